What follows belongs to an exercise in optimizing a design on an open flow for small area; a production flow would make more cautious choices.
Only simulation tests tie the RTL to the original design; equivalence was not proved.
Runs are listed by start time; runs that overlapped did not see each other's results, and the first one shown may already differ from the original design.
The series may have gaps, and a smaller design here may also do less where the tests do not look.
The clock port is modelled as an ideal driver; clocking choices that lean on that would not hold on a real chip.
Power figures rest on the tool's default switching activity, not on a simulated workload.

==> flow/design.v <==
module cmac_rx_monitor #(
   parameter int          MIN_FRAME_BYTES  = 64,
   parameter int          MAX_FRAME_BYTES  = 9600,
   parameter int          CNT_W            = 12,   
   parameter int          BYTES_W          = 24,   
   parameter logic [CNT_W-1:0] GOOD_FRAMES_INIT = '0    
) (
   input  logic               user_clk,
   input  logic               user_resetn,
   input  logic               clear,
   input  logic [511:0]       s_axis_tdata,
   input  logic [63:0]        s_axis_tkeep,
   input  logic               s_axis_tuser,
   input  logic               s_axis_tlast,
   input  logic               s_axis_tvalid,
   output logic               s_axis_tready,
   output logic [511:0]       m_axis_tdata,
   output logic [63:0]        m_axis_tkeep,
   output logic               m_axis_tuser,
   output logic               m_axis_tlast,
   output logic               m_axis_tvalid,
   input  logic               m_axis_tready,
   output logic [CNT_W-1:0]   good_frames,
   output logic [CNT_W-1:0]   bad_frames,
   output logic [CNT_W-1:0]   runt_frames,
   output logic [CNT_W-1:0]   oversize_frames,
   output logic [BYTES_W-1:0] good_bytes,
   output logic               frame_done,
   output logic [15:0]        last_frame_len
);
   typedef struct packed {
      logic [511:0] tdata;
      logic [63:0]  tkeep;
      logic         tuser;
      logic         tlast;
   } beat_t;
   function automatic logic [6:0] popcount(input logic [63:0] k);
      popcount = '0;
      for (int i = 0; i < 64; i++) popcount = popcount + {6'd0, k[i]};
   endfunction
   function automatic logic [CNT_W-1:0] sat_inc(input logic [CNT_W-1:0] c);
      sat_inc = (c == '1) ? c : c + 1'b1;
   endfunction
   beat_t main_q, skid_q, in_beat;
   logic  main_vld, skid_vld, rdy_q, skid_nxt;
   logic  in_hs, out_hs, frame_end;
   assign in_beat   = {s_axis_tdata, s_axis_tkeep, s_axis_tuser, s_axis_tlast};
   assign in_hs     = s_axis_tvalid & rdy_q;
   assign out_hs    = main_vld & m_axis_tready;
   assign frame_end = in_hs & s_axis_tlast;
   assign s_axis_tready = rdy_q;
   assign m_axis_tvalid = main_vld;
   assign m_axis_tdata  = main_q.tdata;
   assign m_axis_tkeep  = main_q.tkeep;
   assign m_axis_tuser  = main_q.tuser;
   assign m_axis_tlast  = main_q.tlast;
   assign skid_nxt = skid_vld ? !out_hs : (in_hs & main_vld & !out_hs);
   always_ff @(posedge user_clk or negedge user_resetn) begin
      if (!user_resetn) begin
         main_vld <= 1'b0;
         skid_vld <= 1'b0;
         rdy_q    <= 1'b0;
         main_q   <= '0;
         skid_q   <= '0;
      end else begin
         skid_vld <= skid_nxt;
         rdy_q    <= !skid_nxt;
         if (skid_vld) begin
            if (out_hs) main_q <= skid_q;
         end else if (in_hs) begin
            if (!main_vld || out_hs) begin
               main_q   <= in_beat;
               main_vld <= 1'b1;
            end else begin
               skid_q <= in_beat;
            end
         end else if (out_hs) begin
            main_vld <= 1'b0;
         end
      end
   end
   logic [6:0]  beat_bytes;
   logic [16:0] sum;
   logic [15:0] acc_q, frame_len;
   logic [BYTES_W:0] bytes_sum;
   logic        fmt_err_q, beat_err, keep_contig, is_runt, is_over, frame_bad;
   assign beat_bytes  = popcount(s_axis_tkeep);
   assign sum         = {1'b0, acc_q} + {10'b0, beat_bytes};
   assign frame_len   = sum[16] ? 16'hFFFF : sum[15:0];
   assign keep_contig = (s_axis_tkeep != '0) && ((s_axis_tkeep & (s_axis_tkeep + 64'd1)) == '0);
   assign beat_err    = s_axis_tlast ? !keep_contig : (s_axis_tkeep != '1);
   assign is_runt     = frame_len < 16'(MIN_FRAME_BYTES);
   assign is_over     = frame_len > 16'(MAX_FRAME_BYTES);
   assign frame_bad   = s_axis_tuser | fmt_err_q | beat_err | is_runt | is_over;
   assign bytes_sum   = {1'b0, good_bytes} + {{(BYTES_W-15){1'b0}}, frame_len};
   always_ff @(posedge user_clk or negedge user_resetn) begin
      if (!user_resetn) begin
         acc_q           <= '0;
         fmt_err_q       <= 1'b0;
         frame_done      <= 1'b0;
         last_frame_len  <= '0;
         good_frames     <= GOOD_FRAMES_INIT;
         bad_frames      <= '0;
         runt_frames     <= '0;
         oversize_frames <= '0;
         good_bytes      <= '0;
      end else begin
         frame_done <= frame_end;
         if (in_hs) begin
            if (s_axis_tlast) begin
               acc_q          <= '0;
               fmt_err_q      <= 1'b0;
               last_frame_len <= frame_len;
            end else begin
               acc_q     <= frame_len;
               fmt_err_q <= fmt_err_q | beat_err;
            end
         end
         if (clear) begin
            good_frames     <= '0;
            bad_frames      <= '0;
            runt_frames     <= '0;
            oversize_frames <= '0;
            good_bytes      <= '0;
         end else if (frame_end) begin
            if (frame_bad) begin
               bad_frames <= sat_inc(bad_frames);
            end else begin
               good_frames <= sat_inc(good_frames);
               good_bytes  <= bytes_sum[BYTES_W] ? '1 : bytes_sum[BYTES_W-1:0];
            end
            if (is_runt) runt_frames     <= sat_inc(runt_frames);
            if (is_over) oversize_frames <= sat_inc(oversize_frames);
         end
      end
   end
endmodule
==> flow/run.sh <==
#!/bin/bash
# synth_recipe.tcl (not shown) runs the flow's synth.tcl, then flattens the netlist and writes it again
# the make line also repeats each setting of config.mk as NAME=value (left out here)
make -C /OpenROAD-flow-scripts/flow DESIGN_CONFIG=/design/flow/config.mk WORK_HOME=/design/flow/orfs CLKGATE_MAP_FILE= SYNTH_SCRIPT=/design/flow/synth_recipe.tcl finish
==> flow/config.mk <==
export PLATFORM = sky130hd
export DESIGN_NAME = cmac_rx_monitor
export DESIGN_NICKNAME = cmac_rx_monitor
export VERILOG_FILES = /design/flow/design.v
export SDC_FILE = /design/flow/constraint.sdc
export NUM_CORES = 4
export LEC_CHECK = 0
export CAP_MARGIN = 20
export CORE_MARGIN = 2
export CORE_UTILIZATION = 40
export SLEW_MARGIN = 20
==> flow/constraint.sdc <==
create_clock -name core_clock -period 13.0 [get_ports {user_clk}]
set_input_delay 2.6000 -clock core_clock [delete_from_list [all_inputs] [get_ports {user_clk}]]
set_output_delay 2.6000 -clock core_clock [all_outputs]
set_load 0.01 [all_outputs]
==> impl_metrics.env, run 1 <==
export IMPL_status="timing/DRC/antenna clean"
export IMPL_synth_edff_count=0
export IMPL_slew_headroom_pct=19.4
export IMPL_vias=42600
export IMPL_slowest_stage="clkdlybuf4s50_1"
export IMPL_wl_met2_um=105000
export IMPL_drt_pass1_iterations=7
export IMPL_highest_layer="met5"
export IMPL_ys_flop_type="dfrtp_1"
export IMPL_syn_cell_area_um2=56700
export IMPL_rsz0062_at_grt="false"
export IMPL_critical_path_class="input pin to register"
export IMPL_hold_class="register to register"
export IMPL_dp_hpwl_um=158000
export IMPL_grt_max_degree=237
export IMPL_place_area_um2=71300
export IMPL_ys_ff_latch=1265
export IMPL_dieArea_um2=145000
export IMPL_post_route_util_pct=54.0
export IMPL_layout_setup_ws_ns=1.55
export IMPL_fp_dieW_um=381
export IMPL_timing_hold_ws_ns=0.496
export IMPL_final_cells=8051
export IMPL_hold_depth=2
export IMPL_synthCells=4829
export IMPL_syn_to_final_growth_pct=34.5
export IMPL_rows=138
export IMPL_placed_cells=7750
export IMPL_yosys_warnings=1
export IMPL_endpoint_kind="register"
export IMPL_crit_family="adder cells"
export IMPL_required_ns=13.61
export IMPL_worst_path_buf_inv=10
export IMPL_total_power_mw=23.1
export IMPL_synth_area_per_cell_um2=11.7
export IMPL_fp_coreArea_um2=141000
export IMPL_synthArstFlopShare_pct=100
export IMPL_drt_met1_wl_um=80200
export IMPL_cts_root_buf="clkbuf_16"
export IMPL_fp_dieH_um=381
export IMPL_fin_area_um2=76300
export IMPL_ios=1252
export IMPL_fin_setup_tns_ns=0
export IMPL_drt_vias_per_instance=5.29
export IMPL_hold_end="acc_q[2]"
export IMPL_maxCapViolCount=0
export IMPL_syn_nets=5519
export IMPL_drt_initial_drc_count=2908
export IMPL_vdd_ir_drop_max_mv=1.02
export IMPL_powerDensity_nw_per_um2=302
export IMPL_cts_buffers=145
export IMPL_clock_sinks=1265
export IMPL_max_freq_mhz=87.4
export IMPL_ant_nets=0
export IMPL_final_net_count=6697
export IMPL_min_from="acc_q[2]"
export IMPL_cts_resized=0
export IMPL_r2r_cells=29
export IMPL_cpPeakStageDelay_ns=0.60
export IMPL_crit_fanout=10
export IMPL_worstMarginPinSlew_ns=1.21
export IMPL_dp_slack_ns=0.873
export IMPL_postCtsSetupBuffers=0
export IMPL_cts_tree="done"
export IMPL_grt_overflow_total=0
export IMPL_path_common_cell="fa_1"
export IMPL_hold_viol=0
export IMPL_htree_levels=4
export IMPL_antenna_found_initial=78
export IMPL_reg2reg_from="acc_q[0]"
export IMPL_setup_worst_path_start_class="input pin"
export IMPL_setup_viol_count_final=0
export IMPL_fin_crit_sh_pct=88.1
export IMPL_r2r_slack_ns=4.47
export IMPL_holdBufCountCts=0
export IMPL_rr_endpoint="good_bytes[5]"
export IMPL_routed_wirelength_um=212000
export IMPL_io_buffer_count=1251
export IMPL_slew_viol_final=0
export IMPL_grt_pass1_wl_um=305000
export IMPL_wl_per_cell_um=26.4
export IMPL_clock_path_buffers=3
export IMPL_grt_pass1_vias=42500
export IMPL_cp_arrival_ns=12.06
export IMPL_skew_ns=0.0251
export IMPL_drc=0
export IMPL_initial_core_util_pct=40.2
export IMPL_globalplace_congestion=0.961
export IMPL_wl_met3_um=16900
export IMPL_grt_total_usage_pct=28.7
export IMPL_synth_seq_area_share_pct=55.8
export IMPL_path_clk_slew_ns=0.06
export IMPL_fin_crit_ns=11.45
export IMPL_drive_above_1_share_pct=15.0
export IMPL_yosys_cell_types_count=67
export IMPL_clock_latency_ns=0.78
export IMPL_p_leak_nw=32.2
==> cell usage after synthesis (25+ instances only) <==
library cell | instances | area [um2]
clkbuf_1 | 283 | 1060
ha_1 | 50 | 626
dfrtp_1 | 1265 | 31700
nand3_1 | 50 | 250
nor2_1 | 657 | 2470
inv_1 | 127 | 477
o21ai_0 | 73 | 365
a21oi_1 | 628 | 3140
xor2_1 | 28 | 245
nand2_1 | 90 | 338
nor3_1 | 25 | 125
nand4_1 | 41 | 257
nor4_1 | 27 | 169
fa_1 | 57 | 1140
mux2_2 | 583 | 6570
mux2i_1 | 584 | 5850
==> cells by family (layout without fill, tap and decap cells) <==
| logic type | Yosys count | count (layout) | synth area share (%) |
|---|---|---|---|
| AO/OA/AOI/OAI | 827 | 827 | 7.99 |
| XOR/XNOR | 38 | 38 | 0.587 |
| adder cells (fa/ha/maj) | 107 | 107 | 3.11 |
| buffers and inverters | 431 | 1726 | 2.89 |
| flip-flops | 1265 | 1265 | 55.8 |
| multiplexers | 1167 | 1167 | 21.9 |
| other | 0 | 37 | 0 |
| AND/OR/NAND/NOR | 994 | 994 | 7.74 |
==> layout make-up <==
cell class              instances  area (um2)
multi-input cells            3133       23500
clock buffers                 217        4260
flip-flops and latches       1265       31700
diodes                         37        92.6
fillers                     12400       64900
repair buffers               1335       13300
clock inverters                47         702
inverters                     127         477
well taps                    1890        2360
==> flip-flops by register name, indices dropped and copies added, names as in the netlist <==
signal,count
acc_q,16
bad_frames,12
fmt_err_q,1
frame_done,1
good_bytes,24
good_frames,12
last_frame_len,16
main_q,578
main_vld,1
oversize_frames,12
rdy_q,1
runt_frames,12
skid_q,578
skid_vld,1
==> per-layer routing <==
layer / GRT usage, % / vias to the layer above
li1: - / 19400
met2: 48.5 / 1403
met1: 33.0 / 21400
met4: 13.1 / 32
met5: 0 / -
met3: 9.38 / 437
==> report_power, final <==
group          switching, mW  internal (mW)  total (mW)
logic                   6.47           5.46        11.9
clock network           1.71           2.54        4.25
registers               1.05           5.85        6.89
total                   9.23           13.8        23.1
==> cell usage in the layout, fill, tap and decap left out, types with 41 or more instances in the layout <==
cell type | Yosys | final
a21oi_1 | 628 | 627
mux2i_1 | 584 | 584
o21ai_0 | 73 | 73
mux2_2 | 583 | 583
clkdlybuf4s50_1 | 0 | 1249
fa_1 | 57 | 57
inv_1 | 127 | 127
nand4_1 | 41 | 41
ha_1 | 50 | 50
nor2_1 | 657 | 657
nand3_1 | 50 | 50
dfrtp_1 | 1265 | 1264
buf_4 | 0 | 73
clkbuf_16 | 0 | 149
nand2_1 | 90 | 90
==> how the worst max path moves through the flow <==
stage / cells after the start / slack [ns] / to / startpoint
finish: 35 / 1.55 / good_bytes[19] / s_axis_tkeep[35]
floorplan: 33 / 2.02 / good_bytes[10] / s_axis_tkeep[9]
detailed placement: 33 / 0.87 / good_bytes[5] / s_axis_tkeep[35]
global route: 35 / 1.13 / good_bytes[19] / s_axis_tkeep[35]
global placement: 33 / 1.01 / good_bytes[1] / s_axis_tkeep[35]
CTS: 33 / 1.71 / good_bytes[5] / s_axis_tkeep[35]
==> worst reg2reg max path: cells and delay by family, from the launching register on <==
kind | cells | cell delay (ns)
flip-flops | 1 | 0.35
AO/OA/AOI/OAI | 8 | 1.56
buffers and inverters | 6 | 0.84
AND/OR/NAND/NOR | 4 | 1.02
adder cells (fa/ha/maj) | 11 | 4.67
==> run 2, diff against run 1 <==
--- a/flow/design.v
+++ b/flow/design.v
@@ -28,12 +28,7 @@
    output logic               frame_done,
    output logic [15:0]        last_frame_len
 );
-   typedef struct packed {
-      logic [511:0] tdata;
-      logic [63:0]  tkeep;
-      logic         tuser;
-      logic         tlast;
-   } beat_t;
+   localparam int BW = 512 + 64 + 2;
    function automatic logic [6:0] popcount(input logic [63:0] k);
       popcount = '0;
       for (int i = 0; i < 64; i++) popcount = popcount + {6'd0, k[i]};
@@ -41,42 +36,32 @@
    function automatic logic [CNT_W-1:0] sat_inc(input logic [CNT_W-1:0] c);
       sat_inc = (c == '1) ? c : c + 1'b1;
    endfunction
-   beat_t main_q, skid_q, in_beat;
+   logic [BW-1:0] main_q, skid_q, skid_d, in_beat;
    logic  main_vld, skid_vld, rdy_q, skid_nxt;
-   logic  in_hs, out_hs, frame_end;
+   logic  in_hs, out_hs, frame_end, main_ld;
    assign in_beat   = {s_axis_tdata, s_axis_tkeep, s_axis_tuser, s_axis_tlast};
    assign in_hs     = s_axis_tvalid & rdy_q;
    assign out_hs    = main_vld & m_axis_tready;
    assign frame_end = in_hs & s_axis_tlast;
    assign s_axis_tready = rdy_q;
    assign m_axis_tvalid = main_vld;
-   assign m_axis_tdata  = main_q.tdata;
-   assign m_axis_tkeep  = main_q.tkeep;
-   assign m_axis_tuser  = main_q.tuser;
-   assign m_axis_tlast  = main_q.tlast;
+   assign {m_axis_tdata, m_axis_tkeep, m_axis_tuser, m_axis_tlast} = main_q;
    assign skid_nxt = skid_vld ? !out_hs : (in_hs & main_vld & !out_hs);
+   assign skid_d  = skid_vld ? skid_q : in_beat;
+   assign main_ld = out_hs | !main_vld;
+   always_ff @(posedge user_clk) begin
+      skid_q <= skid_d;
+      if (main_ld) main_q <= skid_d;
+   end
    always_ff @(posedge user_clk or negedge user_resetn) begin
       if (!user_resetn) begin
          main_vld <= 1'b0;
          skid_vld <= 1'b0;
          rdy_q    <= 1'b0;
-         main_q   <= '0;
-         skid_q   <= '0;
       end else begin
          skid_vld <= skid_nxt;
          rdy_q    <= !skid_nxt;
-         if (skid_vld) begin
-            if (out_hs) main_q <= skid_q;
-         end else if (in_hs) begin
-            if (!main_vld || out_hs) begin
-               main_q   <= in_beat;
-               main_vld <= 1'b1;
-            end else begin
-               skid_q <= in_beat;
-            end
-         end else if (out_hs) begin
-            main_vld <= 1'b0;
-         end
+         main_vld <= skid_vld | in_hs | (main_vld & !out_hs);
       end
    end
    logic [6:0]  beat_bytes;
@@ -84,15 +69,19 @@
    logic [15:0] acc_q, frame_len;
    logic [BYTES_W:0] bytes_sum;
    logic        fmt_err_q, beat_err, keep_contig, is_runt, is_over, frame_bad;
+   logic [62:0] keep_step;
    assign beat_bytes  = popcount(s_axis_tkeep);
    assign sum         = {1'b0, acc_q} + {10'b0, beat_bytes};
    assign frame_len   = sum[16] ? 16'hFFFF : sum[15:0];
-   assign keep_contig = (s_axis_tkeep != '0) && ((s_axis_tkeep & (s_axis_tkeep + 64'd1)) == '0);
-   assign beat_err    = s_axis_tlast ? !keep_contig : (s_axis_tkeep != '1);
+   for (genvar i = 0; i < 63; i++) begin : g_step
+      assign keep_step[i] = s_axis_tkeep[i] | !s_axis_tkeep[i+1];
+   end
+   assign keep_contig = s_axis_tkeep[0] & (&keep_step);
+   assign beat_err    = s_axis_tlast ? !keep_contig : !beat_bytes[6];
    assign is_runt     = frame_len < 16'(MIN_FRAME_BYTES);
    assign is_over     = frame_len > 16'(MAX_FRAME_BYTES);
    assign frame_bad   = s_axis_tuser | fmt_err_q | beat_err | is_runt | is_over;
-   assign bytes_sum   = {1'b0, good_bytes} + {{(BYTES_W-15){1'b0}}, frame_len};
+   assign bytes_sum   = {1'b0, good_bytes} + {{(BYTES_W-13){1'b0}}, frame_len[13:0]};
    always_ff @(posedge user_clk or negedge user_resetn) begin
       if (!user_resetn) begin
          acc_q           <= '0;
==> run 2 against run 1 <==
The run now fails in I/O pin placement. Synthesized cell count decreased by 42%. Area after synthesis decreased by 22%.
==> impl_metrics.env, run 2 <==
export IMPL_status="aborted with a tool error"
export IMPL_lastStage="I/O pin placement"
export IMPL_firstError="[ERROR PPL-0024] Number of IO pins (1252) exceeds maximum number of available positions (1216). Increase the die perimeter from 1346.86um to 1702.72um."
export IMPL_yosys_cell_types_count=84
export IMPL_synthCells=2813
export IMPL_synth_seq_area_share_pct=71.5
export IMPL_synthArstFlopShare_pct=8.62
export IMPL_ys_ff_latch=1265
export IMPL_synth_edff_count=578
export IMPL_fp_dieW_um=337
export IMPL_synth_common_cells="dfxtp_1 (578), edfxtp_1 (578), mux2_2 (533)"
export IMPL_ys_flop_type="edfxtp_1"
export IMPL_yosys_warnings=1
export IMPL_fp_dieH_um=337
export IMPL_synth_top_area_share_pct=39.2
export IMPL_synth_area_per_cell_um2=15.7
export IMPL_rows=122
export IMPL_synthTopCellsByArea="edfxtp_1 (39%), dfxtp_1 (26%), mux2_2 (14%)"
export IMPL_initial_core_util_pct=40.2
export IMPL_syn_nets=3492
export IMPL_yosysTopAreaCell="edfxtp_1"
export IMPL_syn_cell_area_um2=44300
[run 2: changes by cell type after synthesis, sizes merged, moves of 578 or more]
| cell | previous run | this run |
|---|---|---|
| nor2 | 657 | 77 |
| dfrtp | 1265 | 109 |
| edfxtp | 0 | 578 |
| mux2i | 584 | 5 |
| a21oi | 628 | 49 |
| dfxtp | 0 | 578 |
[run 2: kinds of logic after synthesis]
| logic type | synth area share [%] |
|---|---|
| compound gates | 4.09 |
| xor+xnor | 0.851 |
| fa+ha+maj | 3.66 |
| buf+inv | 2.05 |
| flops | 71.5 |
| mux | 13.7 |
| simple gates | 4.15 |
==> run 3, diff against run 2 <==
--- a/flow/config.mk
+++ b/flow/config.mk
@@ -6,6 +6,6 @@
 export NUM_CORES = 4
 export LEC_CHECK = 0
 export CAP_MARGIN = 20
-export CORE_MARGIN = 2
-export CORE_UTILIZATION = 40
+export CORE_AREA = 5 5 435 435
+export DIE_AREA = 0 0 440 440
 export SLEW_MARGIN = 20
==> run 3 against run 2 <==
Now clean on timing, DRC and antenna. Area after synthesis is the same. Synthesized cell count unchanged.
==> impl_metrics.env, run 3 <==
export IMPL_status="timing/DRC/antenna clean"
export IMPL_globalplace_congestion=0.915
export IMPL_final_net_count=4839
export IMPL_synth_edff_count=578
export IMPL_slowest_stage="fa_1"
export IMPL_setup_worst_path_start_class="input pin"
export IMPL_dieArea_um2=194000
export IMPL_crit_fanout=7
export IMPL_wl_met2_um=84700
export IMPL_routed_wirelength_um=174000
export IMPL_fp_dieW_um=440
export IMPL_grt_max_degree=151
export IMPL_worstMarginPinSlew_ns=1.13
export IMPL_syn_to_final_growth_pct=46.1
export IMPL_clock_sinks=1265
export IMPL_maxCapViolCount=0
export IMPL_drive_above_1_share_pct=19.4
export IMPL_highest_layer="met5"
export IMPL_total_power_mw=21.5
export IMPL_p_leak_nw=24.3
export IMPL_grt_total_usage_pct=17.2
export IMPL_cts_buffers=145
export IMPL_powerDensity_nw_per_um2=333
export IMPL_layout_commonest_cell="clkdlybuf4s50_1"
export IMPL_drt_pass1_iterations=5
export IMPL_drc=0
export IMPL_synth_common_cells="dfxtp_1 (578), edfxtp_1 (578), mux2_2 (533)"
export IMPL_grt_pass1_vias=28600
export IMPL_yosys_warnings=1
export IMPL_drt_met1_wl_um=66900
export IMPL_grt_overflow_total=0
export IMPL_dp_hpwl_um=138000
export IMPL_postCtsSetupBuffers=0
export IMPL_synthArstFlopShare_pct=8.62
export IMPL_drt_vias_per_instance=4.19
export IMPL_critical_path_class="input pin to register"
export IMPL_hold_class="register to register"
export IMPL_io_buffer_count=1251
export IMPL_ant_nets=0
export IMPL_setup_viol_count_final=0
export IMPL_reg_top3="main_q (578), skid_q (578), good_bytes (24)"
export IMPL_synth_area_per_cell_um2=15.7
export IMPL_wl_met3_um=15400
export IMPL_cts_tree="done"
export IMPL_mostFrequentLayoutCells="clkdlybuf4s50_1 (1249), edfxtp_1 (578), dfxtp_1 (578), mux2_2 (533), clkbuf_16 (150)"
export IMPL_slew_viol_final=0
export IMPL_synthTopCellsByArea="edfxtp_1 (39%), dfxtp_1 (26%), mux2_2 (14%)"
export IMPL_rows=157
export IMPL_drt_initial_drc_count=1641
export IMPL_vias=28400
export IMPL_cpPeakStageDelay_ns=0.70
export IMPL_fin_crit_sh_pct=94.2
export IMPL_fp_coreArea_um2=183000
export IMPL_rsz0062_at_grt="false"
export IMPL_ys_ff_latch=1265
export IMPL_skew_ns=0.0261
export IMPL_vdd_ir_drop_max_mv=0.928
export IMPL_wl_per_cell_um=25.7
export IMPL_yosysTopAreaCell="edfxtp_1"
export IMPL_initial_core_util_pct=24.1
export IMPL_multiInputGateArea_um2=11700
export IMPL_fin_crit_ns=12.24
export IMPL_htree_levels=4
export IMPL_synth_top_area_share_pct=39.2
export IMPL_timing_hold_ws_ns=0.468
export IMPL_clock_latency_ns=0.78
export IMPL_synth_seq_area_share_pct=71.5
export IMPL_required_ns=13.69
export IMPL_cts_resized=0
export IMPL_ys_flop_type="edfxtp_1"
export IMPL_fin_area_um2=64700
export IMPL_synthCells=2813
export IMPL_yosys_cell_types_count=84
export IMPL_syn_nets=3492
export IMPL_slew_headroom_pct=24.4
export IMPL_cts_root_buf="clkbuf_16"
export IMPL_path_clk_slew_ns=0.06
export IMPL_clock_path_buffers=3
export IMPL_fillers=17800
export IMPL_max_freq_mhz=81.7
export IMPL_path_common_cell="fa_1"
export IMPL_fp_dieH_um=440
export IMPL_seq_area_um2=31700
export IMPL_holdBufCountCts=0
export IMPL_grt_pass1_wl_um=231000
export IMPL_syn_cell_area_um2=44300
export IMPL_hold_viol=0
export IMPL_cp_arrival_ns=12.93
export IMPL_antenna_found_initial=67
export IMPL_endpoint_kind="register"
export IMPL_place_area_um2=59900
export IMPL_ios=1252
[run 3: cell counts after synthesis]
Identical to the previous run, type by type.
[run 3: cell type report]
class                   count  area share [%]
well taps                2464            4.77
inverters                 134           0.778
diodes                     18          0.0696
multi-input cells        1315            18.1
clock buffers             192            6.22
flip-flops and latches   1265            48.9
repair buffers           1299            20.0
clock inverters            75            1.09
[run 3: stage by stage]
stage / cells / utilization (%) / TNS [ns] / setup slack (ns)
2_1_floorplan: 2813 / - / 0 / 1.37
3_3_place_gp: 6477 / 32.7 / -0.0111 / -0.00641
3_5_place_dp: 6477 / 32.7 / -0.479 / -0.0662
4_1_cts: 6744 / 35.2 / 0 / 0.758
5_1_grt: 6750 / 35.2 / 0 / 0.171
6_report: 6762 / 35.3 / 0 / 0.755
[run 3: routing by layer]
metal | vias up | global-route usage, %
met5 | - | 0
met4 | 38 | 6.57
met3 | 274 | 6.35
met2 | 1088 | 28.9
met1 | 14100 | 20.0
li1 | 12900 | -
[run 3: worst paths after layout]
check                                   to  slack, ns  cells after the start        startpoint
max in group asynchronous         skid_vld       9.66                      2       user_resetn
min in group asynchronous  good_frames[10]       1.87                      1       user_resetn
setup reg to reg            good_bytes[14]       8.42                     17          acc_q[0]
hold reg to reg                skid_q[434]       0.47                      1       skid_q[434]
hold / removal                 skid_q[434]       0.47                      1       skid_q[434]
setup / recovery            good_bytes[15]       0.76                     38  s_axis_tkeep[17]
[run 3: cells by family after synthesis]
kind of cell	count (synthesis)	synth area share, %
multiplexers	540	13.7
AND/OR/NAND/NOR	367	4.15
adder cells (fa/ha/maj)	96	3.66
AO/OA/AOI/OAI	269	4.09
XOR/XNOR	43	0.851
buffers and inverters	233	2.05
flip-flops	1265	71.5
[run 3: worst max-delay path, delay by kind of cell]
| kind | cells | cell delay, ns |
|---|---|---|
| adders and majority gates | 13 | 5.71 |
| AOI/OAI and AO/OA | 10 | 2.07 |
| and+or+nand+nor | 8 | 1.47 |
| buffers and inverters | 7 | 1.02 |
[run 3: power by group]
group,switching (mW),internal (mW),total (mW)
Sequential,0.517,6.02,6.54
Clock,1.69,2.36,4.05
Combinational,6.18,4.75,10.9
==> run 4, diff against run 3 <==
==> flow/flow/run.sh (new file) <==
#!/bin/bash
# Standard ORFS layout with two changes: every port still gets its own buffer, but a
# minimum-size one (buf_1) instead of the default pick, and CTS inserts no dummy loads.
set -euo pipefail
export BUFFER_PORTS_ARGS="-buffer_cell sky130_fd_sc_hd__buf_1"
export CTS_ARGS="-sink_clustering_enable -repair_clock_nets -dont_use_dummy_load -buf_list sky130_fd_sc_hd__clkbuf_8 -sink_clustering_size 16 -sink_clustering_max_diameter 60"
bash standard.sh finish > standard.log 2>&1
==> flow/standard.sh (new file) <==
#!/bin/bash
# synth_recipe.tcl (not shown) runs the flow's synth.tcl, then flattens the netlist and writes it again
# the make line also repeats each setting of config.mk as NAME=value (left out here)
make -C /OpenROAD-flow-scripts/flow DESIGN_CONFIG=/design/flow/config.mk WORK_HOME=/design/flow/orfs CLKGATE_MAP_FILE= SYNTH_SCRIPT=/design/flow/synth_recipe.tcl "${@:-finish}"
--- a/flow/config.mk
+++ b/flow/config.mk
@@ -7,5 +7,8 @@
 export LEC_CHECK = 0
 export CAP_MARGIN = 20
 export CORE_AREA = 5 5 435 435
+export CTS_BUF_LIST = sky130_fd_sc_hd__clkbuf_8
+export CTS_CLUSTER_DIAMETER = 60
+export CTS_CLUSTER_SIZE = 16
 export DIE_AREA = 0 0 440 440
 export SLEW_MARGIN = 20
removed: flow/run.sh
==> run 4 against run 3 <==
Clock skew increased by 0.052 ns. Core utilization is 6.0 points lower. Area after synthesis unchanged. Global-route usage fell by 0.78 points. Largest cell class unchanged. Largest power group unchanged.
==> impl_metrics.env, run 4 <==
export IMPL_maxCapViolCount=0
export IMPL_ys_flop_type="edfxtp_1"
export IMPL_setup_viol_count_final=0
export IMPL_rsz0062_at_grt="false"
export IMPL_synth_area_per_cell_um2=15.7
export IMPL_routed_wirelength_um=167000
export IMPL_dp_slack_ns=0.306
export IMPL_synth_common_cells="dfxtp_1 (578), edfxtp_1 (578), mux2_2 (533)"
export IMPL_status="timing/DRC/antenna clean"
export IMPL_r2r_cells=18
export IMPL_hold_viol=0
export IMPL_dp_hpwl_um=135000
export IMPL_grt_pass1_wl_um=222000
export IMPL_yosys_warnings=1
export IMPL_path_common_cell="fa_1"
export IMPL_netSwitchingPower_mw=7.75
export IMPL_hold_depth=2
export IMPL_clock_latency_ns=0.83
export IMPL_placed_cells=6463
export IMPL_mostFrequentLayoutCells="buf_1 (1249), edfxtp_1 (578), dfxtp_1 (578), mux2_2 (533), inv_1 (133)"
export IMPL_grt_overflow_total=0
export IMPL_cts_tree="done"
export IMPL_synthTopCellsByArea="edfxtp_1 (39%), dfxtp_1 (26%), mux2_2 (14%)"
export IMPL_postCtsSetupBuffers=0
export IMPL_layout_commonest_cell="buf_1"
export IMPL_wl_per_cell_um=25.3
export IMPL_drt_vias_per_instance=4.23
export IMPL_syn_cell_area_um2=44300
export IMPL_cp_arrival_ns=12.57
export IMPL_fillers=18900
export IMPL_fin_setup_tns_ns=0
export IMPL_clockPowerShare_pct=11.3
export IMPL_powerDensity_nw_per_um2=337
export IMPL_fin_crit_sh_pct=91.1
export IMPL_clock_sinks=1265
export IMPL_setup_worst_path_start_class="input pin"
export IMPL_endpoint_kind="register"
export IMPL_grt_max_degree=157
export IMPL_startpoint="s_axis_tkeep[15]"
export IMPL_drt_pass1_iterations=6
export IMPL_ys_ff_latch=1265
export IMPL_worstMarginPinSlew_ns=1.08
export IMPL_cts_resized=0
export IMPL_layout_setup_ws_ns=1.16
export IMPL_syn_to_final_growth_pct=21.1
export IMPL_reg_top3="main_q (578), skid_q (578), good_bytes (24)"
export IMPL_yosysTopAreaCell="edfxtp_1"
export IMPL_max_freq_mhz=84.4
export IMPL_fp_coreArea_um2=183000
export IMPL_fin_crit_ns=11.84
export IMPL_synth_top_area_share_pct=39.2
export IMPL_drc=0
export IMPL_synthArstFlopShare_pct=8.62
export IMPL_reg2reg_from="acc_q[0]"
export IMPL_critical_path_class="input pin to register"
export IMPL_fp_dieH_um=440
export IMPL_clock_path_buffers=3
export IMPL_cts_root_buf="clkbuf_8"
export IMPL_vias=27900
export IMPL_seqPwrFrac_pct=36.2
export IMPL_initial_core_util_pct=24.1
export IMPL_antenna_found_initial=44
export IMPL_min_from="skid_q[42]"
export IMPL_drt_initial_drc_count=1915
export IMPL_power_internal_mw=10.3
export IMPL_path_clk_slew_ns=0.09
export IMPL_cpPeakStageDelay_ns=0.58
export IMPL_synth_edff_count=578
export IMPL_rows=157
export IMPL_grt_pass1_vias=27900
export IMPL_globalplace_congestion=0.960
export IMPL_power_frac_comb_pct=52.4
export IMPL_io_buffer_count=1251
export IMPL_holdBufCountCts=0
export IMPL_ios=1252
export IMPL_vdd_ir_drop_max_mv=1.17
export IMPL_total_power_mw=18.1
export IMPL_fp_dieW_um=440
export IMPL_grt_total_usage_pct=16.4
export IMPL_yosys_cell_types_count=84
export IMPL_slowest_stage="fa_1"
export IMPL_dieArea_um2=194000
export IMPL_skew_ns=0.0785
export IMPL_htree_levels=3
export IMPL_crit_fanout=10
export IMPL_hold_class="register to register"
export IMPL_slew_headroom_pct=27.8
export IMPL_synth_seq_area_share_pct=71.5
export IMPL_place_area_um2=52000
export IMPL_p_leak_nw=19.3
export IMPL_final_cells=6594
export IMPL_final_net_count=4796
export IMPL_drive_above_1_share_pct=17.4
export IMPL_ant_nets=0
export IMPL_cts_buffers=116
export IMPL_syn_nets=3492
export IMPL_fin_area_um2=53600
export IMPL_switching_share_pct=42.9
export IMPL_required_ns=13.72
export IMPL_slew_viol_final=0
export IMPL_synthCells=2813
run 4: layout make-up:
type,instances,area [um2],share of cell area (%)
antenna,15,37.5,0.0700
clock buffer,116,1600,2.98
inverter,134,503,0.938
multi-input combinational,1315,11700,21.9
sequential,1265,31700,59.0
tap,2464,3080,5.75
timing repair buffer,1285,5020,9.36
run 4: power groups by stage:
stage                     registers (mW)  logic (mW)  clock network [mW]
after floorplan                     6.95        6.10                   0
after global placement              6.61        9.32                   0
after detailed placement            6.64        9.45                   0
after CTS                           6.56        9.50                2.15
after global routing                6.68        10.3                2.30
final                               6.54        9.47                2.05
run 4: logic make-up (layout without fill, tap and decap cells):
group | after synthesis | count (layout) | share of synthesized area (%)
xor gates and xnor gates | 43 | 43 | 0.851
buffers and inverters | 233 | 1535 | 2.05
DFF | 1265 | 1265 | 71.5
other | 0 | 15 | 0
muxes | 540 | 540 | 13.7
adders and majority gates | 96 | 96 | 3.66
AOI/OAI and AO/OA | 269 | 269 | 4.09
and+or+nand+nor | 367 | 367 | 4.15
run 4: path summary, 6_finish.rpt:
path,end,slack (ns)
min,skid_q[42],0.46
min in group asynchronous,good_bytes[14],1.89
max reg2reg,good_bytes[22],8.18
max,good_bytes[22],1.16
max in group asynchronous,runt_frames[3],9.82
min reg2reg,skid_q[42],0.46
run 4: critical path, delay by kind of cell:
kind / cells / cell delay, ns
compound gates: 10 / 2.13
buf+inv: 7 / 1.13
fa+ha+maj: 11 / 5.13
simple gates: 7 / 1.55
run 4: metal layers:
layer	vias to the layer above	wire (um)	track usage, %
li1	12600	-	-
met1	14000	65800	20.3
met2	1044	82800	28.1
met3	211	14000	4.75
met4	16	4100	3.98
met5	-	119	0
run 4: per-stage QoR:
stage	utilization [%]	hold WS [ns]
after detailed placement	28.3	0.455
after global routing	29.2	0.481
final	29.2	0.465
after CTS	29.2	0.470
after floorplan	-	0.431
after global placement	28.3	0.451
==> run 5, diff against run 4 <==
--- a/flow/design.v
+++ b/flow/design.v
@@ -29,13 +29,6 @@
    output logic [15:0]        last_frame_len
 );
    localparam int BW = 512 + 64 + 2;
-   function automatic logic [6:0] popcount(input logic [63:0] k);
-      popcount = '0;
-      for (int i = 0; i < 64; i++) popcount = popcount + {6'd0, k[i]};
-   endfunction
-   function automatic logic [CNT_W-1:0] sat_inc(input logic [CNT_W-1:0] c);
-      sat_inc = (c == '1) ? c : c + 1'b1;
-   endfunction
    logic [BW-1:0] main_q, skid_q, skid_d, in_beat;
    logic  main_vld, skid_vld, rdy_q, skid_nxt;
    logic  in_hs, out_hs, frame_end, main_ld;
@@ -64,24 +57,220 @@
          main_vld <= skid_vld | in_hs | (main_vld & !out_hs);
       end
    end
-   logic [6:0]  beat_bytes;
    logic [16:0] sum;
    logic [15:0] acc_q, frame_len;
-   logic [BYTES_W:0] bytes_sum;
    logic        fmt_err_q, beat_err, keep_contig, is_runt, is_over, frame_bad;
    logic [62:0] keep_step;
-   assign beat_bytes  = popcount(s_axis_tkeep);
-   assign sum         = {1'b0, acc_q} + {10'b0, beat_bytes};
+   logic cs_s1, cs_c2, cs_s3, cs_c4, cs_s5, cs_c6, cs_s7, cs_c8, cs_s9, cs_c10, cs_s11, cs_c12, cs_s13, cs_c14, cs_s15, cs_c16, cs_s17, cs_c18, cs_s19, cs_c20, cs_s21, cs_c22, cs_s23, cs_c24, cs_s25, cs_c26, cs_s27, cs_c28, cs_s29, cs_c30, cs_s31, cs_c32, cs_s33, cs_c34, cs_s35, cs_c36, cs_s37, cs_c38, cs_s39, cs_c40, cs_s41, cs_c42, cs_s43, cs_c44, cs_s45, cs_c46, cs_s47, cs_c48, cs_s49, cs_c50, cs_s51, cs_c52, cs_s53, cs_c54, cs_s55, cs_c56, cs_s57, cs_c58, cs_s59, cs_c60, cs_s61, cs_c62, cs_s63, cs_c64, cs_s65, cs_c66, cs_s67, cs_c68, cs_s69, cs_c70, cs_s71, cs_c72, cs_s73, cs_c74, cs_s75, cs_c76, cs_s77, cs_c78, cs_s79, cs_c80, cs_s81, cs_c82, cs_s83, cs_c84, cs_s85, cs_c86, cs_s87, cs_c88, cs_s89, cs_c90, cs_s91, cs_c92, cs_s93, cs_c94, cs_s95, cs_c96, cs_s97, cs_c98, cs_s99, cs_c100, cs_s101, cs_c102, cs_s103, cs_c104, cs_s105, cs_c106, cs_s107, cs_c108, cs_s109, cs_c110, cs_s111, cs_c112, cs_s113, cs_c114, cs_s115, cs_c116, cs_s117, cs_c118, cs_s119, cs_c120, cs_s121, cs_c122, cs_s123, cs_c124, cs_s125, cs_c126, cs_s127, cs_c128, cs_s129, cs_c130, cs_s131, cs_c132, cs_s133, cs_c134, cs_s135, cs_c136, cs_s137, cs_c138, cs_s139, cs_c140, cs_s141, cs_c142, cs_s143, cs_c144, cs_s145, cs_c146, cs_s147, cs_c148, cs_s149, cs_c150, cs_s151, cs_c152, cs_s153, cs_c154, cs_s155, cs_c156, cs_s157, cs_c158, cs_s159, cs_c160, cs_s161, cs_c162, cs_s163, cs_c164, cs_s165, cs_c166, cs_s167, cs_c168;
+   assign cs_s1 = s_axis_tkeep[0] ^ s_axis_tkeep[1] ^ s_axis_tkeep[2];
+   assign cs_c2 = (s_axis_tkeep[0] & s_axis_tkeep[1]) | (s_axis_tkeep[0] & s_axis_tkeep[2]) | (s_axis_tkeep[1] & s_axis_tkeep[2]);
+   assign cs_s3 = s_axis_tkeep[3] ^ s_axis_tkeep[4] ^ s_axis_tkeep[5];
+   assign cs_c4 = (s_axis_tkeep[3] & s_axis_tkeep[4]) | (s_axis_tkeep[3] & s_axis_tkeep[5]) | (s_axis_tkeep[4] & s_axis_tkeep[5]);
+   assign cs_s5 = s_axis_tkeep[6] ^ s_axis_tkeep[7] ^ s_axis_tkeep[8];
+   assign cs_c6 = (s_axis_tkeep[6] & s_axis_tkeep[7]) | (s_axis_tkeep[6] & s_axis_tkeep[8]) | (s_axis_tkeep[7] & s_axis_tkeep[8]);
+   assign cs_s7 = s_axis_tkeep[9] ^ s_axis_tkeep[10] ^ s_axis_tkeep[11];
+   assign cs_c8 = (s_axis_tkeep[9] & s_axis_tkeep[10]) | (s_axis_tkeep[9] & s_axis_tkeep[11]) | (s_axis_tkeep[10] & s_axis_tkeep[11]);
+   assign cs_s9 = s_axis_tkeep[12] ^ s_axis_tkeep[13] ^ s_axis_tkeep[14];
+   assign cs_c10 = (s_axis_tkeep[12] & s_axis_tkeep[13]) | (s_axis_tkeep[12] & s_axis_tkeep[14]) | (s_axis_tkeep[13] & s_axis_tkeep[14]);
+   assign cs_s11 = s_axis_tkeep[15] ^ s_axis_tkeep[16] ^ s_axis_tkeep[17];
+   assign cs_c12 = (s_axis_tkeep[15] & s_axis_tkeep[16]) | (s_axis_tkeep[15] & s_axis_tkeep[17]) | (s_axis_tkeep[16] & s_axis_tkeep[17]);
+   assign cs_s13 = s_axis_tkeep[18] ^ s_axis_tkeep[19] ^ s_axis_tkeep[20];
+   assign cs_c14 = (s_axis_tkeep[18] & s_axis_tkeep[19]) | (s_axis_tkeep[18] & s_axis_tkeep[20]) | (s_axis_tkeep[19] & s_axis_tkeep[20]);
+   assign cs_s15 = s_axis_tkeep[21] ^ s_axis_tkeep[22] ^ s_axis_tkeep[23];
+   assign cs_c16 = (s_axis_tkeep[21] & s_axis_tkeep[22]) | (s_axis_tkeep[21] & s_axis_tkeep[23]) | (s_axis_tkeep[22] & s_axis_tkeep[23]);
+   assign cs_s17 = s_axis_tkeep[24] ^ s_axis_tkeep[25] ^ s_axis_tkeep[26];
+   assign cs_c18 = (s_axis_tkeep[24] & s_axis_tkeep[25]) | (s_axis_tkeep[24] & s_axis_tkeep[26]) | (s_axis_tkeep[25] & s_axis_tkeep[26]);
+   assign cs_s19 = s_axis_tkeep[27] ^ s_axis_tkeep[28] ^ s_axis_tkeep[29];
+   assign cs_c20 = (s_axis_tkeep[27] & s_axis_tkeep[28]) | (s_axis_tkeep[27] & s_axis_tkeep[29]) | (s_axis_tkeep[28] & s_axis_tkeep[29]);
+   assign cs_s21 = s_axis_tkeep[30] ^ s_axis_tkeep[31] ^ s_axis_tkeep[32];
+   assign cs_c22 = (s_axis_tkeep[30] & s_axis_tkeep[31]) | (s_axis_tkeep[30] & s_axis_tkeep[32]) | (s_axis_tkeep[31] & s_axis_tkeep[32]);
+   assign cs_s23 = s_axis_tkeep[33] ^ s_axis_tkeep[34];
+   assign cs_c24 = s_axis_tkeep[33] & s_axis_tkeep[34];
+   assign cs_s25 = s_axis_tkeep[35] ^ s_axis_tkeep[36] ^ s_axis_tkeep[37];
+   assign cs_c26 = (s_axis_tkeep[35] & s_axis_tkeep[36]) | (s_axis_tkeep[35] & s_axis_tkeep[37]) | (s_axis_tkeep[36] & s_axis_tkeep[37]);
+   assign cs_s27 = s_axis_tkeep[38] ^ s_axis_tkeep[39] ^ s_axis_tkeep[40];
+   assign cs_c28 = (s_axis_tkeep[38] & s_axis_tkeep[39]) | (s_axis_tkeep[38] & s_axis_tkeep[40]) | (s_axis_tkeep[39] & s_axis_tkeep[40]);
+   assign cs_s29 = s_axis_tkeep[41] ^ s_axis_tkeep[42] ^ s_axis_tkeep[43];
+   assign cs_c30 = (s_axis_tkeep[41] & s_axis_tkeep[42]) | (s_axis_tkeep[41] & s_axis_tkeep[43]) | (s_axis_tkeep[42] & s_axis_tkeep[43]);
+   assign cs_s31 = s_axis_tkeep[44] ^ s_axis_tkeep[45] ^ s_axis_tkeep[46];
+   assign cs_c32 = (s_axis_tkeep[44] & s_axis_tkeep[45]) | (s_axis_tkeep[44] & s_axis_tkeep[46]) | (s_axis_tkeep[45] & s_axis_tkeep[46]);
+   assign cs_s33 = s_axis_tkeep[47] ^ s_axis_tkeep[48] ^ s_axis_tkeep[49];
+   assign cs_c34 = (s_axis_tkeep[47] & s_axis_tkeep[48]) | (s_axis_tkeep[47] & s_axis_tkeep[49]) | (s_axis_tkeep[48] & s_axis_tkeep[49]);
+   assign cs_s35 = s_axis_tkeep[50] ^ s_axis_tkeep[51] ^ s_axis_tkeep[52];
+   assign cs_c36 = (s_axis_tkeep[50] & s_axis_tkeep[51]) | (s_axis_tkeep[50] & s_axis_tkeep[52]) | (s_axis_tkeep[51] & s_axis_tkeep[52]);
+   assign cs_s37 = s_axis_tkeep[53] ^ s_axis_tkeep[54] ^ s_axis_tkeep[55];
+   assign cs_c38 = (s_axis_tkeep[53] & s_axis_tkeep[54]) | (s_axis_tkeep[53] & s_axis_tkeep[55]) | (s_axis_tkeep[54] & s_axis_tkeep[55]);
+   assign cs_s39 = s_axis_tkeep[56] ^ s_axis_tkeep[57] ^ s_axis_tkeep[58];
+   assign cs_c40 = (s_axis_tkeep[56] & s_axis_tkeep[57]) | (s_axis_tkeep[56] & s_axis_tkeep[58]) | (s_axis_tkeep[57] & s_axis_tkeep[58]);
+   assign cs_s41 = s_axis_tkeep[59] ^ s_axis_tkeep[60] ^ s_axis_tkeep[61];
+   assign cs_c42 = (s_axis_tkeep[59] & s_axis_tkeep[60]) | (s_axis_tkeep[59] & s_axis_tkeep[61]) | (s_axis_tkeep[60] & s_axis_tkeep[61]);
+   assign cs_s43 = s_axis_tkeep[62] ^ s_axis_tkeep[63] ^ acc_q[0];
+   assign cs_c44 = (s_axis_tkeep[62] & s_axis_tkeep[63]) | (s_axis_tkeep[62] & acc_q[0]) | (s_axis_tkeep[63] & acc_q[0]);
+   assign cs_s45 = cs_s1 ^ cs_s3 ^ cs_s5;
+   assign cs_c46 = (cs_s1 & cs_s3) | (cs_s1 & cs_s5) | (cs_s3 & cs_s5);
+   assign cs_s47 = cs_s7 ^ cs_s9;
+   assign cs_c48 = cs_s7 & cs_s9;
+   assign cs_s49 = acc_q[1] ^ cs_c2 ^ cs_c4;
+   assign cs_c50 = (acc_q[1] & cs_c2) | (acc_q[1] & cs_c4) | (cs_c2 & cs_c4);
+   assign cs_s51 = cs_c6 ^ cs_c8 ^ cs_c10;
+   assign cs_c52 = (cs_c6 & cs_c8) | (cs_c6 & cs_c10) | (cs_c8 & cs_c10);
+   assign cs_s53 = cs_c12 ^ cs_c14 ^ cs_c16;
+   assign cs_c54 = (cs_c12 & cs_c14) | (cs_c12 & cs_c16) | (cs_c14 & cs_c16);
+   assign cs_s55 = cs_s11 ^ cs_s13 ^ cs_s15;
+   assign cs_c56 = (cs_s11 & cs_s13) | (cs_s11 & cs_s15) | (cs_s13 & cs_s15);
+   assign cs_s57 = cs_s17 ^ cs_s19 ^ cs_s21;
+   assign cs_c58 = (cs_s17 & cs_s19) | (cs_s17 & cs_s21) | (cs_s19 & cs_s21);
+   assign cs_s59 = cs_s23 ^ cs_s25 ^ cs_s27;
+   assign cs_c60 = (cs_s23 & cs_s25) | (cs_s23 & cs_s27) | (cs_s25 & cs_s27);
+   assign cs_s61 = cs_c18 ^ cs_c20 ^ cs_c22;
+   assign cs_c62 = (cs_c18 & cs_c20) | (cs_c18 & cs_c22) | (cs_c20 & cs_c22);
+   assign cs_s63 = cs_c24 ^ cs_c26 ^ cs_c28;
+   assign cs_c64 = (cs_c24 & cs_c26) | (cs_c24 & cs_c28) | (cs_c26 & cs_c28);
+   assign cs_s65 = cs_c30 ^ cs_c32 ^ cs_c34;
+   assign cs_c66 = (cs_c30 & cs_c32) | (cs_c30 & cs_c34) | (cs_c32 & cs_c34);
+   assign cs_s67 = cs_c36 ^ cs_c38 ^ cs_s49;
+   assign cs_c68 = (cs_c36 & cs_c38) | (cs_c36 & cs_s49) | (cs_c38 & cs_s49);
+   assign cs_s69 = cs_s51 ^ cs_s53;
+   assign cs_c70 = cs_s51 & cs_s53;
+   assign cs_s71 = cs_s29 ^ cs_s31 ^ cs_s33;
+   assign cs_c72 = (cs_s29 & cs_s31) | (cs_s29 & cs_s33) | (cs_s31 & cs_s33);
+   assign cs_s73 = cs_s35 ^ cs_s37 ^ cs_s39;
+   assign cs_c74 = (cs_s35 & cs_s37) | (cs_s35 & cs_s39) | (cs_s37 & cs_s39);
+   assign cs_s75 = cs_c40 ^ cs_c42 ^ cs_c44;
+   assign cs_c76 = (cs_c40 & cs_c42) | (cs_c40 & cs_c44) | (cs_c42 & cs_c44);
+   assign cs_s77 = cs_c46 ^ cs_c48 ^ cs_s61;
+   assign cs_c78 = (cs_c46 & cs_c48) | (cs_c46 & cs_s61) | (cs_c48 & cs_s61);
+   assign cs_s79 = cs_s63 ^ cs_s65 ^ cs_s67;
+   assign cs_c80 = (cs_s63 & cs_s65) | (cs_s63 & cs_s67) | (cs_s65 & cs_s67);
+   assign cs_s81 = acc_q[2] ^ cs_c50 ^ cs_c52;
+   assign cs_c82 = (acc_q[2] & cs_c50) | (acc_q[2] & cs_c52) | (cs_c50 & cs_c52);
+   assign cs_s83 = cs_c54 ^ cs_c62;
+   assign cs_c84 = cs_c54 & cs_c62;
+   assign cs_s85 = cs_s41 ^ cs_s43 ^ cs_s45;
+   assign cs_c86 = (cs_s41 & cs_s43) | (cs_s41 & cs_s45) | (cs_s43 & cs_s45);
+   assign cs_s87 = cs_s47 ^ cs_s55;
+   assign cs_c88 = cs_s47 & cs_s55;
+   assign cs_s89 = cs_s69 ^ cs_c56 ^ cs_c58;
+   assign cs_c90 = (cs_s69 & cs_c56) | (cs_s69 & cs_c58) | (cs_c56 & cs_c58);
+   assign cs_s91 = cs_c60 ^ cs_s75 ^ cs_s77;
+   assign cs_c92 = (cs_c60 & cs_s75) | (cs_c60 & cs_s77) | (cs_s75 & cs_s77);
+   assign cs_s93 = cs_s79 ^ cs_c72;
+   assign cs_c94 = cs_s79 & cs_c72;
+   assign cs_s95 = cs_c64 ^ cs_c66 ^ cs_c68;
+   assign cs_c96 = (cs_c64 & cs_c66) | (cs_c64 & cs_c68) | (cs_c66 & cs_c68);
+   assign cs_s97 = cs_c70 ^ cs_s81 ^ cs_s83;
+   assign cs_c98 = (cs_c70 & cs_s81) | (cs_c70 & cs_s83) | (cs_s81 & cs_s83);
+   assign cs_s99 = cs_c76 ^ cs_c78 ^ cs_c80;
+   assign cs_c100 = (cs_c76 & cs_c78) | (cs_c76 & cs_c80) | (cs_c78 & cs_c80);
+   assign cs_s101 = cs_s57 ^ cs_s59 ^ cs_s71;
+   assign cs_c102 = (cs_s57 & cs_s59) | (cs_s57 & cs_s71) | (cs_s59 & cs_s71);
+   assign cs_s103 = cs_c74 ^ cs_s89 ^ cs_s91;
+   assign cs_c104 = (cs_c74 & cs_s89) | (cs_c74 & cs_s91) | (cs_s89 & cs_s91);
+   assign cs_s105 = cs_s93 ^ cs_c86;
+   assign cs_c106 = cs_s93 & cs_c86;
+   assign cs_s107 = cs_s95 ^ cs_s97 ^ cs_s99;
+   assign cs_c108 = (cs_s95 & cs_s97) | (cs_s95 & cs_s99) | (cs_s97 & cs_s99);
+   assign cs_s109 = cs_c90 ^ cs_c92 ^ cs_c94;
+   assign cs_c110 = (cs_c90 & cs_c92) | (cs_c90 & cs_c94) | (cs_c92 & cs_c94);
+   assign cs_s111 = acc_q[3] ^ cs_c82 ^ cs_c84;
+   assign cs_c112 = (acc_q[3] & cs_c82) | (acc_q[3] & cs_c84) | (cs_c82 & cs_c84);
+   assign cs_s113 = cs_c96 ^ cs_c98 ^ cs_c100;
+   assign cs_c114 = (cs_c96 & cs_c98) | (cs_c96 & cs_c100) | (cs_c98 & cs_c100);
+   assign cs_s115 = cs_s73 ^ cs_s85;
+   assign cs_c116 = cs_s73 & cs_s85;
+   assign cs_s117 = cs_c88 ^ cs_s103 ^ cs_s105;
+   assign cs_c118 = (cs_c88 & cs_s103) | (cs_c88 & cs_s105) | (cs_s103 & cs_s105);
+   assign cs_s119 = cs_s107 ^ cs_s109 ^ cs_c104;
+   assign cs_c120 = (cs_s107 & cs_s109) | (cs_s107 & cs_c104) | (cs_s109 & cs_c104);
+   assign cs_s121 = cs_s111 ^ cs_s113 ^ cs_c108;
+   assign cs_c122 = (cs_s111 & cs_s113) | (cs_s111 & cs_c108) | (cs_s113 & cs_c108);
+   assign cs_s123 = acc_q[4] ^ cs_c112;
+   assign cs_c124 = acc_q[4] & cs_c112;
+   assign cs_s125 = cs_s87 ^ cs_s101;
+   assign cs_c126 = cs_s87 & cs_s101;
+   assign cs_s127 = cs_c102 ^ cs_s117 ^ cs_c116;
+   assign cs_c128 = (cs_c102 & cs_s117) | (cs_c102 & cs_c116) | (cs_s117 & cs_c116);
+   assign cs_s129 = cs_c106 ^ cs_s119 ^ cs_c118;
+   assign cs_c130 = (cs_c106 & cs_s119) | (cs_c106 & cs_c118) | (cs_s119 & cs_c118);
+   assign cs_s131 = cs_c110 ^ cs_s121 ^ cs_c120;
+   assign cs_c132 = (cs_c110 & cs_s121) | (cs_c110 & cs_c120) | (cs_s121 & cs_c120);
+   assign cs_s133 = cs_c114 ^ cs_s123 ^ cs_c122;
+   assign cs_c134 = (cs_c114 & cs_s123) | (cs_c114 & cs_c122) | (cs_s123 & cs_c122);
+   assign cs_s135 = acc_q[5] ^ cs_c124;
+   assign cs_c136 = acc_q[5] & cs_c124;
+   assign cs_s137 = cs_s115 ^ cs_s125;
+   assign cs_c138 = cs_s115 & cs_s125;
+   assign cs_s139 = cs_s127 ^ cs_c126 ^ cs_c138;
+   assign cs_c140 = (cs_s127 & cs_c126) | (cs_s127 & cs_c138) | (cs_c126 & cs_c138);
+   assign cs_s141 = cs_s129 ^ cs_c128 ^ cs_c140;
+   assign cs_c142 = (cs_s129 & cs_c128) | (cs_s129 & cs_c140) | (cs_c128 & cs_c140);
+   assign cs_s143 = cs_s131 ^ cs_c130 ^ cs_c142;
+   assign cs_c144 = (cs_s131 & cs_c130) | (cs_s131 & cs_c142) | (cs_c130 & cs_c142);
+   assign cs_s145 = cs_s133 ^ cs_c132 ^ cs_c144;
+   assign cs_c146 = (cs_s133 & cs_c132) | (cs_s133 & cs_c144) | (cs_c132 & cs_c144);
+   assign cs_s147 = cs_s135 ^ cs_c134 ^ cs_c146;
+   assign cs_c148 = (cs_s135 & cs_c134) | (cs_s135 & cs_c146) | (cs_c134 & cs_c146);
+   assign cs_s149 = acc_q[6] ^ cs_c136 ^ cs_c148;
+   assign cs_c150 = (acc_q[6] & cs_c136) | (acc_q[6] & cs_c148) | (cs_c136 & cs_c148);
+   assign cs_s151 = acc_q[7] ^ cs_c150;
+   assign cs_c152 = acc_q[7] & cs_c150;
+   assign cs_s153 = acc_q[8] ^ cs_c152;
+   assign cs_c154 = acc_q[8] & cs_c152;
+   assign cs_s155 = acc_q[9] ^ cs_c154;
+   assign cs_c156 = acc_q[9] & cs_c154;
+   assign cs_s157 = acc_q[10] ^ cs_c156;
+   assign cs_c158 = acc_q[10] & cs_c156;
+   assign cs_s159 = acc_q[11] ^ cs_c158;
+   assign cs_c160 = acc_q[11] & cs_c158;
+   assign cs_s161 = acc_q[12] ^ cs_c160;
+   assign cs_c162 = acc_q[12] & cs_c160;
+   assign cs_s163 = acc_q[13] ^ cs_c162;
+   assign cs_c164 = acc_q[13] & cs_c162;
+   assign cs_s165 = acc_q[14] ^ cs_c164;
+   assign cs_c166 = acc_q[14] & cs_c164;
+   assign cs_s167 = acc_q[15] ^ cs_c166;
+   assign cs_c168 = acc_q[15] & cs_c166;
+   assign sum = {cs_c168, cs_s167, cs_s165, cs_s163, cs_s161, cs_s159, cs_s157, cs_s155, cs_s153, cs_s151, cs_s149, cs_s147, cs_s145, cs_s143, cs_s141, cs_s139, cs_s137};
    assign frame_len   = sum[16] ? 16'hFFFF : sum[15:0];
    for (genvar i = 0; i < 63; i++) begin : g_step
       assign keep_step[i] = s_axis_tkeep[i] | !s_axis_tkeep[i+1];
    end
    assign keep_contig = s_axis_tkeep[0] & (&keep_step);
-   assign beat_err    = s_axis_tlast ? !keep_contig : !beat_bytes[6];
+   assign beat_err    = !(keep_contig & (s_axis_tlast | s_axis_tkeep[63]));
    assign is_runt     = frame_len < 16'(MIN_FRAME_BYTES);
    assign is_over     = frame_len > 16'(MAX_FRAME_BYTES);
    assign frame_bad   = s_axis_tuser | fmt_err_q | beat_err | is_runt | is_over;
-   assign bytes_sum   = {1'b0, good_bytes} + {{(BYTES_W-13){1'b0}}, frame_len[13:0]};
+   logic             inc_good, inc_bad, inc_runt, inc_over, add_bytes;
+   logic [CNT_W:0]   cy_good, cy_bad, cy_runt, cy_over;
+   logic [CNT_W-1:0] nx_good, nx_bad, nx_runt, nx_over;
+   logic [BYTES_W:0] cy_bytes;
+   logic [BYTES_W-1:0] nx_bytes, addend;
+   assign inc_good  = frame_end & !frame_bad;
+   assign inc_bad   = frame_end & frame_bad;
+   assign inc_runt  = frame_end & is_runt;
+   assign inc_over  = frame_end & is_over;
+   assign add_bytes = inc_good;
+   assign cy_good[0] = inc_good & !(&good_frames);
+   assign cy_bad[0]  = inc_bad  & !(&bad_frames);
+   assign cy_runt[0] = inc_runt & !(&runt_frames);
+   assign cy_over[0] = inc_over & !(&oversize_frames);
+   for (genvar i = 0; i < CNT_W; i++) begin : g_cnt
+      assign nx_good[i]   = good_frames[i] ^ cy_good[i];
+      assign cy_good[i+1] = good_frames[i] & cy_good[i];
+      assign nx_bad[i]    = bad_frames[i] ^ cy_bad[i];
+      assign cy_bad[i+1]  = bad_frames[i] & cy_bad[i];
+      assign nx_runt[i]   = runt_frames[i] ^ cy_runt[i];
+      assign cy_runt[i+1] = runt_frames[i] & cy_runt[i];
+      assign nx_over[i]   = oversize_frames[i] ^ cy_over[i];
+      assign cy_over[i+1] = oversize_frames[i] & cy_over[i];
+   end
+   assign addend      = add_bytes ? {{(BYTES_W-14){1'b0}}, frame_len[13:0]} : '0;
+   assign cy_bytes[0] = 1'b0;
+   for (genvar i = 0; i < BYTES_W; i++) begin : g_bytes
+      assign nx_bytes[i]   = good_bytes[i] ^ addend[i] ^ cy_bytes[i];
+      assign cy_bytes[i+1] = (good_bytes[i] & addend[i]) | (good_bytes[i] & cy_bytes[i]) |
+                             (addend[i] & cy_bytes[i]);
+   end
    always_ff @(posedge user_clk or negedge user_resetn) begin
       if (!user_resetn) begin
          acc_q           <= '0;
@@ -111,15 +300,12 @@
             runt_frames     <= '0;
             oversize_frames <= '0;
             good_bytes      <= '0;
-         end else if (frame_end) begin
-            if (frame_bad) begin
-               bad_frames <= sat_inc(bad_frames);
-            end else begin
-               good_frames <= sat_inc(good_frames);
-               good_bytes  <= bytes_sum[BYTES_W] ? '1 : bytes_sum[BYTES_W-1:0];
-            end
-            if (is_runt) runt_frames     <= sat_inc(runt_frames);
-            if (is_over) oversize_frames <= sat_inc(oversize_frames);
+         end else begin
+            good_frames     <= nx_good;
+            bad_frames      <= nx_bad;
+            runt_frames     <= nx_runt;
+            oversize_frames <= nx_over;
+            good_bytes      <= nx_bytes | {BYTES_W{cy_bytes[BYTES_W]}};
          end
       end
    end
==> run 5 against run 4 <==
Via count is 4.8% lower. Sequential cell count stayed put. Global-route usage is 1.2 points higher. Final cell count is 2.4% lower. Synthesized cell count is 10% lower. Now fails the layout checks on setup timing. Setup slack worse by 4.5 ns. Largest power group is now registers. Highest routed layer unchanged. Final area is 0.42% higher. Critical path type unchanged. Critical path depth is 29 higher.
==> impl_metrics.env, run 5 <==
export IMPL_fin_crit_sh_pct=126
export IMPL_cts_tree="done"
export IMPL_drive_above_1_share_pct=23.0
export IMPL_yosys_warnings=1
export IMPL_vias=26600
export IMPL_hold_viol=0
export IMPL_seqPwrFrac_pct=45.3
export IMPL_synth_seq_area_share_pct=73.5
export IMPL_endpoint_kind="register"
export IMPL_power_frac_comb_pct=39.5
export IMPL_yosysTopAreaCell="edfxtp_1"
export IMPL_cts_root_buf="clkbuf_8"
export IMPL_post_route_util_pct=29.4
export IMPL_synthTopCellsByArea="edfxtp_1 (40%), dfxtp_1 (27%), mux2_2 (14%)"
export IMPL_rows=157
export IMPL_htree_levels=4
export IMPL_drt_pass1_iterations=6
export IMPL_switching_share_pct=36.9
export IMPL_fin_crit_ns=16.35
export IMPL_grt_pass1_vias=26500
export IMPL_path_common_cell="fa_2"
export IMPL_initial_core_util_pct=23.5
export IMPL_synth_top_area_share_pct=40.3
export IMPL_layout_commonest_cell="buf_1"
export IMPL_slew_headroom_pct=16.4
export IMPL_slowest_stage="fa_1"
export IMPL_synthArstFlopShare_pct=8.62
export IMPL_synth_common_cells="dfxtp_1 (578), edfxtp_1 (578), mux2_2 (553)"
export IMPL_synth_area_per_cell_um2=17.1
export IMPL_cp_arrival_ns=17.00
export IMPL_setup_viol_count_final=24
export IMPL_fp_dieW_um=440
export IMPL_worstMarginPinSlew_ns=1.25
export IMPL_drt_vias_per_instance=4.12
export IMPL_status="finished with violations"
export IMPL_synth_edff_count=578
export IMPL_grt_pass1_wl_um=232000
export IMPL_cpPeakStageDelay_ns=0.53
export IMPL_clock_sinks=1265
export IMPL_mostFrequentLayoutCells="buf_1 (1244), edfxtp_1 (578), dfxtp_1 (578), mux2_2 (553), clkbuf_8 (131)"
export IMPL_worst_path_buf_inv=12
export IMPL_drt_initial_drc_count=1735
export IMPL_ios=1252
export IMPL_max_freq_mhz=61.2
export IMPL_fillers=18800
export IMPL_required_ns=13.65
export IMPL_syn_cell_area_um2=43100
export IMPL_ys_ff_latch=1265
export IMPL_skew_ns=0.0775
export IMPL_power_internal_mw=9.14
export IMPL_grt_total_usage_pct=17.6
export IMPL_reg_top3="main_q (578), skid_q (578), good_bytes (24)"
export IMPL_syn_nets=3260
export IMPL_setup_worst_path_start_class="input pin"
export IMPL_dp_hpwl_um=145000
export IMPL_synthCells=2526
export IMPL_fp_dieH_um=440
export IMPL_powerDensity_nw_per_um2=269
export IMPL_clock_path_buffers=3
export IMPL_grt_max_degree=165
export IMPL_maxCapViolCount=0
export IMPL_grt_overflow_total=0
export IMPL_dieArea_um2=194000
export IMPL_yosys_cell_types_count=44
export IMPL_crit_family="adder cells"
export IMPL_path_clk_slew_ns=0.06
export IMPL_fp_coreArea_um2=183000
export IMPL_ys_flop_type="edfxtp_1"
export IMPL_rsz0062_at_grt="true"
export IMPL_globalplace_congestion=0.930
export IMPL_netSwitchingPower_mw=5.34
export IMPL_vdd_ir_drop_max_mv=0.341
export IMPL_slew_viol_final=0
export IMPL_crit_fanout=7
export IMPL_critical_path_class="input pin to register"
export IMPL_final_net_count=4678
export IMPL_layout_setup_ws_ns=-3.35
export IMPL_clock_latency_ns=0.85
export IMPL_placed_cells=6269
export IMPL_p_leak_nw=19.8
export IMPL_antenna_found_initial=109
export IMPL_routed_wirelength_um=177000
export IMPL_wl_per_cell_um=27.5
export IMPL_clockPowerShare_pct=15.2
export IMPL_syn_to_final_growth_pct=25.0
export IMPL_final_cells=6439
export IMPL_violations="setup timing"
export IMPL_ant_nets=0
export IMPL_io_buffer_count=1251
export IMPL_drc=0
export IMPL_cts_buffers=131
export IMPL_hold_class="register to register"
-- run 5: changes by cell type after synthesis, sizes merged, moves of 28 or more --
cell,before,now
a21oi,49,8
ha,40,76
inv,133,100
nand2,129,56
nand3,30,2
nor2b,9,46
o21ai,102,53
-- run 5: final cells by class --
cell class              count  area, um2  area share (%)
well taps                2464       3080            5.72
clock buffers             131       1800            3.35
diodes                     33       82.6           0.153
inverters                 101        397           0.736
flip-flops and latches   1265      31700            58.8
multi-input cells        1072      11100            20.6
repair buffers           1373       5740            10.7
-- run 5: layer usage --
metal | vias up | share of wire [%] | track usage [%]
met1 | 13400 | 41 | 22.3
met4 | 40 | 3.0 | 4.91
met2 | 1087 | 48 | 28.8
met5 | - | 0.15 | 0
li1 | 11700 | - | -
met3 | 326 | 8.4 | 5.45
-- run 5: worst paths after layout --
| path | start | endpoint | slack [ns] | depth (start not counted) |
|---|---|---|---|---|
| max in group asynchronous | user_resetn | last_frame_len[10] | 10.17 | 3 |
| hold reg to reg | skid_q[563] | skid_q[563] | 0.47 | 1 |
| hold / removal | skid_q[563] | skid_q[563] | 0.47 | 1 |
| setup reg to reg | acc_q[1] | good_bytes[11] | -1.63 | 60 |
| setup / recovery | s_axis_tkeep[1] | good_bytes[11] | -3.35 | 64 |
| min in group asynchronous | user_resetn | good_bytes[18] | 1.76 | 1 |
-- run 5: timing repair --
| action | CTS | global route |
|---|---|---|
| setup buffers | 3 | 0 |
| endpoints found under the setup margin | 24 | 24 |
| pin swaps | 24 | 6 |
| gates cloned | 2 | 0 |
| resized for setup | 28 | 30 |
| hold buffers | 0 | 0 |
-- run 5: logic make-up (layout without fill, tap and decap cells) --
kind of cell | after synthesis | in the layout | share of synthesized area [%]
AOI/OAI and AO/OA | 88 | 88 | 1.21
xor gates and xnor gates | 5 | 5 | 0.102
adders and majority gates | 151 | 151 | 5.69
buffers and inverters | 189 | 1605 | 1.70
DFF | 1265 | 1265 | 73.5
muxes | 553 | 553 | 14.5
other | 0 | 33 | 0
and+or+nand+nor | 275 | 275 | 3.38
-- run 5: through the flow --
step / worst slack [ns] / power (mW) / hold slack [ns] / setup TNS, ns / cell area (um2)
2_1_floorplan: -4.09 / 9.41 / 0.431 / -96.94 / 43400
3_3_place_gp: -4.73 / 12.3 / 0.446 / -114.00 / 51700
3_5_place_dp: -4.96 / 12.4 / 0.456 / -120.52 / 51700
4_1_cts: -3.30 / 14.7 / 0.470 / -77.92 / 53600
5_1_grt: -3.69 / 15.3 / 0.479 / -86.86 / 53800
6_report: -3.35 / 14.5 / 0.466 / -78.83 / 53900
-- run 5: power groups by stage --
stage	logic [mW]	registers (mW)	clock network, mW
after floorplan	2.48	6.93	0
after global placement	5.70	6.63	0
after detailed placement	5.72	6.65	0
after CTS	5.80	6.58	2.32
after global routing	6.13	6.68	2.47
final	5.72	6.55	2.20
==> run 6, diff against run 5 <==
==> flow/flow/run.sh (replaced) <==
#!/bin/bash
# Standard ORFS layout with two changes: every port still gets its own buffer, but a
# minimum-size one (buf_1) instead of the default pick, and CTS inserts no dummy loads.
set -euo pipefail
export BUFFER_PORTS_ARGS="-buffer_cell sky130_fd_sc_hd__buf_1"
export CTS_ARGS="-sink_clustering_enable -repair_clock_nets -dont_use_dummy_load -buf_list sky130_fd_sc_hd__clkbuf_16 -sink_clustering_size 30 -sink_clustering_max_diameter 70"
bash standard.sh finish > standard.log 2>&1
--- a/flow/config.mk
+++ b/flow/config.mk
@@ -7,8 +7,8 @@
 export LEC_CHECK = 0
 export CAP_MARGIN = 20
 export CORE_AREA = 5 5 435 435
-export CTS_BUF_LIST = sky130_fd_sc_hd__clkbuf_8
-export CTS_CLUSTER_DIAMETER = 60
-export CTS_CLUSTER_SIZE = 16
+export CTS_BUF_LIST = sky130_fd_sc_hd__clkbuf_16
+export CTS_CLUSTER_DIAMETER = 70
+export CTS_CLUSTER_SIZE = 30
 export DIE_AREA = 0 0 440 440
 export SLEW_MARGIN = 20
==> run 6 against run 5 <==
Still fails the layout checks on setup timing. Synthesized cell count stayed put. Global-route usage is 0.11 points lower. Sequential power hardly changed.
==> impl_metrics.env, run 6 <==
export IMPL_status="finished with violations"
export IMPL_violations="setup timing"
export IMPL_grt_pass1_vias=26200
export IMPL_initial_core_util_pct=23.5
export IMPL_htree_levels=3
export IMPL_cpPeakStageDelay_ns=0.53
export IMPL_path_clk_slew_ns=0.06
export IMPL_startpoint="s_axis_tkeep[5]"
export IMPL_synth_top_area_share_pct=40.3
export IMPL_fp_dieH_um=440
export IMPL_hold_end="skid_q[59]"
export IMPL_netSwitchingPower_mw=5.38
export IMPL_drc=0
export IMPL_syn_cell_area_um2=43100
export IMPL_yosysTopAreaCell="edfxtp_1"
export IMPL_power_internal_mw=9.53
export IMPL_setup_viol_count_final=24
export IMPL_skew_ns=0.0879
export IMPL_syn_to_final_growth_pct=26.2
export IMPL_fin_crit_sh_pct=127
export IMPL_cp_arrival_ns=17.03
export IMPL_p_leak_nw=20.0
export IMPL_total_power_mw=14.9
export IMPL_dieArea_um2=194000
export IMPL_antenna_found_initial=111
export IMPL_synth_comb_area_leader="multiplexers"
export IMPL_seq_area_um2=31700
export IMPL_reg2reg_from="acc_q[1]"
export IMPL_maxCapViolCount=0
export IMPL_globalplace_congestion=0.930
export IMPL_slowest_stage="fa_1"
export IMPL_final_net_count=4642
export IMPL_holdBufCountCts=0
export IMPL_io_buffer_count=1251
export IMPL_synth_area_mux_share_pct=14.5
export IMPL_grt_pass1_wl_um=231000
export IMPL_r2r_slack_ns=-1.61
export IMPL_crit_fanout=9
export IMPL_synth_xor_area_share_pct=0.102
export IMPL_slew_viol_final=0
export IMPL_layout_setup_ws_ns=-3.49
export IMPL_clock_path_buffers=3
export IMPL_grt_total_usage_pct=17.4
export IMPL_ios=1252
export IMPL_hold_class="register to register"
export IMPL_synthCells=2526
export IMPL_yosys_warnings=1
export IMPL_synth_simple_area_share_pct=3.38
export IMPL_endpoint_kind="register"
export IMPL_grt_overflow_total=0
export IMPL_synth_seq_area_share_pct=73.5
export IMPL_drt_initial_drc_count=1810
export IMPL_critical_path_class="input pin to register"
export IMPL_drt_pass1_iterations=5
export IMPL_synthArstFlopShare_pct=8.62
export IMPL_rsz0062_at_grt="true"
export IMPL_clockPowerShare_pct=17.6
export IMPL_fillers=18700
export IMPL_vias=26400
export IMPL_fp_dieW_um=440
export IMPL_drive_above_1_share_pct=22.2
export IMPL_hold_viol=0
export IMPL_routed_wirelength_um=177000
export IMPL_ant_nets=0
export IMPL_seqPwrFrac_pct=44.0
export IMPL_timing_hold_ws_ns=0.466
export IMPL_grt_max_degree=165
export IMPL_ys_flop_type="edfxtp_1"
export IMPL_place_area_um2=51700
export IMPL_cts_tree="done"
export IMPL_power_frac_comb_pct=38.5
export IMPL_post_route_util_pct=29.6
export IMPL_rows=157
export IMPL_mostFrequentLayoutCells="buf_1 (1244), edfxtp_1 (578), dfxtp_1 (578), mux2_2 (553), buf_4 (114)"
export IMPL_layout_commonest_cell="buf_1"
export IMPL_worstMarginPinSlew_ns=1.27
export IMPL_path_common_cell="fa_2"
export IMPL_synth_compound_area_share_pct=1.21
export IMPL_powerDensity_nw_per_um2=274
export IMPL_yosys_cell_types_count=44
export IMPL_wl_per_cell_um=27.6
export IMPL_synth_edff_count=578
export IMPL_fp_coreArea_um2=183000
export IMPL_ys_ff_latch=1265
export IMPL_r2r_cells=60
export IMPL_vdd_ir_drop_max_mv=0.339
export IMPL_fin_crit_ns=16.49
export IMPL_clock_latency_ns=0.74
export IMPL_synthTopCellsByArea="edfxtp_1 (40%), dfxtp_1 (27%), mux2_2 (14%)"
export IMPL_switching_share_pct=36.1
export IMPL_fin_area_um2=54400
export IMPL_required_ns=13.54
export IMPL_reg_top3="main_q (578), skid_q (578), good_bytes (24)"
export IMPL_syn_nets=3260
export IMPL_rr_endpoint="good_bytes[15]"
export IMPL_max_freq_mhz=60.6
export IMPL_hold_depth=2
export IMPL_synth_common_cells="dfxtp_1 (578), edfxtp_1 (578), mux2_2 (553)"
export IMPL_cts_buffers=95
export IMPL_dp_hpwl_um=145000
export IMPL_multiInputGateArea_um2=11100
export IMPL_slew_headroom_pct=15.2
export IMPL_setup_worst_path_start_class="input pin"
export IMPL_cts_root_buf="clkbuf_16"
export IMPL_clock_sinks=1265
export IMPL_drt_vias_per_instance=4.12
export IMPL_synth_area_per_cell_um2=17.1
export IMPL_min_from="skid_q[59]"
export IMPL_synth_adder_area_share_pct=5.69
[run 6: how the worst max path moves through the flow]
stage	endpoint	cells past startpoint	slack, ns
2_1_floorplan	good_bytes[11]	64	-4.09
3_3_place_gp	good_bytes[11]	61	-4.73
3_5_place_dp	good_bytes[8]	61	-4.96
4_1_cts	good_bytes[11]	64	-3.49
5_1_grt	good_bytes[15]	64	-3.89
6_report	good_bytes[15]	64	-3.49
[run 6: logic make-up after synthesis]
logic type,count (synthesis)
multiplexers,553
XOR/XNOR,5
flip-flops,1265
AND/OR/NAND/NOR,275
buffers and inverters,189
adder cells (fa/ha/maj),151
AO/OA/AOI/OAI,88
[run 6: metal layers]
metal  vias up  share of wire [%]  GRT usage [%]
met5         -               0.17              0
met3       300                8.2           5.52
met2      1022                 47           28.7
met1     13300                 41           22.1
li1      11700                  -              -
met4        44                3.3           4.91
[run 6: through the flow]
stage                     TNS, ns  setup WS, ns  std cells
after global placement    -114.00         -4.73       6269
after floorplan            -96.94         -4.09       2526
after global routing       -91.96         -3.89       6373
after detailed placement  -120.52         -4.96       6269
final                      -82.76         -3.49       6394
after CTS                  -82.95         -3.49       6368
[run 6: area by class of cell]
class	instances	share of cell area [%]
inverter	101	0.725
tap	2464	5.67
multi-input combinational	1072	20.3
clock buffer	95	4.37
sequential	1265	58.2
timing repair buffer	1373	10.5
antenna	24	0.110
[run 6: power by group through the flow]
stage | Clock [mW] | Sequential (mW) | Combinational, mW
2_1_floorplan | 0 | 6.93 | 2.48
3_3_place_gp | 0 | 6.63 | 5.70
3_5_place_dp | 0 | 6.65 | 5.72
4_1_cts | 2.72 | 6.58 | 5.80
5_1_grt | 2.87 | 6.69 | 6.13
6_report | 2.62 | 6.56 | 5.73
[run 6: critical path, delay by kind of cell]
| kind | cells | cell delay, ns |
|---|---|---|
| buf+inv | 12 | 0.73 |
| fa+ha+maj | 45 | 12.85 |
| simple gates | 7 | 0.80 |
[run 6: timing repair]
action	CTS	global route
resized for setup	30	17
hold endpoints to repair	0	0
pin swaps	25	4
setup buffers	3	1
setup endpoints to repair	24	26
cloned	1	0
==> run 7, diff against run 6 <==
==> flow/design.v (replaced) <==
module cmac_rx_monitor #(
   parameter int          MIN_FRAME_BYTES  = 64,
   parameter int          MAX_FRAME_BYTES  = 9600,
   parameter int          CNT_W            = 12,   
   parameter int          BYTES_W          = 24,   
   parameter logic [CNT_W-1:0] GOOD_FRAMES_INIT = '0    
) (
   input  logic               user_clk,
   input  logic               user_resetn,
   input  logic               clear,
   input  logic [511:0]       s_axis_tdata,
   input  logic [63:0]        s_axis_tkeep,
   input  logic               s_axis_tuser,
   input  logic               s_axis_tlast,
   input  logic               s_axis_tvalid,
   output logic               s_axis_tready,
   output logic [511:0]       m_axis_tdata,
   output logic [63:0]        m_axis_tkeep,
   output logic               m_axis_tuser,
   output logic               m_axis_tlast,
   output logic               m_axis_tvalid,
   input  logic               m_axis_tready,
   output logic [CNT_W-1:0]   good_frames,
   output logic [CNT_W-1:0]   bad_frames,
   output logic [CNT_W-1:0]   runt_frames,
   output logic [CNT_W-1:0]   oversize_frames,
   output logic [BYTES_W-1:0] good_bytes,
   output logic               frame_done,
   output logic [15:0]        last_frame_len
);
   localparam int BW = 512 + 64 + 2;
   logic [BW-1:0] main_q, skid_q, skid_d, in_beat;
   logic  main_vld, skid_vld, rdy_q, skid_nxt;
   logic  in_hs, out_hs, frame_end, main_ld;
   assign in_beat   = {s_axis_tdata, s_axis_tkeep, s_axis_tuser, s_axis_tlast};
   assign in_hs     = s_axis_tvalid & rdy_q;
   assign out_hs    = main_vld & m_axis_tready;
   assign frame_end = in_hs & s_axis_tlast;
   assign s_axis_tready = rdy_q;
   assign m_axis_tvalid = main_vld;
   assign {m_axis_tdata, m_axis_tkeep, m_axis_tuser, m_axis_tlast} = main_q;
   assign skid_nxt = skid_vld ? !out_hs : (in_hs & main_vld & !out_hs);
   assign skid_d  = skid_vld ? skid_q : in_beat;
   assign main_ld = out_hs | !main_vld;
   always_ff @(posedge user_clk) begin
      skid_q <= skid_d;
      if (main_ld) main_q <= skid_d;
   end
   always_ff @(posedge user_clk or negedge user_resetn) begin
      if (!user_resetn) begin
         main_vld <= 1'b0;
         skid_vld <= 1'b0;
         rdy_q    <= 1'b0;
      end else begin
         skid_vld <= skid_nxt;
         rdy_q    <= !skid_nxt;
         main_vld <= skid_vld | in_hs | (main_vld & !out_hs);
      end
   end
   logic [16:0] sum;
   logic [15:0] acc_q, frame_len;
   logic        fmt_err_q, beat_err, keep_contig, is_runt, is_over, frame_bad;
   logic [62:0] keep_step;
   logic [7:0]  low_sum;
   logic [9:0]  cy_hi;
   logic [8:0]  acc_hi_inc;
   logic cs_s1, cs_c2, cs_s3, cs_c4, cs_s5, cs_c6, cs_s7, cs_c8, cs_s9, cs_c10, cs_s11, cs_c12, cs_s13, cs_c14, cs_s15, cs_c16, cs_s17, cs_c18, cs_s19, cs_c20, cs_s21, cs_c22, cs_s23, cs_c24, cs_s25, cs_c26, cs_s27, cs_c28, cs_s29, cs_c30, cs_s31, cs_c32, cs_s33, cs_c34, cs_s35, cs_c36, cs_s37, cs_c38, cs_s39, cs_c40, cs_s41, cs_c42, cs_s43, cs_c44, cs_s45, cs_c46, cs_s47, cs_c48, cs_s49, cs_c50, cs_s51, cs_c52, cs_s53, cs_c54, cs_s55, cs_c56, cs_s57, cs_c58, cs_s59, cs_c60, cs_s61, cs_c62, cs_s63, cs_c64, cs_s65, cs_c66, cs_s67, cs_c68, cs_s69, cs_c70, cs_s71, cs_c72, cs_s73, cs_c74, cs_s75, cs_c76, cs_s77, cs_c78, cs_s79, cs_c80, cs_s81, cs_c82, cs_s83, cs_c84, cs_s85, cs_c86, cs_s87, cs_c88, cs_s89, cs_c90, cs_s91, cs_c92, cs_s93, cs_c94, cs_s95, cs_c96, cs_s97, cs_c98, cs_s99, cs_c100, cs_s101, cs_c102, cs_s103, cs_c104, cs_s105, cs_c106, cs_s107, cs_c108, cs_s109, cs_c110, cs_s111, cs_c112, cs_s113, cs_c114, cs_s115, cs_c116, cs_s117, cs_c118, cs_s119, cs_c120, cs_s121, cs_c122, cs_s123, cs_c124, cs_s125, cs_c126, cs_s127, cs_c128, cs_s129, cs_c130, cs_s131, cs_c132, cs_s133, cs_c134, cs_s135, cs_c136, cs_s137, cs_c138, cs_s139, cs_c140, cs_s141, cs_c142, cs_s143, cs_c144, cs_s145, cs_c146, cs_s147, cs_c148, cs_s149, cs_c150;
   assign cs_s1 = ~(~s_axis_tkeep[0] ^ s_axis_tkeep[1] ^ s_axis_tkeep[2]);
   assign cs_c2 = ~((~s_axis_tkeep[0] & ~s_axis_tkeep[1]) | (~s_axis_tkeep[0] & ~s_axis_tkeep[2]) | (~s_axis_tkeep[1] & ~s_axis_tkeep[2]));
   assign cs_s3 = ~(~s_axis_tkeep[3] ^ s_axis_tkeep[4] ^ s_axis_tkeep[5]);
   assign cs_c4 = ~((~s_axis_tkeep[3] & ~s_axis_tkeep[4]) | (~s_axis_tkeep[3] & ~s_axis_tkeep[5]) | (~s_axis_tkeep[4] & ~s_axis_tkeep[5]));
   assign cs_s5 = ~(~s_axis_tkeep[6] ^ s_axis_tkeep[7] ^ s_axis_tkeep[8]);
   assign cs_c6 = ~((~s_axis_tkeep[6] & ~s_axis_tkeep[7]) | (~s_axis_tkeep[6] & ~s_axis_tkeep[8]) | (~s_axis_tkeep[7] & ~s_axis_tkeep[8]));
   assign cs_s7 = ~(~s_axis_tkeep[9] ^ s_axis_tkeep[10] ^ s_axis_tkeep[11]);
   assign cs_c8 = ~((~s_axis_tkeep[9] & ~s_axis_tkeep[10]) | (~s_axis_tkeep[9] & ~s_axis_tkeep[11]) | (~s_axis_tkeep[10] & ~s_axis_tkeep[11]));
   assign cs_s9 = ~(~s_axis_tkeep[12] ^ s_axis_tkeep[13] ^ s_axis_tkeep[14]);
   assign cs_c10 = ~((~s_axis_tkeep[12] & ~s_axis_tkeep[13]) | (~s_axis_tkeep[12] & ~s_axis_tkeep[14]) | (~s_axis_tkeep[13] & ~s_axis_tkeep[14]));
   assign cs_s11 = ~(~s_axis_tkeep[15] ^ s_axis_tkeep[16] ^ s_axis_tkeep[17]);
   assign cs_c12 = ~((~s_axis_tkeep[15] & ~s_axis_tkeep[16]) | (~s_axis_tkeep[15] & ~s_axis_tkeep[17]) | (~s_axis_tkeep[16] & ~s_axis_tkeep[17]));
   assign cs_s13 = ~(~s_axis_tkeep[18] ^ s_axis_tkeep[19] ^ s_axis_tkeep[20]);
   assign cs_c14 = ~((~s_axis_tkeep[18] & ~s_axis_tkeep[19]) | (~s_axis_tkeep[18] & ~s_axis_tkeep[20]) | (~s_axis_tkeep[19] & ~s_axis_tkeep[20]));
   assign cs_s15 = ~(~s_axis_tkeep[21] ^ s_axis_tkeep[22] ^ s_axis_tkeep[23]);
   assign cs_c16 = ~((~s_axis_tkeep[21] & ~s_axis_tkeep[22]) | (~s_axis_tkeep[21] & ~s_axis_tkeep[23]) | (~s_axis_tkeep[22] & ~s_axis_tkeep[23]));
   assign cs_s17 = ~(~s_axis_tkeep[24] ^ s_axis_tkeep[25] ^ s_axis_tkeep[26]);
   assign cs_c18 = ~((~s_axis_tkeep[24] & ~s_axis_tkeep[25]) | (~s_axis_tkeep[24] & ~s_axis_tkeep[26]) | (~s_axis_tkeep[25] & ~s_axis_tkeep[26]));
   assign cs_s19 = ~(~s_axis_tkeep[27] ^ s_axis_tkeep[28] ^ s_axis_tkeep[29]);
   assign cs_c20 = ~((~s_axis_tkeep[27] & ~s_axis_tkeep[28]) | (~s_axis_tkeep[27] & ~s_axis_tkeep[29]) | (~s_axis_tkeep[28] & ~s_axis_tkeep[29]));
   assign cs_s21 = ~(~s_axis_tkeep[30] ^ s_axis_tkeep[31] ^ s_axis_tkeep[32]);
   assign cs_c22 = ~((~s_axis_tkeep[30] & ~s_axis_tkeep[31]) | (~s_axis_tkeep[30] & ~s_axis_tkeep[32]) | (~s_axis_tkeep[31] & ~s_axis_tkeep[32]));
   assign cs_s23 = s_axis_tkeep[33] ^ s_axis_tkeep[34];
   assign cs_c24 = s_axis_tkeep[33] & s_axis_tkeep[34];
   assign cs_s25 = ~(~s_axis_tkeep[35] ^ s_axis_tkeep[36] ^ s_axis_tkeep[37]);
   assign cs_c26 = ~((~s_axis_tkeep[35] & ~s_axis_tkeep[36]) | (~s_axis_tkeep[35] & ~s_axis_tkeep[37]) | (~s_axis_tkeep[36] & ~s_axis_tkeep[37]));
   assign cs_s27 = ~(~s_axis_tkeep[38] ^ s_axis_tkeep[39] ^ s_axis_tkeep[40]);
   assign cs_c28 = ~((~s_axis_tkeep[38] & ~s_axis_tkeep[39]) | (~s_axis_tkeep[38] & ~s_axis_tkeep[40]) | (~s_axis_tkeep[39] & ~s_axis_tkeep[40]));
   assign cs_s29 = ~(~s_axis_tkeep[41] ^ s_axis_tkeep[42] ^ s_axis_tkeep[43]);
   assign cs_c30 = ~((~s_axis_tkeep[41] & ~s_axis_tkeep[42]) | (~s_axis_tkeep[41] & ~s_axis_tkeep[43]) | (~s_axis_tkeep[42] & ~s_axis_tkeep[43]));
   assign cs_s31 = ~(~s_axis_tkeep[44] ^ s_axis_tkeep[45] ^ s_axis_tkeep[46]);
   assign cs_c32 = ~((~s_axis_tkeep[44] & ~s_axis_tkeep[45]) | (~s_axis_tkeep[44] & ~s_axis_tkeep[46]) | (~s_axis_tkeep[45] & ~s_axis_tkeep[46]));
   assign cs_s33 = ~(~s_axis_tkeep[47] ^ s_axis_tkeep[48] ^ s_axis_tkeep[49]);
   assign cs_c34 = ~((~s_axis_tkeep[47] & ~s_axis_tkeep[48]) | (~s_axis_tkeep[47] & ~s_axis_tkeep[49]) | (~s_axis_tkeep[48] & ~s_axis_tkeep[49]));
   assign cs_s35 = ~(~s_axis_tkeep[50] ^ s_axis_tkeep[51] ^ s_axis_tkeep[52]);
   assign cs_c36 = ~((~s_axis_tkeep[50] & ~s_axis_tkeep[51]) | (~s_axis_tkeep[50] & ~s_axis_tkeep[52]) | (~s_axis_tkeep[51] & ~s_axis_tkeep[52]));
   assign cs_s37 = ~(~s_axis_tkeep[53] ^ s_axis_tkeep[54] ^ s_axis_tkeep[55]);
   assign cs_c38 = ~((~s_axis_tkeep[53] & ~s_axis_tkeep[54]) | (~s_axis_tkeep[53] & ~s_axis_tkeep[55]) | (~s_axis_tkeep[54] & ~s_axis_tkeep[55]));
   assign cs_s39 = ~(~s_axis_tkeep[56] ^ s_axis_tkeep[57] ^ s_axis_tkeep[58]);
   assign cs_c40 = ~((~s_axis_tkeep[56] & ~s_axis_tkeep[57]) | (~s_axis_tkeep[56] & ~s_axis_tkeep[58]) | (~s_axis_tkeep[57] & ~s_axis_tkeep[58]));
   assign cs_s41 = ~(~s_axis_tkeep[59] ^ s_axis_tkeep[60] ^ s_axis_tkeep[61]);
   assign cs_c42 = ~((~s_axis_tkeep[59] & ~s_axis_tkeep[60]) | (~s_axis_tkeep[59] & ~s_axis_tkeep[61]) | (~s_axis_tkeep[60] & ~s_axis_tkeep[61]));
   assign cs_s43 = ~(~s_axis_tkeep[62] ^ s_axis_tkeep[63] ^ acc_q[0]);
   assign cs_c44 = ~((~s_axis_tkeep[62] & ~s_axis_tkeep[63]) | (~s_axis_tkeep[62] & ~acc_q[0]) | (~s_axis_tkeep[63] & ~acc_q[0]));
   assign cs_s45 = ~(~cs_s1 ^ cs_s3 ^ cs_s5);
   assign cs_c46 = ~((~cs_s1 & ~cs_s3) | (~cs_s1 & ~cs_s5) | (~cs_s3 & ~cs_s5));
   assign cs_s47 = cs_s7 ^ cs_s9;
   assign cs_c48 = cs_s7 & cs_s9;
   assign cs_s49 = ~(~acc_q[1] ^ cs_c2 ^ cs_c4);
   assign cs_c50 = ~((~acc_q[1] & ~cs_c2) | (~acc_q[1] & ~cs_c4) | (~cs_c2 & ~cs_c4));
   assign cs_s51 = ~(~cs_c6 ^ cs_c8 ^ cs_c10);
   assign cs_c52 = ~((~cs_c6 & ~cs_c8) | (~cs_c6 & ~cs_c10) | (~cs_c8 & ~cs_c10));
   assign cs_s53 = ~(~cs_c12 ^ cs_c14 ^ cs_c16);
   assign cs_c54 = ~((~cs_c12 & ~cs_c14) | (~cs_c12 & ~cs_c16) | (~cs_c14 & ~cs_c16));
   assign cs_s55 = ~(~cs_s11 ^ cs_s13 ^ cs_s15);
   assign cs_c56 = ~((~cs_s11 & ~cs_s13) | (~cs_s11 & ~cs_s15) | (~cs_s13 & ~cs_s15));
   assign cs_s57 = ~(~cs_s17 ^ cs_s19 ^ cs_s21);
   assign cs_c58 = ~((~cs_s17 & ~cs_s19) | (~cs_s17 & ~cs_s21) | (~cs_s19 & ~cs_s21));
   assign cs_s59 = ~(~cs_s23 ^ cs_s25 ^ cs_s27);
   assign cs_c60 = ~((~cs_s23 & ~cs_s25) | (~cs_s23 & ~cs_s27) | (~cs_s25 & ~cs_s27));
   assign cs_s61 = ~(~cs_c18 ^ cs_c20 ^ cs_c22);
   assign cs_c62 = ~((~cs_c18 & ~cs_c20) | (~cs_c18 & ~cs_c22) | (~cs_c20 & ~cs_c22));
   assign cs_s63 = ~(~cs_c24 ^ cs_c26 ^ cs_c28);
   assign cs_c64 = ~((~cs_c24 & ~cs_c26) | (~cs_c24 & ~cs_c28) | (~cs_c26 & ~cs_c28));
   assign cs_s65 = ~(~cs_c30 ^ cs_c32 ^ cs_c34);
   assign cs_c66 = ~((~cs_c30 & ~cs_c32) | (~cs_c30 & ~cs_c34) | (~cs_c32 & ~cs_c34));
   assign cs_s67 = ~(~cs_c36 ^ cs_c38 ^ cs_s49);
   assign cs_c68 = ~((~cs_c36 & ~cs_c38) | (~cs_c36 & ~cs_s49) | (~cs_c38 & ~cs_s49));
   assign cs_s69 = cs_s51 ^ cs_s53;
   assign cs_c70 = cs_s51 & cs_s53;
   assign cs_s71 = ~(~cs_s29 ^ cs_s31 ^ cs_s33);
   assign cs_c72 = ~((~cs_s29 & ~cs_s31) | (~cs_s29 & ~cs_s33) | (~cs_s31 & ~cs_s33));
   assign cs_s73 = ~(~cs_s35 ^ cs_s37 ^ cs_s39);
   assign cs_c74 = ~((~cs_s35 & ~cs_s37) | (~cs_s35 & ~cs_s39) | (~cs_s37 & ~cs_s39));
   assign cs_s75 = ~(~cs_c40 ^ cs_c42 ^ cs_c44);
   assign cs_c76 = ~((~cs_c40 & ~cs_c42) | (~cs_c40 & ~cs_c44) | (~cs_c42 & ~cs_c44));
   assign cs_s77 = ~(~cs_c46 ^ cs_c48 ^ cs_s61);
   assign cs_c78 = ~((~cs_c46 & ~cs_c48) | (~cs_c46 & ~cs_s61) | (~cs_c48 & ~cs_s61));
   assign cs_s79 = ~(~cs_s63 ^ cs_s65 ^ cs_s67);
   assign cs_c80 = ~((~cs_s63 & ~cs_s65) | (~cs_s63 & ~cs_s67) | (~cs_s65 & ~cs_s67));
   assign cs_s81 = ~(~acc_q[2] ^ cs_c50 ^ cs_c52);
   assign cs_c82 = ~((~acc_q[2] & ~cs_c50) | (~acc_q[2] & ~cs_c52) | (~cs_c50 & ~cs_c52));
   assign cs_s83 = cs_c54 ^ cs_c62;
   assign cs_c84 = cs_c54 & cs_c62;
   assign cs_s85 = ~(~cs_s41 ^ cs_s43 ^ cs_s45);
   assign cs_c86 = ~((~cs_s41 & ~cs_s43) | (~cs_s41 & ~cs_s45) | (~cs_s43 & ~cs_s45));
   assign cs_s87 = cs_s47 ^ cs_s55;
   assign cs_c88 = cs_s47 & cs_s55;
   assign cs_s89 = ~(~cs_s69 ^ cs_c56 ^ cs_c58);
   assign cs_c90 = ~((~cs_s69 & ~cs_c56) | (~cs_s69 & ~cs_c58) | (~cs_c56 & ~cs_c58));
   assign cs_s91 = ~(~cs_c60 ^ cs_s75 ^ cs_s77);
   assign cs_c92 = ~((~cs_c60 & ~cs_s75) | (~cs_c60 & ~cs_s77) | (~cs_s75 & ~cs_s77));
   assign cs_s93 = cs_s79 ^ cs_c72;
   assign cs_c94 = cs_s79 & cs_c72;
   assign cs_s95 = ~(~cs_c64 ^ cs_c66 ^ cs_c68);
   assign cs_c96 = ~((~cs_c64 & ~cs_c66) | (~cs_c64 & ~cs_c68) | (~cs_c66 & ~cs_c68));
   assign cs_s97 = ~(~cs_c70 ^ cs_s81 ^ cs_s83);
   assign cs_c98 = ~((~cs_c70 & ~cs_s81) | (~cs_c70 & ~cs_s83) | (~cs_s81 & ~cs_s83));
   assign cs_s99 = ~(~cs_c76 ^ cs_c78 ^ cs_c80);
   assign cs_c100 = ~((~cs_c76 & ~cs_c78) | (~cs_c76 & ~cs_c80) | (~cs_c78 & ~cs_c80));
   assign cs_s101 = ~(~cs_s57 ^ cs_s59 ^ cs_s71);
   assign cs_c102 = ~((~cs_s57 & ~cs_s59) | (~cs_s57 & ~cs_s71) | (~cs_s59 & ~cs_s71));
   assign cs_s103 = ~(~cs_c74 ^ cs_s89 ^ cs_s91);
   assign cs_c104 = ~((~cs_c74 & ~cs_s89) | (~cs_c74 & ~cs_s91) | (~cs_s89 & ~cs_s91));
   assign cs_s105 = cs_s93 ^ cs_c86;
   assign cs_c106 = cs_s93 & cs_c86;
   assign cs_s107 = ~(~cs_s95 ^ cs_s97 ^ cs_s99);
   assign cs_c108 = ~((~cs_s95 & ~cs_s97) | (~cs_s95 & ~cs_s99) | (~cs_s97 & ~cs_s99));
   assign cs_s109 = ~(~cs_c90 ^ cs_c92 ^ cs_c94);
   assign cs_c110 = ~((~cs_c90 & ~cs_c92) | (~cs_c90 & ~cs_c94) | (~cs_c92 & ~cs_c94));
   assign cs_s111 = ~(~acc_q[3] ^ cs_c82 ^ cs_c84);
   assign cs_c112 = ~((~acc_q[3] & ~cs_c82) | (~acc_q[3] & ~cs_c84) | (~cs_c82 & ~cs_c84));
   assign cs_s113 = ~(~cs_c96 ^ cs_c98 ^ cs_c100);
   assign cs_c114 = ~((~cs_c96 & ~cs_c98) | (~cs_c96 & ~cs_c100) | (~cs_c98 & ~cs_c100));
   assign cs_s115 = cs_s73 ^ cs_s85;
   assign cs_c116 = cs_s73 & cs_s85;
   assign cs_s117 = ~(~cs_c88 ^ cs_s103 ^ cs_s105);
   assign cs_c118 = ~((~cs_c88 & ~cs_s103) | (~cs_c88 & ~cs_s105) | (~cs_s103 & ~cs_s105));
   assign cs_s119 = ~(~cs_s107 ^ cs_s109 ^ cs_c104);
   assign cs_c120 = ~((~cs_s107 & ~cs_s109) | (~cs_s107 & ~cs_c104) | (~cs_s109 & ~cs_c104));
   assign cs_s121 = ~(~cs_s111 ^ cs_s113 ^ cs_c108);
   assign cs_c122 = ~((~cs_s111 & ~cs_s113) | (~cs_s111 & ~cs_c108) | (~cs_s113 & ~cs_c108));
   assign cs_s123 = acc_q[4] ^ cs_c112;
   assign cs_c124 = acc_q[4] & cs_c112;
   assign cs_s125 = cs_s87 ^ cs_s101;
   assign cs_c126 = cs_s87 & cs_s101;
   assign cs_s127 = ~(~cs_c102 ^ cs_s117 ^ cs_c116);
   assign cs_c128 = ~((~cs_c102 & ~cs_s117) | (~cs_c102 & ~cs_c116) | (~cs_s117 & ~cs_c116));
   assign cs_s129 = ~(~cs_c106 ^ cs_s119 ^ cs_c118);
   assign cs_c130 = ~((~cs_c106 & ~cs_s119) | (~cs_c106 & ~cs_c118) | (~cs_s119 & ~cs_c118));
   assign cs_s131 = ~(~cs_c110 ^ cs_s121 ^ cs_c120);
   assign cs_c132 = ~((~cs_c110 & ~cs_s121) | (~cs_c110 & ~cs_c120) | (~cs_s121 & ~cs_c120));
   assign cs_s133 = ~(~cs_c114 ^ cs_s123 ^ cs_c122);
   assign cs_c134 = ~((~cs_c114 & ~cs_s123) | (~cs_c114 & ~cs_c122) | (~cs_s123 & ~cs_c122));
   assign cs_s135 = acc_q[5] ^ cs_c124;
   assign cs_c136 = acc_q[5] & cs_c124;
   assign cs_s137 = cs_s115 ^ cs_s125;
   assign cs_c138 = cs_s115 & cs_s125;
   assign cs_s139 = ~(~cs_s127 ^ cs_c126 ^ cs_c138);
   assign cs_c140 = ~((~cs_s127 & ~cs_c126) | (~cs_s127 & ~cs_c138) | (~cs_c126 & ~cs_c138));
   assign cs_s141 = ~(~cs_s129 ^ cs_c128 ^ cs_c140);
   assign cs_c142 = ~((~cs_s129 & ~cs_c128) | (~cs_s129 & ~cs_c140) | (~cs_c128 & ~cs_c140));
   assign cs_s143 = ~(~cs_s131 ^ cs_c130 ^ cs_c142);
   assign cs_c144 = ~((~cs_s131 & ~cs_c130) | (~cs_s131 & ~cs_c142) | (~cs_c130 & ~cs_c142));
   assign cs_s145 = ~(~cs_s133 ^ cs_c132 ^ cs_c144);
   assign cs_c146 = ~((~cs_s133 & ~cs_c132) | (~cs_s133 & ~cs_c144) | (~cs_c132 & ~cs_c144));
   assign cs_s147 = ~(~cs_s135 ^ cs_c134 ^ cs_c146);
   assign cs_c148 = ~((~cs_s135 & ~cs_c134) | (~cs_s135 & ~cs_c146) | (~cs_c134 & ~cs_c146));
   assign cs_s149 = ~(~acc_q[6] ^ cs_c136 ^ cs_c148);
   assign cs_c150 = ~((~acc_q[6] & ~cs_c136) | (~acc_q[6] & ~cs_c148) | (~cs_c136 & ~cs_c148));
   assign low_sum = {cs_c150, cs_s149, cs_s147, cs_s145, cs_s143, cs_s141, cs_s139, cs_s137};
   assign cy_hi[0] = 1'b1;
   for (genvar i = 0; i < 9; i++) begin : g_acc_hi
      assign acc_hi_inc[i] = acc_q[7+i] ^ cy_hi[i];
      assign cy_hi[i+1]    = acc_q[7+i] & cy_hi[i];
   end
   assign sum         = {low_sum[7] ? {cy_hi[9], acc_hi_inc} : {1'b0, acc_q[15:7]}, low_sum[6:0]};
   assign frame_len   = sum[16] ? 16'hFFFF : sum[15:0];
   for (genvar i = 0; i < 63; i++) begin : g_step
      assign keep_step[i] = s_axis_tkeep[i] | !s_axis_tkeep[i+1];
   end
   assign keep_contig = s_axis_tkeep[0] & (&keep_step);
   assign beat_err    = !(keep_contig & (s_axis_tlast | s_axis_tkeep[63]));
   assign is_runt     = frame_len < 16'(MIN_FRAME_BYTES);
   assign is_over     = frame_len > 16'(MAX_FRAME_BYTES);
   assign frame_bad   = s_axis_tuser | fmt_err_q | beat_err | is_runt | is_over;
   logic             inc_good, inc_bad, inc_runt, inc_over;
   logic [CNT_W-1:0] nx_good, nx_bad, nx_runt, nx_over;
   logic [BYTES_W-1:0] nx_bytes;
   assign inc_good  = frame_end & !frame_bad;
   assign inc_bad   = frame_end & frame_bad;
   assign inc_runt  = frame_end & is_runt;
   assign inc_over  = frame_end & is_over;
   logic [CNT_W:0] all_good, all_bad, all_runt, all_over;
   assign all_good[0] = 1'b1;
   assign all_bad[0]  = 1'b1;
   assign all_runt[0] = 1'b1;
   assign all_over[0] = 1'b1;
   for (genvar i = 0; i < CNT_W; i++) begin : g_cnt
      assign all_good[i+1] = all_good[i] & good_frames[i];
      assign all_bad[i+1]  = all_bad[i]  & bad_frames[i];
      assign all_runt[i+1] = all_runt[i] & runt_frames[i];
      assign all_over[i+1] = all_over[i] & oversize_frames[i];
      assign nx_good[i] = good_frames[i]     ^ (inc_good & !all_good[CNT_W] & all_good[i]);
      assign nx_bad[i]  = bad_frames[i]      ^ (inc_bad  & !all_bad[CNT_W]  & all_bad[i]);
      assign nx_runt[i] = runt_frames[i]     ^ (inc_runt & !all_runt[CNT_W] & all_runt[i]);
      assign nx_over[i] = oversize_frames[i] ^ (inc_over & !all_over[CNT_W] & all_over[i]);
   end
   logic [BYTES_W:0] bytes_sum;
   assign bytes_sum = {1'b0, good_bytes} + {{(BYTES_W-13){1'b0}}, sum[13:0]};
   assign nx_bytes  = !inc_good ? good_bytes : bytes_sum[BYTES_W] ? '1 : bytes_sum[BYTES_W-1:0];
   always_ff @(posedge user_clk or negedge user_resetn) begin
      if (!user_resetn) begin
         acc_q           <= '0;
         fmt_err_q       <= 1'b0;
         frame_done      <= 1'b0;
         last_frame_len  <= '0;
         good_frames     <= GOOD_FRAMES_INIT;
         bad_frames      <= '0;
         runt_frames     <= '0;
         oversize_frames <= '0;
         good_bytes      <= '0;
      end else begin
         frame_done <= frame_end;
         if (in_hs) begin
            if (s_axis_tlast) begin
               acc_q          <= '0;
               fmt_err_q      <= 1'b0;
               last_frame_len <= frame_len;
            end else begin
               acc_q     <= frame_len;
               fmt_err_q <= fmt_err_q | beat_err;
            end
         end
         if (clear) begin
            good_frames     <= '0;
            bad_frames      <= '0;
            runt_frames     <= '0;
            oversize_frames <= '0;
            good_bytes      <= '0;
         end else begin
            good_frames     <= nx_good;
            bad_frames      <= nx_bad;
            runt_frames     <= nx_runt;
            oversize_frames <= nx_over;
            good_bytes      <= nx_bytes;
         end
      end
   end
endmodule
==> flow/flow/run.sh (replaced) <==
#!/bin/bash
# Standard ORFS layout with two changes: every port still gets its own buffer, but a
# minimum-size one (buf_1) instead of the default pick, and CTS inserts no dummy loads.
set -euo pipefail
export BUFFER_PORTS_ARGS="-buffer_cell sky130_fd_sc_hd__buf_1"
export CTS_ARGS="-sink_clustering_enable -repair_clock_nets -dont_use_dummy_load -buf_list sky130_fd_sc_hd__clkbuf_8 -sink_clustering_size 16 -sink_clustering_max_diameter 60"
bash standard.sh finish > standard.log 2>&1
--- a/flow/config.mk
+++ b/flow/config.mk
@@ -7,8 +7,8 @@
 export LEC_CHECK = 0
 export CAP_MARGIN = 20
 export CORE_AREA = 5 5 435 435
-export CTS_BUF_LIST = sky130_fd_sc_hd__clkbuf_16
-export CTS_CLUSTER_DIAMETER = 70
-export CTS_CLUSTER_SIZE = 30
+export CTS_BUF_LIST = sky130_fd_sc_hd__clkbuf_8
+export CTS_CLUSTER_DIAMETER = 60
+export CTS_CLUSTER_SIZE = 16
 export DIE_AREA = 0 0 440 440
 export SLEW_MARGIN = 20
==> run 7 against run 6 <==
Now clean on timing, DRC and antenna. Synthesized cell count grew 4.9%. Setup slack gained 5.5 ns. Sequential power shrank 2%. Sequential cell count is the same. Area after synthesis grew 1.5%. Core utilization shrank 0.74 points.
==> impl_metrics.env, run 7 <==
export IMPL_status="timing/DRC/antenna clean"
export IMPL_io_buffer_count=1251
export IMPL_worst_path_buf_inv=7
export IMPL_drive_above_1_share_pct=18.5
export IMPL_fillers=18900
export IMPL_yosys_warnings=1
export IMPL_syn_to_final_growth_pct=21.2
export IMPL_grt_overflow_total=0
export IMPL_yosys_cell_types_count=68
export IMPL_synth_area_per_cell_um2=16.5
export IMPL_final_cells=6427
export IMPL_initial_core_util_pct=23.8
export IMPL_vias=27100
export IMPL_synth_most_common_cell="mux2_2"
export IMPL_fin_area_um2=53000
export IMPL_antenna_found_initial=60
export IMPL_globalplace_congestion=0.957
export IMPL_rsz0062_at_grt="false"
export IMPL_synth_top_area_share_pct=39.7
export IMPL_synth_edff_count=578
export IMPL_placed_cells=6291
export IMPL_slew_headroom_pct=30.1
export IMPL_fin_setup_tns_ns=0
export IMPL_fin_crit_ns=11.02
export IMPL_layout_commonest_cell="buf_1"
export IMPL_ios=1252
export IMPL_required_ns=13.66
export IMPL_skew_ns=0.0830
export IMPL_max_freq_mhz=90.8
export IMPL_postCtsSetupBuffers=0
export IMPL_drt_vias_per_instance=4.22
export IMPL_dp_hpwl_um=124000
export IMPL_maxCapViolCount=0
export IMPL_critical_path_class="input pin to register"
export IMPL_cts_root_buf="clkbuf_8"
export IMPL_cp_arrival_ns=11.68
export IMPL_ys_ff_latch=1265
export IMPL_yosysTopAreaCell="edfxtp_1"
export IMPL_drc=0
export IMPL_syn_cell_area_um2=43700
export IMPL_slew_viol_final=0
export IMPL_ys_flop_type="edfxtp_1"
export IMPL_wl_per_cell_um=24.3
export IMPL_path_clk_slew_ns=0.07
export IMPL_p_leak_nw=18.9
export IMPL_crit_fanout=34
export IMPL_endpoint_kind="register"
export IMPL_cts_resized=0
export IMPL_synthTopCellsByArea="edfxtp_1 (40%), dfxtp_1 (26%), mux2_2 (15%)"
export IMPL_ant_nets=0
export IMPL_final_net_count=4630
export IMPL_clock_sinks=1265
export IMPL_htree_levels=3
export IMPL_hold_viol=0
export IMPL_drt_pass1_iterations=7
export IMPL_cts_buffers=115
export IMPL_clock_path_buffers=3
export IMPL_grt_pass1_wl_um=209000
export IMPL_routed_wirelength_um=156000
export IMPL_grt_max_degree=167
export IMPL_setup_worst_path_start_class="input pin"
export IMPL_syn_nets=3336
export IMPL_vdd_ir_drop_max_mv=0.441
export IMPL_crit_family="adder cells"
export IMPL_powerDensity_nw_per_um2=264
export IMPL_path_common_cell="fa_1"
export IMPL_fp_dieH_um=440
export IMPL_cpPeakStageDelay_ns=0.63
export IMPL_post_route_util_pct=28.9
export IMPL_multiInputGateArea_um2=11500
export IMPL_grt_pass1_vias=26900
export IMPL_place_area_um2=51400
export IMPL_slowest_stage="nor2_1"
export IMPL_worstMarginPinSlew_ns=1.05
export IMPL_hold_class="register to register"
export IMPL_dieArea_um2=194000
export IMPL_reg_top3="main_q (578), skid_q (578), good_bytes (24)"
export IMPL_synth_seq_area_share_pct=72.4
export IMPL_mostFrequentLayoutCells="buf_1 (1249), mux2_2 (581), edfxtp_1 (578), dfxtp_1 (578)"
export IMPL_holdBufCountCts=0
export IMPL_drt_initial_drc_count=2106
export IMPL_timing_hold_ws_ns=0.467
export IMPL_rows=157
export IMPL_cts_tree="done"
export IMPL_synthCells=2650
export IMPL_setup_viol_count_final=0
export IMPL_synth_common_cells="mux2_2 (581), dfxtp_1 (578), edfxtp_1 (578)"
export IMPL_seq_area_um2=31700
export IMPL_clock_latency_ns=0.85
export IMPL_grt_total_usage_pct=15.3
export IMPL_fp_dieW_um=440
export IMPL_fp_coreArea_um2=183000
export IMPL_synthArstFlopShare_pct=8.62
export IMPL_fin_crit_sh_pct=84.7
## run 7: changes by cell type after synthesis, sizes merged, moves of 12 or more
cell and change:
a21oi +26, nor2b -32, inv -34, a211oi +12, nand3 +15, nor2 +31, ha -37, mux2 +28
clkbuf +14, xor2 +26, and3 +14
## run 7: area by class of cell
type / instances / area share, %
Antenna cell: 21 / 0.0991
Multi-Input combinational cell: 1224 / 21.6
Inverter: 67 / 0.474
Sequential cell: 1265 / 59.7
Clock buffer: 115 / 2.99
Timing Repair Buffer: 1271 / 9.27
Tap cell: 2464 / 5.82
## run 7: path summary, 6_finish.rpt
check                      slack [ns]              to  cells after the start             from
max                              1.98   good_bytes[8]                     29  s_axis_tkeep[3]
min                              0.47     skid_q[339]                      1      skid_q[339]
min in group asynchronous        1.81  runt_frames[0]                      1      user_resetn
max in group asynchronous        9.79        skid_vld                      2      user_resetn
max reg2reg                      3.86   good_bytes[8]                     27         acc_q[1]
min reg2reg                      0.47     skid_q[339]                      1      skid_q[339]
## run 7: metal layers
metal | wire, um | vias to the layer above | GRT usage [%]
met5 | 226 | - | 0
met4 | 5320 | 36 | 5.20
met3 | 12800 | 244 | 4.56
met2 | 73700 | 1081 | 24.7
met1 | 63800 | 13700 | 19.5
li1 | - | 12100 | -
## run 7: report_power, final
group | switching, mW | internal [mW]
combinational | 3.43 | 2.08
clock | 1.27 | 0.780
sequential | 0.472 | 5.98
total | 5.17 | 8.84
## run 7: worst reg2reg max path, stage by stage (launching register included)
cell	delay (ns)
dfrtp_1	0.45
fa_1	0.58
inv_1	0.07
fa_1	0.54
inv_1	0.06
fa_1	0.41
inv_1	0.09
fa_1	0.42
fa_1	0.54
inv_1	0.05
fa_1	0.46
fa_1	0.49
fa_1	0.40
fa_1	0.47
fa_1	0.42
inv_1	0.11
fa_1	0.20
fa_1	0.17
buf_4	0.33
xnor2_1	0.17
ha_1	0.39
a21o_1	0.23
or4_1	0.39
o21ai_0	0.27
o21ai_0	0.19
and3_1	0.25
nor2_1	0.63
a211oi_1	0.18
## run 7: logic make-up after synthesis
kind of cell	count (synthesis)	synth area share, %
and+or+nand+nor	339	3.95
AOI/OAI and AO/OA	160	2.43
xor gates and xnor gates	40	0.801
muxes	582	15.0
adders and majority gates	103	4.04
DFF	1265	72.4
buffers and inverters	161	1.42
## run 7: through the flow
| stage | power, mW | setup slack (ns) |
|---|---|---|
| floorplan | 9.97 | 1.72 |
| global placement | 12.0 | 1.27 |
| detailed placement | 12.1 | 1.15 |
| CTS | 14.2 | 2.20 |
| global route | 14.9 | 1.57 |
| finish | 14.0 | 1.98 |
==> run 8, diff against run 7 <==
--- a/flow/config.mk
+++ b/flow/config.mk
@@ -7,8 +7,6 @@
 export LEC_CHECK = 0
 export CAP_MARGIN = 20
 export CORE_AREA = 5 5 435 435
-export CTS_BUF_LIST = sky130_fd_sc_hd__clkbuf_8
-export CTS_CLUSTER_DIAMETER = 60
-export CTS_CLUSTER_SIZE = 16
 export DIE_AREA = 0 0 440 440
+export PLACE_DENSITY = 0.75
 export SLEW_MARGIN = 20
==> run 8 against run 7 <==
Worst hold slack got worse by 0.045 ns. Setup slack got worse by 0.32 ns. Sequential cell count unchanged. Synthesized cell count stayed put. Global-route usage increased by 1.2 points. Largest cell class unchanged. Highest routed layer unchanged.
==> impl_metrics.env, run 8 <==
export IMPL_status="timing/DRC/antenna clean"
export IMPL_yosys_warnings=1
export IMPL_use_met1_pct=20.1
export IMPL_setup_worst_path_start_class="input pin"
export IMPL_slew_headroom_pct=32.8
export IMPL_slew_viol_final=0
export IMPL_grt_pass1_vias=27900
export IMPL_post_route_util_pct=28.9
export IMPL_met3_usage_pct=4.70
export IMPL_synth_edff_count=578
export IMPL_ios=1252
export IMPL_placed_cells=6300
export IMPL_cts_buffers=112
export IMPL_worstMarginPinSlew_ns=1.01
export IMPL_postCtsSetupBuffers=0
export IMPL_cts_resized=0
export IMPL_synth_seq_area_share_pct=72.4
export IMPL_ys_flop_type="edfxtp_1"
export IMPL_routed_wirelength_um=168000
export IMPL_initial_core_util_pct=23.8
export IMPL_use_met2_pct=27.0
export IMPL_drive_above_1_share_pct=18.6
export IMPL_synth_top_area_share_pct=39.7
export IMPL_synth_simple_area_share_pct=3.95
export IMPL_fp_dieH_um=440
export IMPL_total_power_mw=14.2
export IMPL_syn_to_final_growth_pct=21.3
export IMPL_synth_area_per_cell_um2=16.5
export IMPL_clock_path_buffers=3
export IMPL_endpoint_kind="register"
export IMPL_synthArstFlopShare_pct=8.62
export IMPL_synth_adder_area_share_pct=4.04
export IMPL_grt_total_usage_pct=16.5
export IMPL_p_leak_nw=18.9
export IMPL_clock_latency_ns=0.85
export IMPL_htree_levels=3
export IMPL_fin_crit_ns=11.34
export IMPL_drt_vias_per_instance=4.26
export IMPL_drt_initial_drc_count=1996
export IMPL_cp_arrival_ns=11.99
export IMPL_skew_ns=0.134
export IMPL_grt_overflow_total=0
export IMPL_globalplace_congestion=0.953
export IMPL_required_ns=13.65
export IMPL_grt_busiest_layer="met2"
export IMPL_drc=0
export IMPL_antenna_found_initial=108
export IMPL_yosysTopAreaCell="edfxtp_1"
export IMPL_syn_nets=3336
export IMPL_cts_root_buf="clkbuf_8"
export IMPL_rows=157
export IMPL_min_from="skid_q[310]"
export IMPL_syn_cell_area_um2=43700
export IMPL_fp_dieW_um=440
export IMPL_synthTopCellsByArea="edfxtp_1 (40%), dfxtp_1 (26%), mux2_2 (15%)"
export IMPL_vias=27500
export IMPL_hold_viol=0
export IMPL_powerDensity_nw_per_um2=268
export IMPL_synth_comb_area_leader="multiplexers"
export IMPL_dp_hpwl_um=137000
export IMPL_synth_most_common_cell="mux2_2"
export IMPL_reg_top3="main_q (578), skid_q (578), good_bytes (24)"
export IMPL_yosys_cell_types_count=68
export IMPL_ant_nets=0
export IMPL_critical_path_class="input pin to register"
export IMPL_final_net_count=4636
export IMPL_grt_max_degree=127
export IMPL_synth_compound_area_share_pct=2.43
export IMPL_dieArea_um2=194000
export IMPL_fp_coreArea_um2=183000
export IMPL_layout_commonest_cell="buf_1"
export IMPL_drt_pass1_iterations=5
export IMPL_grt_pass1_wl_um=224000
export IMPL_io_buffer_count=1251
export IMPL_startpoint="s_axis_tkeep[1]"
export IMPL_clock_sinks=1265
export IMPL_path_clk_slew_ns=0.10
export IMPL_wl_per_cell_um=26.0
export IMPL_synth_xor_area_share_pct=0.801
export IMPL_mostFrequentLayoutCells="buf_1 (1249), mux2_2 (581), edfxtp_1 (578), dfxtp_1 (578), nor2_1 (115)"
export IMPL_maxCapViolCount=0
export IMPL_cts_tree="done"
export IMPL_fillers=18700
export IMPL_synth_area_mux_share_pct=15.0
export IMPL_holdBufCountCts=0
export IMPL_rsz0062_at_grt="false"
export IMPL_reg2reg_from="acc_q[1]"
export IMPL_synthCells=2650
export IMPL_fin_crit_sh_pct=87.2
export IMPL_crit_fanout=22
export IMPL_vdd_ir_drop_max_mv=0.447
export IMPL_timing_hold_ws_ns=0.422
export IMPL_fin_setup_tns_ns=0
export IMPL_setup_viol_count_final=0
export IMPL_hold_class="register to register"
export IMPL_final_cells=6447
export IMPL_max_freq_mhz=88.2
export IMPL_ys_ff_latch=1265
export IMPL_synth_common_cells="mux2_2 (581), dfxtp_1 (578), edfxtp_1 (578)"
-- run 8: cell count changes in the layout (fill, tap and decap cells not counted), sizes merged --
cell	delta
buf	+9
clkbuf	-3
diode	+14
-- run 8: power by group --
part,switching [mW],internal (mW)
clock network,1.26,0.760
logic,3.61,2.10
registers,0.518,5.98
total,5.39,8.84
-- run 8: worst paths after layout --
check | endpoint | slack (ns) | cells past startpoint
max reg2reg | good_frames[3] | 3.67 | 26
min | main_q[310] | 0.42 | 1
min in group asynchronous | bad_frames[2] | 1.78 | 1
max | good_frames[3] | 1.66 | 28
min reg2reg | main_q[310] | 0.42 | 1
max in group asynchronous | acc_q[8] | 9.76 | 2
-- run 8: per-stage QoR --
step           cell area, um2  worst slack (ns)
3_5_place_dp            51400             0.960
5_1_grt                 53000              1.36
6_report                53000              1.66
3_3_place_gp            51400              1.08
2_1_floorplan           43700              1.72
4_1_cts                 52900              1.91
-- run 8: logic make-up (layout without fill, tap and decap cells) --
kind of cell    count (synthesis)  after routing
buf+inv                       161           1459
xor+xnor                       40             40
compound gates                160            160
other cells                     0             35
simple gates                  339            339
mux                           582            582
fa+ha+maj                     103            103
flops                        1265           1265
-- run 8: layout make-up --
type                    count  area, um2  area share, %
multi-input cells        1224      11500           21.6
well taps                2464       3080           5.81
flip-flops and latches   1265      31700           59.7
diodes                     35       87.6          0.165
repair buffers           1280       4940           9.32
clock buffers             112       1540           2.91
inverters                  67        251          0.474
-- run 8: critical path, stage by stage --
cell	delay (ns)
buf_1	0.27
fa_1	0.50
fa_1	0.48
inv_1	0.05
fa_1	0.54
inv_1	0.06
fa_1	0.42
inv_1	0.09
fa_1	0.43
fa_1	0.56
inv_1	0.05
fa_1	0.46
fa_1	0.49
fa_1	0.41
fa_1	0.47
fa_1	0.48
inv_1	0.13
fa_1	0.22
fa_1	0.71
buf_4	0.30
nor4b_1	0.07
a31oi_1	0.31
a31oi_1	0.12
a311oi_4	0.36
o211ai_4	0.23
or2_1	0.50
nor3b_1	0.29
mux2_2	0.36
-- run 8: metal layers --
metal / wire length, um / vias up
li1: - / 12100
met1: 64400 / 13800
met2: 80500 / 1233
met3: 15300 / 335
met4: 7260 / 52
met5: 333 / -
==> run 9, diff against run 8 <==
==> flow/flow/run.sh (replaced) <==
#!/bin/bash
# Standard ORFS layout with two changes: every port still gets its own buffer, but a
# minimum-size one (buf_1) instead of the default pick, and CTS inserts no dummy loads.
set -euo pipefail
export BUFFER_PORTS_ARGS="-buffer_cell sky130_fd_sc_hd__buf_1"
export CTS_ARGS="-sink_clustering_enable -repair_clock_nets -dont_use_dummy_load -buf_list sky130_fd_sc_hd__clkbuf_8 -sink_clustering_size 20 -sink_clustering_max_diameter 60"
bash standard.sh finish > standard.log 2>&1
==> run 9 against run 8 <==
Critical path type unchanged. Wire length is 0.13% higher. Highest routed layer unchanged. Register-to-register slack better by 0.07 ns. Clock skew up 0.016 ns. Still clean. Final cell count is 0.22% lower.
==> impl_metrics.env, run 9 <==
export IMPL_clock_latency_ns=0.90
export IMPL_min_from="skid_q[97]"
export IMPL_io_buffer_count=1251
export IMPL_netSwitchingPower_mw=5.38
export IMPL_hold_viol=0
export IMPL_yosysTopAreaCell="edfxtp_1"
export IMPL_layout_commonest_cell="buf_1"
export IMPL_final_cells=6433
export IMPL_dp_hpwl_um=137000
export IMPL_reg2reg_from="acc_q[1]"
export IMPL_syn_to_final_growth_pct=20.9
export IMPL_rows=157
export IMPL_yosys_warnings=1
export IMPL_dp_slack_ns=0.960
export IMPL_switching_share_pct=38.0
export IMPL_status="timing/DRC/antenna clean"
export IMPL_r2r_slack_ns=3.74
export IMPL_total_power_mw=14.2
export IMPL_power_internal_mw=8.79
export IMPL_post_route_util_pct=28.8
export IMPL_grt_pass1_wl_um=223000
export IMPL_r2r_cells=27
export IMPL_synth_edff_count=578
export IMPL_drc=0
export IMPL_critical_path_class="input pin to register"
export IMPL_powerDensity_nw_per_um2=268
export IMPL_vdd_ir_drop_max_mv=0.442
export IMPL_fp_dieH_um=440
export IMPL_slew_viol_final=0
export IMPL_power_frac_comb_pct=40.4
export IMPL_slowest_stage="fa_1"
export IMPL_synthCells=2650
export IMPL_grt_total_usage_pct=16.5
export IMPL_ios=1252
export IMPL_maxCapViolCount=0
export IMPL_worstMarginPinSlew_ns=1.02
export IMPL_globalplace_congestion=0.953
export IMPL_clock_sinks=1265
export IMPL_ant_nets=0
export IMPL_cp_arrival_ns=11.97
export IMPL_synth_seq_area_share_pct=72.4
export IMPL_final_net_count=4627
export IMPL_yosys_cell_types_count=68
export IMPL_synthTopCellsByArea="edfxtp_1 (40%), dfxtp_1 (26%), mux2_2 (15%)"
export IMPL_fin_setup_tns_ns=0
export IMPL_cpPeakStageDelay_ns=0.70
export IMPL_holdBufCountCts=0
export IMPL_vias=27700
export IMPL_drt_initial_drc_count=2009
export IMPL_syn_cell_area_um2=43700
export IMPL_placed_cells=6300
export IMPL_drt_vias_per_instance=4.31
export IMPL_setup_viol_count_final=0
export IMPL_path_common_cell="fa_1"
export IMPL_cts_root_buf="clkbuf_8"
export IMPL_worstSetupEndpoint="good_frames[1]"
export IMPL_max_freq_mhz=88.5
export IMPL_syn_nets=3336
export IMPL_fin_crit_sh_pct=86.9
export IMPL_fp_coreArea_um2=183000
export IMPL_synth_area_per_cell_um2=16.5
export IMPL_fin_crit_ns=11.30
export IMPL_required_ns=13.67
export IMPL_postCtsSetupBuffers=0
export IMPL_ys_flop_type="edfxtp_1"
export IMPL_hold_class="register to register"
export IMPL_antenna_found_initial=113
export IMPL_skew_ns=0.150
export IMPL_cts_tree="done"
export IMPL_mostFrequentLayoutCells="buf_1 (1249), mux2_2 (581), edfxtp_1 (578), dfxtp_1 (578), nor2_1 (115)"
export IMPL_crit_fanout=22
export IMPL_wl_per_cell_um=26.1
export IMPL_p_leak_nw=18.9
export IMPL_reg_top3="main_q (578), skid_q (578), good_bytes (24)"
export IMPL_slew_headroom_pct=32.0
export IMPL_fillers=18700
export IMPL_grt_max_degree=127
export IMPL_routed_wirelength_um=168000
export IMPL_drt_pass1_iterations=6
export IMPL_layout_setup_ws_ns=1.70
export IMPL_clock_path_buffers=3
export IMPL_synthArstFlopShare_pct=8.62
export IMPL_htree_levels=3
export IMPL_synth_common_cells="mux2_2 (581), dfxtp_1 (578), edfxtp_1 (578)"
export IMPL_cts_buffers=103
export IMPL_ys_ff_latch=1265
export IMPL_rr_endpoint="good_frames[1]"
export IMPL_grt_pass1_vias=27700
export IMPL_seqPwrFrac_pct=45.9
export IMPL_endpoint_kind="register"
export IMPL_grt_overflow_total=0
export IMPL_setup_worst_path_start_class="input pin"
export IMPL_cts_resized=0
export IMPL_synth_top_area_share_pct=39.7
export IMPL_fp_dieW_um=440
export IMPL_clockPowerShare_pct=13.7
export IMPL_drive_above_1_share_pct=18.4
export IMPL_rsz0062_at_grt="false"
export IMPL_synth_most_common_cell="mux2_2"
export IMPL_initial_core_util_pct=23.8
export IMPL_dieArea_um2=194000
export IMPL_startpoint="s_axis_tkeep[1]"
export IMPL_path_clk_slew_ns=0.12
-- run 9: cell counts after synthesis --
Identical to the previous run, type by type.
-- run 9: cells by family (layout without fill, tap and decap cells) --
family,after synthesis,count (layout),share of synthesized area [%]
AO/OA/AOI/OAI,160,160,2.43
flip-flops,1265,1265,72.4
XOR/XNOR,40,40,0.801
buffers and inverters,161,1450,1.42
adder cells (fa/ha/maj),103,103,4.04
other,0,30,0
AND/OR/NAND/NOR,339,339,3.95
multiplexers,582,582,15.0
-- run 9: final cells by class --
class                   count  area, um2  area share (%)
flip-flops and latches   1265      31700            59.8
multi-input cells        1224      11500            21.7
repair buffers           1280       4940            9.35
well taps                2464       3080            5.83
clock buffers             103       1420            2.68
inverters                  67        251           0.475
diodes                     30       75.1           0.142
-- run 9: worst min path at each step --
stage                   to  slack (ns)  cells past startpoint
2_1_floorplan   skid_q[14]        0.43                      2
3_3_place_gp   skid_q[390]        0.45                      1
3_5_place_dp    skid_q[85]        0.46                      1
4_1_cts        main_q[422]        0.45                      1
5_1_grt        main_q[422]        0.47                      1
6_report        main_q[97]        0.46                      1
-- run 9: power groups by stage --
stage	combinational [mW]	clock [mW]	sequential, mW
global route	6.14	2.19	6.63
detailed placement	5.73	0	6.59
global placement	5.66	0	6.54
CTS	5.77	2.03	6.51
floorplan	3.05	0	6.92
finish	5.73	1.94	6.50
-- run 9: worst max-delay path, delay by kind of cell --
| kind | cells | cell delay, ns |
|---|---|---|
| XOR/XNOR | 1 | 0.15 |
| buffers and inverters | 6 | 0.63 |
| AND/OR/NAND/NOR | 4 | 1.15 |
| AO/OA/AOI/OAI | 4 | 1.06 |
| adder cells (fa/ha/maj) | 14 | 6.35 |
-- run 9: metal layers --
layer | up-vias | track usage [%] | part of all wire (%)
li1 | 12100 | - | -
met1 | 13900 | 19.9 | 39
met2 | 1275 | 27.2 | 48
met3 | 363 | 4.90 | 8.7
met4 | 60 | 7.31 | 4.6
met5 | - | 0 | 0.22
-- run 9: per-stage QoR --
stage          hold WS [ns]  instance area (um2)
3_3_place_gp          0.450                51400
5_1_grt               0.465                52900
2_1_floorplan         0.431                43700
6_report              0.456                52900
4_1_cts               0.446                52800
3_5_place_dp          0.456                51400
==> run 10, diff against run 9 <==
==> flow/flow/run.sh (replaced) <==
#!/bin/bash
# Standard ORFS layout with two changes: every port still gets its own buffer, but a
# minimum-size one (buf_1) instead of the default pick, and CTS inserts no dummy loads.
set -euo pipefail
export BUFFER_PORTS_ARGS="-buffer_cell sky130_fd_sc_hd__buf_1"
export CTS_ARGS="-sink_clustering_enable -repair_clock_nets -dont_use_dummy_load -buf_list sky130_fd_sc_hd__clkbuf_4 -sink_clustering_size 10 -sink_clustering_max_diameter 40"
bash standard.sh finish > standard.log 2>&1
==> run 10 against run 9 <==
Sequential cell count unchanged. Sequential power barely moved. Sequential share of layout area decreased by 0.092 points. Count of clock-buffer cells in the layout up 93. Synthesized cell count is the same.
==> impl_metrics.env, run 10 <==
export IMPL_status="timing/DRC/antenna clean"
export IMPL_dp_slack_ns=0.960
export IMPL_clockPowerShare_pct=13.8
export IMPL_skew_ns=0.174
export IMPL_required_ns=13.97
export IMPL_postCtsSetupBuffers=0
export IMPL_setup_worst_path_start_class="input pin"
export IMPL_synth_common_cells="mux2_2 (581), dfxtp_1 (578), edfxtp_1 (578)"
export IMPL_slowest_stage="fa_1"
export IMPL_hold_class="register to register"
export IMPL_final_cells=6537
export IMPL_wl_per_cell_um=25.8
export IMPL_path_clk_slew_ns=0.08
export IMPL_fp_coreArea_um2=183000
export IMPL_power_frac_comb_pct=40.4
export IMPL_synthTopCellsByArea="edfxtp_1 (40%), dfxtp_1 (26%), mux2_2 (15%)"
export IMPL_layout_commonest_cell="buf_1"
export IMPL_crit_family="adder cells"
export IMPL_rsz0062_at_grt="false"
export IMPL_syn_cell_area_um2=43700
export IMPL_synth_top_area_share_pct=39.7
export IMPL_cts_tree="done"
export IMPL_initial_core_util_pct=23.8
export IMPL_vdd_ir_drop_max_mv=0.453
export IMPL_synth_area_per_cell_um2=16.5
export IMPL_endpoint_kind="register"
export IMPL_yosys_warnings=1
export IMPL_yosys_cell_types_count=68
export IMPL_grt_pass1_vias=28400
export IMPL_placed_cells=6300
export IMPL_switching_share_pct=38.3
export IMPL_fin_setup_tns_ns=0
export IMPL_synth_edff_count=578
export IMPL_netSwitchingPower_mw=5.43
export IMPL_dp_hpwl_um=137000
export IMPL_routed_wirelength_um=168000
export IMPL_antenna_found_initial=109
export IMPL_seqPwrFrac_pct=45.8
export IMPL_synth_seq_area_share_pct=72.4
export IMPL_synthCells=2650
export IMPL_grt_overflow_total=0
export IMPL_grt_max_degree=127
export IMPL_clock_latency_ns=1.20
export IMPL_dieArea_um2=194000
export IMPL_cts_buffers=196
export IMPL_slew_headroom_pct=31.3
export IMPL_worstMarginPinSlew_ns=1.03
export IMPL_clock_sinks=1265
export IMPL_fp_dieW_um=440
export IMPL_globalplace_congestion=0.953
export IMPL_yosysTopAreaCell="edfxtp_1"
export IMPL_max_freq_mhz=90.8
export IMPL_vias=28200
export IMPL_ys_flop_type="edfxtp_1"
export IMPL_grt_total_usage_pct=16.6
export IMPL_layout_setup_ws_ns=1.98
export IMPL_path_common_cell="fa_1"
export IMPL_clock_path_buffers=3
export IMPL_reg_top3="main_q (578), skid_q (578), good_bytes (24)"
export IMPL_ys_ff_latch=1265
export IMPL_htree_levels=4
export IMPL_maxCapViolCount=0
export IMPL_cpPeakStageDelay_ns=0.72
export IMPL_critical_path_class="input pin to register"
export IMPL_final_net_count=4720
export IMPL_hold_viol=0
export IMPL_mostFrequentLayoutCells="buf_1 (1249), mux2_2 (581), edfxtp_1 (578), dfxtp_1 (578), clkbuf_4 (197)"
export IMPL_worst_path_buf_inv=9
export IMPL_drt_pass1_iterations=7
export IMPL_powerDensity_nw_per_um2=268
export IMPL_fin_crit_sh_pct=84.7
export IMPL_io_buffer_count=1251
export IMPL_cts_root_buf="clkbuf_4"
export IMPL_post_route_util_pct=28.9
export IMPL_holdBufCountCts=0
export IMPL_grt_pass1_wl_um=225000
export IMPL_drive_above_1_share_pct=20.3
export IMPL_drc=0
export IMPL_drt_vias_per_instance=4.32
export IMPL_ios=1252
export IMPL_fin_crit_ns=11.02
export IMPL_rows=157
export IMPL_cp_arrival_ns=11.99
export IMPL_syn_to_final_growth_pct=21.1
export IMPL_p_leak_nw=19.0
export IMPL_setup_viol_count_final=0
export IMPL_slew_viol_final=0
export IMPL_synthArstFlopShare_pct=8.62
export IMPL_synth_most_common_cell="mux2_2"
export IMPL_cts_resized=0
export IMPL_ant_nets=0
export IMPL_drt_initial_drc_count=2020
export IMPL_syn_nets=3336
export IMPL_crit_fanout=22
export IMPL_fp_dieH_um=440
export IMPL_power_internal_mw=8.77
[run 10: through the flow]
step	power, mW	instance area [um2]	hold WS [ns]
after floorplan	9.97	43700	0.431
after global placement	12.2	51400	0.450
after detailed placement	12.3	51400	0.456
after CTS	14.3	52900	0.461
after global routing	15.0	52900	0.483
final	14.2	53000	0.467
[run 10: cell families after synthesis]
group | share of synthesized area [%]
AO/OA/AOI/OAI | 2.43
AND/OR/NAND/NOR | 3.95
multiplexers | 15.0
buffers and inverters | 1.42
XOR/XNOR | 0.801
adder cells (fa/ha/maj) | 4.04
flip-flops | 72.4
[run 10: path summary, 6_finish.rpt]
kind | to | cells after the start | slack (ns) | startpoint
setup / recovery | good_bytes[10] | 30 | 1.98 | s_axis_tkeep[1]
hold / removal | main_q[503] | 1 | 0.47 | skid_q[503]
setup reg to reg | good_bytes[10] | 28 | 3.68 | acc_q[1]
hold reg to reg | main_q[503] | 1 | 0.47 | skid_q[503]
max in group asynchronous | skid_vld | 2 | 10.03 | user_resetn
min in group asynchronous | bad_frames[3] | 1 | 1.42 | user_resetn
[run 10: power by group through the flow]
| stage | combinational [mW] | clock (mW) | sequential [mW] |
|---|---|---|---|
| floorplan | 3.05 | 0 | 6.92 |
| detailed placement | 5.73 | 0 | 6.59 |
| finish | 5.74 | 1.96 | 6.50 |
| global route | 6.14 | 2.24 | 6.63 |
| global placement | 5.66 | 0 | 6.54 |
| CTS | 5.77 | 2.07 | 6.51 |
[run 10: layout make-up]
class	instances	area, um2
Multi-Input combinational cell	1224	11500
Antenna cell	41	103
Sequential cell	1265	31700
Clock buffer	196	1470
Fill cell	18800	130000
Tap cell	2464	3080
Inverter	67	251
Timing Repair Buffer	1280	4940
[run 10: layer usage]
| layer | global-route usage [%] | part of all wire (%) | vias to the layer above |
|---|---|---|---|
| met4 | 7.64 | 4.9 | 54 |
| met3 | 5.44 | 9.4 | 376 |
| met5 | 0 | 0.22 | - |
| met1 | 19.9 | 38 | 14100 |
| li1 | - | - | 12300 |
| met2 | 27.0 | 47 | 1388 |
==> run 11, diff against run 10 <==
==> flow/flow/run.sh (replaced) <==
#!/bin/bash
# Standard ORFS layout with two changes: every port still gets its own buffer, but a
# minimum-size one (buf_1) instead of the default pick, and CTS inserts no dummy loads.
set -euo pipefail
export BUFFER_PORTS_ARGS="-buffer_cell sky130_fd_sc_hd__buf_1"
export CTS_ARGS="-sink_clustering_enable -repair_clock_nets -dont_use_dummy_load -buf_list sky130_fd_sc_hd__clkbuf_8 -sink_clustering_size 18 -sink_clustering_max_diameter 70"
bash standard.sh finish > standard.log 2>&1
--- a/flow/config.mk
+++ b/flow/config.mk
@@ -8,5 +8,4 @@
 export CAP_MARGIN = 20
 export CORE_AREA = 5 5 435 435
 export DIE_AREA = 0 0 440 440
-export PLACE_DENSITY = 0.75
 export SLEW_MARGIN = 20
==> run 11 against run 10 <==
Sequential share of layout area grew 0.18 points. Synthesized cell count is the same. Final area shrank 0.29%. Clock power is essentially flat. Critical endpoint is now good_bytes[8]. First-iteration DRC count shrank 3.5%.
==> impl_metrics.env, run 11 <==
export IMPL_synth_common_cells="mux2_2 (581), dfxtp_1 (578), edfxtp_1 (578)"
export IMPL_path_common_cell="fa_1"
export IMPL_drive_above_1_share_pct=18.2
export IMPL_vias=27000
export IMPL_synth_simple_area_share_pct=3.95
export IMPL_syn_cell_area_um2=43700
export IMPL_rsz0062_at_grt="false"
export IMPL_reg_top3="main_q (578), skid_q (578), good_bytes (24)"
export IMPL_mostFrequentLayoutCells="buf_1 (1249), mux2_2 (581), edfxtp_1 (578), dfxtp_1 (578), nor2_1 (115)"
export IMPL_clock_latency_ns=0.88
export IMPL_drt_initial_drc_count=1950
export IMPL_endpoint_kind="register"
export IMPL_yosys_cell_types_count=68
export IMPL_crit_fanout=34
export IMPL_setup_viol_count_final=0
export IMPL_layout_commonest_cell="buf_1"
export IMPL_synthCells=2650
export IMPL_syn_nets=3336
export IMPL_post_route_util_pct=28.8
export IMPL_status="timing/DRC/antenna clean"
export IMPL_drt_pass1_iterations=5
export IMPL_grt_pass1_vias=27000
export IMPL_yosys_warnings=1
export IMPL_ys_ff_latch=1265
export IMPL_final_net_count=4617
export IMPL_synth_compound_area_share_pct=2.43
export IMPL_worst_path_buf_inv=7
export IMPL_htree_levels=3
export IMPL_cts_resized=0
export IMPL_grt_pass1_wl_um=209000
export IMPL_dieArea_um2=194000
export IMPL_holdBufCountCts=0
export IMPL_synth_area_per_cell_um2=16.5
export IMPL_path_clk_slew_ns=0.10
export IMPL_rows=157
export IMPL_grt_total_usage_pct=15.2
export IMPL_synth_edff_count=578
export IMPL_timing_hold_ws_ns=0.458
export IMPL_synth_xor_area_share_pct=0.801
export IMPL_maxCapViolCount=0
export IMPL_fin_crit_sh_pct=85.4
export IMPL_synth_seq_area_share_pct=72.4
export IMPL_ios=1252
export IMPL_cpPeakStageDelay_ns=0.64
export IMPL_cts_buffers=102
export IMPL_fp_dieW_um=440
export IMPL_io_buffer_count=1251
export IMPL_cts_root_buf="clkbuf_8"
export IMPL_dp_hpwl_um=124000
export IMPL_synthTopCellsByArea="edfxtp_1 (40%), dfxtp_1 (26%), mux2_2 (15%)"
export IMPL_initial_core_util_pct=23.8
export IMPL_clock_path_buffers=3
export IMPL_grt_max_degree=167
export IMPL_grt_overflow_total=0
export IMPL_p_leak_nw=18.8
export IMPL_antenna_found_initial=59
export IMPL_max_freq_mhz=90.1
export IMPL_hold_viol=0
export IMPL_synth_top_area_share_pct=39.7
export IMPL_yosysTopAreaCell="edfxtp_1"
export IMPL_fp_coreArea_um2=183000
export IMPL_synth_most_common_cell="mux2_2"
export IMPL_setup_worst_path_start_class="input pin"
export IMPL_postCtsSetupBuffers=0
export IMPL_vdd_ir_drop_max_mv=0.441
export IMPL_cp_arrival_ns=11.72
export IMPL_syn_to_final_growth_pct=20.8
export IMPL_dp_slack_ns=1.15
export IMPL_slowest_stage="nor2_1"
export IMPL_worstMarginPinSlew_ns=1.08
export IMPL_ant_nets=0
export IMPL_synthArstFlopShare_pct=8.62
export IMPL_synth_area_mux_share_pct=15.0
export IMPL_slew_viol_final=0
export IMPL_wl_per_cell_um=24.3
export IMPL_layout_setup_ws_ns=1.90
export IMPL_critical_path_class="input pin to register"
export IMPL_total_power_mw=13.9
export IMPL_globalplace_congestion=0.957
export IMPL_hold_class="register to register"
export IMPL_slew_headroom_pct=28.0
export IMPL_fin_crit_ns=11.10
export IMPL_fp_dieH_um=440
export IMPL_cts_tree="done"
export IMPL_synth_comb_area_leader="multiplexers"
export IMPL_required_ns=13.62
export IMPL_powerDensity_nw_per_um2=263
export IMPL_fin_setup_tns_ns=0
export IMPL_synth_adder_area_share_pct=4.04
export IMPL_drt_vias_per_instance=4.21
export IMPL_clock_sinks=1265
export IMPL_skew_ns=0.0923
export IMPL_crit_family="adder cells"
export IMPL_drc=0
export IMPL_ys_flop_type="edfxtp_1"
export IMPL_routed_wirelength_um=156000
run 11: cell types whose count changed in the layout (fill, tap and decap cells not counted), sizes merged:
cell and change:
clkbuf -94, diode -23, buf -9
run 11: cell type report:
cell class | instances | area (um2)
clock buffers | 102 | 1400
fillers | 18900 | 131000
diodes | 18 | 45.0
well taps | 2464 | 3080
inverters | 67 | 251
multi-input cells | 1224 | 11500
repair buffers | 1271 | 4910
flip-flops and latches | 1265 | 31700
run 11: path summary, 6_finish.rpt:
path	to	slack, ns	cells after the start	from
worst max register to register	good_bytes[8]	3.77	27	acc_q[1]
max in group asynchronous	skid_vld	9.80	2	user_resetn
worst max-delay path	good_bytes[8]	1.90	29	s_axis_tkeep[3]
worst min register to register	main_q[321]	0.46	1	skid_q[321]
worst min-delay path	main_q[321]	0.46	1	skid_q[321]
min in group asynchronous	oversize_frames[1]	1.84	1	user_resetn
run 11: cell families after synthesis:
kind of cell	after synthesis
mux	582
xor+xnor	40
flops	1265
compound gates	160
fa+ha+maj	103
simple gates	339
buf+inv	161
run 11: stage by stage:
step	area, um2	std cells
global placement	51400	6291
detailed placement	51400	6291
finish	52800	6411
floorplan	43700	2650
global route	52800	6405
CTS	52800	6393
run 11: metal layers:
layer  routed length, um  part of all wire, %  track usage [%]  vias to the layer above
li1                    -                    -                -                    12100
met1               63700                   41             19.4                    13500
met2               73000                   47             24.5                     1123
met3               13000                  8.3             4.72                      252
met4                6050                  3.9             5.55                       40
met5                 263                 0.17                0                        -
run 11: report_power, final:
group | total [mW] | internal (mW) | switching, mW
sequential | 6.45 | 5.98 | 0.471
clock | 1.95 | 0.697 | 1.25
combinational | 5.51 | 2.08 | 3.44
==> run 12, diff against run 11 <==
==> flow/flow/run.sh (replaced) <==
#!/bin/bash
# Standard ORFS layout (standard.sh) with three changes:
#  - every port still gets its own buffer, but a minimum-size one (buf_1);
#  - CTS uses clkbuf_8, clusters of up to 18 sinks within 70 um, and no dummy loads;
#  - after CTS, each leaf clock buffer gets the smallest clkbuf whose flip-flop clock
#    pins keep a placement-estimated slew under 115 ps (flow/clk_leaf_resize.tcl).
# ORFS writes each step's full log under orfs/logs/; make's own output goes to standard.log.
set -euo pipefail
export BUFFER_PORTS_ARGS="-buffer_cell sky130_fd_sc_hd__buf_1"
export CTS_ARGS="-sink_clustering_enable -repair_clock_nets -dont_use_dummy_load -buf_list sky130_fd_sc_hd__clkbuf_8 -sink_clustering_size 18 -sink_clustering_max_diameter 70"
export POST_CTS_TCL="$PWD/flow/clk_leaf_resize.tcl"
export CLK_SLEW_TARGET=0.115
bash standard.sh finish > standard.log 2>&1
==> flow/flow/clk_leaf_resize.tcl (new file) <==
# Give each clock-tree leaf buffer (one that drives only flip-flop clock pins) the
# smallest clkbuf whose worst sink slew, with placement-estimated wires, stays under
# CLK_SLEW_TARGET (ns).
set_propagated_clock [all_clocks]
estimate_parasitics -placement
set target $::env(CLK_SLEW_TARGET)
set cands {sky130_fd_sc_hd__clkbuf_2 sky130_fd_sc_hd__clkbuf_4 sky130_fd_sc_hd__clkbuf_8 sky130_fd_sc_hd__clkbuf_16}
proc leaf_worst_slew {net} {
  set w 0
  foreach it [$net getITerms] {
    if {[$it getIoType] ne "INPUT"} continue
    set pin [get_pins [[$it getInst] getName]/[[$it getMTerm] getName]]
    foreach e {rise fall} { foreach a {min max} {
      set s [get_property $pin slew_${a}_$e]
      if {$s > $w} { set w $s }
    } }
  }
  return $w
}
set block [ord::get_db_block]
set db [ord::get_db]
set before 0.0; set after 0.0; set worst 0.0
foreach inst [$block getInsts] {
  set m [[$inst getMaster] getName]
  if {[lsearch $cands $m] < 0} continue
  set out [$inst findITerm X]
  set net [$out getNet]
  if {$net eq "NULL" || [$net getSigType] ne "CLOCK"} continue
  set leaf 1
  foreach it [$net getITerms] {
    if {[$it getInst] eq $inst} continue
    if {[[$it getMTerm] getName] ne "CLK"} { set leaf 0 }
  }
  if {!$leaf} continue
  set before [expr {$before + [[$inst getMaster] getWidth]}]
  set chosen $m
  foreach cand $cands {
    replace_cell [$inst getName] $cand
    estimate_parasitics -placement
    if {[leaf_worst_slew $net] <= $target} { set chosen $cand; break }
  }
  if {[[$inst getMaster] getName] ne $chosen} {
    replace_cell [$inst getName] $chosen
    estimate_parasitics -placement
  }
  set after [expr {$after + [[$inst getMaster] getWidth]}]
  set worst [expr {max($worst, [leaf_worst_slew $net])}]
  puts "leaf [$inst getName]: $m -> $chosen"
}
if {[catch {detailed_placement} msg]} { error "detailed placement after clock leaf resizing failed: $msg" }
check_placement -verbose
estimate_parasitics -placement
puts [format "leaf buffer area %.1f -> %.1f um2, worst leaf slew %.1f ps" [expr {$before*2.72/1000}] [expr {$after*2.72/1000}] [expr {$worst*1e3}]]
==> run 12 against run 11 <==
Die area unchanged. First-iteration DRC count decreased by 3.0%. Largest cell class unchanged. Still clean. Critical path depth unchanged. Non-clock buffer count unchanged. Final area decreased by 0.30%. Critical endpoint is now good_bytes[1].
==> impl_metrics.env, run 12 <==
export IMPL_fin_crit_sh_pct=85.0
export IMPL_drc=0
export IMPL_drt_vias_per_instance=4.22
export IMPL_yosys_cell_types_count=68
export IMPL_power_internal_mw=8.67
export IMPL_status="timing/DRC/antenna clean"
export IMPL_final_net_count=4617
export IMPL_power_frac_comb_pct=39.9
export IMPL_cp_arrival_ns=11.68
export IMPL_r2r_slack_ns=3.84
export IMPL_slew_headroom_pct=28.2
export IMPL_synthArstFlopShare_pct=8.62
export IMPL_dieArea_um2=194000
export IMPL_path_common_cell="fa_1"
export IMPL_rows=157
export IMPL_yosys_warnings=1
export IMPL_io_buffer_count=1251
export IMPL_grt_total_usage_pct=15.2
export IMPL_vias=27100
export IMPL_synthCells=2650
export IMPL_rsz0062_at_grt="false"
export IMPL_slew_viol_final=0
export IMPL_globalplace_congestion=0.957
export IMPL_worstMarginPinSlew_ns=1.08
export IMPL_startpoint="s_axis_tkeep[3]"
export IMPL_fillers=18900
export IMPL_syn_to_final_growth_pct=20.4
export IMPL_syn_nets=3336
export IMPL_fp_coreArea_um2=183000
export IMPL_grt_overflow_total=0
export IMPL_powerDensity_nw_per_um2=262
export IMPL_fin_setup_tns_ns=0
export IMPL_drt_pass1_iterations=7
export IMPL_synth_edff_count=578
export IMPL_maxCapViolCount=0
export IMPL_reg_top3="main_q (578), skid_q (578), good_bytes (24)"
export IMPL_hold_viol=0
export IMPL_routed_wirelength_um=156000
export IMPL_worstSetupEndpoint="good_bytes[1]"
export IMPL_fin_crit_ns=11.06
export IMPL_wl_per_cell_um=24.3
export IMPL_grt_pass1_wl_um=209000
export IMPL_ant_nets=0
export IMPL_required_ns=13.63
export IMPL_max_freq_mhz=90.4
export IMPL_setup_viol_count_final=0
export IMPL_fp_dieW_um=440
export IMPL_grt_max_degree=167
export IMPL_grt_pass1_vias=27000
export IMPL_ios=1252
export IMPL_switching_share_pct=37.2
export IMPL_mostFrequentLayoutCells="buf_1 (1249), mux2_2 (581), edfxtp_1 (578), dfxtp_1 (578), nor2_1 (115)"
export IMPL_yosysTopAreaCell="edfxtp_1"
export IMPL_synth_common_cells="mux2_2 (581), dfxtp_1 (578), edfxtp_1 (578)"
export IMPL_hold_class="register to register"
export IMPL_layout_commonest_cell="buf_1"
export IMPL_clock_sinks=1265
export IMPL_synth_top_area_share_pct=39.7
export IMPL_critical_path_class="input pin to register"
export IMPL_ys_ff_latch=1265
export IMPL_crit_fanout=34
export IMPL_drt_initial_drc_count=1891
export IMPL_setup_worst_path_start_class="input pin"
export IMPL_skew_ns=0.0927
export IMPL_cpPeakStageDelay_ns=0.63
export IMPL_drive_above_1_share_pct=18.2
export IMPL_netSwitchingPower_mw=5.14
export IMPL_path_clk_slew_ns=0.11
export IMPL_reg2reg_from="acc_q[1]"
export IMPL_synth_seq_area_share_pct=72.4
export IMPL_vdd_ir_drop_max_mv=0.435
export IMPL_syn_cell_area_um2=43700
export IMPL_rr_endpoint="good_bytes[1]"
export IMPL_dp_hpwl_um=124000
export IMPL_antenna_found_initial=62
export IMPL_synth_area_per_cell_um2=16.5
export IMPL_clockPowerShare_pct=13.4
export IMPL_clock_latency_ns=0.86
export IMPL_initial_core_util_pct=23.8
export IMPL_ys_flop_type="edfxtp_1"
export IMPL_cts_tree="done"
export IMPL_layout_setup_ws_ns=1.94
export IMPL_synthTopCellsByArea="edfxtp_1 (40%), dfxtp_1 (26%), mux2_2 (15%)"
export IMPL_seqPwrFrac_pct=46.7
export IMPL_slowest_stage="nor2_1"
export IMPL_p_leak_nw=18.8
export IMPL_dp_slack_ns=1.15
export IMPL_r2r_cells=27
export IMPL_synth_most_common_cell="mux2_2"
export IMPL_endpoint_kind="register"
export IMPL_fp_dieH_um=440
-- run 12: cell counts after synthesis --
No cell type changed its count.
-- run 12: cells by family (layout without fill, tap and decap cells) --
logic type | count (synthesis) | in the layout | share of synthesized area, %
DFF | 1265 | 1265 | 72.4
muxes | 582 | 582 | 15.0
and+or+nand+nor | 339 | 339 | 3.95
buffers and inverters | 161 | 1440 | 1.42
AOI/OAI and AO/OA | 160 | 160 | 2.43
adders and majority gates | 103 | 103 | 4.04
xor gates and xnor gates | 40 | 40 | 0.801
other | 0 | 21 | 0
-- run 12: routing by layer --
metal / up-vias / share of wire [%] / global-route usage (%)
li1: 12100 / - / -
met1: 13600 / 41 / 19.4
met2: 1102 / 47 / 24.5
met3: 267 / 8.2 / 4.72
met4: 44 / 4.0 / 5.55
met5: - / 0.18 / 0
-- run 12: cell type report --
| type | instances | area [um2] | share of cell area, % |
|---|---|---|---|
| flip-flops and latches | 1265 | 31700 | 60.1 |
| multi-input cells | 1224 | 11500 | 21.8 |
| diodes | 21 | 52.6 | 0.0998 |
| clock buffers | 102 | 1240 | 2.35 |
| well taps | 2464 | 3080 | 5.85 |
| repair buffers | 1271 | 4910 | 9.33 |
| inverters | 67 | 251 | 0.478 |
-- run 12: metrics by stage --
| step | cell area [um2] | hold WS (ns) | instances | utilization [%] | power [mW] |
|---|---|---|---|---|---|
| floorplan | 43700 | 0.431 | 2650 | - | 9.97 |
| global placement | 51400 | 0.448 | 6291 | 28.0 | 12.0 |
| finish | 52700 | 0.461 | 6414 | 28.7 | 13.8 |
| detailed placement | 51400 | 0.457 | 6291 | 28.0 | 12.1 |
| global route | 52600 | 0.468 | 6406 | 28.7 | 14.7 |
-- run 12: how the worst min path moves through the flow --
| stage | endpoint | depth (start not counted) | slack (ns) | from |
|---|---|---|---|---|
| global placement | skid_q[14] | 2 | 0.45 | skid_q[14] |
| floorplan | skid_q[14] | 2 | 0.43 | skid_q[14] |
| global route | main_q[397] | 1 | 0.47 | skid_q[397] |
| detailed placement | skid_q[45] | 1 | 0.46 | skid_q[45] |
| finish | main_q[321] | 1 | 0.46 | skid_q[321] |
-- run 12: critical path: cells and delay by family --
family                     cells  cell delay [ns]
adders and majority gates     14             5.92
and+or+nand+nor                3             1.26
AOI/OAI and AO/OA              4             0.87
buffers and inverters          7             0.86
xor gates and xnor gates       1             0.16
-- run 12: power by group through the flow --
stage / Clock [mW] / Combinational (mW) / Sequential (mW)
floorplan: 0 / 3.05 / 6.92
global placement: 0 / 5.47 / 6.50
detailed placement: 0 / 5.51 / 6.54
global route: 2.09 / 6.00 / 6.58
finish: 1.85 / 5.51 / 6.45
==> run 13, diff against run 12 <==
==> flow/flow/run.sh (replaced) <==
#!/bin/bash
# Standard ORFS layout (standard.sh) with three changes:
#  - every port still gets its own buffer, but a minimum-size one (buf_1);
#  - CTS uses clkbuf_8, clusters of up to 22 sinks within 70 um, and no dummy loads;
#  - after CTS, each leaf clock buffer gets the smallest clkbuf whose flip-flop clock
#    pins keep a placement-estimated slew under 115 ps (flow/clk_leaf_resize.tcl).
# ORFS writes each step's full log under orfs/logs/; make's own output goes to standard.log.
set -euo pipefail
export BUFFER_PORTS_ARGS="-buffer_cell sky130_fd_sc_hd__buf_1"
export CTS_ARGS="-sink_clustering_enable -repair_clock_nets -dont_use_dummy_load -buf_list sky130_fd_sc_hd__clkbuf_8 -sink_clustering_size 22 -sink_clustering_max_diameter 70"
export POST_CTS_TCL="$PWD/flow/clk_leaf_resize.tcl"
export CLK_SLEW_TARGET=0.115
bash standard.sh finish > standard.log 2>&1
--- a/flow/config.mk
+++ b/flow/config.mk
@@ -8,4 +8,5 @@
 export CAP_MARGIN = 20
 export CORE_AREA = 5 5 435 435
 export DIE_AREA = 0 0 440 440
+export PLACE_DENSITY = 0.85
 export SLEW_MARGIN = 20
==> run 13 against run 12 <==
Clock power up 9%. Worst hold slack better by 0.0044 ns. Non-clock buffer count up 4. Synthesized cell count is the same. Total power increased by 2.9%. Global-route usage rose by 1.3 points. Via count is 2.7% higher. Critical endpoint is now good_bytes[13]. Largest cell class unchanged.
==> impl_metrics.env, run 13 <==
export IMPL_grt_max_degree=153
export IMPL_wl_per_cell_um=26.4
export IMPL_mostFrequentLayoutCells="buf_1 (1249), mux2_2 (581), edfxtp_1 (578), dfxtp_1 (578), nor2_1 (115)"
export IMPL_synthCells=2650
export IMPL_reg_top3="main_q (578), skid_q (578), good_bytes (24)"
export IMPL_drt_vias_per_instance=4.32
export IMPL_path_common_cell="fa_1"
export IMPL_status="timing/DRC/antenna clean"
export IMPL_fin_crit_ns=11.47
export IMPL_rows=157
export IMPL_seq_area_um2=31700
export IMPL_clock_latency_ns=0.80
export IMPL_critical_path_class="input pin to register"
export IMPL_switching_share_pct=37.7
export IMPL_total_power_mw=14.2
export IMPL_drt_initial_drc_count=2568
export IMPL_endpoint_kind="register"
export IMPL_hold_viol=0
export IMPL_clockPowerShare_pct=14.2
export IMPL_cpPeakStageDelay_ns=0.70
export IMPL_fin_setup_tns_ns=0
export IMPL_io_buffer_count=1251
export IMPL_ant_nets=0
export IMPL_drive_above_1_share_pct=18.0
export IMPL_seqPwrFrac_pct=45.9
export IMPL_worstMarginPinSlew_ns=1.09
export IMPL_slowest_stage="nor2_1"
export IMPL_max_freq_mhz=87.2
export IMPL_powerDensity_nw_per_um2=268
export IMPL_power_frac_comb_pct=39.9
export IMPL_fp_coreArea_um2=183000
export IMPL_drt_pass1_iterations=5
export IMPL_netSwitchingPower_mw=5.36
export IMPL_slew_viol_final=0
export IMPL_fin_area_um2=53000
export IMPL_grt_overflow_total=0
export IMPL_synth_top_area_share_pct=39.7
export IMPL_cts_tree="done"
export IMPL_path_clk_slew_ns=0.11
export IMPL_setup_viol_count_final=0
export IMPL_syn_cell_area_um2=43700
export IMPL_grt_total_usage_pct=16.6
export IMPL_synth_edff_count=578
export IMPL_fp_dieH_um=440
export IMPL_required_ns=13.64
export IMPL_grt_pass1_vias=27400
export IMPL_hold_class="register to register"
export IMPL_cp_arrival_ns=12.11
export IMPL_fin_crit_sh_pct=88.2
export IMPL_rsz0062_at_grt="false"
export IMPL_yosysTopAreaCell="edfxtp_1"
export IMPL_syn_nets=3336
export IMPL_maxCapViolCount=0
export IMPL_synthTopCellsByArea="edfxtp_1 (40%), dfxtp_1 (26%), mux2_2 (15%)"
export IMPL_antenna_found_initial=125
export IMPL_skew_ns=0.0821
export IMPL_p_leak_nw=18.9
export IMPL_vdd_ir_drop_max_mv=0.373
export IMPL_dieArea_um2=194000
export IMPL_fp_dieW_um=440
export IMPL_ys_ff_latch=1265
export IMPL_multiInputGateArea_um2=11500
export IMPL_synth_seq_area_share_pct=72.4
export IMPL_drc=0
export IMPL_slew_headroom_pct=27.0
export IMPL_clock_sinks=1265
export IMPL_synth_area_per_cell_um2=16.5
export IMPL_grt_pass1_wl_um=224000
export IMPL_synthArstFlopShare_pct=8.62
export IMPL_initial_core_util_pct=23.8
export IMPL_power_internal_mw=8.84
export IMPL_yosys_cell_types_count=68
export IMPL_setup_worst_path_start_class="input pin"
export IMPL_layout_commonest_cell="buf_1"
export IMPL_ios=1252
export IMPL_crit_fanout=21
export IMPL_syn_to_final_growth_pct=21.1
export IMPL_routed_wirelength_um=170000
export IMPL_final_net_count=4607
export IMPL_place_area_um2=51400
export IMPL_fillers=18500
export IMPL_synth_common_cells="mux2_2 (581), dfxtp_1 (578), edfxtp_1 (578)"
export IMPL_synth_most_common_cell="mux2_2"
export IMPL_ys_flop_type="edfxtp_1"
export IMPL_dp_hpwl_um=138000
export IMPL_globalplace_congestion=0.948
export IMPL_vias=27800
export IMPL_yosys_warnings=1
[run 13: changes by cell type in the layout (fill, tap and decap cells not counted), sizes merged]
cell,change
buf,+4
diode,+27
clkbuf,-14
[run 13: metrics by stage]
| stage | hold slack, ns | util [%] | setup WS (ns) | std cells |
|---|---|---|---|---|
| 2_1_floorplan | 0.431 | - | 1.72 | 2650 |
| 3_3_place_gp | 0.449 | 28.0 | 0.959 | 6295 |
| 3_5_place_dp | 0.456 | 28.0 | 0.821 | 6295 |
| 5_1_grt | 0.486 | 28.8 | 1.11 | 6408 |
| 6_report | 0.466 | 28.9 | 1.53 | 6431 |
[run 13: layout make-up]
type / instances / area share (%)
Sequential cell: 1265 / 59.8
Multi-Input combinational cell: 1224 / 21.7
Timing Repair Buffer: 1275 / 9.26
Tap cell: 2464 / 5.82
Clock buffer: 88 / 2.79
Inverter: 67 / 0.475
Antenna cell: 48 / 0.227
[run 13: per-layer routing]
layer / share of wire, % / wire length, um / vias up / GRT usage, %
met5: 0.23 / 383 / - / 0
met4: 5.5 / 9270 / 56 / 8.26
met3: 10 / 17400 / 319 / 5.71
met2: 46 / 77400 / 1369 / 25.9
met1: 38 / 65100 / 14000 / 20.5
li1: - / - / 12100 / -
[run 13: power by group through the flow]
stage	sequential, mW	combinational (mW)	clock (mW)
finish	6.52	5.67	2.01
global route	6.64	6.13	2.24
detailed placement	6.59	5.65	0
global placement	6.54	5.53	0
floorplan	6.92	3.05	0
[run 13: cell families (layout without fill, tap and decap cells)]
kind of cell | after synthesis | in the layout | synth area share (%)
AOI/OAI and AO/OA | 160 | 160 | 2.43
xor gates and xnor gates | 40 | 40 | 0.801
muxes | 582 | 582 | 15.0
buffers and inverters | 161 | 1430 | 1.42
other | 0 | 48 | 0
DFF | 1265 | 1265 | 72.4
adders and majority gates | 103 | 103 | 4.04
and+or+nand+nor | 339 | 339 | 3.95
[run 13: path summary, 6_finish.rpt]
kind                       cells after the start       startpoint  slack [ns]              to
max                                           27  s_axis_tkeep[0]        1.53  good_bytes[13]
min                                            1        skid_q[0]        0.47       skid_q[0]
max reg2reg                                   25         acc_q[1]        3.55  good_bytes[13]
min reg2reg                                    1        skid_q[0]        0.47       skid_q[0]
max in group asynchronous                      2      user_resetn        9.78        skid_vld
min in group asynchronous                      1      user_resetn        1.86   bad_frames[1]
[run 13: worst max-delay path: cells and delay by family]
| family | cells | cell delay, ns |
|---|---|---|
| adder cells (fa/ha/maj) | 13 | 6.05 |
| AND/OR/NAND/NOR | 6 | 2.40 |
| buffers and inverters | 6 | 0.62 |
| AO/OA/AOI/OAI | 2 | 0.43 |
==> run 14, diff against run 13 <==
==> flow/flow/run.sh (replaced) <==
#!/bin/bash
# Standard ORFS layout (standard.sh) with three changes:
#  - every port still gets its own buffer, but a minimum-size one (buf_1);
#  - CTS uses clkbuf_8, clusters of up to 18 sinks within 70 um, and no dummy loads;
#  - after CTS, each leaf clock buffer gets the smallest clkbuf whose flip-flop clock
#    pins keep a placement-estimated slew under 115 ps (flow/clk_leaf_resize.tcl).
# ORFS writes each step's full log under orfs/logs/; make's own output goes to standard.log.
set -euo pipefail
export BUFFER_PORTS_ARGS="-buffer_cell sky130_fd_sc_hd__buf_1"
export CTS_ARGS="-sink_clustering_enable -repair_clock_nets -dont_use_dummy_load -buf_list sky130_fd_sc_hd__clkbuf_8 -sink_clustering_size 18 -sink_clustering_max_diameter 70"
export POST_CTS_TCL="$PWD/flow/clk_leaf_resize.tcl"
export CLK_SLEW_TARGET=0.115
bash standard.sh finish > standard.log 2>&1
==> run 14 against run 13 <==
Die area did not move. Count of clock-buffer cells in the layout increased by 8. Maximum frequency shrank 0.11%. Combinational power about the same. Critical path type unchanged. Largest power group unchanged.
==> impl_metrics.env, run 14 <==
export IMPL_synthArstFlopShare_pct=8.62
export IMPL_wl_met3_um=17000
export IMPL_netSwitchingPower_mw=5.33
export IMPL_fin_crit_ns=11.48
export IMPL_wl_met2_um=76800
export IMPL_dp_hpwl_um=138000
export IMPL_mostFrequentLayoutCells="buf_1 (1249), mux2_2 (581), edfxtp_1 (578), dfxtp_1 (578), nor2_1 (115)"
export IMPL_r2r_slack_ns=3.48
export IMPL_grt_overflow_total=0
export IMPL_ant_nets=0
export IMPL_grt_pass1_vias=27600
export IMPL_synthTopCellsByArea="edfxtp_1 (40%), dfxtp_1 (26%), mux2_2 (15%)"
export IMPL_initial_core_util_pct=23.8
export IMPL_synth_edff_count=578
export IMPL_syn_to_final_growth_pct=20.5
export IMPL_place_area_um2=51400
export IMPL_rsz0062_at_grt="false"
export IMPL_io_buffer_count=1251
export IMPL_routed_wirelength_um=170000
export IMPL_synthCells=2650
export IMPL_fin_crit_sh_pct=88.3
export IMPL_reg_top3="main_q (578), skid_q (578), good_bytes (24)"
export IMPL_yosys_warnings=1
export IMPL_power_frac_comb_pct=40.3
export IMPL_synth_seq_area_share_pct=72.4
export IMPL_crit_fanout=21
export IMPL_drt_initial_drc_count=2487
export IMPL_fin_setup_tns_ns=0
export IMPL_p_leak_nw=18.8
export IMPL_post_route_util_pct=28.7
export IMPL_clock_sinks=1265
export IMPL_wl_per_cell_um=26.3
export IMPL_hold_class="register to register"
export IMPL_ys_ff_latch=1265
export IMPL_required_ns=13.65
export IMPL_fp_dieH_um=440
export IMPL_final_cells=6443
export IMPL_drc=0
export IMPL_antenna_found_initial=123
export IMPL_powerDensity_nw_per_um2=266
export IMPL_ios=1252
export IMPL_cp_arrival_ns=12.13
export IMPL_fillers=18500
export IMPL_cts_tree="done"
export IMPL_clockPowerShare_pct=13.1
export IMPL_endpoint_kind="register"
export IMPL_critical_path_class="input pin to register"
export IMPL_rows=157
export IMPL_ys_flop_type="edfxtp_1"
export IMPL_worstMarginPinSlew_ns=1.08
export IMPL_layout_commonest_cell="buf_1"
export IMPL_seq_area_um2=31700
export IMPL_power_internal_mw=8.67
export IMPL_grt_max_degree=153
export IMPL_fp_dieW_um=440
export IMPL_globalplace_congestion=0.948
export IMPL_max_freq_mhz=87.1
export IMPL_total_power_mw=14.0
export IMPL_synth_area_per_cell_um2=16.5
export IMPL_vias=27800
export IMPL_syn_cell_area_um2=43700
export IMPL_drt_vias_per_instance=4.32
export IMPL_grt_total_usage_pct=16.6
export IMPL_synth_common_cells="mux2_2 (581), dfxtp_1 (578), edfxtp_1 (578)"
export IMPL_multiInputGateArea_um2=11500
export IMPL_fin_area_um2=52700
export IMPL_hold_viol=0
export IMPL_yosysTopAreaCell="edfxtp_1"
export IMPL_drive_above_1_share_pct=18.2
export IMPL_slew_viol_final=0
export IMPL_syn_nets=3336
export IMPL_switching_share_pct=38.1
export IMPL_seqPwrFrac_pct=46.6
export IMPL_setup_worst_path_start_class="input pin"
export IMPL_synth_top_area_share_pct=39.7
export IMPL_synth_most_common_cell="mux2_2"
export IMPL_fp_coreArea_um2=183000
export IMPL_maxCapViolCount=0
export IMPL_status="timing/DRC/antenna clean"
export IMPL_dieArea_um2=194000
export IMPL_yosys_cell_types_count=68
export IMPL_highest_layer="met5"
export IMPL_skew_ns=0.101
export IMPL_placed_cells=6295
export IMPL_final_net_count=4615
export IMPL_slew_headroom_pct=27.8
export IMPL_drt_met1_wl_um=65700
export IMPL_clock_latency_ns=0.84
export IMPL_grt_pass1_wl_um=224000
export IMPL_vdd_ir_drop_max_mv=0.362
export IMPL_drt_pass1_iterations=5
export IMPL_path_clk_slew_ns=0.10
export IMPL_setup_viol_count_final=0
==> run 14: cell counts after synthesis <==
No cell type changed its count.
==> run 14: cell type report <==
class	instances	share of cell area, %
multi-input combinational	1224	21.8
sequential	1265	60.1
timing repair buffer	1275	9.31
antenna	52	0.247
clock buffer	96	2.29
inverter	67	0.477
tap	2464	5.85
==> run 14: critical path: stages <==
cell	delay [ns]
buf_1	0.22
fa_1	0.51
fa_1	0.49
inv_1	0.06
fa_1	0.54
inv_1	0.06
fa_1	0.41
inv_1	0.09
fa_1	0.42
fa_1	0.55
inv_1	0.05
fa_1	0.46
fa_1	0.48
fa_1	0.41
fa_1	0.46
fa_1	0.44
inv_1	0.14
fa_1	0.21
fa_1	0.66
nor2b_1	0.37
nor2_1	0.25
nand3_1	0.22
nor4_4	0.37
o211ai_4	0.24
or2_1	0.48
nor2_1	0.72
a211oi_1	0.19
==> run 14: path summary, 6_finish.rpt <==
kind / from / endpoint / depth (start not counted)
min: skid_q[567] / skid_q[567] / 1
max in group asynchronous: user_resetn / skid_vld / 2
min in group asynchronous: user_resetn / oversize_frames[9] / 1
min reg2reg: skid_q[567] / skid_q[567] / 1
max: s_axis_tkeep[0] / good_bytes[12] / 27
max reg2reg: acc_q[1] / good_bytes[12] / 25
==> run 14: power by group through the flow <==
| stage | Clock (mW) | Combinational [mW] | Sequential, mW |
|---|---|---|---|
| 3_3_place_gp | 0 | 5.53 | 6.54 |
| 3_5_place_dp | 0 | 5.65 | 6.59 |
| 2_1_floorplan | 0 | 3.05 | 6.92 |
| 6_report | 1.83 | 5.65 | 6.52 |
| 5_1_grt | 2.06 | 6.14 | 6.63 |
==> run 14: logic make-up after synthesis <==
family	share of synthesized area, %
buf+inv	1.42
flops	72.4
mux	15.0
simple gates	3.95
xor+xnor	0.801
fa+ha+maj	4.04
compound gates	2.43
==> run 14: layer usage <==
layer | vias up | track usage, %
met5 | - | 0
met4 | 52 | 8.90
met3 | 328 | 5.83
met2 | 1419 | 25.7
met1 | 13900 | 20.3
li1 | 12100 | -
==> run 14: through the flow <==
step	hold slack, ns	worst slack [ns]
floorplan	0.431	1.72
global placement	0.449	0.959
detailed placement	0.456	0.821
global route	0.486	1.13
finish	0.470	1.52
==> run 15, diff against run 14 <==
==> flow/flow/run.sh (replaced) <==
#!/bin/bash
# Standard ORFS layout (standard.sh) with three changes:
#  - every port still gets its own buffer, but a minimum-size one (buf_1);
#  - CTS uses clkbuf_8, clusters of up to 16 sinks within 80 um, and no dummy loads;
#  - after CTS, each leaf clock buffer gets the smallest clkbuf whose flip-flop clock
#    pins keep a placement-estimated slew under 115 ps (flow/clk_leaf_resize.tcl).
# ORFS writes each step's full log under orfs/logs/; make's own output goes to standard.log.
set -euo pipefail
export BUFFER_PORTS_ARGS="-buffer_cell sky130_fd_sc_hd__buf_1"
export CTS_ARGS="-sink_clustering_enable -repair_clock_nets -dont_use_dummy_load -buf_list sky130_fd_sc_hd__clkbuf_8 -sink_clustering_size 16 -sink_clustering_max_diameter 80"
export POST_CTS_TCL="$PWD/flow/clk_leaf_resize.tcl"
export CLK_SLEW_TARGET=0.115
bash standard.sh finish > standard.log 2>&1
==> run 15 against run 14 <==
Non-clock buffer count unchanged. Clock skew increased by 0.067 ns. Total power increased by 0.33%. Still clean on timing, DRC and antenna. Sequential power about the same. Critical path depth unchanged. First-iteration DRC count decreased by 2.3%.
==> impl_metrics.env, run 15 <==
export IMPL_status="timing/DRC/antenna clean"
export IMPL_synth_area_mux_share_pct=15.0
export IMPL_clock_sinks=1265
export IMPL_timing_hold_ws_ns=0.467
export IMPL_ios=1252
export IMPL_powerDensity_nw_per_um2=266
export IMPL_initial_core_util_pct=23.8
export IMPL_grt_overflow_total=0
export IMPL_dp_hpwl_um=138000
export IMPL_synth_xor_area_share_pct=0.801
export IMPL_synth_simple_area_share_pct=3.95
export IMPL_placed_cells=6295
export IMPL_synth_common_cells="mux2_2 (581), dfxtp_1 (578), edfxtp_1 (578)"
export IMPL_ys_ff_latch=1265
export IMPL_r2r_slack_ns=3.58
export IMPL_yosys_cell_types_count=68
export IMPL_synth_compound_area_share_pct=2.43
export IMPL_vdd_ir_drop_max_mv=0.357
export IMPL_ant_nets=0
export IMPL_slew_headroom_pct=26.8
export IMPL_setup_worst_path_start_class="input pin"
export IMPL_drt_initial_drc_count=2431
export IMPL_drive_above_1_share_pct=18.2
export IMPL_fin_crit_ns=11.41
export IMPL_rr_endpoint="good_bytes[12]"
export IMPL_crit_fanout=21
export IMPL_clock_latency_ns=0.83
export IMPL_final_cells=6439
export IMPL_min_from="skid_q[0]"
export IMPL_io_buffer_count=1251
export IMPL_grt_pass1_vias=27600
export IMPL_drt_pass1_iterations=6
export IMPL_total_power_mw=14.0
export IMPL_skew_ns=0.168
export IMPL_fp_coreArea_um2=183000
export IMPL_worstMarginPinSlew_ns=1.10
export IMPL_hold_class="register to register"
export IMPL_maxCapViolCount=0
export IMPL_antenna_found_initial=121
export IMPL_final_net_count=4619
export IMPL_synth_most_common_cell="mux2_2"
export IMPL_drt_vias_per_instance=4.33
export IMPL_r2r_cells=25
export IMPL_mostFrequentLayoutCells="buf_1 (1249), mux2_2 (581), edfxtp_1 (578), dfxtp_1 (578), nor2_1 (115)"
export IMPL_synth_edff_count=578
export IMPL_fin_setup_tns_ns=0
export IMPL_endpoint_kind="register"
export IMPL_reg_top3="main_q (578), skid_q (578), good_bytes (24)"
export IMPL_p_leak_nw=18.8
export IMPL_grt_max_degree=153
export IMPL_synth_area_per_cell_um2=16.5
export IMPL_hold_end="skid_q[0]"
export IMPL_syn_cell_area_um2=43700
export IMPL_grt_pass1_wl_um=224000
export IMPL_cts_tree="done"
export IMPL_slew_viol_final=0
export IMPL_synth_adder_area_share_pct=4.04
export IMPL_fp_dieW_um=440
export IMPL_syn_nets=3336
export IMPL_yosys_warnings=1
export IMPL_synth_comb_area_leader="multiplexers"
export IMPL_critical_path_class="input pin to register"
export IMPL_rows=157
export IMPL_yosysTopAreaCell="edfxtp_1"
export IMPL_synthCells=2650
export IMPL_synthArstFlopShare_pct=8.62
export IMPL_path_clk_slew_ns=0.10
export IMPL_routed_wirelength_um=170000
export IMPL_reg2reg_from="acc_q[1]"
export IMPL_globalplace_congestion=0.948
export IMPL_hold_depth=1
export IMPL_wl_per_cell_um=26.4
export IMPL_synthTopCellsByArea="edfxtp_1 (40%), dfxtp_1 (26%), mux2_2 (15%)"
export IMPL_setup_viol_count_final=0
export IMPL_drc=0
export IMPL_rsz0062_at_grt="false"
export IMPL_dieArea_um2=194000
export IMPL_synth_top_area_share_pct=39.7
export IMPL_max_freq_mhz=87.6
export IMPL_synth_seq_area_share_pct=72.4
export IMPL_layout_commonest_cell="buf_1"
export IMPL_syn_to_final_growth_pct=20.6
export IMPL_grt_total_usage_pct=16.6
export IMPL_fp_dieH_um=440
export IMPL_cp_arrival_ns=12.09
export IMPL_fin_crit_sh_pct=87.8
export IMPL_ys_flop_type="edfxtp_1"
export IMPL_vias=27900
export IMPL_hold_viol=0
export IMPL_required_ns=13.68
[run 15: worst max-delay path by stage]
stage	startpoint	endpoint	slack, ns	depth (start not counted)
after global placement	s_axis_tkeep[0]	good_bytes[1]	0.96	27
after global routing	s_axis_tkeep[0]	good_bytes[6]	1.16	27
after floorplan	s_axis_tkeep[3]	good_bytes[20]	1.72	32
after detailed placement	s_axis_tkeep[0]	good_bytes[11]	0.82	27
final	s_axis_tkeep[0]	good_bytes[12]	1.59	27
[run 15: kinds of logic after synthesis]
| group | after synthesis |
|---|---|
| flops | 1265 |
| simple gates | 339 |
| xor+xnor | 40 |
| buf+inv | 161 |
| fa+ha+maj | 103 |
| compound gates | 160 |
| mux | 582 |
[run 15: area by class of cell]
| type | count | area, um2 |
|---|---|---|
| flip-flops and latches | 1265 | 31700 |
| well taps | 2464 | 3080 |
| fillers | 18500 | 131000 |
| multi-input cells | 1224 | 11500 |
| clock buffers | 100 | 1280 |
| repair buffers | 1275 | 4910 |
| inverters | 67 | 251 |
| diodes | 44 | 110 |
[run 15: critical path, stage by stage]
cell and delay (ns):
buf_1 0.22, fa_1 0.52, fa_1 0.49, inv_1 0.06, fa_1 0.54, inv_1 0.06
fa_1 0.40, inv_1 0.09, fa_1 0.43, fa_1 0.55, inv_1 0.05, fa_1 0.45
fa_1 0.48, fa_1 0.40, fa_1 0.47, fa_1 0.44, inv_1 0.14, fa_1 0.21
fa_1 0.65, nor2b_1 0.36, nor2_1 0.25, nand3_1 0.23, nor4_4 0.37, o211ai_4 0.23
or2_1 0.48, nor2_1 0.71, a211oi_1 0.18
[run 15: layer usage]
metal | vias to the layer above | wire, um | track usage [%]
met5 | - | 347 | 0
met4 | 54 | 8860 | 8.09
met3 | 312 | 16400 | 5.66
met2 | 1425 | 77900 | 26.0
met1 | 14000 | 66300 | 20.5
li1 | 12100 | - | -
[run 15: through the flow]
stage	instance area (um2)	utilization, %	setup slack [ns]
2_1_floorplan	43700	-	1.72
3_3_place_gp	51400	28.0	0.959
3_5_place_dp	51400	28.0	0.821
5_1_grt	52700	28.7	1.16
6_report	52800	28.8	1.59
[run 15: report_power, final]
| group | internal (mW) | switching (mW) |
|---|---|---|
| combinational | 2.08 | 3.57 |
| sequential | 5.98 | 0.533 |
| clock | 0.635 | 1.23 |
==> run 16, diff against run 15 <==
==> flow/flow/run.sh (replaced) <==
#!/bin/bash
# Standard ORFS layout (standard.sh) with three changes:
#  - every port still gets its own buffer, but a minimum-size one (buf_1);
#  - CTS uses clkbuf_8, clusters of up to 18 sinks within 70 um, and no dummy loads;
#  - after CTS, each leaf clock buffer gets the smallest clkbuf whose flip-flop clock
#    pins keep a placement-estimated slew under 115 ps (flow/clk_leaf_resize.tcl).
# ORFS writes each step's full log under orfs/logs/; make's own output goes to standard.log.
set -euo pipefail
export BUFFER_PORTS_ARGS="-buffer_cell sky130_fd_sc_hd__buf_1"
export CTS_ARGS="-sink_clustering_enable -repair_clock_nets -dont_use_dummy_load -buf_list sky130_fd_sc_hd__clkbuf_8 -sink_clustering_size 18 -sink_clustering_max_diameter 70"
export POST_CTS_TCL="$PWD/flow/clk_leaf_resize.tcl"
export CLK_SLEW_TARGET=0.115
bash standard.sh finish > standard.log 2>&1
--- a/flow/config.mk
+++ b/flow/config.mk
@@ -8,5 +8,7 @@
 export CAP_MARGIN = 20
 export CORE_AREA = 5 5 435 435
 export DIE_AREA = 0 0 440 440
+export GPL_ROUTABILITY_DRIVEN = 0
+export GPL_TIMING_DRIVEN = 0
 export PLACE_DENSITY = 0.85
 export SLEW_MARGIN = 20
==> run 16 against run 15 <==
Clock power fell by 4%. Final cell count rose by 1.9%. Register-to-register slack got worse by 0.39 ns. Sequential cell count did not move. Count of clock-buffer cells in the layout fell by 4. Largest power group unchanged.
==> impl_metrics.env, run 16 <==
export IMPL_place_area_um2=52000
export IMPL_fillers=18400
export IMPL_synth_seq_area_share_pct=72.4
export IMPL_setup_viol_count_final=0
export IMPL_drive_above_1_share_pct=17.9
export IMPL_fin_setup_tns_ns=0
export IMPL_drt_vias_per_instance=4.44
export IMPL_fp_dieH_um=440
export IMPL_slew_viol_final=0
export IMPL_skew_ns=0.128
export IMPL_netSwitchingPower_mw=5.46
export IMPL_grt_max_degree=58
export IMPL_clockPowerShare_pct=12.7
export IMPL_io_buffer_count=1250
export IMPL_slew_headroom_pct=27.9
export IMPL_cts_tree="done"
export IMPL_fp_coreArea_um2=183000
export IMPL_synth_top_area_share_pct=39.7
export IMPL_yosys_cell_types_count=68
export IMPL_synth_common_cells="mux2_2 (581), dfxtp_1 (578), edfxtp_1 (578)"
export IMPL_grt_total_usage_pct=17.2
export IMPL_endpoint_kind="register"
export IMPL_path_common_cell="fa_1"
export IMPL_hold_viol=0
export IMPL_synthArstFlopShare_pct=8.62
export IMPL_initial_core_util_pct=23.8
export IMPL_synth_most_common_cell="mux2_2"
export IMPL_drt_pass1_iterations=5
export IMPL_hold_class="register to register"
export IMPL_drc=0
export IMPL_ant_nets=0
export IMPL_switching_share_pct=38.4
export IMPL_yosys_warnings=1
export IMPL_powerDensity_nw_per_um2=266
export IMPL_rsz0062_at_grt="false"
export IMPL_grt_overflow_total=0
export IMPL_r2r_cells=31
export IMPL_mostFrequentLayoutCells="buf_1 (1253), mux2_2 (581), edfxtp_1 (578), dfxtp_1 (578), nor2_1 (115)"
export IMPL_p_leak_nw=19.0
export IMPL_dieArea_um2=194000
export IMPL_ys_ff_latch=1265
export IMPL_path_clk_slew_ns=0.08
export IMPL_cp_arrival_ns=12.50
export IMPL_slowest_stage="fa_1"
export IMPL_yosysTopAreaCell="edfxtp_1"
export IMPL_power_frac_comb_pct=41.9
export IMPL_ios=1252
export IMPL_rows=157
export IMPL_final_net_count=4702
export IMPL_reg_top3="main_q (578), skid_q (578), good_bytes (24)"
export IMPL_crit_fanout=10
export IMPL_ys_flop_type="edfxtp_1"
export IMPL_layout_commonest_cell="buf_1"
export IMPL_fin_area_um2=53400
export IMPL_vias=29100
export IMPL_fin_crit_ns=11.86
export IMPL_syn_nets=3336
export IMPL_vdd_ir_drop_max_mv=0.379
export IMPL_fin_crit_sh_pct=91.2
export IMPL_synth_area_per_cell_um2=16.5
export IMPL_total_power_mw=14.2
export IMPL_hold_depth=1
export IMPL_critical_path_class="input pin to register"
export IMPL_grt_pass1_wl_um=231000
export IMPL_synthCells=2650
export IMPL_clock_sinks=1265
export IMPL_fp_dieW_um=440
export IMPL_max_freq_mhz=84.3
export IMPL_maxCapViolCount=0
export IMPL_clock_latency_ns=0.81
export IMPL_cpPeakStageDelay_ns=0.55
export IMPL_status="timing/DRC/antenna clean"
export IMPL_power_internal_mw=8.74
export IMPL_syn_to_final_growth_pct=22.0
export IMPL_grt_pass1_vias=28800
export IMPL_antenna_found_initial=113
export IMPL_syn_cell_area_um2=43700
export IMPL_synth_edff_count=578
export IMPL_synthTopCellsByArea="edfxtp_1 (40%), dfxtp_1 (26%), mux2_2 (15%)"
export IMPL_routed_wirelength_um=176000
export IMPL_drt_initial_drc_count=2844
export IMPL_seqPwrFrac_pct=45.4
export IMPL_required_ns=13.64
export IMPL_dp_hpwl_um=147000
export IMPL_setup_worst_path_start_class="input pin"
export IMPL_worstMarginPinSlew_ns=1.08
export IMPL_wl_per_cell_um=26.8
## run 16: cell counts after synthesis
Identical to the previous run, type by type.
## run 16: worst paths after layout
kind / slack, ns / endpoint / from
max in group asynchronous: 10.34 / good_bytes[5] / user_resetn
min in group asynchronous: 1.80 / oversize_frames[11] / user_resetn
hold / removal: 0.47 / skid_q[360] / skid_q[360]
setup / recovery: 1.14 / good_bytes[8] / s_axis_tkeep[1]
setup reg to reg: 3.19 / good_bytes[8] / acc_q[1]
hold reg to reg: 0.47 / skid_q[360] / skid_q[360]
## run 16: kinds of logic (layout without fill, tap and decap cells)
group	Yosys count	in the layout	synth area share, %
fa+ha+maj	103	103	4.04
compound gates	160	160	2.43
xor+xnor	40	40	0.801
mux	582	582	15.0
simple gates	339	339	3.95
other cells	0	82	0
flops	1265	1265	72.4
buf+inv	161	1525	1.42
## run 16: routing by layer
metal	track usage, %	wire (um)	vias to the layer above
met1	19.8	62200	14500
met3	7.35	22300	419
met4	12.4	14700	60
met2	25.6	76500	1884
met5	0.353	401	-
li1	-	-	12300
## run 16: final cells by class
cell class | count | area, um2 | area share, %
multi-input combinational | 1224 | 11500 | 21.5
inverter | 67 | 251 | 0.471
buffer | 94 | 378 | 0.708
clock buffer | 96 | 1210 | 2.26
timing repair buffer | 1268 | 5130 | 9.61
tap | 2464 | 3080 | 5.78
sequential | 1265 | 31700 | 59.3
antenna | 82 | 205 | 0.384
## run 16: per-stage QoR
stage | hold WS [ns] | cells | setup WS (ns) | util, %
2_1_floorplan | 0.431 | 2650 | 1.72 | -
3_3_place_gp | 0.450 | 6364 | -1.59 | 28.1
3_5_place_dp | 0.458 | 6382 | 0.421 | 28.3
5_1_grt | 0.487 | 6535 | 0.720 | 29.1
6_report | 0.471 | 6560 | 1.14 | 29.1
## run 16: critical path, delay by kind of cell
kind            cells  cell delay [ns]
fa+ha+maj          14             6.04
compound gates      4             0.76
buf+inv            11             2.03
simple gates        3             0.84
xor+xnor            1             0.21
## run 16: power groups by stage
| stage | combinational (mW) | clock [mW] | sequential, mW |
|---|---|---|---|
| 3_5_place_dp | 5.90 | 0 | 6.52 |
| 2_1_floorplan | 3.05 | 0 | 6.92 |
| 5_1_grt | 6.34 | 2.02 | 6.56 |
| 6_report | 5.95 | 1.80 | 6.45 |
| 3_3_place_gp | 5.59 | 0 | 6.69 |
==> run 17, diff against run 16 <==
--- a/flow/config.mk
+++ b/flow/config.mk
@@ -6,9 +6,7 @@
 export NUM_CORES = 4
 export LEC_CHECK = 0
 export CAP_MARGIN = 20
-export CORE_AREA = 5 5 435 435
-export DIE_AREA = 0 0 440 440
-export GPL_ROUTABILITY_DRIVEN = 0
-export GPL_TIMING_DRIVEN = 0
+export CORE_AREA = 4 4 426 426
+export DIE_AREA = 0 0 430 430
 export PLACE_DENSITY = 0.85
 export SLEW_MARGIN = 20
==> run 17 against run 16 <==
Final cell count shrank 3.9%. Combinational power shrank 3.4%. Count of clock-buffer cells in the layout shrank 3. Core utilization grew 0.64 points. Register-to-register slack gained 0.27 ns. Maximum frequency grew 2.8%. Area after synthesis is the same. Setup slack gained 0.32 ns. Critical path type unchanged.
==> impl_metrics.env, run 17 <==
export IMPL_status="timing/DRC/antenna clean"
export IMPL_ys_ff_latch=1265
export IMPL_clock_sinks=1265
export IMPL_clock_latency_ns=0.85
export IMPL_placed_cells=6170
export IMPL_fp_dieH_um=430
export IMPL_vias=28100
export IMPL_setup_viol_count_final=0
export IMPL_max_freq_mhz=86.7
export IMPL_synth_most_common_cell="mux2_2"
export IMPL_endpoint_kind="register"
export IMPL_multiInputGateArea_um2=11500
export IMPL_grt_max_degree=161
export IMPL_fin_crit_sh_pct=88.8
export IMPL_synth_simple_area_share_pct=3.95
export IMPL_drt_pass1_iterations=6
export IMPL_ios=1252
export IMPL_synthCells=2650
export IMPL_ant_nets=0
export IMPL_slew_viol_final=0
export IMPL_min_from="skid_q[525]"
export IMPL_path_clk_slew_ns=0.12
export IMPL_synthArstFlopShare_pct=8.62
export IMPL_hold_depth=1
export IMPL_fin_crit_ns=11.54
export IMPL_grt_overflow_total=0
export IMPL_drt_vias_per_instance=4.45
export IMPL_drive_above_1_share_pct=18.1
export IMPL_timing_hold_ws_ns=0.458
export IMPL_grt_pass1_vias=27400
export IMPL_wl_per_cell_um=27.2
export IMPL_vdd_ir_drop_max_mv=0.495
export IMPL_routed_wirelength_um=172000
export IMPL_yosys_warnings=1
export IMPL_hold_viol=0
export IMPL_final_net_count=4611
export IMPL_final_cells=6305
export IMPL_reg2reg_from="acc_q[1]"
export IMPL_critical_path_class="input pin to register"
export IMPL_worstMarginPinSlew_ns=1.07
export IMPL_antenna_found_initial=102
export IMPL_yosys_cell_types_count=68
export IMPL_seq_area_um2=31700
export IMPL_fp_dieW_um=430
export IMPL_rows=154
export IMPL_syn_to_final_growth_pct=20.1
export IMPL_total_power_mw=14.1
export IMPL_maxCapViolCount=0
export IMPL_synth_seq_area_share_pct=72.4
export IMPL_syn_nets=3336
export IMPL_dp_hpwl_um=140000
export IMPL_synth_xor_area_share_pct=0.801
export IMPL_synth_comb_area_leader="multiplexers"
export IMPL_fillers=17800
export IMPL_globalplace_congestion=0.974
export IMPL_rsz0062_at_grt="false"
export IMPL_synth_common_cells="mux2_2 (581), dfxtp_1 (578), edfxtp_1 (578)"
export IMPL_grt_total_usage_pct=17.8
export IMPL_io_buffer_count=1251
export IMPL_initial_core_util_pct=24.8
export IMPL_drt_initial_drc_count=2736
export IMPL_syn_cell_area_um2=43700
export IMPL_skew_ns=0.0986
export IMPL_r2r_slack_ns=3.46
export IMPL_synth_adder_area_share_pct=4.04
export IMPL_synth_area_per_cell_um2=16.5
export IMPL_grt_pass1_wl_um=229000
export IMPL_layout_setup_ws_ns=1.46
export IMPL_dp_slack_ns=0.762
export IMPL_layout_commonest_cell="buf_1"
export IMPL_yosysTopAreaCell="edfxtp_1"
export IMPL_powerDensity_nw_per_um2=268
export IMPL_reg_top3="main_q (578), skid_q (578), good_bytes (24)"
export IMPL_synth_top_area_share_pct=39.7
export IMPL_slew_headroom_pct=28.6
export IMPL_fp_coreArea_um2=177000
export IMPL_required_ns=13.70
export IMPL_setup_worst_path_start_class="input pin"
export IMPL_drc=0
export IMPL_dieArea_um2=185000
export IMPL_rr_endpoint="good_bytes[1]"
export IMPL_hold_end="main_q[525]"
export IMPL_r2r_cells=26
export IMPL_fin_setup_tns_ns=0
export IMPL_ys_flop_type="edfxtp_1"
export IMPL_p_leak_nw=18.8
export IMPL_synth_compound_area_share_pct=2.43
export IMPL_crit_fanout=22
export IMPL_synth_edff_count=578
export IMPL_cts_tree="done"
export IMPL_cp_arrival_ns=12.24
export IMPL_hold_class="register to register"
export IMPL_mostFrequentLayoutCells="buf_1 (1249), mux2_2 (581), edfxtp_1 (578), dfxtp_1 (578), nor2_1 (115)"
export IMPL_synthTopCellsByArea="edfxtp_1 (40%), dfxtp_1 (26%), mux2_2 (15%)"
export IMPL_synth_area_mux_share_pct=15.0
run 17: cell counts after synthesis:
No cell type changed its count.
run 17: metal layers:
| metal | wire length [um] | GRT usage [%] | part of all wire [%] |
|---|---|---|---|
| met1 | 67600 | 22.7 | 39 |
| met2 | 79000 | 28.0 | 46 |
| met3 | 16100 | 4.35 | 9.4 |
| met4 | 8830 | 9.09 | 5.1 |
| met5 | 114 | 0 | 0.066 |
run 17: worst max path at each step:
stage                          from             end  slack, ns  cells after the start
floorplan           s_axis_tkeep[3]  good_bytes[20]       1.72                     32
global placement    s_axis_tkeep[0]   good_bytes[1]       0.87                     28
detailed placement  s_axis_tkeep[0]   good_bytes[1]       0.76                     28
global route        s_axis_tkeep[0]  good_bytes[13]       1.03                     28
finish              s_axis_tkeep[0]   good_bytes[1]       1.46                     28
run 17: area by class of cell:
type                            instances  area share [%]
Tap cell                             2340            5.57
Sequential cell                      1265            60.3
Multi-Input combinational cell       1224            21.8
Clock buffer                           93            2.29
Antenna cell                           42           0.200
Timing Repair Buffer                 1274            9.37
Inverter                               67           0.479
run 17: cells by family after synthesis:
logic type      after synthesis
mux                         582
compound gates              160
fa+ha+maj                   103
buf+inv                     161
flops                      1265
simple gates                339
xor+xnor                     40
run 17: worst max-delay path, cell delays in order:
cell and delay, ns:
buf_1 0.24, fa_1 0.50, fa_1 0.48, inv_1 0.05, fa_1 0.53, inv_1 0.06
fa_1 0.42, inv_1 0.09, fa_1 0.42, fa_1 0.54, inv_1 0.05, fa_1 0.46
fa_1 0.48, fa_1 0.41, fa_1 0.46, fa_1 0.43, inv_1 0.17, fa_1 0.23
fa_1 0.72, buf_4 0.28, nor3b_1 0.26, o21ai_1 0.21, nor4_1 0.56, nor2_1 0.15
o211ai_4 0.24, or2_1 0.53, nor2_1 0.35, a221oi_1 0.31
run 17: power breakdown:
part           switching [mW]  internal (mW)  total [mW]  leakage, nW
Sequential              0.518           5.98        6.50         12.1
Clock                    1.22          0.601        1.82        0.639
Combinational            3.66           2.09        5.75         5.97
run 17: metrics by stage:
step                utilization [%]  cell area, um2
finish                         29.7           52500
global route                   29.7           52500
detailed placement             29.0           51200
global placement               29.0           51200
floorplan                         -           43700

-- static timing again, ports no longer ideal --
Ports are ideal in the flow. The routed layouts listed here were re-timed in OpenROAD.
Step 1 sets driving cells, clkbuf_16 on the clock port and buf_2 on the other inputs (assumed; they add their load-dependent delay and slew).
Step 2 moves the port delays by t, midway between the first and last clock arrival at a register: inputs arrive t later, outputs are due t later. That takes back most of the time a late clock gives input paths.
a / b / c = no drivers / after step 1 / after step 2; a / b = the first two.
run | t (ns) | setup slack, ns | worst slew at a driven data input, ns
run 1 | 0.845 | 1.553 / 1.567 / 0.722 | 0.34
run 3 | 0.849 | 0.755 / 0.812 / -0.037 | 0.28
run 4 | 0.886 | 1.156 / 1.206 / 0.320 | 0.30
run 5 | 0.893 | -3.348 / -3.326 / -4.219 | 0.24
run 6 | 0.771 | -3.490 / -3.480 / -4.251 | 0.24
run 7 | 0.902 | 1.983 / 2.026 / 1.123 | 0.24
run 8 | 0.864 | 1.660 / 1.707 / 0.843 | 0.29
run 9 | 0.875 | 1.702 / 1.745 / 0.869 | 0.27
run 10 | 1.207 | 1.984 / 2.030 / 0.823 | 0.29
run 11 | 0.887 | 1.901 / 1.946 / 1.059 | 0.24
run 12 | 0.873 | 1.944 / 1.989 / 1.116 | 0.24
run 13 | 0.854 | 1.532 / 1.575 / 0.721 | 0.27
run 14 | 0.861 | 1.520 / 1.562 / 0.701 | 0.28
run 15 | 0.830 | 1.590 / 1.638 / 0.808 | 0.27
run 16 | 0.830 | 1.139 / 1.147 / 0.317 | 0.38
run 17 | 0.853 | 1.462 / 1.506 / 0.653 | 0.34
Met with ideal ports but missed after step 2: setup timing in run 3. For run 10, which loses most, drivers alone change the setup slack by +0.046 ns; drivers and shift together by -1.161 ns.
